What follows belongs to an exercise in optimizing a design on an open flow for small area; a production flow would make more cautious choices.
The RTL was checked by simulation tests, not by an equivalence proof against the original design.
Order is by start time. A run may have started before the one above it ended, and the first run may already hold edits.
Some runs may be left out. An edit can pass the tests and still lose a function that they never use.

==> flow/design.v <==
`default_nettype none
package preproc_pkg;
  typedef logic signed [16-1:0] sample_t;
  typedef logic [8-1:0] alpha_t;
  typedef logic [4-1:0] shift_t;
  typedef logic [4-1:0] chan_mask_t;
  typedef logic [$clog2(4)-1:0] chan_idx_t;
  typedef logic [16-1:0] subsampl_t;
  typedef logic [$clog2(4)-1:0] fifo_ptr_t;
  typedef logic [$clog2(4+1)-1:0] fifo_cnt_t;
  typedef logic signed [16+8+1:0] ema_acc_t;
endpackage
`default_nettype wire
`default_nettype none
package preproc_reg_pkg;
  typedef logic [12-1:0] addr_t;
  typedef logic [32-1:0] word_t;
  localparam addr_t REG_CHAN_CFG_BASE    = 'h000;
  localparam addr_t REG_PRE_OFFSET_BASE  = 'h100;
  localparam addr_t REG_POST_OFFSET_BASE = 'h200;
  localparam addr_t REG_SUBSAMPLING = 'h300;
  localparam addr_t REG_SOFT_RESET  = 'h304;
  localparam int unsigned CFG_CHAN_EN_BIT   = 0;
  localparam int unsigned CFG_OFFREM_EN_BIT = 1;
  localparam int unsigned CFG_ALPHA_LSB     = 2;
  localparam int unsigned CFG_SHL_LSB       = 10;
  localparam int unsigned CFG_SHR_LSB       = 14;
  localparam int unsigned CFG_WORD_BITS     = CFG_SHR_LSB + 4;
  localparam word_t ILLEGAL_READ_DATA = 32'hDEADDA7A;
  typedef enum logic [2:0] {
    BANK_CHAN_CFG,
    BANK_PRE_OFFSET,
    BANK_POST_OFFSET,
    BANK_GLOBAL,
    BANK_NONE
  } reg_bank_e;
endpackage
`default_nettype wire
`timescale 1ns/1ns
`default_nettype none
module preproc_cfg_regs (
  input  logic                       clk_i,
  input  logic                       rst_ni,
  input  logic                       cfg_req_i,
  input  logic                       cfg_we_i,
  input  preproc_reg_pkg::addr_t     cfg_addr_i,
  input  preproc_reg_pkg::word_t     cfg_wdata_i,
  output logic                       cfg_gnt_o,
  output preproc_reg_pkg::word_t     cfg_rdata_o,
  output logic                       cfg_rvalid_o,
  output logic                       soft_reset_o,
  output preproc_pkg::chan_mask_t    chan_en_o,
  output preproc_pkg::chan_mask_t    offrem_en_o,
  output preproc_pkg::alpha_t [4-1:0] alpha_o,
  output preproc_pkg::shift_t [4-1:0] shl_o,
  output preproc_pkg::shift_t [4-1:0] shr_o,
  output preproc_pkg::sample_t [4-1:0] pre_offset_o,
  output preproc_pkg::sample_t [4-1:0] post_offset_o,
  output preproc_pkg::subsampl_t     subsampl_o
);
  typedef preproc_pkg::sample_t    sample_t;
  typedef preproc_pkg::alpha_t     alpha_t;
  typedef preproc_pkg::shift_t     shift_t;
  typedef preproc_pkg::chan_mask_t chan_mask_t;
  typedef preproc_pkg::chan_idx_t  chan_idx_t;
  typedef preproc_pkg::subsampl_t  subsampl_t;
  typedef preproc_pkg::fifo_ptr_t  fifo_ptr_t;
  typedef preproc_pkg::fifo_cnt_t  fifo_cnt_t;
  typedef preproc_pkg::ema_acc_t   ema_acc_t;
  logic [preproc_reg_pkg::CFG_WORD_BITS-1:0] chan_cfg_q [4];
  sample_t                  pre_offset_q  [4];
  sample_t                  post_offset_q [4];
  subsampl_t                subsampl_q;
  preproc_reg_pkg::reg_bank_e bank;
  chan_idx_t chan_idx;
  logic      write_en;
  logic      read_en;
  preproc_reg_pkg::word_t     rdata_d;
  preproc_reg_pkg::word_t     rdata_q;
  logic      rvalid_q;
  assign cfg_gnt_o = cfg_req_i;
  assign write_en  = cfg_req_i & cfg_we_i;
  assign read_en   = cfg_req_i & ~cfg_we_i;
  always_comb begin
    bank     = preproc_reg_pkg::BANK_NONE;
    chan_idx = cfg_addr_i[3:2];
    if (cfg_addr_i[7:2] < 4) begin
      if (cfg_addr_i[11:8] == preproc_reg_pkg::REG_CHAN_CFG_BASE[11:8]) begin
        bank = preproc_reg_pkg::BANK_CHAN_CFG;
      end else if (cfg_addr_i[11:8] == preproc_reg_pkg::REG_PRE_OFFSET_BASE[11:8]) begin
        bank = preproc_reg_pkg::BANK_PRE_OFFSET;
      end else if (cfg_addr_i[11:8] == preproc_reg_pkg::REG_POST_OFFSET_BASE[11:8]) begin
        bank = preproc_reg_pkg::BANK_POST_OFFSET;
      end
    end
    if (cfg_addr_i == preproc_reg_pkg::REG_SUBSAMPLING || cfg_addr_i == preproc_reg_pkg::REG_SOFT_RESET) begin
      bank = preproc_reg_pkg::BANK_GLOBAL;
    end
  end
  always_ff @(posedge clk_i or negedge rst_ni) begin
    if (!rst_ni) begin
      for (int i = 0; i < 4; i++) begin
        chan_cfg_q[i]    <= '0;
        pre_offset_q[i]  <= '0;
        post_offset_q[i] <= '0;
      end
      subsampl_q <= '0;
    end else if (write_en) begin
      case (bank)
        preproc_reg_pkg::BANK_CHAN_CFG:    chan_cfg_q[chan_idx]    <= cfg_wdata_i[preproc_reg_pkg::CFG_WORD_BITS-1:0];
        preproc_reg_pkg::BANK_PRE_OFFSET:  pre_offset_q[chan_idx]  <= cfg_wdata_i[16-1:0];
        preproc_reg_pkg::BANK_POST_OFFSET: post_offset_q[chan_idx] <= cfg_wdata_i[16-1:0];
        preproc_reg_pkg::BANK_GLOBAL: begin
          if (cfg_addr_i == preproc_reg_pkg::REG_SUBSAMPLING) begin
            subsampl_q <= cfg_wdata_i[16-1:0];
          end
        end
        default: ;
      endcase
    end
  end
  assign soft_reset_o = write_en & (cfg_addr_i == preproc_reg_pkg::REG_SOFT_RESET);
  always_comb begin
    rdata_d = '0;
    case (bank)
      preproc_reg_pkg::BANK_CHAN_CFG:    rdata_d[preproc_reg_pkg::CFG_WORD_BITS-1:0] = chan_cfg_q[chan_idx];
      preproc_reg_pkg::BANK_PRE_OFFSET:  rdata_d[16-1:0] = pre_offset_q[chan_idx];
      preproc_reg_pkg::BANK_POST_OFFSET: rdata_d[16-1:0] = post_offset_q[chan_idx];
      preproc_reg_pkg::BANK_GLOBAL: begin
        if (cfg_addr_i == preproc_reg_pkg::REG_SUBSAMPLING) begin
          rdata_d[16-1:0] = subsampl_q;
        end
      end
      default: rdata_d = preproc_reg_pkg::ILLEGAL_READ_DATA;
    endcase
  end
  always_ff @(posedge clk_i or negedge rst_ni) begin
    if (!rst_ni) begin
      rvalid_q <= 1'b0;
    end else begin
      rvalid_q <= read_en;
    end
  end
  always_ff @(posedge clk_i) begin
    if (read_en) begin
      rdata_q <= rdata_d;
    end
  end
  assign cfg_rdata_o  = rdata_q;
  assign cfg_rvalid_o = rvalid_q;
  for (genvar i = 0; i < 4; i++) begin : g_fields
    assign chan_en_o[i]     = chan_cfg_q[i][preproc_reg_pkg::CFG_CHAN_EN_BIT];
    assign offrem_en_o[i]   = chan_cfg_q[i][preproc_reg_pkg::CFG_OFFREM_EN_BIT];
    assign alpha_o[i]       = chan_cfg_q[i][preproc_reg_pkg::CFG_ALPHA_LSB +: 8];
    assign shl_o[i]         = chan_cfg_q[i][preproc_reg_pkg::CFG_SHL_LSB +: 4];
    assign shr_o[i]         = chan_cfg_q[i][preproc_reg_pkg::CFG_SHR_LSB +: 4];
    assign pre_offset_o[i]  = pre_offset_q[i];
    assign post_offset_o[i] = post_offset_q[i];
  end
  assign subsampl_o = subsampl_q;
endmodule
`default_nettype wire
`timescale 1ns/1ns
`default_nettype none
module input_sequencer (
  input  logic                    clk_i,
  input  logic                    rst_ni,
  input  logic                    soft_reset_i,
  input  preproc_pkg::chan_mask_t chan_en_i,
  input  logic                    idata_valid_i,
  input  preproc_pkg::chan_mask_t fifo_full_i,
  output logic                    idata_ready_o,
  output logic                    accept_o,
  output preproc_pkg::chan_mask_t active_chan_o,
  output preproc_pkg::chan_idx_t  active_idx_o,
  output logic                    last_in_frame_o
);
  typedef preproc_pkg::sample_t    sample_t;
  typedef preproc_pkg::alpha_t     alpha_t;
  typedef preproc_pkg::shift_t     shift_t;
  typedef preproc_pkg::chan_mask_t chan_mask_t;
  typedef preproc_pkg::chan_idx_t  chan_idx_t;
  typedef preproc_pkg::subsampl_t  subsampl_t;
  typedef preproc_pkg::fifo_ptr_t  fifo_ptr_t;
  typedef preproc_pkg::fifo_cnt_t  fifo_cnt_t;
  typedef preproc_pkg::ema_acc_t   ema_acc_t;
  chan_mask_t pending_q;
  chan_mask_t pending_d;
  chan_mask_t remaining;
  assign active_chan_o = pending_q & (~pending_q + 1'b1);
  always_comb begin
    active_idx_o = '0;
    for (int i = 0; i < 4; i++) begin
      if (active_chan_o[i]) begin
        active_idx_o = chan_idx_t'(i);
      end
    end
  end
  assign idata_ready_o = idata_valid_i & (|active_chan_o) & ~|(fifo_full_i & active_chan_o);
  assign accept_o      = idata_valid_i & idata_ready_o;
  assign remaining       = pending_q ^ active_chan_o;
  assign last_in_frame_o = accept_o & (remaining == '0);
  always_comb begin
    pending_d = pending_q;
    if (soft_reset_i) begin
      pending_d = chan_en_i;
    end else if (accept_o) begin
      pending_d = last_in_frame_o ? chan_en_i : remaining;
    end
  end
  always_ff @(posedge clk_i or negedge rst_ni) begin
    if (!rst_ni) begin
      pending_q <= '0;
    end else begin
      pending_q <= pending_d;
    end
  end
endmodule
`default_nettype wire
`timescale 1ns/1ns
`default_nettype none
module offset_removal (
  input  logic                    clk_i,
  input  logic                    rst_ni,
  input  logic                    soft_reset_i,
  input  logic                    accept_i,
  input  preproc_pkg::chan_idx_t  active_idx_i,
  input  preproc_pkg::sample_t    idata_i,
  input  preproc_pkg::chan_mask_t offrem_en_i,
  input  preproc_pkg::alpha_t [4-1:0] alpha_i,
  input  preproc_pkg::shift_t [4-1:0] shl_i,
  input  preproc_pkg::shift_t [4-1:0] shr_i,
  input  preproc_pkg::sample_t [4-1:0] pre_offset_i,
  input  preproc_pkg::sample_t [4-1:0] post_offset_i,
  output preproc_pkg::sample_t    sample_o
);
  typedef preproc_pkg::sample_t    sample_t;
  typedef preproc_pkg::alpha_t     alpha_t;
  typedef preproc_pkg::shift_t     shift_t;
  typedef preproc_pkg::chan_mask_t chan_mask_t;
  typedef preproc_pkg::chan_idx_t  chan_idx_t;
  typedef preproc_pkg::subsampl_t  subsampl_t;
  typedef preproc_pkg::fifo_ptr_t  fifo_ptr_t;
  typedef preproc_pkg::fifo_cnt_t  fifo_cnt_t;
  typedef preproc_pkg::ema_acc_t   ema_acc_t;
  sample_t ema_q [4];
  logic                                offrem_act;
  sample_t                             cond;
  sample_t                             centered;
  logic [16-1:0]      post_sum;
  logic signed [8+1:0] alpha_w;
  logic signed [8+1:0] alpha_inv;
  ema_acc_t                            ema_acc;
  sample_t                             ema_new;
  assign offrem_act = offrem_en_i[active_idx_i];
  assign cond = (idata_i << shl_i[active_idx_i]) + pre_offset_i[active_idx_i];
  assign centered = offrem_act ? cond - ema_q[active_idx_i] : cond;
  assign post_sum = centered + post_offset_i[active_idx_i];
  assign sample_o = sample_t'(post_sum >> shr_i[active_idx_i]);
  assign alpha_w   = {2'b00, alpha_i[active_idx_i]};
  assign alpha_inv = {2'b01, {8{1'b0}}} - alpha_w;
  assign ema_acc = ema_acc_t'(alpha_w) * ema_acc_t'(cond)
                 + ema_acc_t'(alpha_inv) * ema_acc_t'(ema_q[active_idx_i]);
  assign ema_new = sample_t'(ema_acc >>> 8);
  always_ff @(posedge clk_i or negedge rst_ni) begin
    if (!rst_ni) begin
      for (int i = 0; i < 4; i++) begin
        ema_q[i] <= '0;
      end
    end else if (soft_reset_i) begin
      for (int i = 0; i < 4; i++) begin
        ema_q[i] <= '0;
      end
    end else if (accept_i && offrem_act) begin
      ema_q[active_idx_i] <= ema_new;
    end
  end
endmodule
`default_nettype wire
`timescale 1ns/1ns
`default_nettype none
module output_buffer (
  input  logic                    clk_i,
  input  logic                    rst_ni,
  input  logic                    soft_reset_i,
  input  preproc_pkg::chan_mask_t chan_en_i,
  input  preproc_pkg::subsampl_t  subsampl_i,
  input  logic                    accept_i,
  input  preproc_pkg::chan_mask_t active_chan_i,
  input  logic                    last_in_frame_i,
  input  preproc_pkg::sample_t    sample_i,
  input  logic                    odata_switch_channel_i,
  input  logic                    odata_ack_sample_i,
  output preproc_pkg::chan_mask_t fifo_full_o,
  output preproc_pkg::sample_t    odata_o,
  output logic                    odata_valid_o
);
  typedef preproc_pkg::sample_t    sample_t;
  typedef preproc_pkg::alpha_t     alpha_t;
  typedef preproc_pkg::shift_t     shift_t;
  typedef preproc_pkg::chan_mask_t chan_mask_t;
  typedef preproc_pkg::chan_idx_t  chan_idx_t;
  typedef preproc_pkg::subsampl_t  subsampl_t;
  typedef preproc_pkg::fifo_ptr_t  fifo_ptr_t;
  typedef preproc_pkg::fifo_cnt_t  fifo_cnt_t;
  typedef preproc_pkg::ema_acc_t   ema_acc_t;
  subsampl_t sub_cnt_q;
  sample_t   fifo_mem [4][4];
  fifo_ptr_t wr_ptr_q [4];
  fifo_ptr_t rd_ptr_q [4];
  fifo_cnt_t fill_q   [4];
  chan_mask_t push;
  chan_mask_t pop;
  chan_mask_t empty;
  chan_mask_t sel_q;
  chan_mask_t selected;
  chan_mask_t sel_rest;
  function automatic fifo_ptr_t ptr_next(fifo_ptr_t ptr);
    ptr_next = (ptr == fifo_ptr_t'(4 - 1)) ? '0 : ptr + 1'b1;
  endfunction
  always_ff @(posedge clk_i or negedge rst_ni) begin
    if (!rst_ni) begin
      sub_cnt_q <= '0;
    end else if (soft_reset_i) begin
      sub_cnt_q <= '0;
    end else if (accept_i && last_in_frame_i) begin
      sub_cnt_q <= (sub_cnt_q == subsampl_i) ? '0 : sub_cnt_q + 1'b1;
    end
  end
  assign push = (accept_i && sub_cnt_q == '0) ? active_chan_i : '0;
  for (genvar i = 0; i < 4; i++) begin : g_flags
    assign empty[i]       = (fill_q[i] == '0);
    assign fifo_full_o[i] = (fill_q[i] == fifo_cnt_t'(4));
    assign pop[i]         = odata_ack_sample_i & chan_en_i[i] & ~empty[i];
  end
  always_ff @(posedge clk_i or negedge rst_ni) begin
    if (!rst_ni) begin
      for (int i = 0; i < 4; i++) begin
        wr_ptr_q[i] <= '0;
        rd_ptr_q[i] <= '0;
        fill_q[i]   <= '0;
      end
    end else begin
      for (int i = 0; i < 4; i++) begin
        if (soft_reset_i) begin
          wr_ptr_q[i] <= '0;
          rd_ptr_q[i] <= '0;
          fill_q[i]   <= '0;
        end else begin
          if (push[i]) begin
            wr_ptr_q[i] <= ptr_next(wr_ptr_q[i]);
          end
          if (pop[i]) begin
            rd_ptr_q[i] <= ptr_next(rd_ptr_q[i]);
          end
          fill_q[i] <= fill_q[i] + fifo_cnt_t'(push[i]) - fifo_cnt_t'(pop[i]);
        end
      end
    end
  end
  always_ff @(posedge clk_i) begin
    for (int i = 0; i < 4; i++) begin
      if (push[i]) begin
        fifo_mem[i][wr_ptr_q[i]] <= sample_i;
      end
    end
  end
  assign selected = sel_q & (~sel_q + 1'b1);
  assign sel_rest = sel_q ^ selected;
  always_ff @(posedge clk_i or negedge rst_ni) begin
    if (!rst_ni) begin
      sel_q <= '0;
    end else if (soft_reset_i) begin
      sel_q <= chan_en_i;
    end else if (odata_switch_channel_i) begin
      sel_q <= (sel_rest == '0) ? chan_en_i : sel_rest;
    end
  end
  assign odata_valid_o = |(selected & ~empty);
  always_comb begin
    odata_o = '0;
    for (int i = 0; i < 4; i++) begin
      if (selected[i]) begin
        odata_o = fifo_mem[i][rd_ptr_q[i]];
      end
    end
  end
endmodule
`default_nettype wire
`timescale 1ns/1ns
`default_nettype none
module preproc_top (
  input  logic                   clk_i,
  input  logic                   rst_ni,
  input  logic                   cfg_req_i,
  output logic                   cfg_gnt_o,
  input  logic                   cfg_we_i,
  input  preproc_reg_pkg::addr_t cfg_addr_i,
  input  preproc_reg_pkg::word_t cfg_wdata_i,
  output preproc_reg_pkg::word_t cfg_rdata_o,
  output logic                   cfg_rvalid_o,
  input  preproc_pkg::sample_t   idata_i,
  input  logic                   idata_valid_i,
  output logic                   idata_ready_o,
  output preproc_pkg::sample_t   odata_o,
  output logic                   odata_valid_o,
  input  logic                   odata_switch_channel_i,
  input  logic                   odata_ack_sample_i
);
  typedef preproc_pkg::sample_t    sample_t;
  typedef preproc_pkg::alpha_t     alpha_t;
  typedef preproc_pkg::shift_t     shift_t;
  typedef preproc_pkg::chan_mask_t chan_mask_t;
  typedef preproc_pkg::chan_idx_t  chan_idx_t;
  typedef preproc_pkg::subsampl_t  subsampl_t;
  typedef preproc_pkg::fifo_ptr_t  fifo_ptr_t;
  typedef preproc_pkg::fifo_cnt_t  fifo_cnt_t;
  typedef preproc_pkg::ema_acc_t   ema_acc_t;
  chan_mask_t chan_en;
  chan_mask_t offrem_en;
  alpha_t [4-1:0] alpha;
  shift_t [4-1:0] shl;
  shift_t [4-1:0] shr;
  sample_t [4-1:0] pre_offset;
  sample_t [4-1:0] post_offset;
  subsampl_t  subsampl;
  logic       soft_reset;
  chan_mask_t fifo_full;
  chan_mask_t active_chan;
  chan_idx_t  active_idx;
  logic       accept;
  logic       last_in_frame;
  sample_t    proc_sample;
  preproc_cfg_regs i_cfg_regs (
    .clk_i         (clk_i),
    .rst_ni        (rst_ni),
    .cfg_req_i     (cfg_req_i),
    .cfg_we_i      (cfg_we_i),
    .cfg_addr_i    (cfg_addr_i),
    .cfg_wdata_i   (cfg_wdata_i),
    .cfg_gnt_o     (cfg_gnt_o),
    .cfg_rdata_o   (cfg_rdata_o),
    .cfg_rvalid_o  (cfg_rvalid_o),
    .soft_reset_o  (soft_reset),
    .chan_en_o     (chan_en),
    .offrem_en_o   (offrem_en),
    .alpha_o       (alpha),
    .shl_o         (shl),
    .shr_o         (shr),
    .pre_offset_o  (pre_offset),
    .post_offset_o (post_offset),
    .subsampl_o    (subsampl)
  );
  input_sequencer i_input_sequencer (
    .clk_i           (clk_i),
    .rst_ni          (rst_ni),
    .soft_reset_i    (soft_reset),
    .chan_en_i       (chan_en),
    .idata_valid_i   (idata_valid_i),
    .fifo_full_i     (fifo_full),
    .idata_ready_o   (idata_ready_o),
    .accept_o        (accept),
    .active_chan_o   (active_chan),
    .active_idx_o    (active_idx),
    .last_in_frame_o (last_in_frame)
  );
  offset_removal i_offset_removal (
    .clk_i         (clk_i),
    .rst_ni        (rst_ni),
    .soft_reset_i  (soft_reset),
    .accept_i      (accept),
    .active_idx_i  (active_idx),
    .idata_i       (idata_i),
    .offrem_en_i   (offrem_en),
    .alpha_i       (alpha),
    .shl_i         (shl),
    .shr_i         (shr),
    .pre_offset_i  (pre_offset),
    .post_offset_i (post_offset),
    .sample_o      (proc_sample)
  );
  output_buffer i_output_buffer (
    .clk_i                  (clk_i),
    .rst_ni                 (rst_ni),
    .soft_reset_i           (soft_reset),
    .chan_en_i              (chan_en),
    .subsampl_i             (subsampl),
    .accept_i               (accept),
    .active_chan_i          (active_chan),
    .last_in_frame_i        (last_in_frame),
    .sample_i               (proc_sample),
    .odata_switch_channel_i (odata_switch_channel_i),
    .odata_ack_sample_i     (odata_ack_sample_i),
    .fifo_full_o            (fifo_full),
    .odata_o                (odata_o),
    .odata_valid_o          (odata_valid_o)
  );
endmodule
`default_nettype wire
==> flow/run.sh <==
#!/bin/bash
# synth_recipe.tcl (not shown) runs the flow's synth.tcl, then flattens the netlist and writes it again
# the make line also repeats each setting of config.mk as NAME=value (left out here)
make -C /OpenROAD-flow-scripts/flow DESIGN_CONFIG=/design/flow/config.mk WORK_HOME=/design/flow/orfs CLKGATE_MAP_FILE= SYNTH_SCRIPT=/design/flow/synth_recipe.tcl finish
==> flow/config.mk <==
export PLATFORM = sky130hd
export DESIGN_NAME = preproc_top
export DESIGN_NICKNAME = preproc_top
export VERILOG_FILES = /design/flow/design.v
export SDC_FILE = /design/flow/constraint.sdc
export NUM_CORES = 4
export LEC_CHECK = 0
export CAP_MARGIN = 20
export CORE_MARGIN = 2
export CORE_UTILIZATION = 40
export SLEW_MARGIN = 20
==> flow/constraint.sdc <==
create_clock -name core_clock -period 12.0 [get_ports {clk_i}]
set_input_delay 2.4000 -clock core_clock [delete_from_list [all_inputs] [get_ports {clk_i}]]
set_output_delay 2.4000 -clock core_clock [all_outputs]
set_load 0.01 [all_outputs]
==> flow_metrics.env, run 1 <==
export IMPL_io_pin_count=119
export IMPL_most_common_layout_cells="sky130_fd_sc_hd__inv_1 (373), sky130_fd_sc_hd__dfrtp_1 (332), sky130_fd_sc_hd__nor2_1 (311)"
export IMPL_synth_flop_cell="sky130_fd_sc_hd__dfrtp_1"
export IMPL_all_layer_global_routing_usage_pct=21.8
export IMPL_total_gr_overflow=0
export IMPL_post_cts_setup_buffers=0
export IMPL_design_final_nets=4093
export IMPL_post_place_cells=4919
export IMPL_firstDrtPassIters=8
export IMPL_cts_reportedPaths_clkPinSlew_ns=0.06
export IMPL_ys_warn_count=11
export IMPL_cts_root_buf="sky130_fd_sc_hd__clkbuf_16"
export IMPL_worstHoldEndpoint="i_offset_removal.ema_q[0][4]$_DFFE_PN0P_"
export IMPL_timing_worst_setup_path_type="register to register"
export IMPL_final_period_minus_worst_setup_slack_ns=11.14
export IMPL_detail_route_antenna_nets=0
export IMPL_timing_final_crit_share_pct=92.9
export IMPL_totalWireLength_um=113000
export IMPL_fin_worst_skew_ns=0.0347
export IMPL_startpoint_type="register"
export IMPL_postSynthRegisterBits=608
export IMPL_netlist_instances=3538
export IMPL_fp_dieH_um=323
export IMPL_layout_cells_most_common="sky130_fd_sc_hd__inv_1"
export IMPL_critical_path_most_common_cell="sky130_fd_sc_hd__o21ai_0"
export IMPL_worst_stage_delay_on_the_critical_path_ns=0.94
export IMPL_setup_repair_after_global_routing_missed_its_margin="false"
export IMPL_synth_seq_area_share_pct=40.9
export IMPL_hold_violations=0
export IMPL_drive_gt1_share_pct=17.3
export IMPL_total_number_of_vias=27952
export IMPL_clock_buffer_count_from_cts=60
export IMPL_cts_tree="done"
export IMPL_placed_area_um2=43500
export IMPL_yosys_area_top_type_share_pct=20.5
export IMPL_hpwlAfterDp_um=79600
export IMPL_fin_tns_setup_ns=0
export IMPL_syn_cell_area_um2=40600
export IMPL_die_area_um2=104000
export IMPL_die_width_um=323
export IMPL_area_growth_pct=12.0
export IMPL_grt_antenna_before_repair=2
export IMPL_yosysUniqueCellTypes=94
export IMPL_holdCritStartpoint="i_offset_removal.ema_q[0][4]$_DFFE_PN0P_"
export IMPL_slew_headroom_pct=21.8
export IMPL_drc_errors=0
export IMPL_worst_case_register_to_register_setup_slack_ns=0.86
export IMPL_drtIter0Drc=2314
export IMPL_worst_reg2reg_path_startpoint="i_input_sequencer.pending_q[3]$_DFFE_PN0P_"
export IMPL_route_detailed_wl_per_inst_um=22.5
export IMPL_synth_largest_area_cell="sky130_fd_sc_hd__dfrtp_1"
export IMPL_core_area_um2=100000
export IMPL_timing_critical_path_fanout_max=16
export IMPL_synth_top_cells_by_area="sky130_fd_sc_hd__dfrtp_1 (21%), sky130_fd_sc_hd__edfxtp_1 (20%), sky130_fd_sc_hd__fa_1 (13%), sky130_fd_sc_hd__mux2_2 (6.6%), sky130_fd_sc_hd__mux4_2 (6.3%)"
export IMPL_clockBufferDepth=3
export IMPL_critical_path_arrival_ns=11.50
export IMPL_first_pass_grt_wire_length_um=172000
export IMPL_hold_depth=2
export IMPL_port_buffer_count=100
export IMPL_largest_net_degree_at_the_start_of_global_routing=82
export IMPL_instances_no_fill=5033
export IMPL_achievable_frequency_mhz=89.7
export IMPL_timing_max_transition_violations_final=0
export IMPL_worst_skew_pair_late_latency_ns=0.66
export IMPL_synth_edf_count=275
export IMPL_cp_data_required_time_ns=12.36
export IMPL_timing_reg2reg_worst_path_depth=38
export IMPL_cp_slowest_cell="sky130_fd_sc_hd__o21ai_0"
export IMPL_finalSetupViolations=0
export IMPL_worstSetupStartpoint="i_input_sequencer.pending_q[3]$_DFFE_PN0P_"
export IMPL_critPathCaptureType="register"
export IMPL_first_global_vias=27581
export IMPL_post_synth_cell_area_avg_um2=11.5
export IMPL_timing_worst_slew_pin_value_ns=1.16
export IMPL_gpl_final_weighted_congestion=0.860
export IMPL_initial_utilization_pct=40.4
export IMPL_final_cell_area_um2=45500
export IMPL_ctsHtreeMaxLevel=2
export IMPL_async_reset_ff_share_pct=54.8
export IMPL_timing_hold_worst_class="register to register"
export IMPL_routed_via_density=5.55
export IMPL_r2r_end="i_output_buffer.fifo_mem[0][10]$_DFFE_PP_"
export IMPL_run_status="no timing/DRC/antenna violations"
export IMPL_max_cap_violations=0
export IMPL_num_rows=116
export IMPL_worst_hold_slack_ns=0.482
export IMPL_clock_sinks=608
==> flip-flops by register name, indices dropped and copies added, names as in the netlist, 12 cells and up <==
register                   flops
i_offset_removal.ema_q        64
i_cfg_regs.chan_cfg_q         72
i_output_buffer.fifo_mem     256
i_output_buffer.fill_q        12
i_cfg_regs.pre_offset_q       64
i_cfg_regs.rdata_q            19
i_output_buffer.sub_cnt_q     16
i_cfg_regs.post_offset_q      64
i_cfg_regs.subsampl_q         16
==> area by class of cell <==
class                   count  area [µm²]
flip-flops and latches    608       16600
diodes                      1        2.50
clock inverters            31         332
fillers                  9433       54900
well taps                1357        1700
inverters                 377        1420
clock buffers              82        1630
repair buffers            225        1950
multi-input cells        2352       21900
==> cells in the mapped netlist, types with 95 or more instances <==
library cell / number
sky130_fd_sc_hd__mux2i_1: 95
sky130_fd_sc_hd__clkbuf_1: 145
sky130_fd_sc_hd__mux4_2: 114
sky130_fd_sc_hd__inv_1: 373
sky130_fd_sc_hd__nor2_1: 313
sky130_fd_sc_hd__ha_1: 139
sky130_fd_sc_hd__a21oi_1: 102
sky130_fd_sc_hd__fa_1: 263
sky130_fd_sc_hd__edfxtp_1: 275
sky130_fd_sc_hd__nand2_1: 246
sky130_fd_sc_hd__mux2_2: 238
sky130_fd_sc_hd__dfrtp_1: 333
sky130_fd_sc_hd__o21ai_0: 141
==> kinds of logic after synthesis <==
| logic type | Yosys count | synth area share, % |
|---|---|---|
| AOI/OAI and AO/OA | 549 | 9.35 |
| xor gates and xnor gates | 100 | 2.18 |
| adders and majority gates | 407 | 17.4 |
| buffers and inverters | 581 | 5.56 |
| DFF | 608 | 40.9 |
| muxes | 447 | 15.3 |
| other | 1 | 0.00923 |
| and+or+nand+nor | 845 | 9.41 |
==> per-layer routing <==
layer  GRT usage (%)  wire length [µm]  vias to the layer above
met5               0                11                        -
met4            6.75              3590                        2
met3            4.13              6860                      173
met2            35.0             53100                      758
met1            30.0             49600                    14462
li1                -                 -                    12557
==> worst max path at each step <==
stage / depth (start not counted) / slack, ns / to
finish: 38 / 0.86 / i_output_buffer.fifo_mem[0][10]$_DFFE_PP_
global route: 39 / 0.11 / i_offset_removal.ema_q[2][14]$_DFFE_PN0P_
CTS: 38 / 0.80 / i_output_buffer.fifo_mem[10][10]$_DFFE_PP_
detailed placement: 36 / 0.21 / i_output_buffer.fifo_mem[4][10]$_DFFE_PP_
global placement: 36 / 0.34 / i_offset_removal.ema_q[2][14]$_DFFE_PN0P_
floorplan: 35 / 1.79 / i_offset_removal.ema_q[0][15]$_DFFE_PN0P_
==> critical path, delay by kind of cell (launching register included) <==
kind	cells	cell delay [ns]
simple gates	13	3.12
xor+xnor	3	0.64
flops	1	0.64
buf+inv	2	0.21
compound gates	14	4.07
fa+ha+maj	6	2.14
==> timing repair <==
action | 4_1_cts | 5_1_grt
hold buffers | 0 | 0
endpoints found under the setup margin | 0 | 16
gates resized for setup | 0 | 1
==> metrics by stage <==
step,worst slack (ns),utilization [%]
final,0.857,45.3
after global routing,0.109,45.3
after CTS,0.797,45.3
after detailed placement,0.208,43.3
after global placement,0.339,43.3
after floorplan,1.79,-
Power of run 1 is not shown: the default activity estimate is doubtful for this run.
==> run 2, diff against run 1 <==
==> flow/design.v (replaced) <==
`default_nettype none
package preproc_pkg;
  typedef logic signed [16-1:0] sample_t;
  typedef logic [8-1:0] alpha_t;
  typedef logic [4-1:0] shift_t;
  typedef logic [4-1:0] chan_mask_t;
  typedef logic [$clog2(4)-1:0] chan_idx_t;
  typedef logic [16-1:0] subsampl_t;
  typedef logic [$clog2(4)-1:0] fifo_ptr_t;
  typedef logic [$clog2(4+1)-1:0] fifo_cnt_t;
  typedef logic signed [16+8+1:0] ema_acc_t;
endpackage
`default_nettype wire
`default_nettype none
package preproc_reg_pkg;
  typedef logic [12-1:0] addr_t;
  typedef logic [32-1:0] word_t;
  localparam addr_t REG_CHAN_CFG_BASE    = 'h000;
  localparam addr_t REG_PRE_OFFSET_BASE  = 'h100;
  localparam addr_t REG_POST_OFFSET_BASE = 'h200;
  localparam addr_t REG_SUBSAMPLING = 'h300;
  localparam addr_t REG_SOFT_RESET  = 'h304;
  localparam int unsigned CFG_CHAN_EN_BIT   = 0;
  localparam int unsigned CFG_OFFREM_EN_BIT = 1;
  localparam int unsigned CFG_ALPHA_LSB     = 2;
  localparam int unsigned CFG_SHL_LSB       = 10;
  localparam int unsigned CFG_SHR_LSB       = 14;
  localparam int unsigned CFG_WORD_BITS     = CFG_SHR_LSB + 4;
  localparam word_t ILLEGAL_READ_DATA = 32'hDEADDA7A;
  typedef enum logic [2:0] {
    BANK_CHAN_CFG,
    BANK_PRE_OFFSET,
    BANK_POST_OFFSET,
    BANK_GLOBAL,
    BANK_NONE
  } reg_bank_e;
endpackage
`default_nettype wire
`timescale 1ns/1ns
`default_nettype none
module preproc_top (
  input  logic                   clk_i,
  input  logic                   rst_ni,
  input  logic                   cfg_req_i,
  output logic                   cfg_gnt_o,
  input  logic                   cfg_we_i,
  input  preproc_reg_pkg::addr_t cfg_addr_i,
  input  preproc_reg_pkg::word_t cfg_wdata_i,
  output preproc_reg_pkg::word_t cfg_rdata_o,
  output logic                   cfg_rvalid_o,
  input  preproc_pkg::sample_t   idata_i,
  input  logic                   idata_valid_i,
  output logic                   idata_ready_o,
  output preproc_pkg::sample_t   odata_o,
  output logic                   odata_valid_o,
  input  logic                   odata_switch_channel_i,
  input  logic                   odata_ack_sample_i
);
  function automatic logic [16:0] rca16(input logic [15:0] a, input logic [15:0] b, input logic ci);
    logic c;
    c = ci;
    for (int i = 0; i < 16; i++) begin
      rca16[i] = a[i] ^ b[i] ^ c;
      c = (a[i] & b[i]) | (c & (a[i] ^ b[i]));
    end
    rca16[16] = c;
  endfunction
  logic       wr_en, rd_en;
  logic       chan_ok, b_cfg, b_pre, b_post, a_sub, a_srst, a_ill;
  logic [3:0] ch_dec;
  logic       soft_reset;
  assign cfg_gnt_o = cfg_req_i;
  assign wr_en     = cfg_req_i & cfg_we_i;
  assign rd_en     = cfg_req_i & ~cfg_we_i;
  assign chan_ok = (cfg_addr_i[7:4] == 4'd0);
  assign b_cfg   = chan_ok & (cfg_addr_i[11:8] == 4'd0);
  assign b_pre   = chan_ok & (cfg_addr_i[11:8] == 4'd1);
  assign b_post  = chan_ok & (cfg_addr_i[11:8] == 4'd2);
  assign a_sub   = (cfg_addr_i == 12'h300);
  assign a_srst  = (cfg_addr_i == 12'h304);
  assign a_ill   = ~(b_cfg | b_pre | b_post | a_sub | a_srst);
  for (genvar c = 0; c < 4; c++) begin : g_dec
    assign ch_dec[c] = (cfg_addr_i[3:2] == c);
  end
  assign soft_reset = wr_en & a_srst;
  logic [17:0] ccfg_q [4];
  logic [15:0] pre_q  [4];
  logic [15:0] post_q [4];
  logic [15:0] sub_q;
  logic [3:0]  vcfg_q, vpre_q, vpost_q;
  logic        vsub_q;
  for (genvar c = 0; c < 4; c++) begin : g_regs
    always_ff @(posedge clk_i) begin
      if (wr_en && b_cfg && ch_dec[c])  ccfg_q[c] <= cfg_wdata_i[17:0];
      if (wr_en && b_pre && ch_dec[c])  pre_q[c]  <= cfg_wdata_i[15:0];
      if (wr_en && b_post && ch_dec[c]) post_q[c] <= cfg_wdata_i[15:0];
    end
    always_ff @(posedge clk_i or negedge rst_ni) begin
      if (!rst_ni) begin
        vcfg_q[c]  <= 1'b0;
        vpre_q[c]  <= 1'b0;
        vpost_q[c] <= 1'b0;
      end else begin
        if (wr_en && b_cfg && ch_dec[c])  vcfg_q[c]  <= 1'b1;
        if (wr_en && b_pre && ch_dec[c])  vpre_q[c]  <= 1'b1;
        if (wr_en && b_post && ch_dec[c]) vpost_q[c] <= 1'b1;
      end
    end
  end
  always_ff @(posedge clk_i) begin
    if (wr_en && a_sub) sub_q <= cfg_wdata_i[15:0];
  end
  always_ff @(posedge clk_i or negedge rst_ni) begin
    if (!rst_ni) begin
      vsub_q <= 1'b0;
    end else if (wr_en && a_sub) begin
      vsub_q <= 1'b1;
    end
  end
  logic [3:0]  chan_en, offrem_en;
  logic [15:0] subsampl;
  for (genvar c = 0; c < 4; c++) begin : g_fields
    assign chan_en[c]   = vcfg_q[c] & ccfg_q[c][0];
    assign offrem_en[c] = vcfg_q[c] & ccfg_q[c][1];
  end
  assign subsampl = vsub_q ? sub_q : 16'h0000;
  logic       rvalid_q;
  logic [4:0] rsel_q;    
  logic [3:0] rch_q;     
  always_ff @(posedge clk_i or negedge rst_ni) begin
    if (!rst_ni) begin
      rvalid_q <= 1'b0;
    end else begin
      rvalid_q <= rd_en;
    end
  end
  always_ff @(posedge clk_i) begin
    rsel_q <= {a_ill, a_sub, b_post, b_pre, b_cfg};
    rch_q  <= ch_dec;
  end
  logic [17:0] rd_low;
  always_comb begin
    rd_low = '0;
    for (int c = 0; c < 4; c++) begin
      rd_low |= {18{rsel_q[0] & rch_q[c] & vcfg_q[c]}}  & ccfg_q[c];
      rd_low |= {18{rsel_q[1] & rch_q[c] & vpre_q[c]}}  & {2'b00, pre_q[c]};
      rd_low |= {18{rsel_q[2] & rch_q[c] & vpost_q[c]}} & {2'b00, post_q[c]};
    end
    rd_low |= {18{rsel_q[3] & vsub_q}} & {2'b00, sub_q};
    rd_low |= {18{rsel_q[4]}} & preproc_reg_pkg::ILLEGAL_READ_DATA[17:0];
  end
  assign cfg_rdata_o  = {{14{rsel_q[4]}} & preproc_reg_pkg::ILLEGAL_READ_DATA[31:18], rd_low};
  assign cfg_rvalid_o = rvalid_q;
  logic [3:0] pending_q, act, remaining;
  logic [3:0] fifo_full, fifo_empty;
  logic       accept;
  assign act[0] = pending_q[0];
  assign act[1] = pending_q[1] & ~pending_q[0];
  assign act[2] = pending_q[2] & ~|pending_q[1:0];
  assign act[3] = pending_q[3] & ~|pending_q[2:0];
  assign idata_ready_o = idata_valid_i & |(act & ~fifo_full);
  assign accept        = idata_ready_o;
  assign remaining     = pending_q & ~act;
  always_ff @(posedge clk_i or negedge rst_ni) begin
    if (!rst_ni) begin
      pending_q <= '0;
    end else if (soft_reset) begin
      pending_q <= chan_en;
    end else if (accept) begin
      pending_q <= (remaining == '0) ? chan_en : remaining;
    end
  end
  logic [15:0] mean_q [4];
  logic [3:0]  vmean_q;
  logic [7:0]  alpha_s;
  logic [3:0]  shl_s, shr_s;
  logic [15:0] pre_s, post_s, mean_s;
  logic        offrem_s;
  always_comb begin
    alpha_s  = '0;
    shl_s    = '0;
    shr_s    = '0;
    pre_s    = '0;
    post_s   = '0;
    mean_s   = '0;
    offrem_s = 1'b0;
    for (int c = 0; c < 4; c++) begin
      alpha_s  |= {8{act[c] & vcfg_q[c]}} & ccfg_q[c][9:2];
      shl_s    |= {4{act[c] & vcfg_q[c]}} & ccfg_q[c][13:10];
      shr_s    |= {4{act[c] & vcfg_q[c]}} & ccfg_q[c][17:14];
      offrem_s |= act[c] & offrem_en[c];
      pre_s    |= {16{act[c] & vpre_q[c]}}  & pre_q[c];
      post_s   |= {16{act[c] & vpost_q[c]}} & post_q[c];
      mean_s   |= {16{act[c] & offrem_en[c] & vmean_q[c]}} & mean_q[c];
    end
  end
  logic [15:0] shifted, cond, post_sum, proc_sample;
  logic [16:0] diff, sub_raw;
  assign shifted = idata_i << shl_s;
  assign cond    = rca16(shifted, pre_s, 1'b0);
  assign sub_raw = rca16(cond, ~mean_s, 1'b1);
  assign diff    = {cond[15] ^ ~mean_s[15] ^ sub_raw[16], sub_raw[15:0]};
  assign post_sum    = rca16(diff[15:0], post_s, 1'b0);
  assign proc_sample = post_sum >> shr_s;
  logic [16:0] acc [9];
  logic [15:0] mean_new;
  always_comb begin
    logic [16:0] pp;
    logic [17:0] s;
    logic        c;
    acc[0] = '0;
    for (int i = 0; i < 8; i++) begin
      pp = {17{alpha_s[i]}} & diff;
      c  = 1'b0;
      for (int b = 0; b < 17; b++) begin
        s[b] = acc[i][b] ^ pp[b] ^ c;
        c    = (acc[i][b] & pp[b]) | (c & (acc[i][b] ^ pp[b]));
      end
      s[17] = acc[i][16] ^ pp[16] ^ c;
      acc[i+1] = s[17:1];
    end
  end
  logic [16:0] mean_sum;
  assign mean_sum = rca16(mean_s, acc[8][15:0], 1'b0);
  assign mean_new = mean_sum[15:0];
  for (genvar c = 0; c < 4; c++) begin : g_mean
    always_ff @(posedge clk_i) begin
      if (accept && act[c] && offrem_en[c]) mean_q[c] <= mean_new;
    end
    always_ff @(posedge clk_i or negedge rst_ni) begin
      if (!rst_ni) begin
        vmean_q[c] <= 1'b0;
      end else if (soft_reset) begin
        vmean_q[c] <= 1'b0;
      end else if (accept && act[c] && offrem_en[c]) begin
        vmean_q[c] <= 1'b1;
      end
    end
  end
  logic [15:0] sub_cnt_q;
  logic [16:0] sub_inc;
  logic        keep;
  assign sub_inc = rca16(sub_cnt_q, 16'h0000, 1'b1);
  assign keep    = (sub_cnt_q == 16'h0000);
  always_ff @(posedge clk_i or negedge rst_ni) begin
    if (!rst_ni) begin
      sub_cnt_q <= '0;
    end else if (soft_reset) begin
      sub_cnt_q <= '0;
    end else if (accept && remaining == '0) begin
      sub_cnt_q <= (sub_cnt_q == subsampl) ? 16'h0000 : sub_inc[15:0];
    end
  end
  logic [15:0] fifo_mem [4][4];
  logic [1:0]  rd_ptr_q [4];
  logic [2:0]  fill_q   [4];
  logic [3:0]  push, pop;
  for (genvar c = 0; c < 4; c++) begin : g_fifo
    logic [1:0] wr_ptr;
    assign wr_ptr        = rd_ptr_q[c] + fill_q[c][1:0];
    assign fifo_empty[c] = (fill_q[c] == 3'd0);
    assign fifo_full[c]  = fill_q[c][2];
    assign push[c]       = accept & act[c] & keep;
    assign pop[c]        = odata_ack_sample_i & chan_en[c] & ~fifo_empty[c];
    always_ff @(posedge clk_i or negedge rst_ni) begin
      if (!rst_ni) begin
        rd_ptr_q[c] <= '0;
        fill_q[c]   <= '0;
      end else if (soft_reset) begin
        rd_ptr_q[c] <= '0;
        fill_q[c]   <= '0;
      end else begin
        if (pop[c]) rd_ptr_q[c] <= rd_ptr_q[c] + 2'd1;
        if (push[c] && !pop[c]) fill_q[c] <= fill_q[c] + 3'd1;
        if (pop[c] && !push[c]) fill_q[c] <= fill_q[c] - 3'd1;
      end
    end
    for (genvar k = 0; k < 4; k++) begin : g_entry
      always_ff @(posedge clk_i) begin
        if (push[c] && wr_ptr == k) fifo_mem[c][k] <= proc_sample;
      end
    end
  end
  logic [3:0] sel_q, selected, sel_rest;
  assign selected[0] = sel_q[0];
  assign selected[1] = sel_q[1] & ~sel_q[0];
  assign selected[2] = sel_q[2] & ~|sel_q[1:0];
  assign selected[3] = sel_q[3] & ~|sel_q[2:0];
  assign sel_rest    = sel_q & ~selected;
  always_ff @(posedge clk_i or negedge rst_ni) begin
    if (!rst_ni) begin
      sel_q <= '0;
    end else if (soft_reset) begin
      sel_q <= chan_en;
    end else if (odata_switch_channel_i) begin
      sel_q <= (sel_rest == '0) ? chan_en : sel_rest;
    end
  end
  assign odata_valid_o = |(selected & ~fifo_empty);
  always_comb begin
    odata_o = '0;
    for (int c = 0; c < 4; c++) begin
      for (int k = 0; k < 4; k++) begin
        odata_o |= {16{selected[c] && rd_ptr_q[c] == k}} & fifo_mem[c][k];
      end
    end
  end
endmodule
`default_nettype wire
==> run 2 against run 1 <==
  * Non-clock buffer count grew 167
  * Synthesized cell count shrank 35%
  * The layout now fails its checks (setup timing)
  * Largest cell class is now sequential cells
  * Sequential share of layout area grew 11 points
  * Utilization grew 3.7 points
  * Critical path depth grew 4
  * Via count shrank 23%
  * Critical path type is now input port to register
  * Area after synthesis shrank 24%
  * Clock skew grew 0.052 ns
  * Worst setup slack lost 5.1 ns
==> flow_metrics.env, run 2 <==
export IMPL_hpwlAfterDp_um=65400
export IMPL_critical_path_arrival_ns=16.51
export IMPL_cts_root_buf="sky130_fd_sc_hd__clkbuf_16"
export IMPL_design_final_nets=2879
export IMPL_netlist_instances=2308
export IMPL_area_growth_pct=21.4
export IMPL_cts_reportedPaths_clkPinSlew_ns=0.06
export IMPL_post_synth_cell_area_avg_um2=13.3
export IMPL_async_reset_ff_share_pct=10.2
export IMPL_fin_tns_setup_ns=-103.78
export IMPL_worst_path_buf_inv=4
export IMPL_timing_max_transition_violations_final=0
export IMPL_timing_worst_setup_path_type="input port to register"
export IMPL_die_width_um=281
export IMPL_slew_headroom_pct=16.3
export IMPL_startpoint_type="input port"
export IMPL_worst_hold_slack_ns=0.477
export IMPL_firstDrtPassIters=8
export IMPL_hold_violations=0
export IMPL_largest_net_degree_at_the_start_of_global_routing=63
export IMPL_die_area_um2=78900
export IMPL_clock_sinks=607
export IMPL_synth_flop_cell="sky130_fd_sc_hd__edfxtp_1"
export IMPL_clock_buffer_count_from_cts=61
export IMPL_end_of_flow_core_utilization_pct=49.0
export IMPL_total_gr_overflow=0
export IMPL_fin_worst_skew_ns=0.0864
export IMPL_worstSetupStartpoint="idata_i[0]"
export IMPL_timing_critical_path_fanout_max=4
export IMPL_worst_reg2reg_path_startpoint="pending_q[2]$_DFFE_PN0P_"
export IMPL_critical_path_most_common_cell="sky130_fd_sc_hd__fa_2"
export IMPL_timing_final_crit_share_pct=135
export IMPL_yosysUniqueCellTypes=79
export IMPL_drc_errors=0
export IMPL_achievable_frequency_mhz=61.7
export IMPL_synth_top_cells_by_area="sky130_fd_sc_hd__edfxtp_1 (52%), sky130_fd_sc_hd__fa_1 (11%), sky130_fd_sc_hd__dfrtp_1 (5.1%), sky130_fd_sc_hd__a22oi_1 (3.1%), sky130_fd_sc_hd__nand2_1 (2.5%)"
export IMPL_timing_worst_slew_pin_value_ns=1.26
export IMPL_postSynthRegisterBits=607
export IMPL_drtIter0Drc=2687
export IMPL_yosys_area_top_type_share_pct=52.5
export IMPL_cts_tree="done"
export IMPL_final_period_minus_worst_setup_slack_ns=16.20
export IMPL_layout_cells_most_common="sky130_fd_sc_hd__edfxtp_1"
export IMPL_grt_antenna_before_repair=1
export IMPL_finalSetupViolations=48
export IMPL_worst_skew_pair_late_latency_ns=0.68
export IMPL_cp_slowest_cell="sky130_fd_sc_hd__fa_2"
export IMPL_postLayoutSetupSlackWorst_ns=-4.20
export IMPL_critical_path_top_delay_family="adder cells"
export IMPL_max_cap_violations=0
export IMPL_total_number_of_vias=21585
export IMPL_first_global_vias=21757
export IMPL_antenna_cells=0
export IMPL_synth_largest_area_cell="sky130_fd_sc_hd__edfxtp_1"
export IMPL_routed_via_density=5.86
export IMPL_initial_utilization_pct=40.4
export IMPL_detail_route_antenna_nets=0
export IMPL_check_failures="setup timing"
export IMPL_fp_dieH_um=281
export IMPL_ys_warn_count=9
export IMPL_totalWireLength_um=94200
export IMPL_num_rows=101
export IMPL_ctsHtreeMaxLevel=2
export IMPL_synth_edf_count=536
export IMPL_synth_seq_area_share_pct=58.1
export IMPL_core_area_um2=75900
export IMPL_port_buffer_count=100
export IMPL_syn_cell_area_um2=30700
export IMPL_synthMostInstantiatedCell="sky130_fd_sc_hd__edfxtp_1"
export IMPL_clockBufferDepth=3
export IMPL_post_synth_top_cells="sky130_fd_sc_hd__edfxtp_1 (536), sky130_fd_sc_hd__nand2_1 (203), sky130_fd_sc_hd__fa_1 (173)"
export IMPL_critPathCaptureType="register"
export IMPL_all_layer_global_routing_usage_pct=23.9
export IMPL_setup_repair_after_global_routing_missed_its_margin="true"
export IMPL_timing_hold_worst_class="register to register"
export IMPL_cp_data_required_time_ns=12.31
export IMPL_io_pin_count=119
export IMPL_route_detailed_wl_per_inst_um=25.6
export IMPL_largest_register_ffs=256
export IMPL_holdCritStartpoint="vpost_q[0]$_DFFE_PN0P_"
export IMPL_run_status="failed layout checks"
export IMPL_most_common_layout_cells="sky130_fd_sc_hd__edfxtp_1 (536), sky130_fd_sc_hd__buf_4 (287), sky130_fd_sc_hd__nand2_1 (201)"
export IMPL_first_pass_grt_wire_length_um=140000
export IMPL_worst_stage_delay_on_the_critical_path_ns=0.61
export IMPL_drive_gt1_share_pct=23.7
export IMPL_gpl_final_weighted_congestion=0.949
## run 2: routing by layer
metal | vias to the layer above | track usage, % | wire length [µm]
met5 | - | 0 | 16
met4 | 2 | 10.5 | 4640
met2 | 1103 | 38.6 | 43900
met3 | 235 | 3.96 | 8000
met1 | 10926 | 31.9 | 37600
li1 | 9319 | - | -
## run 2: logic make-up after synthesis
logic type	Yosys count	share of synthesized area (%)
AOI/OAI and AO/OA	520	13.2
xor gates and xnor gates	39	1.11
DFF	607	58.1
buffers and inverters	262	3.54
other	1	0.0122
and+or+nand+nor	637	10.1
muxes	28	1.05
adders and majority gates	214	12.9
## run 2: path summary, 6_finish.rpt
check	to	slack [ns]	cells past startpoint
max	mean_q[3][15]$_DFFE_PP_	-4.20	42
min reg2reg	vpost_q[0]$_DFFE_PN0P_	0.48	1
max reg2reg	mean_q[3][15]$_DFFE_PP_	-3.80	45
max in group asynchronous	pending_q[1]$_DFFE_PN0P_	9.42	2
min	vpost_q[0]$_DFFE_PN0P_	0.48	1
min in group asynchronous	vcfg_q[1]$_DFFE_PN0P_	1.95	2
## run 2: layout make-up
class	instances	area, µm²
clock buffer	74	1580
clock inverter	41	579
fill	6590	38700
inverter	96	360
multi-input combinational	1442	12400
sequential	607	17800
tap	1030	1290
timing repair buffer	392	3250
## run 2: metrics by stage
| step | cells | instance area (µm²) | setup slack [ns] |
|---|---|---|---|
| finish | 3682 | 37200 | -4.20 |
| global placement | 3562 | 34900 | -5.33 |
| floorplan | 2311 | 31100 | -4.43 |
| detailed placement | 3562 | 34900 | -5.48 |
| global route | 3682 | 37200 | -4.49 |
| CTS | 3681 | 37200 | -4.27 |
## run 2: what timing repair did
item	4_1_cts	5_1_grt
hold endpoints to repair	0	0
endpoints found under the setup margin	68	48
resized for setup	34	16
pin swaps	18	9
hold buffers	0	0
setup buffers	5	1
gates cloned	0	0
## run 2: worst reg2reg max path: cells and delay by family, from the launching register on
kind            cells  cell delay, ns
buf+inv             4            0.27
simple gates        5            0.98
fa+ha+maj          32           13.09
flops               1            0.42
compound gates      1            0.21
xor+xnor            3            0.46
Power of run 2 is not shown: the default activity estimate is doubtful for this run.
==> run 3, diff against run 2 <==
--- a/flow/design.v
+++ b/flow/design.v
@@ -38,6 +38,405 @@
 `default_nettype wire
 `timescale 1ns/1ns
 `default_nettype none
+module offset_removal (
+  input  logic [15:0] idata_i,
+  input  logic [3:0]  shl_i,
+  input  logic [3:0]  shr_i,
+  input  logic [7:0]  alpha_i,
+  input  logic [15:0] pre_i,
+  input  logic [15:0] post_i,
+  input  logic [15:0] mean_i,
+  output logic [15:0] sample_o,
+  output logic [15:0] mean_o
+);
+  logic [15:0] shifted, csa_s, csa_c, post_sum;
+  logic [16:0] total;
+  logic [15:0] low_sum;
+  logic        c15, f15, f16;
+  logic [16:0] diff;
+  logic [23:0] red_x, red_y, red_sum;
+  assign shifted = idata_i << shl_i;
+  assign csa_s = shifted ^ pre_i ^ ~mean_i;
+  assign csa_c = (shifted & pre_i) | (shifted & ~mean_i) | (pre_i & ~mean_i);
+  assign total = {1'b0, csa_s} + {csa_c, 1'b1};
+  assign low_sum = {1'b0, shifted[14:0]} + {1'b0, pre_i[14:0]};
+  assign c15 = low_sum[15];
+  assign f15 = shifted[15] ^ pre_i[15] ^ c15;
+  assign f16 = (shifted[15] & pre_i[15]) | (shifted[15] & c15) | (pre_i[15] & c15);
+  assign diff = {total[16] ^ ~f16 ^ mean_i[15] ^ f15, total[15:0]};
+  assign post_sum = diff[15:0] + post_i;
+  assign sample_o = post_sum >> shr_i;
+  logic fc10, fc100, fc102, fc104, fc106, fc108, fc110, fc112, fc114, fc116, fc118, fc12, fc120, fc122, fc124, fc126, fc128, fc130, fc132, fc134, fc136, fc138, fc140, fc142, fc146, fc148, fc150, fc152, fc154, fc156, fc158, fc16, fc160, fc162, fc164, fc166, fc168, fc170, fc172, fc174, fc176, fc178, fc18, fc180, fc182, fc186, fc188, fc190, fc192, fc194, fc196, fc198, fc20, fc200, fc202, fc204, fc206, fc208, fc210, fc212, fc214, fc216, fc218, fc22, fc220, fc222, fc224, fc226, fc24, fc26, fc28, fc30, fc32, fc34, fc36, fc38, fc40, fc42, fc44, fc46, fc48, fc50, fc52, fc54, fc56, fc58, fc6, fc60, fc62, fc64, fc66, fc68, fc70, fc72, fc74, fc78, fc82, fc84, fc86, fc88, fc90, fc92, fc94, fc96, fc98, fs101, fs103, fs105, fs107, fs109, fs11, fs111, fs113, fs115, fs117, fs119, fs121, fs123, fs125, fs127, fs129, fs131, fs133, fs135, fs137, fs139, fs141, fs145, fs147, fs149, fs15, fs151, fs153, fs155, fs157, fs159, fs161, fs163, fs165, fs167, fs169, fs17, fs171, fs173, fs175, fs177, fs179, fs181, fs185, fs187, fs189, fs19, fs191, fs193, fs195, fs197, fs199, fs201, fs203, fs205, fs207, fs209, fs21, fs211, fs213, fs215, fs217, fs219, fs221, fs223, fs225, fs23, fs25, fs27, fs29, fs31, fs33, fs35, fs37, fs39, fs41, fs43, fs45, fs47, fs49, fs5, fs51, fs53, fs55, fs57, fs59, fs61, fs63, fs65, fs67, fs69, fs71, fs73, fs77, fs81, fs83, fs85, fs87, fs89, fs9, fs91, fs93, fs95, fs97, fs99, hc14, hc144, hc184, hc2, hc4, hc76, hc8, hc80, hs1, hs13, hs143, hs183, hs3, hs7, hs75, hs79, pp0_0, pp0_1, pp0_10, pp0_11, pp0_12, pp0_13, pp0_14, pp0_15, pp0_16, pp0_2, pp0_3, pp0_4, pp0_5, pp0_6, pp0_7, pp0_8, pp0_9, pp1_0, pp1_1, pp1_10, pp1_11, pp1_12, pp1_13, pp1_14, pp1_15, pp1_16, pp1_2, pp1_3, pp1_4, pp1_5, pp1_6, pp1_7, pp1_8, pp1_9, pp2_0, pp2_1, pp2_10, pp2_11, pp2_12, pp2_13, pp2_14, pp2_15, pp2_16, pp2_2, pp2_3, pp2_4, pp2_5, pp2_6, pp2_7, pp2_8, pp2_9, pp3_0, pp3_1, pp3_10, pp3_11, pp3_12, pp3_13, pp3_14, pp3_15, pp3_16, pp3_2, pp3_3, pp3_4, pp3_5, pp3_6, pp3_7, pp3_8, pp3_9, pp4_0, pp4_1, pp4_10, pp4_11, pp4_12, pp4_13, pp4_14, pp4_15, pp4_16, pp4_2, pp4_3, pp4_4, pp4_5, pp4_6, pp4_7, pp4_8, pp4_9, pp5_0, pp5_1, pp5_10, pp5_11, pp5_12, pp5_13, pp5_14, pp5_15, pp5_16, pp5_2, pp5_3, pp5_4, pp5_5, pp5_6, pp5_7, pp5_8, pp5_9, pp6_0, pp6_1, pp6_10, pp6_11, pp6_12, pp6_13, pp6_14, pp6_15, pp6_16, pp6_2, pp6_3, pp6_4, pp6_5, pp6_6, pp6_7, pp6_8, pp6_9, pp7_0, pp7_1, pp7_10, pp7_11, pp7_12, pp7_13, pp7_14, pp7_15, pp7_16, pp7_2, pp7_3, pp7_4, pp7_5, pp7_6, pp7_7, pp7_8, pp7_9;
+  assign pp0_0 = alpha_i[0] & diff[0];
+  assign pp0_1 = alpha_i[0] & diff[1];
+  assign pp0_2 = alpha_i[0] & diff[2];
+  assign pp0_3 = alpha_i[0] & diff[3];
+  assign pp0_4 = alpha_i[0] & diff[4];
+  assign pp0_5 = alpha_i[0] & diff[5];
+  assign pp0_6 = alpha_i[0] & diff[6];
+  assign pp0_7 = alpha_i[0] & diff[7];
+  assign pp0_8 = alpha_i[0] & diff[8];
+  assign pp0_9 = alpha_i[0] & diff[9];
+  assign pp0_10 = alpha_i[0] & diff[10];
+  assign pp0_11 = alpha_i[0] & diff[11];
+  assign pp0_12 = alpha_i[0] & diff[12];
+  assign pp0_13 = alpha_i[0] & diff[13];
+  assign pp0_14 = alpha_i[0] & diff[14];
+  assign pp0_15 = alpha_i[0] & diff[15];
+  assign pp0_16 = ~(alpha_i[0] & diff[16]);
+  assign pp1_0 = alpha_i[1] & diff[0];
+  assign pp1_1 = alpha_i[1] & diff[1];
+  assign pp1_2 = alpha_i[1] & diff[2];
+  assign pp1_3 = alpha_i[1] & diff[3];
+  assign pp1_4 = alpha_i[1] & diff[4];
+  assign pp1_5 = alpha_i[1] & diff[5];
+  assign pp1_6 = alpha_i[1] & diff[6];
+  assign pp1_7 = alpha_i[1] & diff[7];
+  assign pp1_8 = alpha_i[1] & diff[8];
+  assign pp1_9 = alpha_i[1] & diff[9];
+  assign pp1_10 = alpha_i[1] & diff[10];
+  assign pp1_11 = alpha_i[1] & diff[11];
+  assign pp1_12 = alpha_i[1] & diff[12];
+  assign pp1_13 = alpha_i[1] & diff[13];
+  assign pp1_14 = alpha_i[1] & diff[14];
+  assign pp1_15 = alpha_i[1] & diff[15];
+  assign pp1_16 = ~(alpha_i[1] & diff[16]);
+  assign pp2_0 = alpha_i[2] & diff[0];
+  assign pp2_1 = alpha_i[2] & diff[1];
+  assign pp2_2 = alpha_i[2] & diff[2];
+  assign pp2_3 = alpha_i[2] & diff[3];
+  assign pp2_4 = alpha_i[2] & diff[4];
+  assign pp2_5 = alpha_i[2] & diff[5];
+  assign pp2_6 = alpha_i[2] & diff[6];
+  assign pp2_7 = alpha_i[2] & diff[7];
+  assign pp2_8 = alpha_i[2] & diff[8];
+  assign pp2_9 = alpha_i[2] & diff[9];
+  assign pp2_10 = alpha_i[2] & diff[10];
+  assign pp2_11 = alpha_i[2] & diff[11];
+  assign pp2_12 = alpha_i[2] & diff[12];
+  assign pp2_13 = alpha_i[2] & diff[13];
+  assign pp2_14 = alpha_i[2] & diff[14];
+  assign pp2_15 = alpha_i[2] & diff[15];
+  assign pp2_16 = ~(alpha_i[2] & diff[16]);
+  assign pp3_0 = alpha_i[3] & diff[0];
+  assign pp3_1 = alpha_i[3] & diff[1];
+  assign pp3_2 = alpha_i[3] & diff[2];
+  assign pp3_3 = alpha_i[3] & diff[3];
+  assign pp3_4 = alpha_i[3] & diff[4];
+  assign pp3_5 = alpha_i[3] & diff[5];
+  assign pp3_6 = alpha_i[3] & diff[6];
+  assign pp3_7 = alpha_i[3] & diff[7];
+  assign pp3_8 = alpha_i[3] & diff[8];
+  assign pp3_9 = alpha_i[3] & diff[9];
+  assign pp3_10 = alpha_i[3] & diff[10];
+  assign pp3_11 = alpha_i[3] & diff[11];
+  assign pp3_12 = alpha_i[3] & diff[12];
+  assign pp3_13 = alpha_i[3] & diff[13];
+  assign pp3_14 = alpha_i[3] & diff[14];
+  assign pp3_15 = alpha_i[3] & diff[15];
+  assign pp3_16 = ~(alpha_i[3] & diff[16]);
+  assign pp4_0 = alpha_i[4] & diff[0];
+  assign pp4_1 = alpha_i[4] & diff[1];
+  assign pp4_2 = alpha_i[4] & diff[2];
+  assign pp4_3 = alpha_i[4] & diff[3];
+  assign pp4_4 = alpha_i[4] & diff[4];
+  assign pp4_5 = alpha_i[4] & diff[5];
+  assign pp4_6 = alpha_i[4] & diff[6];
+  assign pp4_7 = alpha_i[4] & diff[7];
+  assign pp4_8 = alpha_i[4] & diff[8];
+  assign pp4_9 = alpha_i[4] & diff[9];
+  assign pp4_10 = alpha_i[4] & diff[10];
+  assign pp4_11 = alpha_i[4] & diff[11];
+  assign pp4_12 = alpha_i[4] & diff[12];
+  assign pp4_13 = alpha_i[4] & diff[13];
+  assign pp4_14 = alpha_i[4] & diff[14];
+  assign pp4_15 = alpha_i[4] & diff[15];
+  assign pp4_16 = ~(alpha_i[4] & diff[16]);
+  assign pp5_0 = alpha_i[5] & diff[0];
+  assign pp5_1 = alpha_i[5] & diff[1];
+  assign pp5_2 = alpha_i[5] & diff[2];
+  assign pp5_3 = alpha_i[5] & diff[3];
+  assign pp5_4 = alpha_i[5] & diff[4];
+  assign pp5_5 = alpha_i[5] & diff[5];
+  assign pp5_6 = alpha_i[5] & diff[6];
+  assign pp5_7 = alpha_i[5] & diff[7];
+  assign pp5_8 = alpha_i[5] & diff[8];
+  assign pp5_9 = alpha_i[5] & diff[9];
+  assign pp5_10 = alpha_i[5] & diff[10];
+  assign pp5_11 = alpha_i[5] & diff[11];
+  assign pp5_12 = alpha_i[5] & diff[12];
+  assign pp5_13 = alpha_i[5] & diff[13];
+  assign pp5_14 = alpha_i[5] & diff[14];
+  assign pp5_15 = alpha_i[5] & diff[15];
+  assign pp5_16 = ~(alpha_i[5] & diff[16]);
+  assign pp6_0 = alpha_i[6] & diff[0];
+  assign pp6_1 = alpha_i[6] & diff[1];
+  assign pp6_2 = alpha_i[6] & diff[2];
+  assign pp6_3 = alpha_i[6] & diff[3];
+  assign pp6_4 = alpha_i[6] & diff[4];
+  assign pp6_5 = alpha_i[6] & diff[5];
+  assign pp6_6 = alpha_i[6] & diff[6];
+  assign pp6_7 = alpha_i[6] & diff[7];
+  assign pp6_8 = alpha_i[6] & diff[8];
+  assign pp6_9 = alpha_i[6] & diff[9];
+  assign pp6_10 = alpha_i[6] & diff[10];
+  assign pp6_11 = alpha_i[6] & diff[11];
+  assign pp6_12 = alpha_i[6] & diff[12];
+  assign pp6_13 = alpha_i[6] & diff[13];
+  assign pp6_14 = alpha_i[6] & diff[14];
+  assign pp6_15 = alpha_i[6] & diff[15];
+  assign pp6_16 = ~(alpha_i[6] & diff[16]);
+  assign pp7_0 = alpha_i[7] & diff[0];
+  assign pp7_1 = alpha_i[7] & diff[1];
+  assign pp7_2 = alpha_i[7] & diff[2];
+  assign pp7_3 = alpha_i[7] & diff[3];
+  assign pp7_4 = alpha_i[7] & diff[4];
+  assign pp7_5 = alpha_i[7] & diff[5];
+  assign pp7_6 = alpha_i[7] & diff[6];
+  assign pp7_7 = alpha_i[7] & diff[7];
+  assign pp7_8 = alpha_i[7] & diff[8];
+  assign pp7_9 = alpha_i[7] & diff[9];
+  assign pp7_10 = alpha_i[7] & diff[10];
+  assign pp7_11 = alpha_i[7] & diff[11];
+  assign pp7_12 = alpha_i[7] & diff[12];
+  assign pp7_13 = alpha_i[7] & diff[13];
+  assign pp7_14 = alpha_i[7] & diff[14];
+  assign pp7_15 = alpha_i[7] & diff[15];
+  assign pp7_16 = ~(alpha_i[7] & diff[16]);
+  assign hs1 = pp0_16 ^ pp1_15;
+  assign hc2 = pp0_16 & pp1_15;
+  assign hs3 = pp0_6 ^ pp1_5;
+  assign hc4 = pp0_6 & pp1_5;
+  assign fs5 = pp0_7 ^ pp1_6 ^ pp2_5;
+  assign fc6 = (pp0_7 & pp1_6) | (pp0_7 & pp2_5) | (pp1_6 & pp2_5);
+  assign hs7 = pp3_4 ^ pp4_3;
+  assign hc8 = pp3_4 & pp4_3;
+  assign fs9 = pp0_8 ^ pp1_7 ^ pp2_6;
+  assign fc10 = (pp0_8 & pp1_7) | (pp0_8 & pp2_6) | (pp1_7 & pp2_6);
+  assign fs11 = pp3_5 ^ pp4_4 ^ pp5_3;
+  assign fc12 = (pp3_5 & pp4_4) | (pp3_5 & pp5_3) | (pp4_4 & pp5_3);
+  assign hs13 = pp6_2 ^ pp7_1;
+  assign hc14 = pp6_2 & pp7_1;
+  assign fs15 = pp0_9 ^ pp1_8 ^ pp2_7;
+  assign fc16 = (pp0_9 & pp1_8) | (pp0_9 & pp2_7) | (pp1_8 & pp2_7);
+  assign fs17 = pp3_6 ^ pp4_5 ^ pp5_4;
+  assign fc18 = (pp3_6 & pp4_5) | (pp3_6 & pp5_4) | (pp4_5 & pp5_4);
+  assign fs19 = pp6_3 ^ pp7_2 ^ mean_i[1];
+  assign fc20 = (pp6_3 & pp7_2) | (pp6_3 & mean_i[1]) | (pp7_2 & mean_i[1]);
+  assign fs21 = pp0_10 ^ pp1_9 ^ pp2_8;
+  assign fc22 = (pp0_10 & pp1_9) | (pp0_10 & pp2_8) | (pp1_9 & pp2_8);
+  assign fs23 = pp3_7 ^ pp4_6 ^ pp5_5;
+  assign fc24 = (pp3_7 & pp4_6) | (pp3_7 & pp5_5) | (pp4_6 & pp5_5);
+  assign fs25 = pp6_4 ^ pp7_3 ^ mean_i[2];
+  assign fc26 = (pp6_4 & pp7_3) | (pp6_4 & mean_i[2]) | (pp7_3 & mean_i[2]);
+  assign fs27 = pp0_11 ^ pp1_10 ^ pp2_9;
+  assign fc28 = (pp0_11 & pp1_10) | (pp0_11 & pp2_9) | (pp1_10 & pp2_9);
+  assign fs29 = pp3_8 ^ pp4_7 ^ pp5_6;
+  assign fc30 = (pp3_8 & pp4_7) | (pp3_8 & pp5_6) | (pp4_7 & pp5_6);
+  assign fs31 = pp6_5 ^ pp7_4 ^ mean_i[3];
+  assign fc32 = (pp6_5 & pp7_4) | (pp6_5 & mean_i[3]) | (pp7_4 & mean_i[3]);
+  assign fs33 = pp0_12 ^ pp1_11 ^ pp2_10;
+  assign fc34 = (pp0_12 & pp1_11) | (pp0_12 & pp2_10) | (pp1_11 & pp2_10);
+  assign fs35 = pp3_9 ^ pp4_8 ^ pp5_7;
+  assign fc36 = (pp3_9 & pp4_8) | (pp3_9 & pp5_7) | (pp4_8 & pp5_7);
+  assign fs37 = pp6_6 ^ pp7_5 ^ mean_i[4];
+  assign fc38 = (pp6_6 & pp7_5) | (pp6_6 & mean_i[4]) | (pp7_5 & mean_i[4]);
+  assign fs39 = pp0_13 ^ pp1_12 ^ pp2_11;
+  assign fc40 = (pp0_13 & pp1_12) | (pp0_13 & pp2_11) | (pp1_12 & pp2_11);
+  assign fs41 = pp3_10 ^ pp4_9 ^ pp5_8;
+  assign fc42 = (pp3_10 & pp4_9) | (pp3_10 & pp5_8) | (pp4_9 & pp5_8);
+  assign fs43 = pp6_7 ^ pp7_6 ^ mean_i[5];
+  assign fc44 = (pp6_7 & pp7_6) | (pp6_7 & mean_i[5]) | (pp7_6 & mean_i[5]);
+  assign fs45 = pp0_14 ^ pp1_13 ^ pp2_12;
+  assign fc46 = (pp0_14 & pp1_13) | (pp0_14 & pp2_12) | (pp1_13 & pp2_12);
+  assign fs47 = pp3_11 ^ pp4_10 ^ pp5_9;
+  assign fc48 = (pp3_11 & pp4_10) | (pp3_11 & pp5_9) | (pp4_10 & pp5_9);
+  assign fs49 = pp6_8 ^ pp7_7 ^ mean_i[6];
+  assign fc50 = (pp6_8 & pp7_7) | (pp6_8 & mean_i[6]) | (pp7_7 & mean_i[6]);
+  assign fs51 = pp0_15 ^ pp1_14 ^ pp2_13;
+  assign fc52 = (pp0_15 & pp1_14) | (pp0_15 & pp2_13) | (pp1_14 & pp2_13);
+  assign fs53 = pp3_12 ^ pp4_11 ^ pp5_10;
+  assign fc54 = (pp3_12 & pp4_11) | (pp3_12 & pp5_10) | (pp4_11 & pp5_10);
+  assign fs55 = pp6_9 ^ pp7_8 ^ mean_i[7];
+  assign fc56 = (pp6_9 & pp7_8) | (pp6_9 & mean_i[7]) | (pp7_8 & mean_i[7]);
+  assign fs57 = hs1 ^ pp2_14 ^ pp3_13;
+  assign fc58 = (hs1 & pp2_14) | (hs1 & pp3_13) | (pp2_14 & pp3_13);
+  assign fs59 = pp4_12 ^ pp5_11 ^ pp6_10;
+  assign fc60 = (pp4_12 & pp5_11) | (pp4_12 & pp6_10) | (pp5_11 & pp6_10);
+  assign fs61 = pp7_9 ^ mean_i[8] ^ 1'b1;
+  assign fc62 = (pp7_9 & mean_i[8]) | (pp7_9 & 1'b1) | (mean_i[8] & 1'b1);
+  assign fs63 = pp1_16 ^ pp2_15 ^ pp3_14;
+  assign fc64 = (pp1_16 & pp2_15) | (pp1_16 & pp3_14) | (pp2_15 & pp3_14);
+  assign fs65 = pp4_13 ^ pp5_12 ^ pp6_11;
+  assign fc66 = (pp4_13 & pp5_12) | (pp4_13 & pp6_11) | (pp5_12 & pp6_11);
+  assign fs67 = pp7_10 ^ mean_i[9] ^ hc2;
+  assign fc68 = (pp7_10 & mean_i[9]) | (pp7_10 & hc2) | (mean_i[9] & hc2);
+  assign fs69 = pp2_16 ^ pp3_15 ^ pp4_14;
+  assign fc70 = (pp2_16 & pp3_15) | (pp2_16 & pp4_14) | (pp3_15 & pp4_14);
+  assign fs71 = pp5_13 ^ pp6_12 ^ pp7_11;
+  assign fc72 = (pp5_13 & pp6_12) | (pp5_13 & pp7_11) | (pp6_12 & pp7_11);
+  assign fs73 = pp3_16 ^ pp4_15 ^ pp5_14;
+  assign fc74 = (pp3_16 & pp4_15) | (pp3_16 & pp5_14) | (pp4_15 & pp5_14);
+  assign hs75 = pp0_4 ^ pp1_3;
+  assign hc76 = pp0_4 & pp1_3;
+  assign fs77 = pp0_5 ^ pp1_4 ^ pp2_3;
+  assign fc78 = (pp0_5 & pp1_4) | (pp0_5 & pp2_3) | (pp1_4 & pp2_3);
+  assign hs79 = pp3_2 ^ pp4_1;
+  assign hc80 = pp3_2 & pp4_1;
+  assign fs81 = hs3 ^ pp2_4 ^ pp3_3;
+  assign fc82 = (hs3 & pp2_4) | (hs3 & pp3_3) | (pp2_4 & pp3_3);
+  assign fs83 = pp4_2 ^ pp5_1 ^ pp6_0;
+  assign fc84 = (pp4_2 & pp5_1) | (pp4_2 & pp6_0) | (pp5_1 & pp6_0);
+  assign fs85 = fs5 ^ hs7 ^ pp5_2;
+  assign fc86 = (fs5 & hs7) | (fs5 & pp5_2) | (hs7 & pp5_2);
+  assign fs87 = pp6_1 ^ pp7_0 ^ hc4;
+  assign fc88 = (pp6_1 & pp7_0) | (pp6_1 & hc4) | (pp7_0 & hc4);
+  assign fs89 = fs9 ^ fs11 ^ hs13;
+  assign fc90 = (fs9 & fs11) | (fs9 & hs13) | (fs11 & hs13);
+  assign fs91 = mean_i[0] ^ fc6 ^ hc8;
+  assign fc92 = (mean_i[0] & fc6) | (mean_i[0] & hc8) | (fc6 & hc8);
+  assign fs93 = fs15 ^ fs17 ^ fs19;
+  assign fc94 = (fs15 & fs17) | (fs15 & fs19) | (fs17 & fs19);
+  assign fs95 = fc10 ^ fc12 ^ hc14;
+  assign fc96 = (fc10 & fc12) | (fc10 & hc14) | (fc12 & hc14);
+  assign fs97 = fs21 ^ fs23 ^ fs25;
+  assign fc98 = (fs21 & fs23) | (fs21 & fs25) | (fs23 & fs25);
+  assign fs99 = fc16 ^ fc18 ^ fc20;
+  assign fc100 = (fc16 & fc18) | (fc16 & fc20) | (fc18 & fc20);
+  assign fs101 = fs27 ^ fs29 ^ fs31;
+  assign fc102 = (fs27 & fs29) | (fs27 & fs31) | (fs29 & fs31);
+  assign fs103 = fc22 ^ fc24 ^ fc26;
+  assign fc104 = (fc22 & fc24) | (fc22 & fc26) | (fc24 & fc26);
+  assign fs105 = fs33 ^ fs35 ^ fs37;
+  assign fc106 = (fs33 & fs35) | (fs33 & fs37) | (fs35 & fs37);
+  assign fs107 = fc28 ^ fc30 ^ fc32;
+  assign fc108 = (fc28 & fc30) | (fc28 & fc32) | (fc30 & fc32);
+  assign fs109 = fs39 ^ fs41 ^ fs43;
+  assign fc110 = (fs39 & fs41) | (fs39 & fs43) | (fs41 & fs43);
+  assign fs111 = fc34 ^ fc36 ^ fc38;
+  assign fc112 = (fc34 & fc36) | (fc34 & fc38) | (fc36 & fc38);
+  assign fs113 = fs45 ^ fs47 ^ fs49;
+  assign fc114 = (fs45 & fs47) | (fs45 & fs49) | (fs47 & fs49);
+  assign fs115 = fc40 ^ fc42 ^ fc44;
+  assign fc116 = (fc40 & fc42) | (fc40 & fc44) | (fc42 & fc44);
+  assign fs117 = fs51 ^ fs53 ^ fs55;
+  assign fc118 = (fs51 & fs53) | (fs51 & fs55) | (fs53 & fs55);
+  assign fs119 = fc46 ^ fc48 ^ fc50;
+  assign fc120 = (fc46 & fc48) | (fc46 & fc50) | (fc48 & fc50);
+  assign fs121 = fs57 ^ fs59 ^ fs61;
+  assign fc122 = (fs57 & fs59) | (fs57 & fs61) | (fs59 & fs61);
+  assign fs123 = fc52 ^ fc54 ^ fc56;
+  assign fc124 = (fc52 & fc54) | (fc52 & fc56) | (fc54 & fc56);
+  assign fs125 = fs63 ^ fs65 ^ fs67;
+  assign fc126 = (fs63 & fs65) | (fs63 & fs67) | (fs65 & fs67);
+  assign fs127 = fc58 ^ fc60 ^ fc62;
+  assign fc128 = (fc58 & fc60) | (fc58 & fc62) | (fc60 & fc62);
+  assign fs129 = fs69 ^ fs71 ^ mean_i[10];
+  assign fc130 = (fs69 & fs71) | (fs69 & mean_i[10]) | (fs71 & mean_i[10]);
+  assign fs131 = fc64 ^ fc66 ^ fc68;
+  assign fc132 = (fc64 & fc66) | (fc64 & fc68) | (fc66 & fc68);
+  assign fs133 = fs73 ^ pp6_13 ^ pp7_12;
+  assign fc134 = (fs73 & pp6_13) | (fs73 & pp7_12) | (pp6_13 & pp7_12);
+  assign fs135 = mean_i[11] ^ fc70 ^ fc72;
+  assign fc136 = (mean_i[11] & fc70) | (mean_i[11] & fc72) | (fc70 & fc72);
+  assign fs137 = pp4_16 ^ pp5_15 ^ pp6_14;
+  assign fc138 = (pp4_16 & pp5_15) | (pp4_16 & pp6_14) | (pp5_15 & pp6_14);
+  assign fs139 = pp7_13 ^ mean_i[12] ^ fc74;
+  assign fc140 = (pp7_13 & mean_i[12]) | (pp7_13 & fc74) | (mean_i[12] & fc74);
+  assign fs141 = pp5_16 ^ pp6_15 ^ pp7_14;
+  assign fc142 = (pp5_16 & pp6_15) | (pp5_16 & pp7_14) | (pp6_15 & pp7_14);
+  assign hs143 = pp0_3 ^ pp1_2;
+  assign hc144 = pp0_3 & pp1_2;
+  assign fs145 = hs75 ^ pp2_2 ^ pp3_1;
+  assign fc146 = (hs75 & pp2_2) | (hs75 & pp3_1) | (pp2_2 & pp3_1);
+  assign fs147 = fs77 ^ hs79 ^ pp5_0;
+  assign fc148 = (fs77 & hs79) | (fs77 & pp5_0) | (hs79 & pp5_0);
+  assign fs149 = fs81 ^ fs83 ^ fc78;
+  assign fc150 = (fs81 & fs83) | (fs81 & fc78) | (fs83 & fc78);
+  assign fs151 = fs85 ^ fs87 ^ fc82;
+  assign fc152 = (fs85 & fs87) | (fs85 & fc82) | (fs87 & fc82);
+  assign fs153 = fs89 ^ fs91 ^ fc86;
+  assign fc154 = (fs89 & fs91) | (fs89 & fc86) | (fs91 & fc86);
+  assign fs155 = fs93 ^ fs95 ^ fc90;
+  assign fc156 = (fs93 & fs95) | (fs93 & fc90) | (fs95 & fc90);
+  assign fs157 = fs97 ^ fs99 ^ fc94;
+  assign fc158 = (fs97 & fs99) | (fs97 & fc94) | (fs99 & fc94);
+  assign fs159 = fs101 ^ fs103 ^ fc98;
+  assign fc160 = (fs101 & fs103) | (fs101 & fc98) | (fs103 & fc98);
+  assign fs161 = fs105 ^ fs107 ^ fc102;
+  assign fc162 = (fs105 & fs107) | (fs105 & fc102) | (fs107 & fc102);
+  assign fs163 = fs109 ^ fs111 ^ fc106;
+  assign fc164 = (fs109 & fs111) | (fs109 & fc106) | (fs111 & fc106);
+  assign fs165 = fs113 ^ fs115 ^ fc110;
+  assign fc166 = (fs113 & fs115) | (fs113 & fc110) | (fs115 & fc110);
+  assign fs167 = fs117 ^ fs119 ^ fc114;
+  assign fc168 = (fs117 & fs119) | (fs117 & fc114) | (fs119 & fc114);
+  assign fs169 = fs121 ^ fs123 ^ fc118;
+  assign fc170 = (fs121 & fs123) | (fs121 & fc118) | (fs123 & fc118);
+  assign fs171 = fs125 ^ fs127 ^ fc122;
+  assign fc172 = (fs125 & fs127) | (fs125 & fc122) | (fs127 & fc122);
+  assign fs173 = fs129 ^ fs131 ^ fc126;
+  assign fc174 = (fs129 & fs131) | (fs129 & fc126) | (fs131 & fc126);
+  assign fs175 = fs133 ^ fs135 ^ fc130;
+  assign fc176 = (fs133 & fs135) | (fs133 & fc130) | (fs135 & fc130);
+  assign fs177 = fs137 ^ fs139 ^ fc134;
+  assign fc178 = (fs137 & fs139) | (fs137 & fc134) | (fs139 & fc134);
+  assign fs179 = fs141 ^ mean_i[13] ^ fc138;
+  assign fc180 = (fs141 & mean_i[13]) | (fs141 & fc138) | (mean_i[13] & fc138);
+  assign fs181 = pp6_16 ^ pp7_15 ^ mean_i[14];
+  assign fc182 = (pp6_16 & pp7_15) | (pp6_16 & mean_i[14]) | (pp7_15 & mean_i[14]);
+  assign hs183 = pp0_2 ^ pp1_1;
+  assign hc184 = pp0_2 & pp1_1;
+  assign fs185 = hs143 ^ pp2_1 ^ pp3_0;
+  assign fc186 = (hs143 & pp2_1) | (hs143 & pp3_0) | (pp2_1 & pp3_0);
+  assign fs187 = fs145 ^ pp4_0 ^ hc144;
+  assign fc188 = (fs145 & pp4_0) | (fs145 & hc144) | (pp4_0 & hc144);
+  assign fs189 = fs147 ^ hc76 ^ fc146;
+  assign fc190 = (fs147 & hc76) | (fs147 & fc146) | (hc76 & fc146);
+  assign fs191 = fs149 ^ hc80 ^ fc148;
+  assign fc192 = (fs149 & hc80) | (fs149 & fc148) | (hc80 & fc148);
+  assign fs193 = fs151 ^ fc84 ^ fc150;
+  assign fc194 = (fs151 & fc84) | (fs151 & fc150) | (fc84 & fc150);
+  assign fs195 = fs153 ^ fc88 ^ fc152;
+  assign fc196 = (fs153 & fc88) | (fs153 & fc152) | (fc88 & fc152);
+  assign fs197 = fs155 ^ fc92 ^ fc154;
+  assign fc198 = (fs155 & fc92) | (fs155 & fc154) | (fc92 & fc154);
+  assign fs199 = fs157 ^ fc96 ^ fc156;
+  assign fc200 = (fs157 & fc96) | (fs157 & fc156) | (fc96 & fc156);
+  assign fs201 = fs159 ^ fc100 ^ fc158;
+  assign fc202 = (fs159 & fc100) | (fs159 & fc158) | (fc100 & fc158);
+  assign fs203 = fs161 ^ fc104 ^ fc160;
+  assign fc204 = (fs161 & fc104) | (fs161 & fc160) | (fc104 & fc160);
+  assign fs205 = fs163 ^ fc108 ^ fc162;
+  assign fc206 = (fs163 & fc108) | (fs163 & fc162) | (fc108 & fc162);
+  assign fs207 = fs165 ^ fc112 ^ fc164;
+  assign fc208 = (fs165 & fc112) | (fs165 & fc164) | (fc112 & fc164);
+  assign fs209 = fs167 ^ fc116 ^ fc166;
+  assign fc210 = (fs167 & fc116) | (fs167 & fc166) | (fc116 & fc166);
+  assign fs211 = fs169 ^ fc120 ^ fc168;
+  assign fc212 = (fs169 & fc120) | (fs169 & fc168) | (fc120 & fc168);
+  assign fs213 = fs171 ^ fc124 ^ fc170;
+  assign fc214 = (fs171 & fc124) | (fs171 & fc170) | (fc124 & fc170);
+  assign fs215 = fs173 ^ fc128 ^ fc172;
+  assign fc216 = (fs173 & fc128) | (fs173 & fc172) | (fc128 & fc172);
+  assign fs217 = fs175 ^ fc132 ^ fc174;
+  assign fc218 = (fs175 & fc132) | (fs175 & fc174) | (fc132 & fc174);
+  assign fs219 = fs177 ^ fc136 ^ fc176;
+  assign fc220 = (fs177 & fc136) | (fs177 & fc176) | (fc136 & fc176);
+  assign fs221 = fs179 ^ fc140 ^ fc178;
+  assign fc222 = (fs179 & fc140) | (fs179 & fc178) | (fc140 & fc178);
+  assign fs223 = fs181 ^ fc142 ^ fc180;
+  assign fc224 = (fs181 & fc142) | (fs181 & fc180) | (fc142 & fc180);
+  assign fs225 = pp7_16 ^ mean_i[15] ^ fc182;
+  assign fc226 = (pp7_16 & mean_i[15]) | (pp7_16 & fc182) | (mean_i[15] & fc182);
+  assign red_x = {fs225, fs223, fs221, fs219, fs217, fs215, fs213, fs211, fs209, fs207, fs205, fs203, fs201, fs199, fs197, fs195, fs193, fs191, fs189, fs187, fs185, hs183, pp0_1, pp0_0};
+  assign red_y = {fc224, fc222, fc220, fc218, fc216, fc214, fc212, fc210, fc208, fc206, fc204, fc202, fc200, fc198, fc196, fc194, fc192, fc190, fc188, fc186, hc184, pp2_0, pp1_0, 1'b0};
+  assign red_sum = red_x + red_y;
+  assign mean_o = red_sum[23:8];
+endmodule
+`default_nettype wire
+`timescale 1ns/1ns
+`default_nettype none
 module preproc_top (
   input  logic                   clk_i,
   input  logic                   rst_ni,
@@ -194,35 +593,18 @@
       mean_s   |= {16{act[c] & offrem_en[c] & vmean_q[c]}} & mean_q[c];
     end
   end
-  logic [15:0] shifted, cond, post_sum, proc_sample;
-  logic [16:0] diff, sub_raw;
-  assign shifted = idata_i << shl_s;
-  assign cond    = rca16(shifted, pre_s, 1'b0);
-  assign sub_raw = rca16(cond, ~mean_s, 1'b1);
-  assign diff    = {cond[15] ^ ~mean_s[15] ^ sub_raw[16], sub_raw[15:0]};
-  assign post_sum    = rca16(diff[15:0], post_s, 1'b0);
-  assign proc_sample = post_sum >> shr_s;
-  logic [16:0] acc [9];
-  logic [15:0] mean_new;
-  always_comb begin
-    logic [16:0] pp;
-    logic [17:0] s;
-    logic        c;
-    acc[0] = '0;
-    for (int i = 0; i < 8; i++) begin
-      pp = {17{alpha_s[i]}} & diff;
-      c  = 1'b0;
-      for (int b = 0; b < 17; b++) begin
-        s[b] = acc[i][b] ^ pp[b] ^ c;
-        c    = (acc[i][b] & pp[b]) | (c & (acc[i][b] ^ pp[b]));
-      end
-      s[17] = acc[i][16] ^ pp[16] ^ c;
-      acc[i+1] = s[17:1];
-    end
-  end
-  logic [16:0] mean_sum;
-  assign mean_sum = rca16(mean_s, acc[8][15:0], 1'b0);
-  assign mean_new = mean_sum[15:0];
+  logic [15:0] proc_sample, mean_new;
+  offset_removal i_offset_removal (
+    .idata_i  (idata_i),
+    .shl_i    (shl_s),
+    .shr_i    (shr_s),
+    .alpha_i  (alpha_s),
+    .pre_i    (pre_s),
+    .post_i   (post_s),
+    .mean_i   (mean_s),
+    .sample_o (proc_sample),
+    .mean_o   (mean_new)
+  );
   for (genvar c = 0; c < 4; c++) begin : g_mean
     always_ff @(posedge clk_i) begin
       if (accept && act[c] && offrem_en[c]) mean_q[c] <= mean_new;
==> run 3 against run 2 <==
  * Register-to-register slack gained 4.8 ns
  * Area after synthesis grew 4.1%
  * Critical path depth shrank 3
  * Count of clock-buffer cells in the layout grew 11
  * Worst setup slack gained 5.2 ns
  * Critical endpoint is now mean_q[1][15]$_DFFE_PP_
  * The run now finishes clean
  * Synthesized cell count grew 13%
==> flow_metrics.env, run 3 <==
export IMPL_run_status="no timing/DRC/antenna violations"
export IMPL_totalWireLength_um=94600
export IMPL_cp_depth=39
export IMPL_hpwlAfterDp_um=63700
export IMPL_layout_cells_most_common="sky130_fd_sc_hd__edfxtp_1"
export IMPL_total_gr_overflow=0
export IMPL_largest_register_ffs=256
export IMPL_drtIter0Drc=2937
export IMPL_core_area_um2=79000
export IMPL_timing_max_transition_violations_final=0
export IMPL_first_global_vias=22778
export IMPL_fp_dieH_um=287
export IMPL_cts_repair_resized=0
export IMPL_all_layer_global_routing_usage_pct=23.0
export IMPL_grt_antenna_before_repair=0
export IMPL_initial_utilization_pct=40.4
export IMPL_synth_largest_area_cell="sky130_fd_sc_hd__edfxtp_1"
export IMPL_critical_path_top_delay_family="adder cells"
export IMPL_routed_via_density=5.92
export IMPL_timing_reg2reg_worst_path_depth=39
export IMPL_final_period_minus_worst_setup_slack_ns=10.96
export IMPL_clock_buffer_count_from_cts=67
export IMPL_achievable_frequency_mhz=91.2
export IMPL_postSynthRegisterBits=607
export IMPL_largest_net_degree_at_the_start_of_global_routing=63
export IMPL_slew_headroom_pct=15.8
export IMPL_synth_seq_area_share_pct=55.8
export IMPL_timing_worst_setup_path_type="register to register"
export IMPL_hold_buf_cts=0
export IMPL_detail_route_antenna_nets=0
export IMPL_clock_sinks=607
export IMPL_route_detailed_wl_per_inst_um=24.7
export IMPL_fillCellCount=7042
export IMPL_timing_hold_worst_class="register to register"
export IMPL_post_synth_cell_area_avg_um2=12.2
export IMPL_drc_errors=0
export IMPL_synth_edf_count=536
export IMPL_gpl_final_weighted_congestion=0.949
export IMPL_synth_top_cells_by_area="sky130_fd_sc_hd__edfxtp_1 (50%), sky130_fd_sc_hd__fa_1 (7.9%), sky130_fd_sc_hd__dfrtp_1 (4.9%), sky130_fd_sc_hd__ha_1 (4.3%), sky130_fd_sc_hd__nand2_1 (3.6%)"
export IMPL_timing_critical_path_fanout_max=15
export IMPL_total_number_of_vias=22652
export IMPL_post_synth_top_cells="sky130_fd_sc_hd__edfxtp_1 (536), sky130_fd_sc_hd__nand2_1 (305), sky130_fd_sc_hd__nor2_1 (208)"
export IMPL_antenna_cells=0
export IMPL_hold_violations=0
export IMPL_cts_root_buf="sky130_fd_sc_hd__clkbuf_16"
export IMPL_area_growth_pct=14.4
export IMPL_post_cts_setup_buffers=0
export IMPL_fin_worst_skew_ns=0.0321
export IMPL_finalSetupViolations=0
export IMPL_ys_warn_count=8
export IMPL_yosysUniqueCellTypes=81
export IMPL_drive_gt1_share_pct=8.93
export IMPL_netlist_instances=2608
export IMPL_critical_path_most_common_cell="sky130_fd_sc_hd__a21o_1"
export IMPL_setup_repair_after_global_routing_missed_its_margin="false"
export IMPL_pre_cts_ws_ns=0.654
export IMPL_startpoint_type="register"
export IMPL_first_pass_grt_wire_length_um=142000
export IMPL_max_cap_violations=0
export IMPL_cp_data_required_time_ns=12.35
export IMPL_fin_tns_setup_ns=0
export IMPL_cts_tree="done"
export IMPL_syn_cell_area_um2=31900
export IMPL_design_final_nets=3025
export IMPL_critical_path_arrival_ns=11.31
export IMPL_critPathCaptureType="register"
export IMPL_io_pin_count=119
export IMPL_synth_flop_cell="sky130_fd_sc_hd__edfxtp_1"
export IMPL_worst_skew_pair_late_latency_ns=0.63
export IMPL_port_buffer_count=100
export IMPL_async_reset_ff_share_pct=10.2
export IMPL_worst_path_buf_inv=3
export IMPL_num_rows=103
export IMPL_die_area_um2=82100
export IMPL_post_place_cells=3702
export IMPL_cp_slowest_cell="sky130_fd_sc_hd__nor4bb_4"
export IMPL_cts_reportedPaths_clkPinSlew_ns=0.06
export IMPL_synthMostInstantiatedCell="sky130_fd_sc_hd__edfxtp_1"
export IMPL_yosys_area_top_type_share_pct=50.4
export IMPL_firstDrtPassIters=7
export IMPL_postLayoutSetupSlackWorst_ns=1.04
export IMPL_timing_final_crit_share_pct=91.3
export IMPL_worst_hold_slack_ns=0.485
export IMPL_instances_no_fill=3826
export IMPL_hold_depth=1
export IMPL_most_common_layout_cells="sky130_fd_sc_hd__edfxtp_1 (536), sky130_fd_sc_hd__nand2_1 (305), sky130_fd_sc_hd__nor2_1 (203)"
export IMPL_ctsHtreeMaxLevel=3
export IMPL_clockBufferDepth=3
export IMPL_timing_worst_slew_pin_value_ns=1.26
export IMPL_worst_stage_delay_on_the_critical_path_ns=0.96
export IMPL_die_width_um=287
[run 3: cell types whose count changed after synthesis, moves of 28 or more]
cell	before	now
sky130_fd_sc_hd__inv_1	95	156
sky130_fd_sc_hd__nand2_1	203	305
sky130_fd_sc_hd__o21ai_0	36	64
sky130_fd_sc_hd__fa_1	173	126
sky130_fd_sc_hd__ha_1	39	110
sky130_fd_sc_hd__nor2_1	159	208
[run 3: per-stage QoR]
| step | utilization (%) | cell area [µm²] |
|---|---|---|
| 5_1_grt | 46.2 | 36500 |
| 4_1_cts | 46.2 | 36500 |
| 6_report | 46.2 | 36500 |
| 3_3_place_gp | 43.5 | 34400 |
| 3_5_place_dp | 43.5 | 34400 |
| 2_1_floorplan | - | 31900 |
[run 3: cell families after synthesis]
kind of cell / synth area share [%]
buffers and inverters: 3.82
and+or+nand+nor: 11.2
xor gates and xnor gates: 2.05
muxes: 1.39
AOI/OAI and AO/OA: 13.5
adders and majority gates: 12.2
DFF: 55.8
other: 0.0117
[run 3: final timing paths]
| check | start | end | slack, ns |
|---|---|---|---|
| worst max-delay path | pending_q[0]$_DFFE_PN0P_ | mean_q[1][15]$_DFFE_PP_ | 1.04 |
| worst min-delay path | vpre_q[2]$_DFFE_PN0P_ | vpre_q[2]$_DFFE_PN0P_ | 0.49 |
| worst max register to register | pending_q[0]$_DFFE_PN0P_ | mean_q[1][15]$_DFFE_PP_ | 1.04 |
| worst min register to register | vpre_q[2]$_DFFE_PN0P_ | vpre_q[2]$_DFFE_PN0P_ | 0.49 |
| max in group asynchronous | rst_ni | fill_q[3][2]$_DFFE_PN0P_ | 9.39 |
| min in group asynchronous | rst_ni | sub_cnt_q[6]$_DFFE_PN0P_ | 1.97 |
[run 3: final cells by class]
| class | count | area, µm² | share of cell area, % |
|---|---|---|---|
| clock inverter | 38 | 333 | 0.911 |
| timing repair buffer | 191 | 1700 | 4.65 |
| inverter | 156 | 586 | 1.60 |
| tap | 1050 | 1310 | 3.60 |
| sequential | 607 | 17800 | 48.8 |
| clock buffer | 85 | 1770 | 4.83 |
| multi-input combinational | 1699 | 13000 | 35.6 |
[run 3: metal layers]
layer	track usage, %	wire length [µm]
met1	30.0	37700
met2	37.0	44000
met3	4.67	8380
met4	10.4	4580
met5	0	0
Power of run 3 is not shown: the default activity estimate is doubtful for this run.
==> run 4, diff against run 3 <==
--- a/flow/config.mk
+++ b/flow/config.mk
@@ -7,5 +7,8 @@
 export LEC_CHECK = 0
 export CAP_MARGIN = 20
 export CORE_MARGIN = 2
-export CORE_UTILIZATION = 40
+export CORE_UTILIZATION = 65
+export CTS_BUF_LIST = sky130_fd_sc_hd__clkbuf_16
+export CTS_CLUSTER_DIAMETER = 100
+export CTS_CLUSTER_SIZE = 25
 export SLEW_MARGIN = 20
==> run 4 against run 3 <==
  * Count of clock-buffer cells in the layout fell by 57
  * Critical path depth stayed put
  * Register-to-register slack got worse by 0.17 ns
  * Largest cell class unchanged
  * Worst setup slack got worse by 0.17 ns
  * Cell count down 13%
  * Routed wire length fell by 11%
  * Clock skew decreased by 0.0066 ns
==> flow_metrics.env, run 4 <==
export IMPL_run_status="no timing/DRC/antenna violations"
export IMPL_hold_violations=0
export IMPL_worst_reg2reg_path_startpoint="pending_q[1]$_DFFE_PN0P_"
export IMPL_synthMostInstantiatedCell="sky130_fd_sc_hd__edfxtp_1"
export IMPL_die_width_um=226
export IMPL_syn_cell_area_um2=31900
export IMPL_startpoint_type="register"
export IMPL_firstDrtPassIters=10
export IMPL_timing_critical_path_fanout_max=17
export IMPL_ys_warn_count=8
export IMPL_met2RoutedLength_um=40400
export IMPL_critical_path_most_common_cell="sky130_fd_sc_hd__a21o_1"
export IMPL_timing_worst_slew_pin_value_ns=1.26
export IMPL_timing_final_crit_share_pct=92.8
export IMPL_ctsHtreeMaxLevel=1
export IMPL_first_global_vias=22116
export IMPL_critPathCaptureType="register"
export IMPL_yosys_area_top_type_share_pct=50.4
export IMPL_worst_hold_slack_ns=0.490
export IMPL_totalWireLength_um=84300
export IMPL_yosysUniqueCellTypes=81
export IMPL_critical_path_arrival_ns=11.48
export IMPL_fp_dieH_um=226
export IMPL_timing_hold_worst_class="register to register"
export IMPL_cts_tree="done"
export IMPL_drc_errors=0
export IMPL_num_rows=81
export IMPL_io_pin_count=119
export IMPL_total_number_of_vias=22257
export IMPL_cp_data_required_time_ns=12.35
export IMPL_area_growth_pct=8.23
export IMPL_wl_met1_um=32100
export IMPL_design_final_nets=2960
export IMPL_synth_edf_count=536
export IMPL_timing_worst_setup_path_type="register to register"
export IMPL_worst_skew_pair_late_latency_ns=0.63
export IMPL_synth_largest_area_cell="sky130_fd_sc_hd__edfxtp_1"
export IMPL_post_cts_setup_buffers=0
export IMPL_drive_gt1_share_pct=6.01
export IMPL_clock_sinks=607
export IMPL_setup_repair_after_global_routing_missed_its_margin="false"
export IMPL_drtIter0Drc=3032
export IMPL_initial_utilization_pct=65.5
export IMPL_post_synth_top_cells="sky130_fd_sc_hd__edfxtp_1 (536), sky130_fd_sc_hd__nand2_1 (305), sky130_fd_sc_hd__nor2_1 (208)"
export IMPL_fin_tns_setup_ns=0
export IMPL_port_buffer_count=100
export IMPL_all_layer_global_routing_usage_pct=33.6
export IMPL_layout_cells_most_common="sky130_fd_sc_hd__edfxtp_1"
export IMPL_clockBufferDepth=3
export IMPL_routed_wl_met3_um=7400
export IMPL_async_reset_ff_share_pct=10.2
export IMPL_largest_register_ffs=256
export IMPL_worst_case_register_to_register_setup_slack_ns=0.87
export IMPL_achievable_frequency_mhz=89.8
export IMPL_first_pass_grt_wire_length_um=128000
export IMPL_worstHoldEndpoint="vpost_q[2]$_DFFE_PN0P_"
export IMPL_gpl_final_weighted_congestion=0.899
export IMPL_r2r_end="mean_q[2][15]$_DFFE_PP_"
export IMPL_max_cap_violations=0
export IMPL_postSynthRegisterBits=607
export IMPL_post_place_cells=3289
export IMPL_timing_max_transition_violations_final=0
export IMPL_cts_repair_resized=0
export IMPL_timing_reg2reg_worst_path_depth=39
export IMPL_holdCritStartpoint="vpost_q[2]$_DFFE_PN0P_"
export IMPL_clock_buffer_count_from_cts=28
export IMPL_slew_headroom_pct=16.1
export IMPL_cp_slowest_cell="sky130_fd_sc_hd__a221o_1"
export IMPL_placed_area_um2=33700
export IMPL_hpwlAfterDp_um=59100
export IMPL_worst_stage_delay_on_the_critical_path_ns=0.78
export IMPL_synth_seq_area_share_pct=55.8
export IMPL_fin_worst_skew_ns=0.0255
export IMPL_core_area_um2=48700
export IMPL_cts_root_buf="sky130_fd_sc_hd__clkbuf_16"
export IMPL_die_area_um2=50900
export IMPL_finalSetupViolations=0
export IMPL_fillCellCount=3438
export IMPL_grt_antenna_before_repair=1
export IMPL_route_detailed_wl_per_inst_um=25.2
export IMPL_largest_net_degree_at_the_start_of_global_routing=63
export IMPL_detail_route_antenna_nets=0
export IMPL_netlist_instances=2608
export IMPL_final_cell_area_um2=34600
export IMPL_synth_top_cells_by_area="sky130_fd_sc_hd__edfxtp_1 (50%), sky130_fd_sc_hd__fa_1 (7.9%), sky130_fd_sc_hd__dfrtp_1 (4.9%), sky130_fd_sc_hd__ha_1 (4.3%), sky130_fd_sc_hd__nand2_1 (3.6%)"
export IMPL_final_period_minus_worst_setup_slack_ns=11.13
export IMPL_post_synth_cell_area_avg_um2=12.2
export IMPL_cts_reportedPaths_clkPinSlew_ns=0.10
export IMPL_synth_flop_cell="sky130_fd_sc_hd__edfxtp_1"
export IMPL_total_gr_overflow=0
export IMPL_hold_depth=1
export IMPL_hold_buf_cts=0
export IMPL_top_layer="met5"
export IMPL_most_common_layout_cells="sky130_fd_sc_hd__edfxtp_1 (536), sky130_fd_sc_hd__nand2_1 (305), sky130_fd_sc_hd__nor2_1 (203)"
export IMPL_instances_no_fill=3344
export IMPL_routed_via_density=6.66
==> run 4: cell count changes in the layout (fill, tap and decap cells not counted), moves of 3 or more <==
| cell | before | now |
|---|---|---|
| sky130_fd_sc_hd__buf_4 | 90 | 64 |
| sky130_fd_sc_hd__clkbuf_1 | 17 | 0 |
| sky130_fd_sc_hd__clkinv_2 | 10 | 0 |
| sky130_fd_sc_hd__and3_1 | 39 | 42 |
| sky130_fd_sc_hd__clkinv_1 | 13 | 0 |
| sky130_fd_sc_hd__inv_1 | 156 | 175 |
| sky130_fd_sc_hd__clkbuf_16 | 68 | 28 |
| sky130_fd_sc_hd__and3_2 | 4 | 1 |
| sky130_fd_sc_hd__inv_6 | 6 | 0 |
==> run 4: cell type report <==
| cell class | instances | area (µm²) | share of cell area [%] |
|---|---|---|---|
| diodes | 1 | 2.50 | 0.00724 |
| clock buffers | 28 | 701 | 2.03 |
| clock inverters | 24 | 125 | 0.362 |
| inverters | 156 | 586 | 1.69 |
| multi-input cells | 1699 | 13000 | 37.6 |
| flip-flops and latches | 607 | 17800 | 51.6 |
| well taps | 664 | 831 | 2.40 |
| repair buffers | 165 | 1480 | 4.29 |
==> run 4: per-stage QoR <==
| stage | setup slack [ns] | utilization (%) |
|---|---|---|
| after global routing | 0.270 | 70.9 |
| after detailed placement | 0.539 | 69.1 |
| after floorplan | 1.97 | - |
| after global placement | 0.592 | 69.1 |
| after CTS | 1.00 | 70.8 |
| final | 0.865 | 70.9 |
==> run 4: cell families (layout without fill, tap and decap cells) <==
group                    count (synthesis)  in the layout  share of synthesized area (%)
AO/OA/AOI/OAI                          558            558                           13.5
other                                    1              5                         0.0117
multiplexers                            44             44                           1.39
buffers and inverters                  305            373                           3.82
flip-flops                             607            607                           55.8
XOR/XNOR                                71             71                           2.05
AND/OR/NAND/NOR                        785            785                           11.2
adder cells (fa/ha/maj)                237            237                           12.2
==> run 4: worst max-delay path by stage <==
stage | startpoint | to | slack (ns)
2_1_floorplan | idata_i[0] | mean_q[0][15]$_DFFE_PP_ | 1.97
3_3_place_gp | idata_i[0] | mean_q[2][15]$_DFFE_PP_ | 0.59
3_5_place_dp | idata_i[0] | mean_q[2][15]$_DFFE_PP_ | 0.54
4_1_cts | pending_q[1]$_DFFE_PN0P_ | mean_q[3][15]$_DFFE_PP_ | 1.00
5_1_grt | pending_q[1]$_DFFE_PN0P_ | mean_q[1][15]$_DFFE_PP_ | 0.27
6_report | pending_q[1]$_DFFE_PN0P_ | mean_q[2][15]$_DFFE_PP_ | 0.87
==> run 4: critical path: cells and delay by family, from the launching register on <==
family	cells	cell delay, ns
AO/OA/AOI/OAI	17	3.46
adder cells (fa/ha/maj)	8	3.30
AND/OR/NAND/NOR	6	1.82
XOR/XNOR	5	1.23
flip-flops	1	0.69
multiplexers	1	0.23
buffers and inverters	2	0.10
==> run 4: layer usage <==
layer	global-route usage, %	vias up
met4	15.7	2
met1	43.9	11103
met2	55.4	1122
met5	0	-
li1	-	9793
met3	5.66	237
Power of run 4 is not shown: the default activity estimate is doubtful for this run.
==> run 5, diff against run 4 <==
==> flow/flow/run.sh (new file) <==
#!/bin/bash
set -o pipefail
export BUFFER_PORTS_ARGS="-buffer_cell sky130_fd_sc_hd__buf_1"
bash standard.sh finish 2>&1 | tee standard.log
==> flow/standard.sh (new file) <==
#!/bin/bash
# synth_recipe.tcl (not shown) runs the flow's synth.tcl, then flattens the netlist and writes it again
# the make line also repeats each setting of config.mk as NAME=value (left out here)
make -C /OpenROAD-flow-scripts/flow DESIGN_CONFIG=/design/flow/config.mk WORK_HOME=/design/flow/orfs CLKGATE_MAP_FILE= SYNTH_SCRIPT=/design/flow/synth_recipe.tcl "${@:-finish}"
removed: flow/run.sh
==> run 5 against run 4 <==
  * Routed wire length rose by 0.42%
  * Via count fell by 0.67%
  * Die area unchanged
  * Flip-flop and latch count stayed put
  * Count of clock-buffer cells in the layout grew 2
  * Register-to-register slack barely moved
  * Highest routed layer unchanged
  * Utilization fell by 1.1 points
  * Largest cell class unchanged
==> flow_metrics.env, run 5 <==
export IMPL_run_status="no timing/DRC/antenna violations"
export IMPL_cp_slowest_cell="sky130_fd_sc_hd__a221o_1"
export IMPL_route_detailed_wl_per_inst_um=25.3
export IMPL_yosys_area_top_type_share_pct=50.4
export IMPL_fin_tns_setup_ns=0
export IMPL_critPathCaptureType="register"
export IMPL_die_width_um=226
export IMPL_critical_path_arrival_ns=11.50
export IMPL_synth_largest_area_cell="sky130_fd_sc_hd__edfxtp_1"
export IMPL_achievable_frequency_mhz=89.7
export IMPL_yosysUniqueCellTypes=81
export IMPL_design_final_nets=2966
export IMPL_io_pin_count=119
export IMPL_ys_warn_count=8
export IMPL_fin_worst_skew_ns=0.0198
export IMPL_hpwlAfterDp_um=58900
export IMPL_grt_antenna_before_repair=3
export IMPL_all_layer_global_routing_usage_pct=33.5
export IMPL_drive_gt1_share_pct=6.18
export IMPL_postSynthRegisterBits=607
export IMPL_antenna_cells=0
export IMPL_fp_dieH_um=226
export IMPL_drtIter0Drc=2772
export IMPL_cp_data_required_time_ns=12.36
export IMPL_detail_route_antenna_nets=0
export IMPL_clock_buffer_count_from_cts=28
export IMPL_clockBufferDepth=3
export IMPL_cts_root_buf="sky130_fd_sc_hd__clkbuf_16"
export IMPL_hold_violations=0
export IMPL_final_period_minus_worst_setup_slack_ns=11.14
export IMPL_timing_critical_path_fanout_max=16
export IMPL_synth_seq_area_share_pct=55.8
export IMPL_largest_net_degree_at_the_start_of_global_routing=63
export IMPL_synth_flop_cell="sky130_fd_sc_hd__edfxtp_1"
export IMPL_timing_hold_worst_class="register to register"
export IMPL_post_synth_cell_area_avg_um2=12.2
export IMPL_cts_reportedPaths_clkPinSlew_ns=0.10
export IMPL_netlist_instances=2608
export IMPL_clock_sinks=607
export IMPL_most_common_layout_cells="sky130_fd_sc_hd__edfxtp_1 (536), sky130_fd_sc_hd__nand2_1 (305), sky130_fd_sc_hd__nor2_1 (204)"
export IMPL_drc_errors=0
export IMPL_post_synth_top_cells="sky130_fd_sc_hd__edfxtp_1 (536), sky130_fd_sc_hd__nand2_1 (305), sky130_fd_sc_hd__nor2_1 (208)"
export IMPL_timing_max_transition_violations_final=0
export IMPL_firstDrtPassIters=9
export IMPL_largest_register_ffs=256
export IMPL_setup_repair_after_global_routing_missed_its_margin="false"
export IMPL_slew_headroom_pct=17.1
export IMPL_worst_hold_slack_ns=0.488
export IMPL_syn_cell_area_um2=31900
export IMPL_total_number_of_vias=22107
export IMPL_area_growth_pct=6.54
export IMPL_worst_stage_delay_on_the_critical_path_ns=0.72
export IMPL_first_pass_grt_wire_length_um=127000
export IMPL_finalSetupViolations=0
export IMPL_post_cts_setup_buffers=0
export IMPL_hold_buf_cts=0
export IMPL_timing_worst_setup_path_type="register to register"
export IMPL_timing_worst_slew_pin_value_ns=1.24
export IMPL_synth_top_cells_by_area="sky130_fd_sc_hd__edfxtp_1 (50%), sky130_fd_sc_hd__fa_1 (7.9%), sky130_fd_sc_hd__dfrtp_1 (4.9%), sky130_fd_sc_hd__ha_1 (4.3%), sky130_fd_sc_hd__nand2_1 (3.6%)"
export IMPL_totalWireLength_um=84600
export IMPL_worst_skew_pair_late_latency_ns=0.64
export IMPL_ctsHtreeMaxLevel=1
export IMPL_port_buffer_count=100
export IMPL_first_global_vias=21585
export IMPL_synth_edf_count=536
export IMPL_cts_repair_resized=0
export IMPL_die_area_um2=50900
export IMPL_core_area_um2=48700
export IMPL_routed_via_density=6.60
export IMPL_total_gr_overflow=0
export IMPL_initial_utilization_pct=65.5
export IMPL_layout_cells_most_common="sky130_fd_sc_hd__edfxtp_1"
export IMPL_async_reset_ff_share_pct=10.2
export IMPL_cts_tree="done"
export IMPL_timing_final_crit_share_pct=92.9
export IMPL_num_rows=81
export IMPL_gpl_final_weighted_congestion=0.908
export IMPL_max_cap_violations=0
export IMPL_synthMostInstantiatedCell="sky130_fd_sc_hd__edfxtp_1"
export IMPL_startpoint_type="register"
==> run 5: layout make-up <==
cell class              count  area (µm²)
flip-flops and latches    607       17800
multi-input cells        1699       13000
well taps                 664         831
inverters                 156         586
clock inverters            22         114
clock buffers              30         751
fillers                  3500       14700
repair buffers            171         910
==> run 5: kinds of logic (layout without fill, tap and decap cells) <==
family          count (synthesis)  in the layout  share of synthesized area (%)
simple gates                  785            785                           11.2
flops                         607            607                           55.8
compound gates                558            558                           13.5
buf+inv                       305            379                           3.82
fa+ha+maj                     237            237                           12.2
xor+xnor                       71             71                           2.05
mux                            44             44                           1.39
other cells                     1              4                         0.0117
==> run 5: final timing paths <==
path	start	to	slack, ns	depth (start not counted)
min in group asynchronous	rst_ni	sub_cnt_q[11]$_DFFE_PN0P_	1.93	2
max	pending_q[1]$_DFFE_PN0P_	mean_q[3][15]$_DFFE_PP_	0.86	37
min reg2reg	vpost_q[0]$_DFFE_PN0P_	vpost_q[0]$_DFFE_PN0P_	0.49	1
max reg2reg	pending_q[1]$_DFFE_PN0P_	mean_q[3][15]$_DFFE_PP_	0.86	37
min	vpost_q[0]$_DFFE_PN0P_	vpost_q[0]$_DFFE_PN0P_	0.49	1
max in group asynchronous	rst_ni	vmean_q[3]$_DFFE_PN0P_	9.46	2
==> run 5: metrics by stage <==
stage               utilization [%]  instance area (µm²)  worst slack [ns]  std cells
floorplan                         -                31900              1.97       2611
global placement               67.9                33100              1.15       3296
detailed placement             68.0                33100             0.903       3297
CTS                            69.7                34000             0.860       3349
global route                   69.8                34000             0.288       3349
finish                         69.8                34000             0.856       3349
==> run 5: metal layers <==
metal	vias to the layer above	track usage, %	wire length (µm)
li1	9805	-	-
met1	10873	43.9	32200
met2	1181	56.4	40900
met3	244	5.52	7720
met4	4	12.9	3750
met5	-	0	31
==> run 5: critical path, delay by kind of cell, from the launching register on <==
family / cells / cell delay (ns)
fa+ha+maj: 7 / 2.98
compound gates: 16 / 3.30
simple gates: 7 / 2.40
flops: 1 / 0.64
xor+xnor: 2 / 0.91
mux: 1 / 0.20
buf+inv: 4 / 0.40
Power of run 5 is not shown: the default activity estimate is doubtful for this run.
==> run 6, diff against run 5 <==
==> flow/design.v (replaced) <==
`default_nettype none
package preproc_pkg;
  typedef logic signed [16-1:0] sample_t;
  typedef logic [8-1:0] alpha_t;
  typedef logic [4-1:0] shift_t;
  typedef logic [4-1:0] chan_mask_t;
  typedef logic [$clog2(4)-1:0] chan_idx_t;
  typedef logic [16-1:0] subsampl_t;
  typedef logic [$clog2(4)-1:0] fifo_ptr_t;
  typedef logic [$clog2(4+1)-1:0] fifo_cnt_t;
  typedef logic signed [16+8+1:0] ema_acc_t;
endpackage
`default_nettype wire
`default_nettype none
package preproc_reg_pkg;
  typedef logic [12-1:0] addr_t;
  typedef logic [32-1:0] word_t;
  localparam addr_t REG_CHAN_CFG_BASE    = 'h000;
  localparam addr_t REG_PRE_OFFSET_BASE  = 'h100;
  localparam addr_t REG_POST_OFFSET_BASE = 'h200;
  localparam addr_t REG_SUBSAMPLING = 'h300;
  localparam addr_t REG_SOFT_RESET  = 'h304;
  localparam int unsigned CFG_CHAN_EN_BIT   = 0;
  localparam int unsigned CFG_OFFREM_EN_BIT = 1;
  localparam int unsigned CFG_ALPHA_LSB     = 2;
  localparam int unsigned CFG_SHL_LSB       = 10;
  localparam int unsigned CFG_SHR_LSB       = 14;
  localparam int unsigned CFG_WORD_BITS     = CFG_SHR_LSB + 4;
  localparam word_t ILLEGAL_READ_DATA = 32'hDEADDA7A;
  typedef enum logic [2:0] {
    BANK_CHAN_CFG,
    BANK_PRE_OFFSET,
    BANK_POST_OFFSET,
    BANK_GLOBAL,
    BANK_NONE
  } reg_bank_e;
endpackage
`default_nettype wire
`timescale 1ns/1ns
`default_nettype none
module offset_removal (
  input  logic [15:0] idata_i,
  input  logic [3:0]  shl_i,
  input  logic [3:0]  shr_i,
  input  logic [7:0]  alpha_i,
  input  logic [15:0] pre_i,
  input  logic [15:0] post_i,
  input  logic [15:0] mean_i,
  output logic [15:0] sample_o,
  output logic [15:0] mean_o
);
  logic [15:0] shifted, csa_s, csa_c, post_sum;
  logic [16:0] total;
  logic [15:0] low_sum;
  logic        c15, f15, f16;
  logic [16:0] diff;
  logic [23:0] red_x, red_y, red_sum;
  logic p107, p108, p109, p110, p111, p112, p113, p114, p115, p116, p117, p118, p119, p120, p121, p122, p123, g124, g125, g126, g127, g128, g129, g130, g131, g132, g133, g134, g135, g136, g137, g138, g139, g140, g141, G142, P143, G144, P145, G146, P147, G148, P149, G150, P151, G152, P153, G154, P155, G156, P157, G158, P159, G160, P161, G162, P163, G164, P165, G166, P167, G168, P169, G170, P171, G172, P173, G174, P175, G176, P177, G178, P179, G180, P181, G182, P183, G184, P185, G186, P187, G188, P189, G190, P191, G192, P193, G194, P195, s196, s197, s198, s199, s200, s201, s202, s203, s204, s205, s206, s207, s208, s209, s210, s211, s212, p213, p214, p215, p216, p217, p218, p219, p220, p221, p222, p223, p224, p225, p226, p227, g228, g229, g230, g231, g232, g233, g234, g235, g236, g237, g238, g239, g240, g241, g242, G243, P244, G245, P246, G247, P248, G249, P250, G251, P252, G253, P254, G255, P256, G257, P258, G259, P260, G261, P262, G263, P264, G265, P266, G267, P268, G269, P270, G271, P272, G273, P274, G275, P276, G277, P278, G279, P280, G281, P282, G283, P284, G285, P286, s287, s288, s289, s290, s291, s292, s293, s294, s295, s296, s297, s298, s299, s300, p301, p302, p303, p304, p305, p306, p307, p308, p309, p310, p311, p312, p313, p314, p315, p316, g317, g318, g319, g320, g321, g322, g323, g324, g325, g326, g327, g328, g329, g330, g331, g332, G333, P334, G335, P336, G337, P338, G339, P340, G341, P342, G343, P344, G345, P346, G347, P348, G349, P350, G351, P352, G353, P354, G355, P356, G357, P358, G359, P360, G361, P362, G363, P364, G365, P366, G367, P368, G369, P370, G371, P372, G373, P374, G375, P376, G377, P378, G379, P380, G381, P382, G383, P384, s385, s386, s387, s388, s389, s390, s391, s392, s393, s394, s395, s396, s397, s398, s399, pp400, pp401, pp402, pp403, pp404, pp405, pp406, pp407, pp408, pp409, pp410, pp411, pp412, pp413, pp414, pp415, pp416, pp417, pp418, pp419, pp420, pp421, pp422, pp423, pp424, pp425, pp426, pp427, pp428, pp429, pp430, pp431, pp432, pp433, pp434, pp435, pp436, pp437, pp438, pp439, pp440, pp441, pp442, pp443, pp444, pp445, pp446, pp447, pp448, pp449, pp450, pp451, pp452, pp453, pp454, pp455, pp456, pp457, pp458, pp459, pp460, pp461, pp462, pp463, pp464, pp465, pp466, pp467, pp468, pp469, pp470, pp471, pp472, pp473, pp474, pp475, pp476, pp477, pp478, pp479, pp480, pp481, pp482, pp483, pp484, pp485, pp486, pp487, pp488, pp489, pp490, pp491, pp492, pp493, pp494, pp495, pp496, pp497, pp498, pp499, pp500, pp501, pp502, pp503, pp504, pp505, pp506, pp507, pp508, pp509, pp510, pp511, pp512, pp513, pp514, pp515, pp516, pp517, pp518, pp519, pp520, pp521, pp522, pp523, pp524, pp525, pp526, pp527, pp528, pp529, pp530, pp531, pp532, pp533, pp534, pp535, hs536, hc537, hs538, hc539, fs540, fc541, hs542, hc543, fs544, fc545, fs546, fc547, hs548, hc549, fs550, fc551, fs552, fc553, fs554, fc555, fs556, fc557, fs558, fc559, fs560, fc561, fs562, fc563, fs564, fc565, fs566, fc567, fs568, fc569, fs570, fc571, fs572, fc573, fs574, fc575, fs576, fc577, fs578, fc579, fs580, fc581, fs582, fc583, fs584, fc585, fs586, fc587, fs588, fc589, fs590, fc591, fs592, fc593, fs594, fc595, fs596, fc597, fs598, fc599, fs600, fc601, fs602, fc603, fs604, fc605, fs606, fc607, fs608, fc609, hs610, hc611, fs612, fc613, hs614, hc615, fs616, fc617, fs618, fc619, fs620, fc621, fs622, fc623, fs624, fc625, fs626, fc627, fs628, fc629, fs630, fc631, fs632, fc633, fs634, fc635, fs636, fc637, fs638, fc639, fs640, fc641, fs642, fc643, fs644, fc645, fs646, fc647, fs648, fc649, fs650, fc651, fs652, fc653, fs654, fc655, fs656, fc657, fs658, fc659, fs660, fc661, fs662, fc663, fs664, fc665, fs666, fc667, fs668, fc669, fs670, fc671, fs672, fc673, fs674, fc675, fs676, fc677, hs678, hc679, fs680, fc681, fs682, fc683, fs684, fc685, fs686, fc687, fs688, fc689, fs690, fc691, fs692, fc693, fs694, fc695, fs696, fc697, fs698, fc699, fs700, fc701, fs702, fc703, fs704, fc705, fs706, fc707, fs708, fc709, fs710, fc711, fs712, fc713, fs714, fc715, fs716, fc717, hs718, hc719, fs720, fc721, fs722, fc723, fs724, fc725, fs726, fc727, fs728, fc729, fs730, fc731, fs732, fc733, fs734, fc735, fs736, fc737, fs738, fc739, fs740, fc741, fs742, fc743, fs744, fc745, fs746, fc747, fs748, fc749, fs750, fc751, fs752, fc753, fs754, fc755, fs756, fc757, fs758, fc759, fs760, fc761;
  assign shifted = idata_i << shl_i;
  assign csa_s = shifted ^ pre_i ^ ~mean_i;
  assign csa_c = (shifted & pre_i) | (shifted & ~mean_i) | (pre_i & ~mean_i);
  assign f15 = shifted[15] ^ pre_i[15] ^ c15;
  assign f16 = (shifted[15] & pre_i[15]) | (shifted[15] & c15) | (pre_i[15] & c15);
  assign diff = {total[16] ^ ~f16 ^ mean_i[15] ^ f15, total[15:0]};
  assign sample_o = post_sum >> shr_i;
  assign mean_o   = red_sum[23:8];
  assign p107 = csa_s[0] ^ 1'b0;
  assign p108 = csa_s[1] ^ csa_c[0];
  assign p109 = csa_s[2] ^ csa_c[1];
  assign p110 = csa_s[3] ^ csa_c[2];
  assign p111 = csa_s[4] ^ csa_c[3];
  assign p112 = csa_s[5] ^ csa_c[4];
  assign p113 = csa_s[6] ^ csa_c[5];
  assign p114 = csa_s[7] ^ csa_c[6];
  assign p115 = csa_s[8] ^ csa_c[7];
  assign p116 = csa_s[9] ^ csa_c[8];
  assign p117 = csa_s[10] ^ csa_c[9];
  assign p118 = csa_s[11] ^ csa_c[10];
  assign p119 = csa_s[12] ^ csa_c[11];
  assign p120 = csa_s[13] ^ csa_c[12];
  assign p121 = csa_s[14] ^ csa_c[13];
  assign p122 = csa_s[15] ^ csa_c[14];
  assign p123 = 1'b0 ^ csa_c[15];
  assign g124 = csa_s[0] & 1'b0;
  assign g125 = csa_s[1] & csa_c[0];
  assign g126 = csa_s[2] & csa_c[1];
  assign g127 = csa_s[3] & csa_c[2];
  assign g128 = csa_s[4] & csa_c[3];
  assign g129 = csa_s[5] & csa_c[4];
  assign g130 = csa_s[6] & csa_c[5];
  assign g131 = csa_s[7] & csa_c[6];
  assign g132 = csa_s[8] & csa_c[7];
  assign g133 = csa_s[9] & csa_c[8];
  assign g134 = csa_s[10] & csa_c[9];
  assign g135 = csa_s[11] & csa_c[10];
  assign g136 = csa_s[12] & csa_c[11];
  assign g137 = csa_s[13] & csa_c[12];
  assign g138 = csa_s[14] & csa_c[13];
  assign g139 = csa_s[15] & csa_c[14];
  assign g140 = 1'b0 & csa_c[15];
  assign g141 = g124 | (p107 & 1'b1);
  assign G142 = g125 | (p108 & g141);
  assign P143 = p108 & p107;
  assign G144 = g127 | (p110 & g126);
  assign P145 = p110 & p109;
  assign G146 = g129 | (p112 & g128);
  assign P147 = p112 & p111;
  assign G148 = g131 | (p114 & g130);
  assign P149 = p114 & p113;
  assign G150 = g133 | (p116 & g132);
  assign P151 = p116 & p115;
  assign G152 = g135 | (p118 & g134);
  assign P153 = p118 & p117;
  assign G154 = g137 | (p120 & g136);
  assign P155 = p120 & p119;
  assign G156 = g139 | (p122 & g138);
  assign P157 = p122 & p121;
  assign G158 = G144 | (P145 & G142);
  assign P159 = P145 & P143;
  assign G160 = G148 | (P149 & G146);
  assign P161 = P149 & P147;
  assign G162 = G152 | (P153 & G150);
  assign P163 = P153 & P151;
  assign G164 = G156 | (P157 & G154);
  assign P165 = P157 & P155;
  assign G166 = G160 | (P161 & G158);
  assign P167 = P161 & P159;
  assign G168 = G164 | (P165 & G162);
  assign P169 = P165 & P163;
  assign G170 = G168 | (P169 & G166);
  assign P171 = P169 & P167;
  assign G172 = G162 | (P163 & G166);
  assign P173 = P163 & P167;
  assign G174 = G146 | (P147 & G158);
  assign P175 = P147 & P159;
  assign G176 = G150 | (P151 & G166);
  assign P177 = P151 & P167;
  assign G178 = G154 | (P155 & G172);
  assign P179 = P155 & P173;
  assign G180 = g126 | (p109 & G142);
  assign P181 = p109 & P143;
  assign G182 = g128 | (p111 & G158);
  assign P183 = p111 & P159;
  assign G184 = g130 | (p113 & G174);
  assign P185 = p113 & P175;
  assign G186 = g132 | (p115 & G166);
  assign P187 = p115 & P167;
  assign G188 = g134 | (p117 & G176);
  assign P189 = p117 & P177;
  assign G190 = g136 | (p119 & G172);
  assign P191 = p119 & P173;
  assign G192 = g138 | (p121 & G178);
  assign P193 = p121 & P179;
  assign G194 = g140 | (p123 & G170);
  assign P195 = p123 & P171;
  assign s196 = p107 ^ 1'b1;
  assign s197 = p108 ^ g141;
  assign s198 = p109 ^ G142;
  assign s199 = p110 ^ G180;
  assign s200 = p111 ^ G158;
  assign s201 = p112 ^ G182;
  assign s202 = p113 ^ G174;
  assign s203 = p114 ^ G184;
  assign s204 = p115 ^ G166;
  assign s205 = p116 ^ G186;
  assign s206 = p117 ^ G176;
  assign s207 = p118 ^ G188;
  assign s208 = p119 ^ G172;
  assign s209 = p120 ^ G190;
  assign s210 = p121 ^ G178;
  assign s211 = p122 ^ G192;
  assign s212 = p123 ^ G170;
  assign total = {s212, s211, s210, s209, s208, s207, s206, s205, s204, s203, s202, s201, s200, s199, s198, s197, s196};
  assign p213 = shifted[0] ^ pre_i[0];
  assign p214 = shifted[1] ^ pre_i[1];
  assign p215 = shifted[2] ^ pre_i[2];
  assign p216 = shifted[3] ^ pre_i[3];
  assign p217 = shifted[4] ^ pre_i[4];
  assign p218 = shifted[5] ^ pre_i[5];
  assign p219 = shifted[6] ^ pre_i[6];
  assign p220 = shifted[7] ^ pre_i[7];
  assign p221 = shifted[8] ^ pre_i[8];
  assign p222 = shifted[9] ^ pre_i[9];
  assign p223 = shifted[10] ^ pre_i[10];
  assign p224 = shifted[11] ^ pre_i[11];
  assign p225 = shifted[12] ^ pre_i[12];
  assign p226 = shifted[13] ^ pre_i[13];
  assign p227 = shifted[14] ^ pre_i[14];
  assign g228 = shifted[0] & pre_i[0];
  assign g229 = shifted[1] & pre_i[1];
  assign g230 = shifted[2] & pre_i[2];
  assign g231 = shifted[3] & pre_i[3];
  assign g232 = shifted[4] & pre_i[4];
  assign g233 = shifted[5] & pre_i[5];
  assign g234 = shifted[6] & pre_i[6];
  assign g235 = shifted[7] & pre_i[7];
  assign g236 = shifted[8] & pre_i[8];
  assign g237 = shifted[9] & pre_i[9];
  assign g238 = shifted[10] & pre_i[10];
  assign g239 = shifted[11] & pre_i[11];
  assign g240 = shifted[12] & pre_i[12];
  assign g241 = shifted[13] & pre_i[13];
  assign g242 = shifted[14] & pre_i[14];
  assign G243 = g229 | (p214 & g228);
  assign P244 = p214 & p213;
  assign G245 = g231 | (p216 & g230);
  assign P246 = p216 & p215;
  assign G247 = g233 | (p218 & g232);
  assign P248 = p218 & p217;
  assign G249 = g235 | (p220 & g234);
  assign P250 = p220 & p219;
  assign G251 = g237 | (p222 & g236);
  assign P252 = p222 & p221;
  assign G253 = g239 | (p224 & g238);
  assign P254 = p224 & p223;
  assign G255 = g241 | (p226 & g240);
  assign P256 = p226 & p225;
  assign G257 = G245 | (P246 & G243);
  assign P258 = P246 & P244;
  assign G259 = G249 | (P250 & G247);
  assign P260 = P250 & P248;
  assign G261 = G253 | (P254 & G251);
  assign P262 = P254 & P252;
  assign G263 = G259 | (P260 & G257);
  assign P264 = P260 & P258;
  assign G265 = G261 | (P262 & G263);
  assign P266 = P262 & P264;
  assign G267 = G247 | (P248 & G257);
  assign P268 = P248 & P258;
  assign G269 = G251 | (P252 & G263);
  assign P270 = P252 & P264;
  assign G271 = G255 | (P256 & G265);
  assign P272 = P256 & P266;
  assign G273 = g230 | (p215 & G243);
  assign P274 = p215 & P244;
  assign G275 = g232 | (p217 & G257);
  assign P276 = p217 & P258;
  assign G277 = g234 | (p219 & G267);
  assign P278 = p219 & P268;
  assign G279 = g236 | (p221 & G263);
  assign P280 = p221 & P264;
  assign G281 = g238 | (p223 & G269);
  assign P282 = p223 & P270;
  assign G283 = g240 | (p225 & G265);
  assign P284 = p225 & P266;
  assign G285 = g242 | (p227 & G271);
  assign P286 = p227 & P272;
  assign s287 = p214 ^ g228;
  assign s288 = p215 ^ G243;
  assign s289 = p216 ^ G273;
  assign s290 = p217 ^ G257;
  assign s291 = p218 ^ G275;
  assign s292 = p219 ^ G267;
  assign s293 = p220 ^ G277;
  assign s294 = p221 ^ G263;
  assign s295 = p222 ^ G279;
  assign s296 = p223 ^ G269;
  assign s297 = p224 ^ G281;
  assign s298 = p225 ^ G265;
  assign s299 = p226 ^ G283;
  assign s300 = p227 ^ G271;
  assign c15 = G285;
  assign low_sum = '0;
  assign p301 = diff[0] ^ post_i[0];
  assign p302 = diff[1] ^ post_i[1];
  assign p303 = diff[2] ^ post_i[2];
  assign p304 = diff[3] ^ post_i[3];
  assign p305 = diff[4] ^ post_i[4];
  assign p306 = diff[5] ^ post_i[5];
  assign p307 = diff[6] ^ post_i[6];
  assign p308 = diff[7] ^ post_i[7];
  assign p309 = diff[8] ^ post_i[8];
  assign p310 = diff[9] ^ post_i[9];
  assign p311 = diff[10] ^ post_i[10];
  assign p312 = diff[11] ^ post_i[11];
  assign p313 = diff[12] ^ post_i[12];
  assign p314 = diff[13] ^ post_i[13];
  assign p315 = diff[14] ^ post_i[14];
  assign p316 = diff[15] ^ post_i[15];
  assign g317 = diff[0] & post_i[0];
  assign g318 = diff[1] & post_i[1];
  assign g319 = diff[2] & post_i[2];
  assign g320 = diff[3] & post_i[3];
  assign g321 = diff[4] & post_i[4];
  assign g322 = diff[5] & post_i[5];
  assign g323 = diff[6] & post_i[6];
  assign g324 = diff[7] & post_i[7];
  assign g325 = diff[8] & post_i[8];
  assign g326 = diff[9] & post_i[9];
  assign g327 = diff[10] & post_i[10];
  assign g328 = diff[11] & post_i[11];
  assign g329 = diff[12] & post_i[12];
  assign g330 = diff[13] & post_i[13];
  assign g331 = diff[14] & post_i[14];
  assign g332 = diff[15] & post_i[15];
  assign G333 = g318 | (p302 & g317);
  assign P334 = p302 & p301;
  assign G335 = g320 | (p304 & g319);
  assign P336 = p304 & p303;
  assign G337 = g322 | (p306 & g321);
  assign P338 = p306 & p305;
  assign G339 = g324 | (p308 & g323);
  assign P340 = p308 & p307;
  assign G341 = g326 | (p310 & g325);
  assign P342 = p310 & p309;
  assign G343 = g328 | (p312 & g327);
  assign P344 = p312 & p311;
  assign G345 = g330 | (p314 & g329);
  assign P346 = p314 & p313;
  assign G347 = g332 | (p316 & g331);
  assign P348 = p316 & p315;
  assign G349 = G335 | (P336 & G333);
  assign P350 = P336 & P334;
  assign G351 = G339 | (P340 & G337);
  assign P352 = P340 & P338;
  assign G353 = G343 | (P344 & G341);
  assign P354 = P344 & P342;
  assign G355 = G347 | (P348 & G345);
  assign P356 = P348 & P346;
  assign G357 = G351 | (P352 & G349);
  assign P358 = P352 & P350;
  assign G359 = G355 | (P356 & G353);
  assign P360 = P356 & P354;
  assign G361 = G359 | (P360 & G357);
  assign P362 = P360 & P358;
  assign G363 = G353 | (P354 & G357);
  assign P364 = P354 & P358;
  assign G365 = G337 | (P338 & G349);
  assign P366 = P338 & P350;
  assign G367 = G341 | (P342 & G357);
  assign P368 = P342 & P358;
  assign G369 = G345 | (P346 & G363);
  assign P370 = P346 & P364;
  assign G371 = g319 | (p303 & G333);
  assign P372 = p303 & P334;
  assign G373 = g321 | (p305 & G349);
  assign P374 = p305 & P350;
  assign G375 = g323 | (p307 & G365);
  assign P376 = p307 & P366;
  assign G377 = g325 | (p309 & G357);
  assign P378 = p309 & P358;
  assign G379 = g327 | (p311 & G367);
  assign P380 = p311 & P368;
  assign G381 = g329 | (p313 & G363);
  assign P382 = p313 & P364;
  assign G383 = g331 | (p315 & G369);
  assign P384 = p315 & P370;
  assign s385 = p302 ^ g317;
  assign s386 = p303 ^ G333;
  assign s387 = p304 ^ G371;
  assign s388 = p305 ^ G349;
  assign s389 = p306 ^ G373;
  assign s390 = p307 ^ G365;
  assign s391 = p308 ^ G375;
  assign s392 = p309 ^ G357;
  assign s393 = p310 ^ G377;
  assign s394 = p311 ^ G367;
  assign s395 = p312 ^ G379;
  assign s396 = p313 ^ G363;
  assign s397 = p314 ^ G381;
  assign s398 = p315 ^ G369;
  assign s399 = p316 ^ G383;
  assign post_sum = {s399, s398, s397, s396, s395, s394, s393, s392, s391, s390, s389, s388, s387, s386, s385, p301};
  assign pp400 = alpha_i[0] & diff[0];
  assign pp401 = alpha_i[0] & diff[1];
  assign pp402 = alpha_i[0] & diff[2];
  assign pp403 = alpha_i[0] & diff[3];
  assign pp404 = alpha_i[0] & diff[4];
  assign pp405 = alpha_i[0] & diff[5];
  assign pp406 = alpha_i[0] & diff[6];
  assign pp407 = alpha_i[0] & diff[7];
  assign pp408 = alpha_i[0] & diff[8];
  assign pp409 = alpha_i[0] & diff[9];
  assign pp410 = alpha_i[0] & diff[10];
  assign pp411 = alpha_i[0] & diff[11];
  assign pp412 = alpha_i[0] & diff[12];
  assign pp413 = alpha_i[0] & diff[13];
  assign pp414 = alpha_i[0] & diff[14];
  assign pp415 = alpha_i[0] & diff[15];
  assign pp416 = ~(alpha_i[0] & diff[16]);
  assign pp417 = alpha_i[1] & diff[0];
  assign pp418 = alpha_i[1] & diff[1];
  assign pp419 = alpha_i[1] & diff[2];
  assign pp420 = alpha_i[1] & diff[3];
  assign pp421 = alpha_i[1] & diff[4];
  assign pp422 = alpha_i[1] & diff[5];
  assign pp423 = alpha_i[1] & diff[6];
  assign pp424 = alpha_i[1] & diff[7];
  assign pp425 = alpha_i[1] & diff[8];
  assign pp426 = alpha_i[1] & diff[9];
  assign pp427 = alpha_i[1] & diff[10];
  assign pp428 = alpha_i[1] & diff[11];
  assign pp429 = alpha_i[1] & diff[12];
  assign pp430 = alpha_i[1] & diff[13];
  assign pp431 = alpha_i[1] & diff[14];
  assign pp432 = alpha_i[1] & diff[15];
  assign pp433 = ~(alpha_i[1] & diff[16]);
  assign pp434 = alpha_i[2] & diff[0];
  assign pp435 = alpha_i[2] & diff[1];
  assign pp436 = alpha_i[2] & diff[2];
  assign pp437 = alpha_i[2] & diff[3];
  assign pp438 = alpha_i[2] & diff[4];
  assign pp439 = alpha_i[2] & diff[5];
  assign pp440 = alpha_i[2] & diff[6];
  assign pp441 = alpha_i[2] & diff[7];
  assign pp442 = alpha_i[2] & diff[8];
  assign pp443 = alpha_i[2] & diff[9];
  assign pp444 = alpha_i[2] & diff[10];
  assign pp445 = alpha_i[2] & diff[11];
  assign pp446 = alpha_i[2] & diff[12];
  assign pp447 = alpha_i[2] & diff[13];
  assign pp448 = alpha_i[2] & diff[14];
  assign pp449 = alpha_i[2] & diff[15];
  assign pp450 = ~(alpha_i[2] & diff[16]);
  assign pp451 = alpha_i[3] & diff[0];
  assign pp452 = alpha_i[3] & diff[1];
  assign pp453 = alpha_i[3] & diff[2];
  assign pp454 = alpha_i[3] & diff[3];
  assign pp455 = alpha_i[3] & diff[4];
  assign pp456 = alpha_i[3] & diff[5];
  assign pp457 = alpha_i[3] & diff[6];
  assign pp458 = alpha_i[3] & diff[7];
  assign pp459 = alpha_i[3] & diff[8];
  assign pp460 = alpha_i[3] & diff[9];
  assign pp461 = alpha_i[3] & diff[10];
  assign pp462 = alpha_i[3] & diff[11];
  assign pp463 = alpha_i[3] & diff[12];
  assign pp464 = alpha_i[3] & diff[13];
  assign pp465 = alpha_i[3] & diff[14];
  assign pp466 = alpha_i[3] & diff[15];
  assign pp467 = ~(alpha_i[3] & diff[16]);
  assign pp468 = alpha_i[4] & diff[0];
  assign pp469 = alpha_i[4] & diff[1];
  assign pp470 = alpha_i[4] & diff[2];
  assign pp471 = alpha_i[4] & diff[3];
  assign pp472 = alpha_i[4] & diff[4];
  assign pp473 = alpha_i[4] & diff[5];
  assign pp474 = alpha_i[4] & diff[6];
  assign pp475 = alpha_i[4] & diff[7];
  assign pp476 = alpha_i[4] & diff[8];
  assign pp477 = alpha_i[4] & diff[9];
  assign pp478 = alpha_i[4] & diff[10];
  assign pp479 = alpha_i[4] & diff[11];
  assign pp480 = alpha_i[4] & diff[12];
  assign pp481 = alpha_i[4] & diff[13];
  assign pp482 = alpha_i[4] & diff[14];
  assign pp483 = alpha_i[4] & diff[15];
  assign pp484 = ~(alpha_i[4] & diff[16]);
  assign pp485 = alpha_i[5] & diff[0];
  assign pp486 = alpha_i[5] & diff[1];
  assign pp487 = alpha_i[5] & diff[2];
  assign pp488 = alpha_i[5] & diff[3];
  assign pp489 = alpha_i[5] & diff[4];
  assign pp490 = alpha_i[5] & diff[5];
  assign pp491 = alpha_i[5] & diff[6];
  assign pp492 = alpha_i[5] & diff[7];
  assign pp493 = alpha_i[5] & diff[8];
  assign pp494 = alpha_i[5] & diff[9];
  assign pp495 = alpha_i[5] & diff[10];
  assign pp496 = alpha_i[5] & diff[11];
  assign pp497 = alpha_i[5] & diff[12];
  assign pp498 = alpha_i[5] & diff[13];
  assign pp499 = alpha_i[5] & diff[14];
  assign pp500 = alpha_i[5] & diff[15];
  assign pp501 = ~(alpha_i[5] & diff[16]);
  assign pp502 = alpha_i[6] & diff[0];
  assign pp503 = alpha_i[6] & diff[1];
  assign pp504 = alpha_i[6] & diff[2];
  assign pp505 = alpha_i[6] & diff[3];
  assign pp506 = alpha_i[6] & diff[4];
  assign pp507 = alpha_i[6] & diff[5];
  assign pp508 = alpha_i[6] & diff[6];
  assign pp509 = alpha_i[6] & diff[7];
  assign pp510 = alpha_i[6] & diff[8];
  assign pp511 = alpha_i[6] & diff[9];
  assign pp512 = alpha_i[6] & diff[10];
  assign pp513 = alpha_i[6] & diff[11];
  assign pp514 = alpha_i[6] & diff[12];
  assign pp515 = alpha_i[6] & diff[13];
  assign pp516 = alpha_i[6] & diff[14];
  assign pp517 = alpha_i[6] & diff[15];
  assign pp518 = ~(alpha_i[6] & diff[16]);
  assign pp519 = alpha_i[7] & diff[0];
  assign pp520 = alpha_i[7] & diff[1];
  assign pp521 = alpha_i[7] & diff[2];
  assign pp522 = alpha_i[7] & diff[3];
  assign pp523 = alpha_i[7] & diff[4];
  assign pp524 = alpha_i[7] & diff[5];
  assign pp525 = alpha_i[7] & diff[6];
  assign pp526 = alpha_i[7] & diff[7];
  assign pp527 = alpha_i[7] & diff[8];
  assign pp528 = alpha_i[7] & diff[9];
  assign pp529 = alpha_i[7] & diff[10];
  assign pp530 = alpha_i[7] & diff[11];
  assign pp531 = alpha_i[7] & diff[12];
  assign pp532 = alpha_i[7] & diff[13];
  assign pp533 = alpha_i[7] & diff[14];
  assign pp534 = alpha_i[7] & diff[15];
  assign pp535 = ~(alpha_i[7] & diff[16]);
  assign hs536 = pp416 ^ pp432;
  assign hc537 = pp416 & pp432;
  assign hs538 = pp406 ^ pp422;
  assign hc539 = pp406 & pp422;
  assign fs540 = pp407 ^ pp423 ^ pp439;
  assign fc541 = (pp407 & pp423) | (pp407 & pp439) | (pp423 & pp439);
  assign hs542 = pp455 ^ pp471;
  assign hc543 = pp455 & pp471;
  assign fs544 = pp408 ^ pp424 ^ pp440;
  assign fc545 = (pp408 & pp424) | (pp408 & pp440) | (pp424 & pp440);
  assign fs546 = pp456 ^ pp472 ^ pp488;
  assign fc547 = (pp456 & pp472) | (pp456 & pp488) | (pp472 & pp488);
  assign hs548 = pp504 ^ pp520;
  assign hc549 = pp504 & pp520;
  assign fs550 = pp409 ^ pp425 ^ pp441;
  assign fc551 = (pp409 & pp425) | (pp409 & pp441) | (pp425 & pp441);
  assign fs552 = pp457 ^ pp473 ^ pp489;
  assign fc553 = (pp457 & pp473) | (pp457 & pp489) | (pp473 & pp489);
  assign fs554 = pp505 ^ pp521 ^ mean_i[1];
  assign fc555 = (pp505 & pp521) | (pp505 & mean_i[1]) | (pp521 & mean_i[1]);
  assign fs556 = pp410 ^ pp426 ^ pp442;
  assign fc557 = (pp410 & pp426) | (pp410 & pp442) | (pp426 & pp442);
  assign fs558 = pp458 ^ pp474 ^ pp490;
  assign fc559 = (pp458 & pp474) | (pp458 & pp490) | (pp474 & pp490);
  assign fs560 = pp506 ^ pp522 ^ mean_i[2];
  assign fc561 = (pp506 & pp522) | (pp506 & mean_i[2]) | (pp522 & mean_i[2]);
  assign fs562 = pp411 ^ pp427 ^ pp443;
  assign fc563 = (pp411 & pp427) | (pp411 & pp443) | (pp427 & pp443);
  assign fs564 = pp459 ^ pp475 ^ pp491;
  assign fc565 = (pp459 & pp475) | (pp459 & pp491) | (pp475 & pp491);
  assign fs566 = pp507 ^ pp523 ^ mean_i[3];
  assign fc567 = (pp507 & pp523) | (pp507 & mean_i[3]) | (pp523 & mean_i[3]);
  assign fs568 = pp412 ^ pp428 ^ pp444;
  assign fc569 = (pp412 & pp428) | (pp412 & pp444) | (pp428 & pp444);
  assign fs570 = pp460 ^ pp476 ^ pp492;
  assign fc571 = (pp460 & pp476) | (pp460 & pp492) | (pp476 & pp492);
  assign fs572 = pp508 ^ pp524 ^ mean_i[4];
  assign fc573 = (pp508 & pp524) | (pp508 & mean_i[4]) | (pp524 & mean_i[4]);
  assign fs574 = pp413 ^ pp429 ^ pp445;
  assign fc575 = (pp413 & pp429) | (pp413 & pp445) | (pp429 & pp445);
  assign fs576 = pp461 ^ pp477 ^ pp493;
  assign fc577 = (pp461 & pp477) | (pp461 & pp493) | (pp477 & pp493);
  assign fs578 = pp509 ^ pp525 ^ mean_i[5];
  assign fc579 = (pp509 & pp525) | (pp509 & mean_i[5]) | (pp525 & mean_i[5]);
  assign fs580 = pp414 ^ pp430 ^ pp446;
  assign fc581 = (pp414 & pp430) | (pp414 & pp446) | (pp430 & pp446);
  assign fs582 = pp462 ^ pp478 ^ pp494;
  assign fc583 = (pp462 & pp478) | (pp462 & pp494) | (pp478 & pp494);
  assign fs584 = pp510 ^ pp526 ^ mean_i[6];
  assign fc585 = (pp510 & pp526) | (pp510 & mean_i[6]) | (pp526 & mean_i[6]);
  assign fs586 = pp415 ^ pp431 ^ pp447;
  assign fc587 = (pp415 & pp431) | (pp415 & pp447) | (pp431 & pp447);
  assign fs588 = pp463 ^ pp479 ^ pp495;
  assign fc589 = (pp463 & pp479) | (pp463 & pp495) | (pp479 & pp495);
  assign fs590 = pp511 ^ pp527 ^ mean_i[7];
  assign fc591 = (pp511 & pp527) | (pp511 & mean_i[7]) | (pp527 & mean_i[7]);
  assign fs592 = hs536 ^ pp448 ^ pp464;
  assign fc593 = (hs536 & pp448) | (hs536 & pp464) | (pp448 & pp464);
  assign fs594 = pp480 ^ pp496 ^ pp512;
  assign fc595 = (pp480 & pp496) | (pp480 & pp512) | (pp496 & pp512);
  assign fs596 = pp528 ^ mean_i[8] ^ 1'b1;
  assign fc597 = (pp528 & mean_i[8]) | (pp528 & 1'b1) | (mean_i[8] & 1'b1);
  assign fs598 = pp433 ^ pp449 ^ pp465;
  assign fc599 = (pp433 & pp449) | (pp433 & pp465) | (pp449 & pp465);
  assign fs600 = pp481 ^ pp497 ^ pp513;
  assign fc601 = (pp481 & pp497) | (pp481 & pp513) | (pp497 & pp513);
  assign fs602 = pp529 ^ mean_i[9] ^ hc537;
  assign fc603 = (pp529 & mean_i[9]) | (pp529 & hc537) | (mean_i[9] & hc537);
  assign fs604 = pp450 ^ pp466 ^ pp482;
  assign fc605 = (pp450 & pp466) | (pp450 & pp482) | (pp466 & pp482);
  assign fs606 = pp498 ^ pp514 ^ pp530;
  assign fc607 = (pp498 & pp514) | (pp498 & pp530) | (pp514 & pp530);
  assign fs608 = pp467 ^ pp483 ^ pp499;
  assign fc609 = (pp467 & pp483) | (pp467 & pp499) | (pp483 & pp499);
  assign hs610 = pp404 ^ pp420;
  assign hc611 = pp404 & pp420;
  assign fs612 = pp405 ^ pp421 ^ pp437;
  assign fc613 = (pp405 & pp421) | (pp405 & pp437) | (pp421 & pp437);
  assign hs614 = pp453 ^ pp469;
  assign hc615 = pp453 & pp469;
  assign fs616 = hs538 ^ pp438 ^ pp454;
  assign fc617 = (hs538 & pp438) | (hs538 & pp454) | (pp438 & pp454);
  assign fs618 = pp470 ^ pp486 ^ pp502;
  assign fc619 = (pp470 & pp486) | (pp470 & pp502) | (pp486 & pp502);
  assign fs620 = fs540 ^ hs542 ^ pp487;
  assign fc621 = (fs540 & hs542) | (fs540 & pp487) | (hs542 & pp487);
  assign fs622 = pp503 ^ pp519 ^ hc539;
  assign fc623 = (pp503 & pp519) | (pp503 & hc539) | (pp519 & hc539);
  assign fs624 = fs544 ^ fs546 ^ hs548;
  assign fc625 = (fs544 & fs546) | (fs544 & hs548) | (fs546 & hs548);
  assign fs626 = mean_i[0] ^ fc541 ^ hc543;
  assign fc627 = (mean_i[0] & fc541) | (mean_i[0] & hc543) | (fc541 & hc543);
  assign fs628 = fs550 ^ fs552 ^ fs554;
  assign fc629 = (fs550 & fs552) | (fs550 & fs554) | (fs552 & fs554);
  assign fs630 = fc545 ^ fc547 ^ hc549;
  assign fc631 = (fc545 & fc547) | (fc545 & hc549) | (fc547 & hc549);
  assign fs632 = fs556 ^ fs558 ^ fs560;
  assign fc633 = (fs556 & fs558) | (fs556 & fs560) | (fs558 & fs560);
  assign fs634 = fc551 ^ fc553 ^ fc555;
  assign fc635 = (fc551 & fc553) | (fc551 & fc555) | (fc553 & fc555);
  assign fs636 = fs562 ^ fs564 ^ fs566;
  assign fc637 = (fs562 & fs564) | (fs562 & fs566) | (fs564 & fs566);
  assign fs638 = fc557 ^ fc559 ^ fc561;
  assign fc639 = (fc557 & fc559) | (fc557 & fc561) | (fc559 & fc561);
  assign fs640 = fs568 ^ fs570 ^ fs572;
  assign fc641 = (fs568 & fs570) | (fs568 & fs572) | (fs570 & fs572);
  assign fs642 = fc563 ^ fc565 ^ fc567;
  assign fc643 = (fc563 & fc565) | (fc563 & fc567) | (fc565 & fc567);
  assign fs644 = fs574 ^ fs576 ^ fs578;
  assign fc645 = (fs574 & fs576) | (fs574 & fs578) | (fs576 & fs578);
  assign fs646 = fc569 ^ fc571 ^ fc573;
  assign fc647 = (fc569 & fc571) | (fc569 & fc573) | (fc571 & fc573);
  assign fs648 = fs580 ^ fs582 ^ fs584;
  assign fc649 = (fs580 & fs582) | (fs580 & fs584) | (fs582 & fs584);
  assign fs650 = fc575 ^ fc577 ^ fc579;
  assign fc651 = (fc575 & fc577) | (fc575 & fc579) | (fc577 & fc579);
  assign fs652 = fs586 ^ fs588 ^ fs590;
  assign fc653 = (fs586 & fs588) | (fs586 & fs590) | (fs588 & fs590);
  assign fs654 = fc581 ^ fc583 ^ fc585;
  assign fc655 = (fc581 & fc583) | (fc581 & fc585) | (fc583 & fc585);
  assign fs656 = fs592 ^ fs594 ^ fs596;
  assign fc657 = (fs592 & fs594) | (fs592 & fs596) | (fs594 & fs596);
  assign fs658 = fc587 ^ fc589 ^ fc591;
  assign fc659 = (fc587 & fc589) | (fc587 & fc591) | (fc589 & fc591);
  assign fs660 = fs598 ^ fs600 ^ fs602;
  assign fc661 = (fs598 & fs600) | (fs598 & fs602) | (fs600 & fs602);
  assign fs662 = fc593 ^ fc595 ^ fc597;
  assign fc663 = (fc593 & fc595) | (fc593 & fc597) | (fc595 & fc597);
  assign fs664 = fs604 ^ fs606 ^ mean_i[10];
  assign fc665 = (fs604 & fs606) | (fs604 & mean_i[10]) | (fs606 & mean_i[10]);
  assign fs666 = fc599 ^ fc601 ^ fc603;
  assign fc667 = (fc599 & fc601) | (fc599 & fc603) | (fc601 & fc603);
  assign fs668 = fs608 ^ pp515 ^ pp531;
  assign fc669 = (fs608 & pp515) | (fs608 & pp531) | (pp515 & pp531);
  assign fs670 = mean_i[11] ^ fc605 ^ fc607;
  assign fc671 = (mean_i[11] & fc605) | (mean_i[11] & fc607) | (fc605 & fc607);
  assign fs672 = pp484 ^ pp500 ^ pp516;
  assign fc673 = (pp484 & pp500) | (pp484 & pp516) | (pp500 & pp516);
  assign fs674 = pp532 ^ mean_i[12] ^ fc609;
  assign fc675 = (pp532 & mean_i[12]) | (pp532 & fc609) | (mean_i[12] & fc609);
  assign fs676 = pp501 ^ pp517 ^ pp533;
  assign fc677 = (pp501 & pp517) | (pp501 & pp533) | (pp517 & pp533);
  assign hs678 = pp403 ^ pp419;
  assign hc679 = pp403 & pp419;
  assign fs680 = hs610 ^ pp436 ^ pp452;
  assign fc681 = (hs610 & pp436) | (hs610 & pp452) | (pp436 & pp452);
  assign fs682 = fs612 ^ hs614 ^ pp485;
  assign fc683 = (fs612 & hs614) | (fs612 & pp485) | (hs614 & pp485);
  assign fs684 = fs616 ^ fs618 ^ fc613;
  assign fc685 = (fs616 & fs618) | (fs616 & fc613) | (fs618 & fc613);
  assign fs686 = fs620 ^ fs622 ^ fc617;
  assign fc687 = (fs620 & fs622) | (fs620 & fc617) | (fs622 & fc617);
  assign fs688 = fs624 ^ fs626 ^ fc621;
  assign fc689 = (fs624 & fs626) | (fs624 & fc621) | (fs626 & fc621);
  assign fs690 = fs628 ^ fs630 ^ fc625;
  assign fc691 = (fs628 & fs630) | (fs628 & fc625) | (fs630 & fc625);
  assign fs692 = fs632 ^ fs634 ^ fc629;
  assign fc693 = (fs632 & fs634) | (fs632 & fc629) | (fs634 & fc629);
  assign fs694 = fs636 ^ fs638 ^ fc633;
  assign fc695 = (fs636 & fs638) | (fs636 & fc633) | (fs638 & fc633);
  assign fs696 = fs640 ^ fs642 ^ fc637;
  assign fc697 = (fs640 & fs642) | (fs640 & fc637) | (fs642 & fc637);
  assign fs698 = fs644 ^ fs646 ^ fc641;
  assign fc699 = (fs644 & fs646) | (fs644 & fc641) | (fs646 & fc641);
  assign fs700 = fs648 ^ fs650 ^ fc645;
  assign fc701 = (fs648 & fs650) | (fs648 & fc645) | (fs650 & fc645);
  assign fs702 = fs652 ^ fs654 ^ fc649;
  assign fc703 = (fs652 & fs654) | (fs652 & fc649) | (fs654 & fc649);
  assign fs704 = fs656 ^ fs658 ^ fc653;
  assign fc705 = (fs656 & fs658) | (fs656 & fc653) | (fs658 & fc653);
  assign fs706 = fs660 ^ fs662 ^ fc657;
  assign fc707 = (fs660 & fs662) | (fs660 & fc657) | (fs662 & fc657);
  assign fs708 = fs664 ^ fs666 ^ fc661;
  assign fc709 = (fs664 & fs666) | (fs664 & fc661) | (fs666 & fc661);
  assign fs710 = fs668 ^ fs670 ^ fc665;
  assign fc711 = (fs668 & fs670) | (fs668 & fc665) | (fs670 & fc665);
  assign fs712 = fs672 ^ fs674 ^ fc669;
  assign fc713 = (fs672 & fs674) | (fs672 & fc669) | (fs674 & fc669);
  assign fs714 = fs676 ^ mean_i[13] ^ fc673;
  assign fc715 = (fs676 & mean_i[13]) | (fs676 & fc673) | (mean_i[13] & fc673);
  assign fs716 = pp518 ^ pp534 ^ mean_i[14];
  assign fc717 = (pp518 & pp534) | (pp518 & mean_i[14]) | (pp534 & mean_i[14]);
  assign hs718 = pp402 ^ pp418;
  assign hc719 = pp402 & pp418;
  assign fs720 = hs678 ^ pp435 ^ pp451;
  assign fc721 = (hs678 & pp435) | (hs678 & pp451) | (pp435 & pp451);
  assign fs722 = fs680 ^ pp468 ^ hc679;
  assign fc723 = (fs680 & pp468) | (fs680 & hc679) | (pp468 & hc679);
  assign fs724 = fs682 ^ hc611 ^ fc681;
  assign fc725 = (fs682 & hc611) | (fs682 & fc681) | (hc611 & fc681);
  assign fs726 = fs684 ^ hc615 ^ fc683;
  assign fc727 = (fs684 & hc615) | (fs684 & fc683) | (hc615 & fc683);
  assign fs728 = fs686 ^ fc619 ^ fc685;
  assign fc729 = (fs686 & fc619) | (fs686 & fc685) | (fc619 & fc685);
  assign fs730 = fs688 ^ fc623 ^ fc687;
  assign fc731 = (fs688 & fc623) | (fs688 & fc687) | (fc623 & fc687);
  assign fs732 = fs690 ^ fc627 ^ fc689;
  assign fc733 = (fs690 & fc627) | (fs690 & fc689) | (fc627 & fc689);
  assign fs734 = fs692 ^ fc631 ^ fc691;
  assign fc735 = (fs692 & fc631) | (fs692 & fc691) | (fc631 & fc691);
  assign fs736 = fs694 ^ fc635 ^ fc693;
  assign fc737 = (fs694 & fc635) | (fs694 & fc693) | (fc635 & fc693);
  assign fs738 = fs696 ^ fc639 ^ fc695;
  assign fc739 = (fs696 & fc639) | (fs696 & fc695) | (fc639 & fc695);
  assign fs740 = fs698 ^ fc643 ^ fc697;
  assign fc741 = (fs698 & fc643) | (fs698 & fc697) | (fc643 & fc697);
  assign fs742 = fs700 ^ fc647 ^ fc699;
  assign fc743 = (fs700 & fc647) | (fs700 & fc699) | (fc647 & fc699);
  assign fs744 = fs702 ^ fc651 ^ fc701;
  assign fc745 = (fs702 & fc651) | (fs702 & fc701) | (fc651 & fc701);
  assign fs746 = fs704 ^ fc655 ^ fc703;
  assign fc747 = (fs704 & fc655) | (fs704 & fc703) | (fc655 & fc703);
  assign fs748 = fs706 ^ fc659 ^ fc705;
  assign fc749 = (fs706 & fc659) | (fs706 & fc705) | (fc659 & fc705);
  assign fs750 = fs708 ^ fc663 ^ fc707;
  assign fc751 = (fs708 & fc663) | (fs708 & fc707) | (fc663 & fc707);
  assign fs752 = fs710 ^ fc667 ^ fc709;
  assign fc753 = (fs710 & fc667) | (fs710 & fc709) | (fc667 & fc709);
  assign fs754 = fs712 ^ fc671 ^ fc711;
  assign fc755 = (fs712 & fc671) | (fs712 & fc711) | (fc671 & fc711);
  assign fs756 = fs714 ^ fc675 ^ fc713;
  assign fc757 = (fs714 & fc675) | (fs714 & fc713) | (fc675 & fc713);
  assign fs758 = fs716 ^ fc677 ^ fc715;
  assign fc759 = (fs716 & fc677) | (fs716 & fc715) | (fc677 & fc715);
  assign fs760 = pp535 ^ mean_i[15] ^ fc717;
  assign fc761 = (pp535 & mean_i[15]) | (pp535 & fc717) | (mean_i[15] & fc717);
  assign red_x = {fs760, fs758, fs756, fs754, fs752, fs750, fs748, fs746, fs744, fs742, fs740, fs738, fs736, fs734, fs732, fs730, fs728, fs726, fs724, fs722, fs720, hs718, pp401, pp400};
  assign red_y = {fc759, fc757, fc755, fc753, fc751, fc749, fc747, fc745, fc743, fc741, fc739, fc737, fc735, fc733, fc731, fc729, fc727, fc725, fc723, fc721, hc719, pp434, pp417, 1'b0};
  assign red_sum = red_x + red_y;
endmodule
`default_nettype wire
`timescale 1ns/1ns
`default_nettype none
module preproc_top (
  input  logic                   clk_i,
  input  logic                   rst_ni,
  input  logic                   cfg_req_i,
  output logic                   cfg_gnt_o,
  input  logic                   cfg_we_i,
  input  preproc_reg_pkg::addr_t cfg_addr_i,
  input  preproc_reg_pkg::word_t cfg_wdata_i,
  output preproc_reg_pkg::word_t cfg_rdata_o,
  output logic                   cfg_rvalid_o,
  input  preproc_pkg::sample_t   idata_i,
  input  logic                   idata_valid_i,
  output logic                   idata_ready_o,
  output preproc_pkg::sample_t   odata_o,
  output logic                   odata_valid_o,
  input  logic                   odata_switch_channel_i,
  input  logic                   odata_ack_sample_i
);
  function automatic logic [16:0] rca16(input logic [15:0] a, input logic [15:0] b, input logic ci);
    logic c;
    c = ci;
    for (int i = 0; i < 16; i++) begin
      rca16[i] = a[i] ^ b[i] ^ c;
      c = (a[i] & b[i]) | (c & (a[i] ^ b[i]));
    end
    rca16[16] = c;
  endfunction
  logic       wr_en, rd_en;
  logic       chan_ok, b_cfg, b_pre, b_post, a_sub, a_srst, a_ill;
  logic [3:0] ch_dec;
  logic       soft_reset;
  assign cfg_gnt_o = cfg_req_i;
  assign wr_en     = cfg_req_i & cfg_we_i;
  assign rd_en     = cfg_req_i & ~cfg_we_i;
  assign chan_ok = (cfg_addr_i[7:4] == 4'd0);
  assign b_cfg   = chan_ok & (cfg_addr_i[11:8] == 4'd0);
  assign b_pre   = chan_ok & (cfg_addr_i[11:8] == 4'd1);
  assign b_post  = chan_ok & (cfg_addr_i[11:8] == 4'd2);
  assign a_sub   = (cfg_addr_i == 12'h300);
  assign a_srst  = (cfg_addr_i == 12'h304);
  assign a_ill   = ~(b_cfg | b_pre | b_post | a_sub | a_srst);
  for (genvar c = 0; c < 4; c++) begin : g_dec
    assign ch_dec[c] = (cfg_addr_i[3:2] == c);
  end
  assign soft_reset = wr_en & a_srst;
  logic [17:0] ccfg_q [4];
  logic [15:0] pre_q  [4];
  logic [15:0] post_q [4];
  logic [15:0] sub_q;
  logic [3:0]  vcfg_q, vpre_q, vpost_q;
  logic        vsub_q;
  for (genvar c = 0; c < 4; c++) begin : g_regs
    always_ff @(posedge clk_i) begin
      if (wr_en && b_cfg && ch_dec[c])  ccfg_q[c] <= cfg_wdata_i[17:0];
      if (wr_en && b_pre && ch_dec[c])  pre_q[c]  <= cfg_wdata_i[15:0];
      if (wr_en && b_post && ch_dec[c]) post_q[c] <= cfg_wdata_i[15:0];
    end
    always_ff @(posedge clk_i or negedge rst_ni) begin
      if (!rst_ni) begin
        vcfg_q[c]  <= 1'b0;
        vpre_q[c]  <= 1'b0;
        vpost_q[c] <= 1'b0;
      end else begin
        if (wr_en && b_cfg && ch_dec[c])  vcfg_q[c]  <= 1'b1;
        if (wr_en && b_pre && ch_dec[c])  vpre_q[c]  <= 1'b1;
        if (wr_en && b_post && ch_dec[c]) vpost_q[c] <= 1'b1;
      end
    end
  end
  always_ff @(posedge clk_i) begin
    if (wr_en && a_sub) sub_q <= cfg_wdata_i[15:0];
  end
  always_ff @(posedge clk_i or negedge rst_ni) begin
    if (!rst_ni) begin
      vsub_q <= 1'b0;
    end else if (wr_en && a_sub) begin
      vsub_q <= 1'b1;
    end
  end
  logic [3:0]  chan_en, offrem_en;
  logic [15:0] subsampl;
  for (genvar c = 0; c < 4; c++) begin : g_fields
    assign chan_en[c]   = vcfg_q[c] & ccfg_q[c][0];
    assign offrem_en[c] = vcfg_q[c] & ccfg_q[c][1];
  end
  assign subsampl = vsub_q ? sub_q : 16'h0000;
  logic       rvalid_q;
  logic [4:0] rsel_q;    
  logic [3:0] rch_q;     
  always_ff @(posedge clk_i or negedge rst_ni) begin
    if (!rst_ni) begin
      rvalid_q <= 1'b0;
    end else begin
      rvalid_q <= rd_en;
    end
  end
  always_ff @(posedge clk_i) begin
    rsel_q <= {a_ill, a_sub, b_post, b_pre, b_cfg};
    rch_q  <= ch_dec;
  end
  logic [17:0] rd_low;
  always_comb begin
    rd_low = '0;
    for (int c = 0; c < 4; c++) begin
      rd_low |= {18{rsel_q[0] & rch_q[c] & vcfg_q[c]}}  & ccfg_q[c];
      rd_low |= {18{rsel_q[1] & rch_q[c] & vpre_q[c]}}  & {2'b00, pre_q[c]};
      rd_low |= {18{rsel_q[2] & rch_q[c] & vpost_q[c]}} & {2'b00, post_q[c]};
    end
    rd_low |= {18{rsel_q[3] & vsub_q}} & {2'b00, sub_q};
    rd_low |= {18{rsel_q[4]}} & preproc_reg_pkg::ILLEGAL_READ_DATA[17:0];
  end
  assign cfg_rdata_o  = {{14{rsel_q[4]}} & preproc_reg_pkg::ILLEGAL_READ_DATA[31:18], rd_low};
  assign cfg_rvalid_o = rvalid_q;
  logic [3:0] pending_q, act, remaining;
  logic [3:0] fifo_full, fifo_empty;
  logic       accept;
  assign act[0] = pending_q[0];
  assign act[1] = pending_q[1] & ~pending_q[0];
  assign act[2] = pending_q[2] & ~|pending_q[1:0];
  assign act[3] = pending_q[3] & ~|pending_q[2:0];
  assign idata_ready_o = idata_valid_i & |(act & ~fifo_full);
  assign accept        = idata_ready_o;
  assign remaining     = pending_q & ~act;
  always_ff @(posedge clk_i or negedge rst_ni) begin
    if (!rst_ni) begin
      pending_q <= '0;
    end else if (soft_reset) begin
      pending_q <= chan_en;
    end else if (accept) begin
      pending_q <= (remaining == '0) ? chan_en : remaining;
    end
  end
  logic [15:0] mean_q [4];
  logic [3:0]  vmean_q;
  logic [7:0]  alpha_s;
  logic [3:0]  shl_s, shr_s;
  logic [15:0] pre_s, post_s, mean_s;
  logic        offrem_s;
  always_comb begin
    alpha_s  = '0;
    shl_s    = '0;
    shr_s    = '0;
    pre_s    = '0;
    post_s   = '0;
    mean_s   = '0;
    offrem_s = 1'b0;
    for (int c = 0; c < 4; c++) begin
      alpha_s  |= {8{act[c] & vcfg_q[c]}} & ccfg_q[c][9:2];
      shl_s    |= {4{act[c] & vcfg_q[c]}} & ccfg_q[c][13:10];
      shr_s    |= {4{act[c] & vcfg_q[c]}} & ccfg_q[c][17:14];
      offrem_s |= act[c] & offrem_en[c];
      pre_s    |= {16{act[c] & vpre_q[c]}}  & pre_q[c];
      post_s   |= {16{act[c] & vpost_q[c]}} & post_q[c];
      mean_s   |= {16{act[c] & offrem_en[c] & vmean_q[c]}} & mean_q[c];
    end
  end
  logic [15:0] proc_sample, mean_new;
  offset_removal i_offset_removal (
    .idata_i  (idata_i),
    .shl_i    (shl_s),
    .shr_i    (shr_s),
    .alpha_i  (alpha_s),
    .pre_i    (pre_s),
    .post_i   (post_s),
    .mean_i   (mean_s),
    .sample_o (proc_sample),
    .mean_o   (mean_new)
  );
  for (genvar c = 0; c < 4; c++) begin : g_mean
    always_ff @(posedge clk_i) begin
      if (accept && act[c] && offrem_en[c]) mean_q[c] <= mean_new;
    end
    always_ff @(posedge clk_i or negedge rst_ni) begin
      if (!rst_ni) begin
        vmean_q[c] <= 1'b0;
      end else if (soft_reset) begin
        vmean_q[c] <= 1'b0;
      end else if (accept && act[c] && offrem_en[c]) begin
        vmean_q[c] <= 1'b1;
      end
    end
  end
  logic [15:0] sub_cnt_q;
  logic [16:0] sub_inc;
  logic        keep;
  assign sub_inc = rca16(sub_cnt_q, 16'h0000, 1'b1);
  assign keep    = (sub_cnt_q == 16'h0000);
  always_ff @(posedge clk_i or negedge rst_ni) begin
    if (!rst_ni) begin
      sub_cnt_q <= '0;
    end else if (soft_reset) begin
      sub_cnt_q <= '0;
    end else if (accept && remaining == '0) begin
      sub_cnt_q <= (sub_cnt_q == subsampl) ? 16'h0000 : sub_inc[15:0];
    end
  end
  logic [15:0] fifo_mem [4][4];
  logic [1:0]  rd_ptr_q [4];
  logic [2:0]  fill_q   [4];
  logic [3:0]  push, pop;
  for (genvar c = 0; c < 4; c++) begin : g_fifo
    logic [1:0] wr_ptr;
    assign wr_ptr        = rd_ptr_q[c] + fill_q[c][1:0];
    assign fifo_empty[c] = (fill_q[c] == 3'd0);
    assign fifo_full[c]  = fill_q[c][2];
    assign push[c]       = accept & act[c] & keep;
    assign pop[c]        = odata_ack_sample_i & chan_en[c] & ~fifo_empty[c];
    always_ff @(posedge clk_i or negedge rst_ni) begin
      if (!rst_ni) begin
        rd_ptr_q[c] <= '0;
        fill_q[c]   <= '0;
      end else if (soft_reset) begin
        rd_ptr_q[c] <= '0;
        fill_q[c]   <= '0;
      end else begin
        if (pop[c]) rd_ptr_q[c] <= rd_ptr_q[c] + 2'd1;
        if (push[c] && !pop[c]) fill_q[c] <= fill_q[c] + 3'd1;
        if (pop[c] && !push[c]) fill_q[c] <= fill_q[c] - 3'd1;
      end
    end
    for (genvar k = 0; k < 4; k++) begin : g_entry
      always_ff @(posedge clk_i) begin
        if (push[c] && wr_ptr == k) fifo_mem[c][k] <= proc_sample;
      end
    end
  end
  logic [3:0] sel_q, selected, sel_rest;
  assign selected[0] = sel_q[0];
  assign selected[1] = sel_q[1] & ~sel_q[0];
  assign selected[2] = sel_q[2] & ~|sel_q[1:0];
  assign selected[3] = sel_q[3] & ~|sel_q[2:0];
  assign sel_rest    = sel_q & ~selected;
  always_ff @(posedge clk_i or negedge rst_ni) begin
    if (!rst_ni) begin
      sel_q <= '0;
    end else if (soft_reset) begin
      sel_q <= chan_en;
    end else if (odata_switch_channel_i) begin
      sel_q <= (sel_rest == '0) ? chan_en : sel_rest;
    end
  end
  assign odata_valid_o = |(selected & ~fifo_empty);
  always_comb begin
    odata_o = '0;
    for (int c = 0; c < 4; c++) begin
      for (int k = 0; k < 4; k++) begin
        odata_o |= {16{selected[c] && rd_ptr_q[c] == k}} & fifo_mem[c][k];
      end
    end
  end
endmodule
`default_nettype wire
==> flow/flow/run.sh (replaced) <==
#!/bin/bash
set -o pipefail
export BUFFER_PORTS_ARGS="-buffer_cell sky130_fd_sc_hd__buf_1"
export CTS_ARGS="-sink_clustering_enable -repair_clock_nets -sink_clustering_size 25 -sink_clustering_max_diameter 100 -buf_list sky130_fd_sc_hd__clkbuf_16 -dont_use_dummy_load"
bash standard.sh finish 2>&1 | tee standard.log
--- a/flow/config.mk
+++ b/flow/config.mk
@@ -8,7 +8,4 @@
 export CAP_MARGIN = 20
 export CORE_MARGIN = 2
 export CORE_UTILIZATION = 65
-export CTS_BUF_LIST = sky130_fd_sc_hd__clkbuf_16
-export CTS_CLUSTER_DIAMETER = 100
-export CTS_CLUSTER_SIZE = 25
 export SLEW_MARGIN = 20
==> run 6 against run 5 <==
  * Still clean on timing, DRC and antenna
  * Worst setup slack improved by 0.11 ns
  * Count of clock-buffer cells in the layout fell by 2
  * Flip-flop and latch count did not move
  * Cell area fell by 1.8%
  * Hold slack improved by 0.0067 ns
  * Cell count fell by 6.6%
  * Critical path depth did not move
  * Critical endpoint is now mean_q[2][15]$_DFFE_PP_
  * Largest cell class unchanged
==> flow_metrics.env, run 6 <==
export IMPL_run_status="no timing/DRC/antenna violations"
export IMPL_synthXorXnorAreaFrac_pct=1.80
export IMPL_critical_path_most_common_cell="sky130_fd_sc_hd__fa_1"
export IMPL_grt_antenna_before_repair=3
export IMPL_worst_stage_delay_on_the_critical_path_ns=0.84
export IMPL_ctsHtreeMaxLevel=1
export IMPL_largest_net_degree_at_the_start_of_global_routing=63
export IMPL_design_final_nets=2827
export IMPL_critical_path_top_delay_family="adder cells"
export IMPL_total_number_of_vias=20986
export IMPL_die_width_um=224
export IMPL_io_pin_count=119
export IMPL_worst_skew_pair_late_latency_ns=0.63
export IMPL_total_gr_overflow=0
export IMPL_layout_cells_most_common="sky130_fd_sc_hd__edfxtp_1"
export IMPL_route_detailed_wl_per_inst_um=26.1
export IMPL_timing_reg2reg_worst_path_depth=37
export IMPL_ys_warn_count=8
export IMPL_fp_dieH_um=224
export IMPL_synth_flop_cell="sky130_fd_sc_hd__edfxtp_1"
export IMPL_timing_hold_worst_class="register to register"
export IMPL_hold_buf_cts=0
export IMPL_post_synth_mux_area_share_pct=2.17
export IMPL_first_global_vias=20856
export IMPL_drtIter0Drc=2297
export IMPL_port_buffer_count=100
export IMPL_firstDrtPassIters=10
export IMPL_synth_largest_area_cell="sky130_fd_sc_hd__edfxtp_1"
export IMPL_critPathCapture="mean_q[2][15]$_DFFE_PP_"
export IMPL_fin_tns_setup_ns=0
export IMPL_synth_seq_area_share_pct=56.5
export IMPL_yosys_area_top_type_share_pct=51.0
export IMPL_first_pass_grt_wire_length_um=124000
export IMPL_initial_utilization_pct=65.9
export IMPL_yosysUniqueCellTypes=75
export IMPL_core_area_um2=47800
export IMPL_instances_no_fill=3127
export IMPL_clock_sinks=607
export IMPL_achievable_frequency_mhz=90.6
export IMPL_die_area_um2=50300
export IMPL_most_common_layout_cells="sky130_fd_sc_hd__edfxtp_1 (536), sky130_fd_sc_hd__nand2_1 (202), sky130_fd_sc_hd__nor2_1 (196)"
export IMPL_synth_compound_gate_area_share_pct=12.0
export IMPL_slew_headroom_pct=17.5
export IMPL_worst_case_register_to_register_setup_slack_ns=0.97
export IMPL_timing_max_transition_violations_final=0
export IMPL_clockBufferDepth=3
export IMPL_cp_slowest_cell="sky130_fd_sc_hd__and4bb_1"
export IMPL_timing_worst_setup_path_type="register to register"
export IMPL_cts_tree="done"
export IMPL_max_cap_violations=0
export IMPL_num_rows=80
export IMPL_detail_route_antenna_nets=0
export IMPL_cp_data_required_time_ns=12.38
export IMPL_critPathCaptureType="register"
export IMPL_final_period_minus_worst_setup_slack_ns=11.03
export IMPL_synth_top_cells_by_area="sky130_fd_sc_hd__edfxtp_1 (51%), sky130_fd_sc_hd__fa_1 (8.9%), sky130_fd_sc_hd__dfrtp_1 (4.9%), sky130_fd_sc_hd__ha_1 (4.2%), sky130_fd_sc_hd__a22oi_1 (2.5%)"
export IMPL_timing_final_crit_share_pct=92.0
export IMPL_synth_edf_count=536
export IMPL_gpl_final_weighted_congestion=0.913
export IMPL_hold_violations=0
export IMPL_cts_repair_resized=0
export IMPL_totalWireLength_um=81500
export IMPL_all_layer_global_routing_usage_pct=32.9
export IMPL_post_place_cells=3095
export IMPL_cts_reportedPaths_clkPinSlew_ns=0.10
export IMPL_hpwlAfterDp_um=56500
export IMPL_postSynthRegisterBits=607
export IMPL_drc_errors=0
export IMPL_pre_cts_ws_ns=1.02
export IMPL_area_growth_pct=5.87
export IMPL_timing_worst_slew_pin_value_ns=1.24
export IMPL_yosys_area_share_simple_pct=10.4
export IMPL_fin_worst_skew_ns=0.0652
export IMPL_holdCritStartpoint="vpre_q[2]$_DFFE_PN0P_"
export IMPL_postLayoutSetupSlackWorst_ns=0.965
export IMPL_post_synth_cell_area_avg_um2=12.8
export IMPL_setup_repair_after_global_routing_missed_its_margin="false"
export IMPL_worst_path_buf_inv=6
export IMPL_cts_root_buf="sky130_fd_sc_hd__clkbuf_16"
export IMPL_syn_cell_area_um2=31500
export IMPL_drive_gt1_share_pct=6.77
export IMPL_critical_path_arrival_ns=11.41
export IMPL_combinational_family_with_the_most_area_after_synthesis="adder cells"
export IMPL_synth_adder_area_share_pct=13.2
export IMPL_worstSetupStartpoint="pending_q[1]$_DFFE_PN0P_"
export IMPL_largest_register_ffs=256
export IMPL_routed_via_density=6.71
export IMPL_post_synth_top_cells="sky130_fd_sc_hd__edfxtp_1 (536), sky130_fd_sc_hd__nor2_1 (203), sky130_fd_sc_hd__nand2_1 (202)"
export IMPL_clock_buffer_count_from_cts=28
export IMPL_r2r_end="mean_q[2][15]$_DFFE_PP_"
export IMPL_cp_depth=37
export IMPL_post_cts_setup_buffers=0
export IMPL_synthMostInstantiatedCell="sky130_fd_sc_hd__edfxtp_1"
export IMPL_finalSetupViolations=0
export IMPL_async_reset_ff_share_pct=10.2
export IMPL_startpoint_type="register"
export IMPL_timing_critical_path_fanout_max=17
export IMPL_netlist_instances=2461
export IMPL_worst_reg2reg_path_startpoint="pending_q[1]$_DFFE_PN0P_"
[run 6: changes by cell type after synthesis, moves of 9 or more]
cell / before / now
sky130_fd_sc_hd__a21o_1: 22 / 13
sky130_fd_sc_hd__a22o_1: 36 / 62
sky130_fd_sc_hd__a22oi_1: 126 / 107
sky130_fd_sc_hd__fa_1: 126 / 140
sky130_fd_sc_hd__mux2i_1: 41 / 56
sky130_fd_sc_hd__nand2_1: 305 / 202
sky130_fd_sc_hd__nand2b_1: 13 / 25
sky130_fd_sc_hd__nand4_1: 40 / 26
sky130_fd_sc_hd__o21a_1: 21 / 8
sky130_fd_sc_hd__o21ai_0: 64 / 47
sky130_fd_sc_hd__or2_2: 20 / 30
sky130_fd_sc_hd__xnor2_1: 54 / 45
[run 6: layout make-up]
| class | instances | area (µm²) |
|---|---|---|
| flip-flops and latches | 607 | 17800 |
| fillers | 3382 | 14400 |
| multi-input cells | 1551 | 12600 |
| repair buffers | 166 | 887 |
| well taps | 615 | 769 |
| clock buffers | 28 | 701 |
| inverters | 159 | 597 |
| diodes | 1 | 2.50 |
[run 6: worst min-delay path by stage]
stage                              to  cells after the start  slack [ns]
2_1_floorplan  vpost_q[3]$_DFFE_PN0P_                      1        0.45
3_3_place_gp   vpost_q[2]$_DFFE_PN0P_                      1        0.46
3_5_place_dp    vpre_q[1]$_DFFE_PN0P_                      1        0.46
4_1_cts        vpost_q[2]$_DFFE_PN0P_                      1        0.49
5_1_grt        vmean_q[3]$_DFFE_PN0P_                      2        0.52
6_report        vpre_q[2]$_DFFE_PN0P_                      1        0.50
[run 6: cells by family (layout without fill, tap and decap cells)]
group                      after synthesis  after routing
AOI/OAI and AO/OA                      480            480
xor gates and xnor gates                65             65
other                                    1              5
DFF                                    607            607
and+or+nand+nor                        686            686
adders and majority gates              249            249
muxes                                   67             67
buffers and inverters                  306            353
[run 6: per-stage QoR]
step                      area (µm²)  utilization (%)  hold slack [ns]
after floorplan                31600                -            0.445
after global routing           33400             69.8            0.521
after detailed placement       32600             68.2            0.465
after global placement         32600             68.2            0.464
after CTS                      33300             69.6            0.489
final                          33400             69.8            0.495
[run 6: routing by layer]
metal	wire length, µm	share of wire [%]	vias up	global-route usage, %
li1	-	-	9223	-
met1	30700	38	10438	43.0
met2	39500	48	1094	55.3
met3	7530	9.2	227	5.55
met4	3820	4.7	4	13.5
met5	23	0.028	-	0
Power of run 6 is not shown: the default activity estimate is doubtful for this run.
==> run 7, diff against run 6 <==
--- a/flow/design.v
+++ b/flow/design.v
@@ -816,9 +816,10 @@
     assign offrem_en[c] = vcfg_q[c] & ccfg_q[c][1];
   end
   assign subsampl = vsub_q ? sub_q : 16'h0000;
-  logic       rvalid_q;
-  logic [4:0] rsel_q;    
-  logic [3:0] rch_q;     
+  logic        rvalid_q;
+  logic [17:0] rdata_q;
+  logic        rill_q;
+  logic [17:0] rd_low;
   always_ff @(posedge clk_i or negedge rst_ni) begin
     if (!rst_ni) begin
       rvalid_q <= 1'b0;
@@ -826,22 +827,23 @@
       rvalid_q <= rd_en;
     end
   end
-  always_ff @(posedge clk_i) begin
-    rsel_q <= {a_ill, a_sub, b_post, b_pre, b_cfg};
-    rch_q  <= ch_dec;
-  end
-  logic [17:0] rd_low;
   always_comb begin
     rd_low = '0;
     for (int c = 0; c < 4; c++) begin
-      rd_low |= {18{rsel_q[0] & rch_q[c] & vcfg_q[c]}}  & ccfg_q[c];
-      rd_low |= {18{rsel_q[1] & rch_q[c] & vpre_q[c]}}  & {2'b00, pre_q[c]};
-      rd_low |= {18{rsel_q[2] & rch_q[c] & vpost_q[c]}} & {2'b00, post_q[c]};
+      rd_low |= {18{b_cfg  & ch_dec[c] & vcfg_q[c]}}  & ccfg_q[c];
+      rd_low |= {18{b_pre  & ch_dec[c] & vpre_q[c]}}  & {2'b00, pre_q[c]};
+      rd_low |= {18{b_post & ch_dec[c] & vpost_q[c]}} & {2'b00, post_q[c]};
+    end
+    rd_low |= {18{a_sub & vsub_q}} & {2'b00, sub_q};
+    rd_low |= {18{a_ill}} & preproc_reg_pkg::ILLEGAL_READ_DATA[17:0];
+  end
+  always_ff @(posedge clk_i) begin
+    if (rd_en) begin
+      rdata_q <= rd_low;
+      rill_q  <= a_ill;
     end
-    rd_low |= {18{rsel_q[3] & vsub_q}} & {2'b00, sub_q};
-    rd_low |= {18{rsel_q[4]}} & preproc_reg_pkg::ILLEGAL_READ_DATA[17:0];
   end
-  assign cfg_rdata_o  = {{14{rsel_q[4]}} & preproc_reg_pkg::ILLEGAL_READ_DATA[31:18], rd_low};
+  assign cfg_rdata_o  = {{14{rill_q}} & preproc_reg_pkg::ILLEGAL_READ_DATA[31:18], rdata_q};
   assign cfg_rvalid_o = rvalid_q;
   logic [3:0] pending_q, act, remaining;
   logic [3:0] fifo_full, fifo_empty;
==> run 7 against run 6 <==
  * First-iteration DRC count increased by 16%
  * Utilization down 0.32 points
  * Critical path depth grew 1
  * Hold slack got worse by 0.0042 ns
  * Routed wire length fell by 0.89%
  * Cell area up 1.4%
  * Largest cell class unchanged
==> flow_metrics.env, run 7 <==
export IMPL_firstDrtPassIters=12
export IMPL_hold_depth=1
export IMPL_routed_via_density=6.57
export IMPL_die_area_um2=51100
export IMPL_die_width_um=226
export IMPL_hold_violations=0
export IMPL_cp_data_required_time_ns=12.38
export IMPL_fin_worst_skew_ns=0.0517
export IMPL_layout_cells_most_common="sky130_fd_sc_hd__edfxtp_1"
export IMPL_finalSetupViolations=0
export IMPL_io_pin_count=119
export IMPL_worst_skew_pair_late_latency_ns=0.62
export IMPL_route_detailed_wl_per_inst_um=25.4
export IMPL_clock_buffer_count_from_cts=30
export IMPL_initial_utilization_pct=65.7
export IMPL_detail_route_antenna_nets=0
export IMPL_cts_root_buf="sky130_fd_sc_hd__clkbuf_16"
export IMPL_most_common_layout_cells="sky130_fd_sc_hd__edfxtp_1 (555), sky130_fd_sc_hd__nand2_1 (219), sky130_fd_sc_hd__nor2_1 (175)"
export IMPL_fillCellCount=3467
export IMPL_synthMostInstantiatedCell="sky130_fd_sc_hd__edfxtp_1"
export IMPL_postSynthRegisterBits=617
export IMPL_hold_buf_cts=0
export IMPL_met2RoutedLength_um=39700
export IMPL_critical_path_arrival_ns=11.51
export IMPL_top_layer="met5"
export IMPL_startpoint_type="register"
export IMPL_syn_cell_area_um2=32000
export IMPL_design_final_nets=2839
export IMPL_final_period_minus_worst_setup_slack_ns=11.13
export IMPL_synth_top_cells_by_area="sky130_fd_sc_hd__edfxtp_1 (52%), sky130_fd_sc_hd__fa_1 (8.7%), sky130_fd_sc_hd__dfrtp_1 (4.8%), sky130_fd_sc_hd__ha_1 (4.2%), sky130_fd_sc_hd__nand2_1 (2.6%)"
export IMPL_clockBufferDepth=3
export IMPL_port_buffer_count=100
export IMPL_wl_met1_um=31000
export IMPL_critical_path_most_common_cell="sky130_fd_sc_hd__fa_1"
export IMPL_timing_final_crit_share_pct=92.8
export IMPL_timing_worst_slew_pin_value_ns=1.26
export IMPL_synth_largest_area_cell="sky130_fd_sc_hd__edfxtp_1"
export IMPL_timing_reg2reg_worst_path_depth=38
export IMPL_largest_net_degree_at_the_start_of_global_routing=63
export IMPL_core_area_um2=48700
export IMPL_timing_worst_setup_path_type="register to register"
export IMPL_worst_stage_delay_on_the_critical_path_ns=0.79
export IMPL_achievable_frequency_mhz=89.8
export IMPL_first_global_vias=20730
export IMPL_timing_critical_path_fanout_max=16
export IMPL_netlist_instances=2479
export IMPL_totalWireLength_um=80800
export IMPL_fin_tns_setup_ns=0
export IMPL_critPathCaptureType="register"
export IMPL_drc_errors=0
export IMPL_ys_warn_count=8
export IMPL_post_synth_top_cells="sky130_fd_sc_hd__edfxtp_1 (555), sky130_fd_sc_hd__nand2_1 (219), sky130_fd_sc_hd__nor2_1 (179)"
export IMPL_max_cap_violations=0
export IMPL_setup_repair_after_global_routing_missed_its_margin="false"
export IMPL_clock_sinks=617
export IMPL_yosys_area_top_type_share_pct=52.0
export IMPL_total_number_of_vias=20938
export IMPL_hpwlAfterDp_um=56500
export IMPL_largest_register_ffs=256
export IMPL_async_reset_ff_share_pct=10.0
export IMPL_all_layer_global_routing_usage_pct=32.0
export IMPL_cts_tree="done"
export IMPL_antenna_cells=0
export IMPL_post_synth_cell_area_avg_um2=12.9
export IMPL_area_growth_pct=5.73
export IMPL_first_pass_grt_wire_length_um=122000
export IMPL_grt_antenna_before_repair=2
export IMPL_synth_seq_area_share_pct=56.9
export IMPL_routed_wl_met3_um=7070
export IMPL_gpl_final_weighted_congestion=0.877
export IMPL_cp_slowest_cell="sky130_fd_sc_hd__and3_1"
export IMPL_timing_hold_worst_class="register to register"
export IMPL_cts_reportedPaths_clkPinSlew_ns=0.10
export IMPL_yosysUniqueCellTypes=81
export IMPL_synth_edf_count=555
export IMPL_drive_gt1_share_pct=6.46
export IMPL_total_gr_overflow=0
export IMPL_num_rows=81
export IMPL_slew_headroom_pct=15.7
export IMPL_ctsHtreeMaxLevel=1
export IMPL_synth_flop_cell="sky130_fd_sc_hd__edfxtp_1"
export IMPL_drtIter0Drc=2666
export IMPL_fp_dieH_um=226
export IMPL_timing_max_transition_violations_final=0
export IMPL_run_status="no timing/DRC/antenna violations"
run 7: cell count changes in the layout (fill, tap and decap cells not counted), moves of 6 or more:
| cell | delta |
|---|---|
| sky130_fd_sc_hd__a211oi_1 | +7 |
| sky130_fd_sc_hd__a221oi_1 | -6 |
| sky130_fd_sc_hd__a22oi_1 | -18 |
| sky130_fd_sc_hd__and4_1 | -12 |
| sky130_fd_sc_hd__buf_4 | -9 |
| sky130_fd_sc_hd__dfxtp_1 | -9 |
| sky130_fd_sc_hd__edfxtp_1 | +19 |
| sky130_fd_sc_hd__mux2i_1 | +6 |
| sky130_fd_sc_hd__nand2_1 | +17 |
| sky130_fd_sc_hd__nor2_1 | -21 |
| sky130_fd_sc_hd__xnor2_1 | -6 |
| sky130_fd_sc_hd__xor2_1 | +6 |
run 7: layout make-up:
cell class              instances  area, µm²  area share [%]
flip-flops and latches        617      18200            53.8
multi-input cells            1557      12700            37.4
well taps                     664        831            2.45
repair buffers                157        806            2.38
clock buffers                  30        751            2.22
inverters                     162        608            1.80
run 7: final timing paths:
| path | end | from | slack [ns] |
|---|---|---|---|
| worst max-delay path | mean_q[1][15]$_DFFE_PP_ | pending_q[2]$_DFFE_PN0P_ | 0.87 |
| worst min-delay path | vmean_q[2]$_DFFE_PN0P_ | vmean_q[2]$_DFFE_PN0P_ | 0.49 |
| worst max register to register | mean_q[1][15]$_DFFE_PP_ | pending_q[2]$_DFFE_PN0P_ | 0.87 |
| worst min register to register | vmean_q[2]$_DFFE_PN0P_ | vmean_q[2]$_DFFE_PN0P_ | 0.49 |
| max in group asynchronous | pending_q[1]$_DFFE_PN0P_ | rst_ni | 9.36 |
| min in group asynchronous | sub_cnt_q[8]$_DFFE_PN0P_ | rst_ni | 1.97 |
run 7: kinds of logic (layout without fill, tap and decap cells):
| group | after synthesis | in the layout | synth area share (%) |
|---|---|---|---|
| other | 1 | 4 | 0.0117 |
| buffers and inverters | 308 | 349 | 4.04 |
| flip-flops | 617 | 617 | 56.9 |
| AO/OA/AOI/OAI | 495 | 495 | 12.0 |
| AND/OR/NAND/NOR | 674 | 674 | 10.0 |
| XOR/XNOR | 66 | 66 | 1.83 |
| multiplexers | 69 | 69 | 2.24 |
| adder cells (fa/ha/maj) | 249 | 249 | 13.0 |
run 7: routing by layer:
layer,global-route usage [%],up-vias
met5,0,-
met4,10.1,4
met3,4.76,161
met2,55.4,1023
met1,41.9,10487
li1,-,9263
run 7: critical path: cells and delay by family (launching register included):
family	cells	cell delay, ns
adder cells (fa/ha/maj)	9	4.16
AND/OR/NAND/NOR	10	2.70
AO/OA/AOI/OAI	8	1.85
buffers and inverters	8	1.01
flip-flops	1	0.64
XOR/XNOR	3	0.52
run 7: per-stage QoR:
step	std cells	hold WS, ns	utilization, %	worst slack (ns)	instance area (µm²)
global placement	3150	0.462	67.7	0.540	33000
global route	3187	0.521	69.5	0.123	33900
CTS	3180	0.494	69.3	0.723	33800
detailed placement	3150	0.471	67.7	0.486	33000
floorplan	2482	0.445	-	1.54	32000
finish	3187	0.491	69.5	0.866	33900
run 7: repair_timing:
action                     4_1_cts  5_1_grt
gates resized for setup          0        1
setup endpoints to repair        0        8
setup buffers                    0        5
Power of run 7 is not shown: the default activity estimate is doubtful for this run.
==> run 8, diff against run 7 <==
--- a/flow/design.v
+++ b/flow/design.v
@@ -810,16 +810,13 @@
     end
   end
   logic [3:0]  chan_en, offrem_en;
-  logic [15:0] subsampl;
   for (genvar c = 0; c < 4; c++) begin : g_fields
     assign chan_en[c]   = vcfg_q[c] & ccfg_q[c][0];
     assign offrem_en[c] = vcfg_q[c] & ccfg_q[c][1];
   end
-  assign subsampl = vsub_q ? sub_q : 16'h0000;
-  logic        rvalid_q;
-  logic [17:0] rdata_q;
-  logic        rill_q;
-  logic [17:0] rd_low;
+  logic       rvalid_q;
+  logic [4:0] rsel_q;    
+  logic [3:0] rch_q;     
   always_ff @(posedge clk_i or negedge rst_ni) begin
     if (!rst_ni) begin
       rvalid_q <= 1'b0;
@@ -827,23 +824,22 @@
       rvalid_q <= rd_en;
     end
   end
+  always_ff @(posedge clk_i) begin
+    rsel_q <= {a_ill, a_sub, b_post, b_pre, b_cfg};
+    rch_q  <= ch_dec;
+  end
+  logic [17:0] rd_low;
   always_comb begin
     rd_low = '0;
     for (int c = 0; c < 4; c++) begin
-      rd_low |= {18{b_cfg  & ch_dec[c] & vcfg_q[c]}}  & ccfg_q[c];
-      rd_low |= {18{b_pre  & ch_dec[c] & vpre_q[c]}}  & {2'b00, pre_q[c]};
-      rd_low |= {18{b_post & ch_dec[c] & vpost_q[c]}} & {2'b00, post_q[c]};
-    end
-    rd_low |= {18{a_sub & vsub_q}} & {2'b00, sub_q};
-    rd_low |= {18{a_ill}} & preproc_reg_pkg::ILLEGAL_READ_DATA[17:0];
-  end
-  always_ff @(posedge clk_i) begin
-    if (rd_en) begin
-      rdata_q <= rd_low;
-      rill_q  <= a_ill;
+      rd_low |= {18{rsel_q[0] & rch_q[c] & vcfg_q[c]}}  & ccfg_q[c];
+      rd_low |= {18{rsel_q[1] & rch_q[c] & vpre_q[c]}}  & {2'b00, pre_q[c]};
+      rd_low |= {18{rsel_q[2] & rch_q[c] & vpost_q[c]}} & {2'b00, post_q[c]};
     end
+    rd_low |= {18{rsel_q[3] & vsub_q}} & {2'b00, sub_q};
+    rd_low |= {18{rsel_q[4]}} & preproc_reg_pkg::ILLEGAL_READ_DATA[17:0];
   end
-  assign cfg_rdata_o  = {{14{rill_q}} & preproc_reg_pkg::ILLEGAL_READ_DATA[31:18], rdata_q};
+  assign cfg_rdata_o  = {{14{rsel_q[4]}} & preproc_reg_pkg::ILLEGAL_READ_DATA[31:18], rd_low};
   assign cfg_rvalid_o = rvalid_q;
   logic [3:0] pending_q, act, remaining;
   logic [3:0] fifo_full, fifo_empty;
@@ -925,7 +921,7 @@
     end else if (soft_reset) begin
       sub_cnt_q <= '0;
     end else if (accept && remaining == '0) begin
-      sub_cnt_q <= (sub_cnt_q == subsampl) ? 16'h0000 : sub_inc[15:0];
+      sub_cnt_q <= (vsub_q ? (sub_cnt_q == sub_q) : keep) ? 16'h0000 : sub_inc[15:0];
     end
   end
   logic [15:0] fifo_mem [4][4];
==> run 8 against run 7 <==
  * Synthesized cell count fell by 1.7%
  * Routed wire length is 1.3% lower
  * Worst setup slack worse by 0.19 ns
  * Utilization grew 0.18 points
  * Die area shrank 1.9%
  * Cell area down 1.8%
  * Count of clock-buffer cells in the layout decreased by 2
  * Via count fell by 2.1%
  * First-iteration DRC count increased by 0.15%
  * Still clean
  * Fmax shrank 1.6%
  * Largest cell class unchanged
  * Hold slack better by 0.011 ns
  * Non-clock buffer count is 4 higher
==> flow_metrics.env, run 8 <==
export IMPL_run_status="no timing/DRC/antenna violations"
export IMPL_timing_final_crit_share_pct=94.3
export IMPL_port_buffer_count=100
export IMPL_use_met1_pct=43.3
export IMPL_core_area_um2=47700
export IMPL_timing_max_transition_violations_final=0
export IMPL_synthMostInstantiatedCell="sky130_fd_sc_hd__edfxtp_1"
export IMPL_syn_cell_area_um2=31400
export IMPL_worst_reg2reg_path_startpoint="pending_q[0]$_DFFE_PN0P_"
export IMPL_worstHoldEndpoint="vmean_q[2]$_DFFE_PN0P_"
export IMPL_cp_slowest_cell="sky130_fd_sc_hd__dfrtp_1"
export IMPL_timing_worst_setup_path_type="register to register"
export IMPL_global_route_peak_usage_layer="met2"
export IMPL_ys_warn_count=8
export IMPL_ctsHtreeMaxLevel=1
export IMPL_yosysUniqueCellTypes=75
export IMPL_total_gr_overflow=0
export IMPL_final_period_minus_worst_setup_slack_ns=11.32
export IMPL_r2r_end="mean_q[1][15]$_DFFE_PP_"
export IMPL_synth_edf_count=536
export IMPL_hold_depth=2
export IMPL_yosys_area_top_type_share_pct=51.2
export IMPL_netlist_instances=2437
export IMPL_holdCritStartpoint="vmean_q[2]$_DFFE_PN0P_"
export IMPL_finalSetupViolations=0
export IMPL_largest_net_degree_at_the_start_of_global_routing=63
export IMPL_cts_reportedPaths_clkPinSlew_ns=0.10
export IMPL_fin_worst_skew_ns=0.0814
export IMPL_largest_register_ffs=256
export IMPL_fillCellCount=3393
export IMPL_worst_skew_pair_late_latency_ns=0.64
export IMPL_die_area_um2=50100
export IMPL_hold_buf_cts=0
export IMPL_timing_hold_worst_class="register to register"
export IMPL_synth_flop_cell="sky130_fd_sc_hd__edfxtp_1"
export IMPL_fp_dieH_um=224
export IMPL_synth_largest_area_cell="sky130_fd_sc_hd__edfxtp_1"
export IMPL_routed_via_density=6.63
export IMPL_clock_buffer_count_from_cts=28
export IMPL_fin_tns_setup_ns=0
export IMPL_cts_root_buf="sky130_fd_sc_hd__clkbuf_16"
export IMPL_area_growth_pct=5.84
export IMPL_drc_errors=0
export IMPL_cp_data_required_time_ns=12.27
export IMPL_die_width_um=224
export IMPL_clockBufferDepth=3
export IMPL_timing_critical_path_fanout_max=14
export IMPL_drtIter0Drc=2670
export IMPL_initial_utilization_pct=65.8
export IMPL_io_pin_count=119
export IMPL_register_area_um2=17800
export IMPL_critPathCaptureType="register"
export IMPL_post_cts_setup_buffers=0
export IMPL_all_layer_global_routing_usage_pct=32.4
export IMPL_use_met2_pct=53.4
export IMPL_hpwlAfterDp_um=55600
export IMPL_worst_stage_delay_on_the_critical_path_ns=0.69
export IMPL_achievable_frequency_mhz=88.3
export IMPL_cts_tree="done"
export IMPL_max_cap_violations=0
export IMPL_postSynthRegisterBits=607
export IMPL_grt_antenna_before_repair=3
export IMPL_most_common_layout_cells="sky130_fd_sc_hd__edfxtp_1 (536), sky130_fd_sc_hd__nand2_1 (196), sky130_fd_sc_hd__nor2_1 (184)"
export IMPL_drive_gt1_share_pct=6.90
export IMPL_firstDrtPassIters=8
export IMPL_timing_worst_slew_pin_value_ns=1.24
export IMPL_startpoint_type="register"
export IMPL_post_synth_cell_area_avg_um2=12.9
export IMPL_route_detailed_wl_per_inst_um=25.8
export IMPL_first_pass_grt_wire_length_um=122000
export IMPL_gpl_final_weighted_congestion=0.915
export IMPL_antenna_cells=0
export IMPL_synth_top_cells_by_area="sky130_fd_sc_hd__edfxtp_1 (51%), sky130_fd_sc_hd__fa_1 (8.9%), sky130_fd_sc_hd__dfrtp_1 (4.9%), sky130_fd_sc_hd__ha_1 (4.3%), sky130_fd_sc_hd__a22oi_1 (2.7%)"
export IMPL_async_reset_ff_share_pct=10.2
export IMPL_multi_input_area_um2=12500
export IMPL_clock_sinks=607
export IMPL_total_number_of_vias=20498
export IMPL_critical_path_arrival_ns=11.59
export IMPL_groute_layer_met3_usage_pct=4.63
export IMPL_design_final_nets=2795
export IMPL_num_rows=80
export IMPL_post_synth_top_cells="sky130_fd_sc_hd__edfxtp_1 (536), sky130_fd_sc_hd__nand2_1 (196), sky130_fd_sc_hd__nor2_1 (193)"
export IMPL_timing_reg2reg_worst_path_depth=41
export IMPL_totalWireLength_um=79700
export IMPL_synth_seq_area_share_pct=56.7
export IMPL_first_global_vias=20831
export IMPL_cts_repair_resized=0
export IMPL_setup_repair_after_global_routing_missed_its_margin="false"
export IMPL_slew_headroom_pct=17.3
export IMPL_worst_case_register_to_register_setup_slack_ns=0.68
export IMPL_layout_cells_most_common="sky130_fd_sc_hd__edfxtp_1"
export IMPL_hold_violations=0
export IMPL_detail_route_antenna_nets=0
-- run 8: changes by cell type after synthesis, moves of 12 or more --
cell / before / now
sky130_fd_sc_hd__nand3_1: 47 / 27
sky130_fd_sc_hd__nor2_1: 179 / 193
sky130_fd_sc_hd__a22oi_1: 89 / 115
sky130_fd_sc_hd__nand2_1: 219 / 196
sky130_fd_sc_hd__o21ai_0: 52 / 39
sky130_fd_sc_hd__a22o_1: 62 / 50
sky130_fd_sc_hd__edfxtp_1: 555 / 536
-- run 8: critical path, delay by kind of cell (launching register included) --
kind | cells | cell delay, ns
simple gates | 6 | 1.41
xor+xnor | 4 | 0.94
compound gates | 17 | 4.05
flops | 1 | 0.69
fa+ha+maj | 8 | 3.24
buf+inv | 6 | 0.57
-- run 8: cells by family (layout without fill, tap and decap cells) --
| logic type | Yosys count | count (layout) | share of synthesized area [%] |
|---|---|---|---|
| other | 1 | 4 | 0.0119 |
| xor gates and xnor gates | 77 | 77 | 2.19 |
| DFF | 607 | 607 | 56.7 |
| AOI/OAI and AO/OA | 463 | 463 | 11.6 |
| buffers and inverters | 314 | 353 | 4.01 |
| adders and majority gates | 249 | 249 | 13.2 |
| and+or+nand+nor | 658 | 658 | 9.99 |
| muxes | 68 | 68 | 2.20 |
-- run 8: layout make-up --
cell class	count	share of cell area (%)
multi-input cells	1519	37.6
flip-flops and latches	607	53.6
well taps	615	2.31
repair buffers	161	2.53
clock buffers	28	2.11
inverters	164	1.85
-- run 8: per-stage QoR --
stage	hold WS, ns	instance area [µm²]	cells	setup slack [ns]	util, %
floorplan	0.445	31400	2440	1.67	-
global placement	0.463	32500	3065	0.407	68.1
detailed placement	0.479	32500	3065	0.306	68.1
CTS	0.500	33200	3093	0.836	69.5
global route	0.514	33300	3094	0.0749	69.7
finish	0.502	33300	3094	0.681	69.7
-- run 8: how the worst max path moves through the flow --
stage | startpoint | endpoint
after detailed placement | idata_i[0] | mean_q[1][15]$_DFFE_PP_
after global placement | idata_i[0] | mean_q[1][15]$_DFFE_PP_
after global routing | pending_q[0]$_DFFE_PN0P_ | mean_q[1][15]$_DFFE_PP_
after floorplan | idata_i[0] | mean_q[0][15]$_DFFE_PP_
final | pending_q[0]$_DFFE_PN0P_ | mean_q[1][15]$_DFFE_PP_
after CTS | pending_q[0]$_DFFE_PN0P_ | mean_q[1][15]$_DFFE_PP_
-- run 8: routing by layer --
metal	wire length [µm]	vias up
met5	32	-
met4	3660	6
met3	7110	207
met2	38300	1020
met1	30600	10186
li1	-	9079
Power of run 8 is not shown: the default activity estimate is doubtful for this run.
==> run 9, diff against run 8 <==
--- a/flow/config.mk
+++ b/flow/config.mk
@@ -8,4 +8,5 @@
 export CAP_MARGIN = 20
 export CORE_MARGIN = 2
 export CORE_UTILIZATION = 65
+export PLACE_DENSITY = 0.8
 export SLEW_MARGIN = 20
==> run 9 against run 8 <==
  * Still clean on timing, DRC and antenna
  * Via count up 3.0%
  * Cell area about the same
  * Critical path type unchanged
  * Synthesized cell count unchanged
  * Hold slack got worse by 0.014 ns
==> flow_metrics.env, run 9 <==
export IMPL_timing_final_crit_share_pct=93.1
export IMPL_drive_gt1_share_pct=6.90
export IMPL_timing_worst_setup_path_type="register to register"
export IMPL_slew_headroom_pct=20.2
export IMPL_gpl_final_weighted_congestion=0.934
export IMPL_async_reset_ff_share_pct=10.2
export IMPL_firstDrtPassIters=9
export IMPL_met2RoutedLength_um=39100
export IMPL_total_number_of_vias=21120
export IMPL_postSynthRegisterBits=607
export IMPL_critical_path_arrival_ns=11.51
export IMPL_worst_path_buf_inv=7
export IMPL_synth_edf_count=536
export IMPL_totalWireLength_um=81200
export IMPL_route_detailed_wl_per_inst_um=26.2
export IMPL_timing_critical_path_fanout_max=18
export IMPL_synth_largest_area_cell="sky130_fd_sc_hd__edfxtp_1"
export IMPL_synth_top_cells_by_area="sky130_fd_sc_hd__edfxtp_1 (51%), sky130_fd_sc_hd__fa_1 (8.9%), sky130_fd_sc_hd__dfrtp_1 (4.9%), sky130_fd_sc_hd__ha_1 (4.3%), sky130_fd_sc_hd__a22oi_1 (2.7%)"
export IMPL_design_final_nets=2795
export IMPL_routed_via_density=6.83
export IMPL_clockBufferDepth=3
export IMPL_die_area_um2=50100
export IMPL_io_pin_count=119
export IMPL_first_pass_grt_wire_length_um=123000
export IMPL_core_area_um2=47700
export IMPL_critPathCaptureType="register"
export IMPL_cp_slowest_cell="sky130_fd_sc_hd__dfrtp_1"
export IMPL_most_common_layout_cells="sky130_fd_sc_hd__edfxtp_1 (536), sky130_fd_sc_hd__nand2_1 (196), sky130_fd_sc_hd__nor2_1 (184)"
export IMPL_initial_utilization_pct=65.8
export IMPL_largest_net_degree_at_the_start_of_global_routing=63
export IMPL_clock_buffer_count_from_cts=28
export IMPL_hold_violations=0
export IMPL_drtIter0Drc=3265
export IMPL_fp_dieH_um=224
export IMPL_achievable_frequency_mhz=89.5
export IMPL_yosys_area_top_type_share_pct=51.2
export IMPL_post_synth_top_cells="sky130_fd_sc_hd__edfxtp_1 (536), sky130_fd_sc_hd__nand2_1 (196), sky130_fd_sc_hd__nor2_1 (193)"
export IMPL_critical_path_top_delay_family="compound AO/OA/AOI/OAI gates"
export IMPL_antenna_cells=0
export IMPL_total_gr_overflow=0
export IMPL_max_cap_violations=0
export IMPL_layout_cells_most_common="sky130_fd_sc_hd__edfxtp_1"
export IMPL_synth_flop_cell="sky130_fd_sc_hd__edfxtp_1"
export IMPL_run_status="no timing/DRC/antenna violations"
export IMPL_routed_wl_met3_um=8690
export IMPL_timing_hold_worst_class="register to register"
export IMPL_post_synth_cell_area_avg_um2=12.9
export IMPL_num_rows=80
export IMPL_largest_register_ffs=256
export IMPL_drc_errors=0
export IMPL_ctsHtreeMaxLevel=1
export IMPL_timing_max_transition_violations_final=0
export IMPL_worst_skew_pair_late_latency_ns=0.61
export IMPL_cts_tree="done"
export IMPL_synthMostInstantiatedCell="sky130_fd_sc_hd__edfxtp_1"
export IMPL_worst_stage_delay_on_the_critical_path_ns=0.69
export IMPL_syn_cell_area_um2=31400
export IMPL_timing_worst_slew_pin_value_ns=1.20
export IMPL_hold_buf_cts=0
export IMPL_cp_data_required_time_ns=12.33
export IMPL_end_of_flow_core_utilization_pct=69.6
export IMPL_setup_repair_after_global_routing_missed_its_margin="false"
export IMPL_fin_worst_skew_ns=0.0551
export IMPL_area_growth_pct=5.80
export IMPL_port_buffer_count=100
export IMPL_finalSetupViolations=0
export IMPL_postLayoutSetupSlackWorst_ns=0.822
export IMPL_die_width_um=224
export IMPL_clock_sinks=607
export IMPL_yosysUniqueCellTypes=75
export IMPL_fin_tns_setup_ns=0
export IMPL_all_layer_global_routing_usage_pct=32.7
export IMPL_hpwlAfterDp_um=55900
export IMPL_detail_route_antenna_nets=0
export IMPL_pre_cts_ws_ns=0.429
export IMPL_grt_antenna_before_repair=0
export IMPL_cts_reportedPaths_clkPinSlew_ns=0.10
export IMPL_final_period_minus_worst_setup_slack_ns=11.18
export IMPL_first_global_vias=21447
export IMPL_ys_warn_count=8
export IMPL_top_layer="met4"
export IMPL_wl_met1_um=29100
export IMPL_startpoint_type="register"
export IMPL_synth_seq_area_share_pct=56.7
export IMPL_netlist_instances=2437
export IMPL_cts_root_buf="sky130_fd_sc_hd__clkbuf_16"
==> run 9: final cells by class <==
| class | count | area [µm²] |
|---|---|---|
| Sequential cell | 607 | 17800 |
| Fill cell | 3217 | 14500 |
| Multi-Input combinational cell | 1519 | 12500 |
| Timing Repair Buffer | 161 | 838 |
| Tap cell | 615 | 769 |
| Clock buffer | 28 | 701 |
| Inverter | 164 | 616 |
==> run 9: path summary, 6_finish.rpt <==
path | startpoint | to | slack [ns] | cells after the start
worst max register to register | pending_q[0]$_DFFE_PN0P_ | mean_q[0][15]$_DFFE_PP_ | 0.82 | 42
max in group asynchronous | rst_ni | vmean_q[2]$_DFFE_PN0P_ | 9.43 | 2
worst max-delay path | pending_q[0]$_DFFE_PN0P_ | mean_q[0][15]$_DFFE_PP_ | 0.82 | 42
worst min-delay path | vpost_q[3]$_DFFE_PN0P_ | vpost_q[3]$_DFFE_PN0P_ | 0.49 | 1
min in group asynchronous | rst_ni | rvalid_q$_DFF_PN0_ | 1.95 | 2
worst min register to register | vpost_q[3]$_DFFE_PN0P_ | vpost_q[3]$_DFFE_PN0P_ | 0.49 | 1
==> run 9: timing repair <==
| action | CTS | global route |
|---|---|---|
| resized for setup | 0 | 0 |
| setup buffers | 0 | 3 |
| endpoints found under the setup margin | 0 | 4 |
==> run 9: cell families (layout without fill, tap and decap cells) <==
logic type	Yosys count	after routing	share of synthesized area [%]
AO/OA/AOI/OAI	463	463	11.6
XOR/XNOR	77	77	2.19
adder cells (fa/ha/maj)	249	249	13.2
buffers and inverters	314	353	4.01
flip-flops	607	607	56.7
multiplexers	68	68	2.20
other	1	4	0.0119
AND/OR/NAND/NOR	658	658	9.99
==> run 9: per-stage QoR <==
step                      hold slack, ns  instance area (µm²)  cells
final                              0.488                33300   3094
after global routing               0.511                33300   3094
after CTS                          0.488                33200   3090
after detailed placement           0.466                32500   3062
after global placement             0.464                32500   3062
after floorplan                    0.445                31400   2440
==> run 9: metal layers <==
metal	up-vias	track usage, %
met5	-	0
met4	0	15.4
met3	292	6.82
met2	1309	54.2
met1	10442	41.5
li1	9077	-
Power of run 9 is not shown: the default activity estimate is doubtful for this run.

## what the ideal ports hide
How much do the figures lean on ideal ports? The routed layouts below were timed once more, with nothing changed but the port constraints. Step 1, drivers: a clkbuf_16 drives clk_i and a buf_2 each remaining input, both assumed. Step 2 also shifts input and output timing later by t, the mid clock arrival at the registers, as if the neighbouring blocks saw the same clock. a / b / c = no drivers / after step 1 / after step 2; a / b = the first two.
run | t, ns | setup WS [ns] | hold WS [ns] | worst setup path at the end | slew at the worst register clock pin (ns)
run 1 | 0.712 | 0.857 / 0.857 / 0.271 | 0.482 / 0.482 / 0.482 | input to register | 0.08 / 0.08
run 2 | 0.696 | -4.200 / -4.178 / -4.874 | 0.477 / 0.477 / 0.477 | input to register | 0.07 / 0.07
run 3 | 0.685 | 1.039 / 1.039 / 0.552 | 0.485 / 0.485 / 0.485 | input to register | 0.06 / 0.06
run 4 | 0.677 | 0.865 / 0.865 / 0.482 | 0.490 / 0.490 / 0.490 | input to register | 0.11 / 0.11
run 5 | 0.686 | 0.856 / 0.856 / 0.854 | 0.488 / 0.488 / 0.488 | input to register | 0.11 / 0.11
run 6 | 0.656 | 0.965 / 0.965 / 0.839 | 0.495 / 0.495 / 0.495 | input to register | 0.10 / 0.10
run 7 | 0.653 | 0.866 / 0.866 / 0.344 | 0.491 / 0.491 / 0.491 | input to register | 0.10 / 0.10
run 8 | 0.652 | 0.681 / 0.681 / 0.158 | 0.502 / 0.502 / 0.502 | input to register | 0.10 / 0.10
run 9 | 0.641 | 0.822 / 0.822 / 0.383 | 0.488 / 0.488 / 0.488 | input to register | 0.11 / 0.11
For run 2, which loses most, drivers alone change the setup slack by +0.022 ns; drivers and shift together by -0.674 ns.
